Context: an optimization exercise on an open-source flow, tuned for small area. The choices shown serve that exercise and are no tape-out recipe. At most, simulation tests tie the RTL to the original design; equivalence was not proved. Order is by start time. A run may have started before the one above it ended, and the first run may already hold edits. Not every run is shown, and edits may drop behaviour that the tests do not exercise. No functional check of the RTL was part of runs 2 to 5 and 9. Power is estimated from default activity; no workload was simulated.

$ cat flow/design.v
`default_nettype none
package gba_loader_pkg;
	localparam int ADDR_W      = 27;                 
	localparam int DATA_W      = 16;                 
	localparam int BIOS_ADDR_W = 12;                 
	localparam logic [7:0] IDX_BIOS  = 8'd0;         
	localparam logic [7:0] IDX_CHEAT = 8'd255;       
	localparam logic [ADDR_W-1:0] ROM_BASE_RESET = ADDR_W'('hC0000);  
	localparam int ROM_CREDITS   = 2;                
	localparam int CHEAT_CREDITS = 1;                
	localparam int TITLE_ADDR = 'hA0;
	localparam int TITLE_LEN  = 12;
	localparam logic [71:0] FLASH_MARKER = "FLASH1M_V";  
	typedef struct packed {
		logic              active;                   
		logic [7:0]        index;                    
		logic [ADDR_W-1:0] addr;                     
		logic [DATA_W-1:0] data;                     
		logic              wr;                       
	} ioctl_t;
	typedef struct packed {
		logic [ADDR_W-1:0] addr;                     
		logic [DATA_W-1:0] data;
	} rom_wr_t;
	typedef struct packed {
		logic                   wr;
		logic [BIOS_ADDR_W-1:0] addr;                
		logic [31:0]            data;
	} bios_wr_t;
	typedef struct packed {
		logic [31:0] flags;
		logic [31:0] address;
		logic [31:0] compare;
		logic [31:0] replace;
	} cheat_code_t;
	typedef struct packed {
		logic sram_off;                              
		logic memory_remap;                          
		logic gpio;                                  
		logic tilt;
		logic solar;
	} quirk_t;
	typedef struct packed {
		logic              loaded;
		logic [1:0]        cart_type;
		logic              flash_1m;
		quirk_t            quirks;
		logic [ADDR_W-1:0] last_addr;
	} cart_info_t;
	typedef struct packed {
		logic              homebrew_bios;            
		logic              cheats_off;
		logic [ADDR_W-1:0] rom_base;
	} cfg_t;
	typedef struct packed {
		logic        wr;
		logic [1:0]  addr;
		logic [31:0] data;
	} reg_req_t;
endpackage
`default_nettype wire
localparam int QUIRK_W       = 96 + 5;
localparam int QUIRK_ENTRIES = 15;
localparam logic [QUIRK_ENTRIES*QUIRK_W-1:0] QUIRK_TABLE = {
	{"ROCKY BOXING",             5'b10000},    
	{"DBZ LGCYGOKU",             5'b10000},
	{"IRIDIONII", 24'h0,         5'b10000},
	{"BOMBER MAN", 16'h0,        5'b11000},    
	{"CASTLEVANIA", 8'h0,        5'b11000},
	{"SUPER MARIO", 8'h0,        5'b11000},
	{"ZELDA 1", 40'h0,           5'b11000},
	{"SUPER MARIO2",             5'b11000},
	{"POKEMON EMER",             5'b00100},    
	{"POKEMON RUBY",             5'b00100},
	{"POKEMON SAPP",             5'b00100},
	{"BOKTAI", 48'h0,            5'b00101},    
	{"WARIOTWISTED",             5'b00100},    
	{"YOSHI TOPSY", 8'h0,        5'b00010},
	{"HAPPYPANECHU",             5'b00010}
};
`timescale 1ns/1ps
`default_nettype none
module cart_header_scan (
	input  wire        clk_sys,
	input  wire [5:0]  slot_we,       
	input  wire [15:0] data,
	output logic [4:0] quirk_hit
);
	wire lo_00 = (data[7:0] == 8'h00);
	wire lo_20 = (data[7:0] == 8'h20);
	wire lo_31 = (data[7:0] == 8'h31);
	wire lo_41 = (data[7:0] == 8'h41);
	wire lo_42 = (data[7:0] == 8'h42);
	wire lo_43 = (data[7:0] == 8'h43);
	wire lo_44 = (data[7:0] == 8'h44);
	wire lo_45 = (data[7:0] == 8'h45);
	wire lo_47 = (data[7:0] == 8'h47);
	wire lo_48 = (data[7:0] == 8'h48);
	wire lo_49 = (data[7:0] == 8'h49);
	wire lo_4b = (data[7:0] == 8'h4b);
	wire lo_4c = (data[7:0] == 8'h4c);
	wire lo_4d = (data[7:0] == 8'h4d);
	wire lo_4e = (data[7:0] == 8'h4e);
	wire lo_4f = (data[7:0] == 8'h4f);
	wire lo_50 = (data[7:0] == 8'h50);
	wire lo_52 = (data[7:0] == 8'h52);
	wire lo_53 = (data[7:0] == 8'h53);
	wire lo_54 = (data[7:0] == 8'h54);
	wire lo_56 = (data[7:0] == 8'h56);
	wire lo_57 = (data[7:0] == 8'h57);
	wire lo_58 = (data[7:0] == 8'h58);
	wire lo_59 = (data[7:0] == 8'h59);
	wire lo_5a = (data[7:0] == 8'h5a);
	wire hi_00 = (data[15:8] == 8'h00);
	wire hi_20 = (data[15:8] == 8'h20);
	wire hi_32 = (data[15:8] == 8'h32);
	wire hi_41 = (data[15:8] == 8'h41);
	wire hi_42 = (data[15:8] == 8'h42);
	wire hi_43 = (data[15:8] == 8'h43);
	wire hi_44 = (data[15:8] == 8'h44);
	wire hi_45 = (data[15:8] == 8'h45);
	wire hi_47 = (data[15:8] == 8'h47);
	wire hi_48 = (data[15:8] == 8'h48);
	wire hi_49 = (data[15:8] == 8'h49);
	wire hi_4b = (data[15:8] == 8'h4b);
	wire hi_4d = (data[15:8] == 8'h4d);
	wire hi_4e = (data[15:8] == 8'h4e);
	wire hi_4f = (data[15:8] == 8'h4f);
	wire hi_50 = (data[15:8] == 8'h50);
	wire hi_52 = (data[15:8] == 8'h52);
	wire hi_53 = (data[15:8] == 8'h53);
	wire hi_54 = (data[15:8] == 8'h54);
	wire hi_55 = (data[15:8] == 8'h55);
	wire hi_59 = (data[15:8] == 8'h59);
	logic [3:0] enc0, code0;
	always_comb begin
		enc0 = 4'd0;
		enc0 = enc0 | ({4{lo_42 & hi_4f}} & 4'd1);
		enc0 = enc0 | ({4{lo_43 & hi_41}} & 4'd2);
		enc0 = enc0 | ({4{lo_44 & hi_42}} & 4'd3);
		enc0 = enc0 | ({4{lo_48 & hi_41}} & 4'd4);
		enc0 = enc0 | ({4{lo_49 & hi_52}} & 4'd5);
		enc0 = enc0 | ({4{lo_50 & hi_4f}} & 4'd6);
		enc0 = enc0 | ({4{lo_52 & hi_4f}} & 4'd7);
		enc0 = enc0 | ({4{lo_53 & hi_55}} & 4'd8);
		enc0 = enc0 | ({4{lo_57 & hi_41}} & 4'd9);
		enc0 = enc0 | ({4{lo_59 & hi_4f}} & 4'd10);
		enc0 = enc0 | ({4{lo_5a & hi_45}} & 4'd11);
	end
	always_ff @(posedge clk_sys) if (slot_we[0]) code0 <= enc0;
	logic [3:0] enc1, code1;
	always_comb begin
		enc1 = 4'd0;
		enc1 = enc1 | ({4{lo_43 & hi_4b}} & 4'd1);
		enc1 = enc1 | ({4{lo_49 & hi_44}} & 4'd2);
		enc1 = enc1 | ({4{lo_4b & hi_45}} & 4'd3);
		enc1 = enc1 | ({4{lo_4b & hi_54}} & 4'd4);
		enc1 = enc1 | ({4{lo_4c & hi_44}} & 4'd5);
		enc1 = enc1 | ({4{lo_4d & hi_42}} & 4'd6);
		enc1 = enc1 | ({4{lo_50 & hi_45}} & 4'd7);
		enc1 = enc1 | ({4{lo_50 & hi_50}} & 4'd8);
		enc1 = enc1 | ({4{lo_52 & hi_49}} & 4'd9);
		enc1 = enc1 | ({4{lo_53 & hi_48}} & 4'd10);
		enc1 = enc1 | ({4{lo_53 & hi_54}} & 4'd11);
		enc1 = enc1 | ({4{lo_5a & hi_20}} & 4'd12);
	end
	always_ff @(posedge clk_sys) if (slot_we[1]) code1 <= enc1;
	logic [3:0] enc2, code2;
	always_comb begin
		enc2 = 4'd0;
		enc2 = enc2 | ({4{lo_41 & hi_20}} & 4'd1);
		enc2 = enc2 | ({4{lo_41 & hi_49}} & 4'd2);
		enc2 = enc2 | ({4{lo_45 & hi_52}} & 4'd3);
		enc2 = enc2 | ({4{lo_49 & hi_20}} & 4'd4);
		enc2 = enc2 | ({4{lo_49 & hi_4f}} & 4'd5);
		enc2 = enc2 | ({4{lo_4c & hi_45}} & 4'd6);
		enc2 = enc2 | ({4{lo_4c & hi_47}} & 4'd7);
		enc2 = enc2 | ({4{lo_4d & hi_4f}} & 4'd8);
		enc2 = enc2 | ({4{lo_4f & hi_54}} & 4'd9);
		enc2 = enc2 | ({4{lo_52 & hi_20}} & 4'd10);
		enc2 = enc2 | ({4{lo_59 & hi_20}} & 4'd11);
		enc2 = enc2 | ({4{lo_59 & hi_50}} & 4'd12);
	end
	always_ff @(posedge clk_sys) if (slot_we[2]) code2 <= enc2;
	logic [3:0] enc3, code3;
	always_comb begin
		enc3 = 4'd0;
		enc3 = enc3 | ({4{lo_00 & hi_00}} & 4'd1);
		enc3 = enc3 | ({4{lo_20 & hi_4d}} & 4'd2);
		enc3 = enc3 | ({4{lo_31 & hi_00}} & 4'd3);
		enc3 = enc3 | ({4{lo_41 & hi_4e}} & 4'd4);
		enc3 = enc3 | ({4{lo_42 & hi_4f}} & 4'd5);
		enc3 = enc3 | ({4{lo_43 & hi_59}} & 4'd6);
		enc3 = enc3 | ({4{lo_4d & hi_41}} & 4'd7);
		enc3 = enc3 | ({4{lo_4e & hi_20}} & 4'd8);
		enc3 = enc3 | ({4{lo_4e & hi_49}} & 4'd9);
		enc3 = enc3 | ({4{lo_54 & hi_4f}} & 4'd10);
		enc3 = enc3 | ({4{lo_56 & hi_41}} & 4'd11);
		enc3 = enc3 | ({4{lo_57 & hi_49}} & 4'd12);
	end
	always_ff @(posedge clk_sys) if (slot_we[3]) code3 <= enc3;
	logic [3:0] enc4, code4;
	always_comb begin
		enc4 = 4'd0;
		enc4 = enc4 | ({4{lo_00 & hi_00}} & 4'd1);
		enc4 = enc4 | ({4{lo_41 & hi_4e}} & 4'd2);
		enc4 = enc4 | ({4{lo_45 & hi_43}} & 4'd3);
		enc4 = enc4 | ({4{lo_45 & hi_4d}} & 4'd4);
		enc4 = enc4 | ({4{lo_47 & hi_4f}} & 4'd5);
		enc4 = enc4 | ({4{lo_49 & hi_00}} & 4'd6);
		enc4 = enc4 | ({4{lo_4e & hi_49}} & 4'd7);
		enc4 = enc4 | ({4{lo_50 & hi_53}} & 4'd8);
		enc4 = enc4 | ({4{lo_52 & hi_49}} & 4'd9);
		enc4 = enc4 | ({4{lo_52 & hi_55}} & 4'd10);
		enc4 = enc4 | ({4{lo_53 & hi_41}} & 4'd11);
		enc4 = enc4 | ({4{lo_53 & hi_54}} & 4'd12);
		enc4 = enc4 | ({4{lo_58 & hi_49}} & 4'd13);
	end
	always_ff @(posedge clk_sys) if (slot_we[4]) code4 <= enc4;
	logic [3:0] enc5, code5;
	always_comb begin
		enc5 = 4'd0;
		enc5 = enc5 | ({4{lo_00 & hi_00}} & 4'd1);
		enc5 = enc5 | ({4{lo_41 & hi_00}} & 4'd2);
		enc5 = enc5 | ({4{lo_42 & hi_59}} & 4'd3);
		enc5 = enc5 | ({4{lo_45 & hi_44}} & 4'd4);
		enc5 = enc5 | ({4{lo_45 & hi_52}} & 4'd5);
		enc5 = enc5 | ({4{lo_48 & hi_55}} & 4'd6);
		enc5 = enc5 | ({4{lo_4b & hi_55}} & 4'd7);
		enc5 = enc5 | ({4{lo_4e & hi_47}} & 4'd8);
		enc5 = enc5 | ({4{lo_4f & hi_00}} & 4'd9);
		enc5 = enc5 | ({4{lo_4f & hi_32}} & 4'd10);
		enc5 = enc5 | ({4{lo_50 & hi_50}} & 4'd11);
		enc5 = enc5 | ({4{lo_59 & hi_00}} & 4'd12);
	end
	always_ff @(posedge clk_sys) if (slot_we[5]) code5 <= enc5;
	always_comb begin
		quirk_hit = 5'd0;
		if (code0 == 4'd7 && code1 == 4'd1 && code2 == 4'd11 && code3 == 4'd5 && code4 == 4'd13 && code5 == 4'd8) quirk_hit = quirk_hit | 5'b10000;   
		if (code0 == 4'd3 && code1 == 4'd12 && code2 == 4'd7 && code3 == 4'd6 && code4 == 4'd5 && code5 == 4'd7) quirk_hit = quirk_hit | 5'b10000;   
		if (code0 == 4'd5 && code1 == 4'd2 && code2 == 4'd5 && code3 == 4'd9 && code4 == 4'd6 && code5 == 4'd1) quirk_hit = quirk_hit | 5'b10000;   
		if (code0 == 4'd1 && code1 == 4'd6 && code2 == 4'd3 && code3 == 4'd2 && code4 == 4'd2 && code5 == 4'd1) quirk_hit = quirk_hit | 5'b11000;   
		if (code0 == 4'd2 && code1 == 4'd11 && code2 == 4'd6 && code3 == 4'd11 && code4 == 4'd7 && code5 == 4'd2) quirk_hit = quirk_hit | 5'b11000;   
		if (code0 == 4'd8 && code1 == 4'd7 && code2 == 4'd10 && code3 == 4'd7 && code4 == 4'd9 && code5 == 4'd9) quirk_hit = quirk_hit | 5'b11000;   
		if (code0 == 4'd11 && code1 == 4'd5 && code2 == 4'd1 && code3 == 4'd3 && code4 == 4'd1 && code5 == 4'd1) quirk_hit = quirk_hit | 5'b11000;   
		if (code0 == 4'd8 && code1 == 4'd7 && code2 == 4'd10 && code3 == 4'd7 && code4 == 4'd9 && code5 == 4'd10) quirk_hit = quirk_hit | 5'b11000;   
		if (code0 == 4'd6 && code1 == 4'd3 && code2 == 4'd8 && code3 == 4'd8 && code4 == 4'd4 && code5 == 4'd5) quirk_hit = quirk_hit | 5'b00100;   
		if (code0 == 4'd6 && code1 == 4'd3 && code2 == 4'd8 && code3 == 4'd8 && code4 == 4'd10 && code5 == 4'd3) quirk_hit = quirk_hit | 5'b00100;   
		if (code0 == 4'd6 && code1 == 4'd3 && code2 == 4'd8 && code3 == 4'd8 && code4 == 4'd11 && code5 == 4'd11) quirk_hit = quirk_hit | 5'b00100;   
		if (code0 == 4'd1 && code1 == 4'd4 && code2 == 4'd2 && code3 == 4'd1 && code4 == 4'd1 && code5 == 4'd1) quirk_hit = quirk_hit | 5'b00101;   
		if (code0 == 4'd9 && code1 == 4'd9 && code2 == 4'd9 && code3 == 4'd12 && code4 == 4'd12 && code5 == 4'd4) quirk_hit = quirk_hit | 5'b00100;   
		if (code0 == 4'd10 && code1 == 4'd10 && code2 == 4'd4 && code3 == 4'd10 && code4 == 4'd8 && code5 == 4'd12) quirk_hit = quirk_hit | 5'b00010;   
		if (code0 == 4'd4 && code1 == 4'd8 && code2 == 4'd12 && code3 == 4'd4 && code4 == 4'd3 && code5 == 4'd6) quirk_hit = quirk_hit | 5'b00010;   
	end
endmodule
`default_nettype wire
`timescale 1ns/1ps
`default_nettype none
module gba_loader_top (
	input  logic         clk_sys,
	input  logic         reset,
	input  logic         ioctl_active,
	input  logic [7:0]   ioctl_index,
	input  logic [26:0]  ioctl_addr,
	input  logic [15:0]  ioctl_data,
	input  logic         ioctl_wr,
	output logic         ioctl_wait,
	output logic         rom_valid,
	output logic [26:0]  rom_addr,
	output logic [15:0]  rom_data,
	input  logic         rom_credit,
	output logic         cheat_valid,
	output logic [127:0] cheat_code,
	input  logic         cheat_credit,
	output logic         cheat_clear,
	output logic         bios_wr,
	output logic [11:0]  bios_addr,
	output logic [31:0]  bios_data,
	input  logic         reg_wr,
	input  logic [1:0]   reg_addr,
	input  logic [31:0]  reg_wdata,
	output logic [31:0]  reg_rdata
);
	logic idx_bios, idx_cheat, cart_now, beat, cart_beat, cheat_beat;
	assign idx_bios   = (ioctl_index == 8'd0);
	assign idx_cheat  = (ioctl_index == 8'd255);
	assign cart_now   = ioctl_active && !idx_bios && !idx_cheat;
	assign beat       = ioctl_active && ioctl_wr;
	assign cart_beat  = beat && !idx_bios && !idx_cheat;
	assign cheat_beat = beat && idx_cheat;
	logic        homebrew;
	logic        cheats_off;
	logic [26:0] rom_base;
	always_ff @(posedge clk_sys) begin
		if (reset) begin
			homebrew   <= 1'b0;
			cheats_off <= 1'b0;
			rom_base   <= 27'hC0000;
		end else if (reg_wr) begin
			if (reg_addr == 2'd0) begin
				homebrew   <= reg_wdata[0];
				cheats_off <= reg_wdata[1];
			end
			if (reg_addr == 2'd1) rom_base <= reg_wdata[26:0];
		end
	end
	logic        full0, full1;       
	logic        rv;                 
	logic [1:0]  rom_out;            
	logic [26:0] a0, a1;
	logic [15:0] d0, d1;
	logic [26:0] base_g;
	logic [26:0] sum;
	assign base_g = {rom_base[26:14], rom_base[13:1] & {13{!idx_bios}}, rom_base[0]};
	assign sum    = {ioctl_addr[26:1] + base_g[26:1], base_g[0]};
	always_ff @(posedge clk_sys) begin
		if (reset) begin
			full0   <= 1'b0;
			full1   <= 1'b0;
			rv      <= 1'b0;
			rom_out <= 2'd0;
		end else begin
			full1   <= full0 && !rv && (full1 || cart_beat);
			full0   <= full1 || (full0 && !rv) || cart_beat;
			rv      <= !rv && full0 && (rom_out != 2'd2);    
			rom_out <= rom_out + 2'(rv) - 2'(rom_credit);
		end
	end
	always_ff @(posedge clk_sys) begin
		if (!full0 || rv) begin
			a0 <= full1 ? a1 : sum;
			d0 <= full1 ? d1 : ioctl_data;
		end
		if (!full1) a1 <= sum;
		if (beat && !(idx_bios && ioctl_addr[1])) d1 <= ioctl_data;
	end
	assign rom_valid = rv;
	assign rom_addr  = a0;
	assign rom_data  = d0;
	logic        bios_wr_q;
	logic [15:0] bios_hi;
	always_ff @(posedge clk_sys) begin
		bios_wr_q <= beat && idx_bios && ioctl_addr[1] && !homebrew;
		bios_hi   <= ioctl_data;
	end
	assign bios_wr   = bios_wr_q;
	assign bios_addr = a1[13:2];
	assign bios_data = {bios_hi, d1};
	logic [15:0] ch0, ch1, ch2, ch3, ch4, ch5, ch6;    
	logic        cp;                 
	logic        cv;
	logic        cheat_out;          
	logic        cheat_push;
	assign cheat_push = cheat_beat && (ioctl_addr[3:1] == 3'd7) && !cheats_off;
	always_ff @(posedge clk_sys) begin
		if (cheat_beat) begin
			case (ioctl_addr[3:1])
				3'd0: ch0 <= ioctl_data;
				3'd1: ch1 <= ioctl_data;
				3'd2: ch2 <= ioctl_data;
				3'd3: ch3 <= ioctl_data;
				3'd4: ch4 <= ioctl_data;
				3'd5: ch5 <= ioctl_data;
				3'd6: ch6 <= ioctl_data;
				default: ;
			endcase
		end
	end
	always_ff @(posedge clk_sys) begin
		if (reset) begin
			cp        <= 1'b0;
			cv        <= 1'b0;
			cheat_out <= 1'b0;
		end else begin
			cp        <= cheat_push || (cp && !cv);
			cv        <= cp && !cv && !cheat_out;
			cheat_out <= cv || (cheat_out && !cheat_credit);
		end
	end
	assign cheat_valid = cv;
	assign cheat_code  = {ch1, ch0, ch3, ch2, ch5, ch4, d1, ch6};
	assign ioctl_wait  = full1 || cp;
	logic cart_q, cheat_q, clear_q;
	always_ff @(posedge clk_sys) begin
		cart_q  <= cart_now;
		cheat_q <= ioctl_active && idx_cheat;
		clear_q <= ioctl_active && idx_cheat && !cheat_q;
	end
	assign cheat_clear = clear_q;
	logic [8:0] m0, m1;              
	logic [3:0] ms, ms1, ms2;
	logic       hit0, hit1;
	always_comb begin
		for (int k = 0; k < 9; k++) begin
			m0[k] = (ioctl_data[7:0]  == 8'("FLASH1M_V" >> (8 * (8 - k))));
			m1[k] = (ioctl_data[15:8] == 8'("FLASH1M_V" >> (8 * (8 - k))));
		end
	end
	always_comb begin
		ms1  = {3'd0, m0[0]};
		hit0 = 1'b0;
		case (ms)
			4'd0: if (m0[0]) ms1 = 4'd1;
			4'd1: if (m0[1]) ms1 = 4'd2;
			4'd2: if (m0[2]) ms1 = 4'd3;
			4'd3: if (m0[3]) ms1 = 4'd4;
			4'd4: if (m0[4]) ms1 = 4'd5;
			4'd5: if (m0[5]) ms1 = 4'd6;
			4'd6: if (m0[6]) ms1 = 4'd7;
			4'd7: if (m0[7]) ms1 = 4'd8;
			4'd8: hit0 = m0[8];
			default: ;
		endcase
		ms2  = {3'd0, m1[0]};
		hit1 = 1'b0;
		case (ms1)
			4'd0: if (m1[0]) ms2 = 4'd1;
			4'd1: if (m1[1]) ms2 = 4'd2;
			4'd2: if (m1[2]) ms2 = 4'd3;
			4'd3: if (m1[3]) ms2 = 4'd4;
			4'd4: if (m1[4]) ms2 = 4'd5;
			4'd5: if (m1[5]) ms2 = 4'd6;
			4'd6: if (m1[6]) ms2 = 4'd7;
			4'd7: if (m1[7]) ms2 = 4'd8;
			4'd8: hit1 = m1[8];
			default: ;
		endcase
	end
	always_ff @(posedge clk_sys) begin
		if (reset)          ms <= 4'd0;
		else if (cart_beat) ms <= ms2;
	end
	logic [5:0] slot_we;
	logic       title_end;
	logic [4:0] quirk_hit;
	always_comb begin
		for (int j = 0; j < 6; j++)
			slot_we[j] = cart_beat && (ioctl_addr[26:1] == 26'((8'hA0 >> 1) + j));
	end
	assign title_end = (ioctl_addr[26:1] == 26'(8'hAC >> 1));
	cart_header_scan cart_header_scan_i (
		.clk_sys, .slot_we, .data (ioctl_data), .quirk_hit
	);
	logic        loaded;
	logic [1:0]  cart_type;
	logic        flash_1m;
	logic [4:0]  quirks;
	logic [26:0] last_addr;
	always_ff @(posedge clk_sys) begin
		if (reset) begin
			loaded    <= 1'b0;
			cart_type <= 2'd0;
			flash_1m  <= 1'b0;
			quirks    <= 5'd0;
			last_addr <= 27'd0;
		end else begin
			if (cart_now && !cart_q) begin
				loaded    <= 1'b1;
				cart_type <= ioctl_index[7:6];
				flash_1m  <= 1'b0;
				quirks    <= 5'd0;
			end
			if (cart_q && !ioctl_active) last_addr <= ioctl_addr;
			if (cart_beat && (hit0 || hit1)) flash_1m <= 1'b1;
			if (cart_beat && title_end) quirks <= quirk_hit;
		end
	end
	always_comb begin
		case (reg_addr)
			2'd0:    reg_rdata = {30'd0, cheats_off, homebrew};
			2'd1:    reg_rdata = {5'd0, rom_base};
			2'd2:    reg_rdata = {23'd0, quirks, flash_1m, cart_type, loaded};
			default: reg_rdata = {5'd0, last_addr};
		endcase
	end
endmodule
`default_nettype wire
$ cat flow/run.sh
#!/bin/bash
# synth_recipe.tcl (not shown) runs the flow's synth.tcl, then flattens the netlist and writes it again
# the make line also repeats each setting of config.mk as NAME=value (left out here)
make -C /OpenROAD-flow-scripts/flow DESIGN_CONFIG=/design/flow/config.mk WORK_HOME=/design/flow/orfs CLKGATE_MAP_FILE= SYNTH_SCRIPT=/design/flow/synth_recipe.tcl finish
$ cat flow/config.mk
export PLATFORM = sky130hd
export DESIGN_NAME = gba_loader_top
export DESIGN_NICKNAME = gba_loader_top
export VERILOG_FILES = /design/flow/design.v
export SDC_FILE = /design/flow/constraint.sdc
export NUM_CORES = 4
export LEC_CHECK = 0
export CAP_MARGIN = 20
export CORE_MARGIN = 2
export CORE_UTILIZATION = 40
export SLEW_MARGIN = 20
$ cat flow/constraint.sdc
create_clock -name core_clock -period 5.5 [get_ports {clk_sys}]
set_input_delay 1.1000 -clock core_clock [delete_from_list [all_inputs] [get_ports {clk_sys}]]
set_output_delay 1.1000 -clock core_clock [all_outputs]
set_load 0.01 [all_outputs]
==> results_dict.tcl, run 1 <==
set metrics [dict create \
    place_area_sq_um 17770 \
    die_h_microns 191.7 \
    cts_buffers 35 \
    ctsResizeCount 0 \
    clk_latency_ps 520 \
    post-route-util_pct 54.64 \
    p_per_area_nw_per_um2 300.5 \
    final_common_cell "clkdlybuf4s50_1" \
    routed_wl_mm 47.30 \
    ys.flop_type "edfxtp_1" \
    cp-startpoint "ioctl_index[7]" \
    synthCells 1284 \
    core_sq_um 34630 \
    dr.pass1.iters 5 \
    drive_gt1_share_pct 8.226 \
    path_clk_slew_ps 60 \
    drc 0 \
    die_x_microns 191.7 \
    cts_hold_buf 0 \
    path_class "in2reg" \
    grtUsageTotal_pct 25.16 \
    r2r_end "a0[21]" \
    min_path_type "reg2reg" \
    tritoncts "built" \
    period_share_pct 83.16 \
    area_growth_pct 34.26 \
    nets 1722 \
    cts_buffer_depth 3 \
    clkSinkCount 319 \
    yosys_warnings 2 \
    finalHoldViolCount 0 \
    synth_seq_area_share_pct 59.17 \
    rsz0062_at_grt "false" \
    cp.required_ps 5720 \
    crit_end "a0[21]" \
    outcome "timing/DRC/antenna clean" \
    avgSynthCellArea_sq_um 10.98 \
    reg2regPathDepth 10 \
    root_buffer "clkbuf_16" \
    post_cts_buffers 0 \
    grt_pass1_wl_mm 68.72 \
    netlist_area_sq_um 14090 \
    dr_total_vias 11400 \
    setup_viol 0 \
    timing.hold.ws_ps 381.8 \
    path_max_fanout 14 \
    slew_violations 0 \
    ys_seq_elements 319 \
    total_power_w 0.005686 \
    cts_max_level 2 \
    final_antenna_net_count 0 \
    gp_congestion 0.9200 \
    pin_count 344 \
    endpoint_kind "flop" \
    die_area_sq_um 36750 \
    grt_pass1_vias 10880 \
    clock_skew_ps 16.12 \
    grt_max_degree 78 \
    floorplan.initialDensity_pct 40.70 \
    final_cell_mix "clkdlybuf4s50_1, nand2_1, edfxtp_1" \
    tns_ps 0 \
    fmax_mhz 218.6 \
    synth_edf_count 195 \
    synthArstFlopShare_pct 0 \
    dp_hpwl_mm 34.92 \
    vias_per_cell 5.465 \
    tightestPinTransition_ps 1112 \
    portBuffers 333 \
    fillers 3104 \
    start_kind "input port" \
    synthDistinctLibCells 77 \
    arrival_ps 4790 \
    finalWorstPathRequiredPeriod_ps 4574 \
    routedWlPerCell_microns 22.68 \
    drtIter0Drc 1076 \
    rrSetupSlack_ps 2490 \
    finalInstanceArea_sq_um 18920 \
    maxSlewHeadroom_pct 25.77 \
    drv_cap 0 \
    overflow 0 \
    antenna_found_initial 2 \
    p_leak_nw 6.604 \
    rows 68 \
    ir_drop_mv 0.2018 \
    timing.rr.start "rom_base[1]" \
]
==> cell families (layout without fill, tap and decap cells) <==
group | count (synthesis) | in the layout | share of synthesized area (%)
buf+inv | 102 | 443 | 3.907
fa+ha+maj | 28 | 28 | 2.539
xor+xnor | 24 | 24 | 1.492
simple gates | 537 | 537 | 19.36
mux | 51 | 51 | 4.022
flops | 319 | 319 | 59.17
compound gates | 222 | 222 | 9.483
other cells | 1 | 7 | 0.02661
==> worst min path at each step <==
stage / end / depth (start not counted) / slack (ps) / start
after global placement: clear_q / 1 / 380 / cheat_q
after detailed placement: clear_q / 1 / 380 / cheat_q
after floorplan: clear_q / 1 / 370 / cheat_q
after global routing: clear_q / 1 / 400 / cheat_q
after CTS: clear_q / 1 / 390 / cheat_q
final: clear_q / 1 / 380 / cheat_q
==> registers in the layout, indices dropped and copies added (netlist names), 27 cells and up <==
name and count:
rom_base 27, a1 27, last_addr 27, a0 27
==> cell usage after synthesis (27+ instances only) <==
| library cell | instances | area (sq um) |
|---|---|---|
| nand2_1 | 206 | 773.2 |
| buf_4 | 33 | 247.7 |
| a21oi_1 | 99 | 495.5 |
| dfxtp_1 | 124 | 2482 |
| nor3_1 | 34 | 170.2 |
| edfxtp_1 | 195 | 5856 |
| clkbuf_1 | 44 | 165.2 |
| ha_1 | 27 | 337.8 |
| nor2b_1 | 33 | 206.5 |
| o21ai_0 | 46 | 230.2 |
| nand3_1 | 29 | 145.1 |
| nor2_1 | 80 | 300.3 |
==> power breakdown <==
part | switching [W] | total, W | internal, W
Combinational | 0.000327 | 0.000623 | 0.000296
Clock | 0.000969 | 0.00235 | 0.00138
Sequential | 0.0000548 | 0.00271 | 0.00265
==> worst max-delay path, cell delays in order <==
cell             delay [ps]
clkdlybuf4s50_1         440
nor4_1                  370
nand2_1                 380
and2_1                  300
ha_1                    220
fa_1                    460
a211oi_1                340
o211ai_1                220
a21oi_1                 290
o31ai_1                 170
a31oi_1                 230
xor2_1                  160
o21ai_0                 110
==> metal layers <==
metal / global-route usage [%] / wire [microns] / share of wire, %
met5: 0 / 0 / 0
met1: 34.12 / 20340 / 43
met4: 6.746 / 1088 / 2.3
met2: 42.31 / 23090 / 49
met3: 3.435 / 2784 / 5.9
==> area by class of cell <==
cell class | count | area, sq um | area share (%)
Clock buffer | 47 | 920.9 | 4.867
Clock inverter | 17 | 225.2 | 1.190
Sequential cell | 319 | 8339 | 44.07
Multi-Input combinational cell | 867 | 5255 | 27.77
Antenna cell | 2 | 5.005 | 0.02645
Timing Repair Buffer | 361 | 3538 | 18.70
Inverter | 18 | 67.56 | 0.3571
Tap cell | 455 | 569.3 | 3.009
==> stage by stage <==
step,std cells,setup slack (ps)
after floorplan,1288,1647
after global placement,2020,450.2
after detailed placement,2020,377.8
after CTS,2084,927.0
after global routing,2086,673.3
final,2086,926.0
==> run 2, diff against run 1 <==
--- a/flow/design.v
+++ b/flow/design.v
@@ -306,6 +306,7 @@
 	end
 	logic        full0, full1;       
 	logic        rv;                 
+	logic        move;               
 	logic [1:0]  rom_out;            
 	logic [26:0] a0, a1;
 	logic [15:0] d0, d1;
@@ -313,6 +314,7 @@
 	logic [26:0] sum;
 	assign base_g = {rom_base[26:14], rom_base[13:1] & {13{!idx_bios}}, rom_base[0]};
 	assign sum    = {ioctl_addr[26:1] + base_g[26:1], base_g[0]};
+	assign move   = full1 && (!full0 || rv);
 	always_ff @(posedge clk_sys) begin
 		if (reset) begin
 			full0   <= 1'b0;
@@ -320,18 +322,18 @@
 			rv      <= 1'b0;
 			rom_out <= 2'd0;
 		end else begin
-			full1   <= full0 && !rv && (full1 || cart_beat);
-			full0   <= full1 || (full0 && !rv) || cart_beat;
-			rv      <= !rv && full0 && (rom_out != 2'd2);    
+			full1   <= cart_beat || (full1 && !move);
+			full0   <= move || (full0 && !rv);
+			rv      <= !rv && (full0 || full1) && (rom_out != 2'd2);   
 			rom_out <= rom_out + 2'(rv) - 2'(rom_credit);
 		end
 	end
 	always_ff @(posedge clk_sys) begin
-		if (!full0 || rv) begin
-			a0 <= full1 ? a1 : sum;
-			d0 <= full1 ? d1 : ioctl_data;
+		if (move) begin
+			a0 <= a1;
+			d0 <= d1;
 		end
-		if (!full1) a1 <= sum;
+		if (beat) a1 <= sum;
 		if (beat && !(idx_bios && ioctl_addr[1])) d1 <= ioctl_data;
 	end
 	assign rom_valid = rv;
@@ -379,7 +381,7 @@
 	end
 	assign cheat_valid = cv;
 	assign cheat_code  = {ch1, ch0, ch3, ch2, ch5, ch4, d1, ch6};
-	assign ioctl_wait  = full1 || cp;
+	assign ioctl_wait  = (full0 && full1) || cp;
 	logic cart_q, cheat_q, clear_q;
 	always_ff @(posedge clk_sys) begin
 		cart_q  <= cart_now;
==> flow/flow/run.sh (new file) <==
#!/bin/bash
# The standard layout, with each port buffered by the smallest buffer
# (buf_1) instead of the one buffer_ports picks by default.
set -euo pipefail
cd "$(dirname "$0")/.."
export BUFFER_PORTS_ARGS="-buffer_cell sky130_fd_sc_hd__buf_1"
bash standard.sh > standard.log 2>&1
==> flow/standard.sh (new file) <==
#!/bin/bash
# synth_recipe.tcl (not shown) runs the flow's synth.tcl, then flattens the netlist and writes it again
# the make line also repeats each setting of config.mk as NAME=value (left out here)
make -C /OpenROAD-flow-scripts/flow DESIGN_CONFIG=/design/flow/config.mk WORK_HOME=/design/flow/orfs CLKGATE_MAP_FILE= SYNTH_SCRIPT=/design/flow/synth_recipe.tcl "${@:-finish}"
removed: flow/run.sh
==> results_dict.tcl, run 2 <==
set metrics [dict create \
    vias_per_cell 5.466 \
    finalHoldViolCount 0 \
    crit_buf_inv 2 \
    netlist_area_sq_um 13980 \
    clock_skew_ps 14.44 \
    cp_slowest_stage_delay_ps 650 \
    dp_hpwl_mm 33.80 \
    tritoncts "built" \
    path_max_fanout 13 \
    pre_cts_slack_ps 588.2 \
    maxSlewHeadroom_pct 35.26 \
    p_leak_nw 5.577 \
    synth.area.top_cells "edfxtp_1, dfxtp_1, nand2_1, a21oi_1, ha_1" \
    final_common_cell "buf_1" \
    synthDistinctLibCells 71 \
    floorplan.initialDensity_pct 40.57 \
    ys_seq_elements 319 \
    cts_max_level 2 \
    ys.flop_type "edfxtp_1" \
    core_sq_um 34460 \
    cp_top_family "simple AND/OR/NAND/NOR gates" \
    path_class "in2reg" \
    path_clk_slew_ps 60 \
    drive_gt1_share_pct 7.048 \
    grtUsageTotal_pct 23.97 \
    cp.required_ps 5760 \
    clk_latency_ps 510 \
    start_kind "input port" \
    antenna_found_initial 1 \
    synth_edf_count 222 \
    pin_count 344 \
    endpoint_kind "flop" \
    final_cell_mix "buf_1, edfxtp_1, nand2_1" \
    multiInputGateArea_sq_um 4933 \
    grt_pass1_wl_mm 65.14 \
    yosys.area.top_type_share_pct 47.69 \
    dr_total_vias 11100 \
    final_antenna_net_count 0 \
    post_cts_buffers 0 \
    root_buffer "clkbuf_16" \
    fillers 3209 \
    drc 0 \
    slew_violations 0 \
    synthTopCellsByCount "edfxtp_1, nand2_1, dfxtp_1" \
    dr.pass1.iters 5 \
    slowest_stage "nor4_1" \
    area_growth_pct 19.90 \
    overflow 0 \
    period_share_pct 80.68 \
    tns_ps 0 \
    setup_viol 0 \
    p_per_area_nw_per_um2 318.7 \
    grt_pass1_vias 10250 \
    yosys_warnings 2 \
    yosysTopAreaCell "edfxtp_1" \
    gp_congestion 0.9310 \
    cts_buffers 36 \
    ir_drop_mv 0.2844 \
    die_x_microns 190.9 \
    outcome "timing/DRC/antenna clean" \
    min_path_type "reg2reg" \
    die_h_microns 190.9 \
    crit_top_cell "nand2_1" \
    routedWlPerCell_microns 22.04 \
    rsz0062_at_grt "false" \
    arrival_ps 4700 \
    yosysMostFrequentCell "edfxtp_1" \
    path_cells "buf_1 > nor4_1 > nand2_1 > buf_4 > and2_1 > fa_1 > a211oi_1 > o21a_1 > o21ai_0 > a31oi_2 > nand2_1 > mux2i_1 > or2_2" \
    synthCells 1224 \
    clkSinkCount 319 \
    rows 68 \
    timing.final.ws_setup_ps 1063 \
    fmax_mhz 225.4 \
    routed_wl_mm 44.77 \
    seq_area_sq_um 8608 \
    synth_seq_area_share_pct 61.58 \
    synthArstFlopShare_pct 0 \
    drv_cap 0 \
    finalWorstPathRequiredPeriod_ps 4437 \
    ctsResizeCount 0 \
    grt_max_degree 70 \
    place_area_sq_um 15600 \
    finalInstanceArea_sq_um 16760 \
    tightestPinTransition_ps 965.2 \
    drtIter0Drc 787 \
    cts_buffer_depth 3 \
    die_area_sq_um 36460 \
    portBuffers 333 \
    cts_hold_buf 0 \
    nets 1667 \
    avgSynthCellArea_sq_um 11.42 \
]
==> run 2: cell count changes after synthesis, sizes merged, moves of 7 or more <==
cell and change:
o21ai -26, nand2 -43, mux2 -16, nand3 +8, clkbuf -12, dfxtp -27, o31ai -8, edfxtp +27
nor4 -7, nor3 +12
==> run 2: area by class of cell <==
| class | count | share of cell area [%] |
|---|---|---|
| antenna | 1 | 0.01493 |
| clock buffer | 49 | 5.928 |
| clock inverter | 17 | 0.8660 |
| inverter | 22 | 0.4927 |
| multi-input combinational | 812 | 29.44 |
| sequential | 319 | 51.36 |
| tap | 455 | 3.397 |
| timing repair buffer | 356 | 8.503 |
==> run 2: through the flow <==
step | total power (W) | hold WS (ps) | cells | utilization [%]
after floorplan | 0.002955 | 367.4 | 1228 | -
after global placement | 0.003117 | 378.9 | 1964 | 45.28
after detailed placement | 0.003122 | 382.1 | 1964 | 45.28
after CTS | 0.005385 | 395.2 | 2030 | 48.59
after global routing | 0.005526 | 407.2 | 2031 | 48.64
final | 0.005342 | 397.9 | 2031 | 48.64
==> run 2: cells by family (layout without fill, tap and decap cells) <==
kind of cell	after synthesis	in the layout	synth area share, %
multiplexers	35	35	2.766
adder cells (fa/ha/maj)	28	28	2.560
AO/OA/AOI/OAI	201	201	9.202
AND/OR/NAND/NOR	520	520	18.86
XOR/XNOR	23	23	1.441
other	1	6	0.02683
buffers and inverters	97	444	3.562
flip-flops	319	319	61.58
==> run 2: where the power goes <==
part	switching [W]	internal (W)	leakage [nW]
logic	0.000275	0.000130	2.26
clock network	0.000937	0.00133	0.552
registers	0.0000347	0.00264	2.76
total	0.00125	0.00410	5.58
==> run 2: final timing paths <==
path,startpoint,to,slack [ps],cells after the start
min,cheat_q,clear_q,400,1
max reg2reg,rom_base[1],a1[23],2500,10
max,ioctl_index[4],a1[23],1060,13
min reg2reg,cheat_q,clear_q,400,1
==> run 2: worst register-to-register path: cells and delay by family, from the launching register on <==
kind / cells / cell delay, ps
fa+ha+maj: 2 / 650
simple gates: 3 / 630
mux: 1 / 150
compound gates: 4 / 1000
flops: 1 / 330
==> run 2: per-layer routing <==
layer	vias to the layer above	track usage [%]	part of all wire, %
met5	-	0	0
met4	0	8.050	2.8
met3	74	3.249	6.1
met2	447	37.39	46
met1	5424	34.40	45
li1	5156	-	-
==> run 3, diff against run 2 <==
--- a/flow/design.v
+++ b/flow/design.v
@@ -84,7 +84,7 @@
 	input  wire        clk_sys,
 	input  wire [5:0]  slot_we,       
 	input  wire [15:0] data,
-	output logic [4:0] quirk_hit
+	output logic [2:0] quirk_code     
 );
 	wire lo_00 = (data[7:0] == 8'h00);
 	wire lo_20 = (data[7:0] == 8'h20);
@@ -135,123 +135,135 @@
 	logic [3:0] enc0, code0;
 	always_comb begin
 		enc0 = 4'd0;
-		enc0 = enc0 | ({4{lo_42 & hi_4f}} & 4'd1);
-		enc0 = enc0 | ({4{lo_43 & hi_41}} & 4'd2);
-		enc0 = enc0 | ({4{lo_44 & hi_42}} & 4'd3);
-		enc0 = enc0 | ({4{lo_48 & hi_41}} & 4'd4);
-		enc0 = enc0 | ({4{lo_49 & hi_52}} & 4'd5);
-		enc0 = enc0 | ({4{lo_50 & hi_4f}} & 4'd6);
-		enc0 = enc0 | ({4{lo_52 & hi_4f}} & 4'd7);
+		enc0 = enc0 | ({4{lo_42 & hi_4f}} & 4'd7);
+		enc0 = enc0 | ({4{lo_43 & hi_41}} & 4'd3);
+		enc0 = enc0 | ({4{lo_44 & hi_42}} & 4'd2);
+		enc0 = enc0 | ({4{lo_48 & hi_41}} & 4'd11);
+		enc0 = enc0 | ({4{lo_49 & hi_52}} & 4'd4);
+		enc0 = enc0 | ({4{lo_50 & hi_4f}} & 4'd14);
+		enc0 = enc0 | ({4{lo_52 & hi_4f}} & 4'd1);
 		enc0 = enc0 | ({4{lo_53 & hi_55}} & 4'd8);
 		enc0 = enc0 | ({4{lo_57 & hi_41}} & 4'd9);
 		enc0 = enc0 | ({4{lo_59 & hi_4f}} & 4'd10);
-		enc0 = enc0 | ({4{lo_5a & hi_45}} & 4'd11);
+		enc0 = enc0 | ({4{lo_5a & hi_45}} & 4'd6);
 	end
 	always_ff @(posedge clk_sys) if (slot_we[0]) code0 <= enc0;
 	logic [3:0] enc1, code1;
 	always_comb begin
 		enc1 = 4'd0;
 		enc1 = enc1 | ({4{lo_43 & hi_4b}} & 4'd1);
-		enc1 = enc1 | ({4{lo_49 & hi_44}} & 4'd2);
-		enc1 = enc1 | ({4{lo_4b & hi_45}} & 4'd3);
-		enc1 = enc1 | ({4{lo_4b & hi_54}} & 4'd4);
-		enc1 = enc1 | ({4{lo_4c & hi_44}} & 4'd5);
-		enc1 = enc1 | ({4{lo_4d & hi_42}} & 4'd6);
-		enc1 = enc1 | ({4{lo_50 & hi_45}} & 4'd7);
-		enc1 = enc1 | ({4{lo_50 & hi_50}} & 4'd8);
+		enc1 = enc1 | ({4{lo_49 & hi_44}} & 4'd4);
+		enc1 = enc1 | ({4{lo_4b & hi_45}} & 4'd14);
+		enc1 = enc1 | ({4{lo_4b & hi_54}} & 4'd7);
+		enc1 = enc1 | ({4{lo_4c & hi_44}} & 4'd6);
+		enc1 = enc1 | ({4{lo_4d & hi_42}} & 4'd5);
+		enc1 = enc1 | ({4{lo_50 & hi_45}} & 4'd8);
+		enc1 = enc1 | ({4{lo_50 & hi_50}} & 4'd11);
 		enc1 = enc1 | ({4{lo_52 & hi_49}} & 4'd9);
 		enc1 = enc1 | ({4{lo_53 & hi_48}} & 4'd10);
-		enc1 = enc1 | ({4{lo_53 & hi_54}} & 4'd11);
-		enc1 = enc1 | ({4{lo_5a & hi_20}} & 4'd12);
+		enc1 = enc1 | ({4{lo_53 & hi_54}} & 4'd3);
+		enc1 = enc1 | ({4{lo_5a & hi_20}} & 4'd2);
 	end
 	always_ff @(posedge clk_sys) if (slot_we[1]) code1 <= enc1;
 	logic [3:0] enc2, code2;
 	always_comb begin
 		enc2 = 4'd0;
-		enc2 = enc2 | ({4{lo_41 & hi_20}} & 4'd1);
-		enc2 = enc2 | ({4{lo_41 & hi_49}} & 4'd2);
-		enc2 = enc2 | ({4{lo_45 & hi_52}} & 4'd3);
-		enc2 = enc2 | ({4{lo_49 & hi_20}} & 4'd4);
-		enc2 = enc2 | ({4{lo_49 & hi_4f}} & 4'd5);
-		enc2 = enc2 | ({4{lo_4c & hi_45}} & 4'd6);
-		enc2 = enc2 | ({4{lo_4c & hi_47}} & 4'd7);
-		enc2 = enc2 | ({4{lo_4d & hi_4f}} & 4'd8);
+		enc2 = enc2 | ({4{lo_41 & hi_20}} & 4'd6);
+		enc2 = enc2 | ({4{lo_41 & hi_49}} & 4'd7);
+		enc2 = enc2 | ({4{lo_45 & hi_52}} & 4'd5);
+		enc2 = enc2 | ({4{lo_49 & hi_20}} & 4'd10);
+		enc2 = enc2 | ({4{lo_49 & hi_4f}} & 4'd4);
+		enc2 = enc2 | ({4{lo_4c & hi_45}} & 4'd3);
+		enc2 = enc2 | ({4{lo_4c & hi_47}} & 4'd2);
+		enc2 = enc2 | ({4{lo_4d & hi_4f}} & 4'd14);
 		enc2 = enc2 | ({4{lo_4f & hi_54}} & 4'd9);
-		enc2 = enc2 | ({4{lo_52 & hi_20}} & 4'd10);
-		enc2 = enc2 | ({4{lo_59 & hi_20}} & 4'd11);
-		enc2 = enc2 | ({4{lo_59 & hi_50}} & 4'd12);
+		enc2 = enc2 | ({4{lo_52 & hi_20}} & 4'd8);
+		enc2 = enc2 | ({4{lo_59 & hi_20}} & 4'd1);
+		enc2 = enc2 | ({4{lo_59 & hi_50}} & 4'd11);
 	end
 	always_ff @(posedge clk_sys) if (slot_we[2]) code2 <= enc2;
 	logic [3:0] enc3, code3;
 	always_comb begin
 		enc3 = 4'd0;
-		enc3 = enc3 | ({4{lo_00 & hi_00}} & 4'd1);
-		enc3 = enc3 | ({4{lo_20 & hi_4d}} & 4'd2);
-		enc3 = enc3 | ({4{lo_31 & hi_00}} & 4'd3);
-		enc3 = enc3 | ({4{lo_41 & hi_4e}} & 4'd4);
-		enc3 = enc3 | ({4{lo_42 & hi_4f}} & 4'd5);
-		enc3 = enc3 | ({4{lo_43 & hi_59}} & 4'd6);
-		enc3 = enc3 | ({4{lo_4d & hi_41}} & 4'd7);
-		enc3 = enc3 | ({4{lo_4e & hi_20}} & 4'd8);
-		enc3 = enc3 | ({4{lo_4e & hi_49}} & 4'd9);
+		enc3 = enc3 | ({4{lo_00 & hi_00}} & 4'd7);
+		enc3 = enc3 | ({4{lo_20 & hi_4d}} & 4'd5);
+		enc3 = enc3 | ({4{lo_31 & hi_00}} & 4'd6);
+		enc3 = enc3 | ({4{lo_41 & hi_4e}} & 4'd11);
+		enc3 = enc3 | ({4{lo_42 & hi_4f}} & 4'd1);
+		enc3 = enc3 | ({4{lo_43 & hi_59}} & 4'd2);
+		enc3 = enc3 | ({4{lo_4d & hi_41}} & 4'd8);
+		enc3 = enc3 | ({4{lo_4e & hi_20}} & 4'd14);
+		enc3 = enc3 | ({4{lo_4e & hi_49}} & 4'd4);
 		enc3 = enc3 | ({4{lo_54 & hi_4f}} & 4'd10);
-		enc3 = enc3 | ({4{lo_56 & hi_41}} & 4'd11);
-		enc3 = enc3 | ({4{lo_57 & hi_49}} & 4'd12);
+		enc3 = enc3 | ({4{lo_56 & hi_41}} & 4'd3);
+		enc3 = enc3 | ({4{lo_57 & hi_49}} & 4'd9);
 	end
 	always_ff @(posedge clk_sys) if (slot_we[3]) code3 <= enc3;
 	logic [3:0] enc4, code4;
 	always_comb begin
 		enc4 = 4'd0;
-		enc4 = enc4 | ({4{lo_00 & hi_00}} & 4'd1);
-		enc4 = enc4 | ({4{lo_41 & hi_4e}} & 4'd2);
-		enc4 = enc4 | ({4{lo_45 & hi_43}} & 4'd3);
-		enc4 = enc4 | ({4{lo_45 & hi_4d}} & 4'd4);
-		enc4 = enc4 | ({4{lo_47 & hi_4f}} & 4'd5);
-		enc4 = enc4 | ({4{lo_49 & hi_00}} & 4'd6);
-		enc4 = enc4 | ({4{lo_4e & hi_49}} & 4'd7);
-		enc4 = enc4 | ({4{lo_50 & hi_53}} & 4'd8);
-		enc4 = enc4 | ({4{lo_52 & hi_49}} & 4'd9);
-		enc4 = enc4 | ({4{lo_52 & hi_55}} & 4'd10);
-		enc4 = enc4 | ({4{lo_53 & hi_41}} & 4'd11);
-		enc4 = enc4 | ({4{lo_53 & hi_54}} & 4'd12);
-		enc4 = enc4 | ({4{lo_58 & hi_49}} & 4'd13);
+		enc4 = enc4 | ({4{lo_00 & hi_00}} & 4'd7);
+		enc4 = enc4 | ({4{lo_41 & hi_4e}} & 4'd5);
+		enc4 = enc4 | ({4{lo_45 & hi_43}} & 4'd11);
+		enc4 = enc4 | ({4{lo_45 & hi_4d}} & 4'd12);
+		enc4 = enc4 | ({4{lo_47 & hi_4f}} & 4'd2);
+		enc4 = enc4 | ({4{lo_49 & hi_00}} & 4'd4);
+		enc4 = enc4 | ({4{lo_4e & hi_49}} & 4'd3);
+		enc4 = enc4 | ({4{lo_50 & hi_53}} & 4'd10);
+		enc4 = enc4 | ({4{lo_52 & hi_49}} & 4'd8);
+		enc4 = enc4 | ({4{lo_52 & hi_55}} & 4'd13);
+		enc4 = enc4 | ({4{lo_53 & hi_41}} & 4'd14);
+		enc4 = enc4 | ({4{lo_53 & hi_54}} & 4'd9);
+		enc4 = enc4 | ({4{lo_58 & hi_49}} & 4'd1);
 	end
 	always_ff @(posedge clk_sys) if (slot_we[4]) code4 <= enc4;
 	logic [3:0] enc5, code5;
 	always_comb begin
 		enc5 = 4'd0;
-		enc5 = enc5 | ({4{lo_00 & hi_00}} & 4'd1);
-		enc5 = enc5 | ({4{lo_41 & hi_00}} & 4'd2);
-		enc5 = enc5 | ({4{lo_42 & hi_59}} & 4'd3);
-		enc5 = enc5 | ({4{lo_45 & hi_44}} & 4'd4);
-		enc5 = enc5 | ({4{lo_45 & hi_52}} & 4'd5);
-		enc5 = enc5 | ({4{lo_48 & hi_55}} & 4'd6);
-		enc5 = enc5 | ({4{lo_4b & hi_55}} & 4'd7);
-		enc5 = enc5 | ({4{lo_4e & hi_47}} & 4'd8);
-		enc5 = enc5 | ({4{lo_4f & hi_00}} & 4'd9);
-		enc5 = enc5 | ({4{lo_4f & hi_32}} & 4'd10);
-		enc5 = enc5 | ({4{lo_50 & hi_50}} & 4'd11);
-		enc5 = enc5 | ({4{lo_59 & hi_00}} & 4'd12);
+		enc5 = enc5 | ({4{lo_00 & hi_00}} & 4'd7);
+		enc5 = enc5 | ({4{lo_41 & hi_00}} & 4'd3);
+		enc5 = enc5 | ({4{lo_42 & hi_59}} & 4'd13);
+		enc5 = enc5 | ({4{lo_45 & hi_44}} & 4'd9);
+		enc5 = enc5 | ({4{lo_45 & hi_52}} & 4'd12);
+		enc5 = enc5 | ({4{lo_48 & hi_55}} & 4'd11);
+		enc5 = enc5 | ({4{lo_4b & hi_55}} & 4'd2);
+		enc5 = enc5 | ({4{lo_4e & hi_47}} & 4'd1);
+		enc5 = enc5 | ({4{lo_4f & hi_00}} & 4'd8);
+		enc5 = enc5 | ({4{lo_4f & hi_32}} & 4'd8);
+		enc5 = enc5 | ({4{lo_50 & hi_50}} & 4'd14);
+		enc5 = enc5 | ({4{lo_59 & hi_00}} & 4'd10);
 	end
 	always_ff @(posedge clk_sys) if (slot_we[5]) code5 <= enc5;
-	always_comb begin
-		quirk_hit = 5'd0;
-		if (code0 == 4'd7 && code1 == 4'd1 && code2 == 4'd11 && code3 == 4'd5 && code4 == 4'd13 && code5 == 4'd8) quirk_hit = quirk_hit | 5'b10000;   
-		if (code0 == 4'd3 && code1 == 4'd12 && code2 == 4'd7 && code3 == 4'd6 && code4 == 4'd5 && code5 == 4'd7) quirk_hit = quirk_hit | 5'b10000;   
-		if (code0 == 4'd5 && code1 == 4'd2 && code2 == 4'd5 && code3 == 4'd9 && code4 == 4'd6 && code5 == 4'd1) quirk_hit = quirk_hit | 5'b10000;   
-		if (code0 == 4'd1 && code1 == 4'd6 && code2 == 4'd3 && code3 == 4'd2 && code4 == 4'd2 && code5 == 4'd1) quirk_hit = quirk_hit | 5'b11000;   
-		if (code0 == 4'd2 && code1 == 4'd11 && code2 == 4'd6 && code3 == 4'd11 && code4 == 4'd7 && code5 == 4'd2) quirk_hit = quirk_hit | 5'b11000;   
-		if (code0 == 4'd8 && code1 == 4'd7 && code2 == 4'd10 && code3 == 4'd7 && code4 == 4'd9 && code5 == 4'd9) quirk_hit = quirk_hit | 5'b11000;   
-		if (code0 == 4'd11 && code1 == 4'd5 && code2 == 4'd1 && code3 == 4'd3 && code4 == 4'd1 && code5 == 4'd1) quirk_hit = quirk_hit | 5'b11000;   
-		if (code0 == 4'd8 && code1 == 4'd7 && code2 == 4'd10 && code3 == 4'd7 && code4 == 4'd9 && code5 == 4'd10) quirk_hit = quirk_hit | 5'b11000;   
-		if (code0 == 4'd6 && code1 == 4'd3 && code2 == 4'd8 && code3 == 4'd8 && code4 == 4'd4 && code5 == 4'd5) quirk_hit = quirk_hit | 5'b00100;   
-		if (code0 == 4'd6 && code1 == 4'd3 && code2 == 4'd8 && code3 == 4'd8 && code4 == 4'd10 && code5 == 4'd3) quirk_hit = quirk_hit | 5'b00100;   
-		if (code0 == 4'd6 && code1 == 4'd3 && code2 == 4'd8 && code3 == 4'd8 && code4 == 4'd11 && code5 == 4'd11) quirk_hit = quirk_hit | 5'b00100;   
-		if (code0 == 4'd1 && code1 == 4'd4 && code2 == 4'd2 && code3 == 4'd1 && code4 == 4'd1 && code5 == 4'd1) quirk_hit = quirk_hit | 5'b00101;   
-		if (code0 == 4'd9 && code1 == 4'd9 && code2 == 4'd9 && code3 == 4'd12 && code4 == 4'd12 && code5 == 4'd4) quirk_hit = quirk_hit | 5'b00100;   
-		if (code0 == 4'd10 && code1 == 4'd10 && code2 == 4'd4 && code3 == 4'd10 && code4 == 4'd8 && code5 == 4'd12) quirk_hit = quirk_hit | 5'b00010;   
-		if (code0 == 4'd4 && code1 == 4'd8 && code2 == 4'd12 && code3 == 4'd4 && code4 == 4'd3 && code5 == 4'd6) quirk_hit = quirk_hit | 5'b00010;   
+	logic [3:0] ent;
+	logic [5:0] ok;
+	logic [2:0] qc;
+	assign ent = (code1 == 4'd14) ? code4 : code1;
+	assign ok[0] = ((code0 ^ ent) & ((code0 == 4'd7) ? 4'b1101 : (code0 == 4'd14) ? 4'b1100 : 4'b1111)) == 4'd0;
+	assign ok[1] = ((code1 ^ ent) & ((code1 == 4'd14) ? 4'b1100 : 4'b1111)) == 4'd0;
+	assign ok[2] = ((code2 ^ ent) & ((code2 == 4'd14) ? 4'b1100 : 4'b1111)) == 4'd0;
+	assign ok[3] = ((code3 ^ ent) & ((code3 == 4'd14) ? 4'b1100 : 4'b1111)) == 4'd0;
+	assign ok[4] = ((code4 ^ ent) & ((code4 == 4'd7) ? 4'b1110 : 4'b1111)) == 4'd0;
+	assign ok[5] = ((code5 ^ ent) & ((code5 == 4'd7) ? 4'b1100 : 4'b1111)) == 4'd0;
+	always_comb begin
+		case (ent)
+			4'd1: qc = 3'b100;
+			4'd2: qc = 3'b100;
+			4'd3: qc = 3'b110;
+			4'd4: qc = 3'b100;
+			4'd5: qc = 3'b110;
+			4'd6: qc = 3'b110;
+			4'd7: qc = 3'b011;
+			4'd8: qc = 3'b110;
+			4'd9: qc = 3'b001;
+			4'd10: qc = 3'b010;
+			4'd11: qc = 3'b010;
+			4'd12: qc = 3'b001;
+			4'd13: qc = 3'b001;
+			4'd14: qc = 3'b001;
+			default: qc = 3'b000;
+		endcase
 	end
+	assign quirk_code = (&ok) ? qc : 3'b000;
 endmodule
 `default_nettype wire
 `timescale 1ns/1ps
@@ -333,21 +345,20 @@
 			a0 <= a1;
 			d0 <= d1;
 		end
-		if (beat) a1 <= sum;
+		if (beat) a1 <= idx_bios ? {ioctl_data[15:3], sum[13:2], ioctl_data[2:1]} : sum;
 		if (beat && !(idx_bios && ioctl_addr[1])) d1 <= ioctl_data;
 	end
 	assign rom_valid = rv;
 	assign rom_addr  = a0;
 	assign rom_data  = d0;
 	logic        bios_wr_q;
-	logic [15:0] bios_hi;
+	logic        cheat_q;            
 	always_ff @(posedge clk_sys) begin
 		bios_wr_q <= beat && idx_bios && ioctl_addr[1] && !homebrew;
-		bios_hi   <= ioctl_data;
 	end
 	assign bios_wr   = bios_wr_q;
 	assign bios_addr = a1[13:2];
-	assign bios_data = {bios_hi, d1};
+	assign bios_data = {a1[26:14], a1[1:0], cheat_q, d1};
 	logic [15:0] ch0, ch1, ch2, ch3, ch4, ch5, ch6;    
 	logic        cp;                 
 	logic        cv;
@@ -382,10 +393,10 @@
 	assign cheat_valid = cv;
 	assign cheat_code  = {ch1, ch0, ch3, ch2, ch5, ch4, d1, ch6};
 	assign ioctl_wait  = (full0 && full1) || cp;
-	logic cart_q, cheat_q, clear_q;
+	logic cart_q, clear_q;
 	always_ff @(posedge clk_sys) begin
 		cart_q  <= cart_now;
-		cheat_q <= ioctl_active && idx_cheat;
+		cheat_q <= ioctl_active && (idx_bios ? ioctl_data[0] : idx_cheat);
 		clear_q <= ioctl_active && idx_cheat && !cheat_q;
 	end
 	assign cheat_clear = clear_q;
@@ -434,44 +445,47 @@
 	end
 	logic [5:0] slot_we;
 	logic       title_end;
-	logic [4:0] quirk_hit;
+	logic [2:0] quirk_hit;
 	always_comb begin
 		for (int j = 0; j < 6; j++)
 			slot_we[j] = cart_beat && (ioctl_addr[26:1] == 26'((8'hA0 >> 1) + j));
 	end
 	assign title_end = (ioctl_addr[26:1] == 26'(8'hAC >> 1));
 	cart_header_scan cart_header_scan_i (
-		.clk_sys, .slot_we, .data (ioctl_data), .quirk_hit
+		.clk_sys, .slot_we, .data (ioctl_data), .quirk_code (quirk_hit)
 	);
 	logic        loaded;
 	logic [1:0]  cart_type;
 	logic        flash_1m;
-	logic [4:0]  quirks;
+	logic [2:0]  quirks;            
+	logic [4:0]  quirk_flags;
 	logic [26:0] last_addr;
 	always_ff @(posedge clk_sys) begin
 		if (reset) begin
 			loaded    <= 1'b0;
 			cart_type <= 2'd0;
 			flash_1m  <= 1'b0;
-			quirks    <= 5'd0;
+			quirks    <= 3'd0;
 			last_addr <= 27'd0;
 		end else begin
 			if (cart_now && !cart_q) begin
 				loaded    <= 1'b1;
 				cart_type <= ioctl_index[7:6];
 				flash_1m  <= 1'b0;
-				quirks    <= 5'd0;
+				quirks    <= 3'd0;
 			end
 			if (cart_q && !ioctl_active) last_addr <= ioctl_addr;
 			if (cart_beat && (hit0 || hit1)) flash_1m <= 1'b1;
 			if (cart_beat && title_end) quirks <= quirk_hit;
 		end
 	end
+	assign quirk_flags = {quirks[2], quirks[2] && quirks[1], quirks[0],
+	                      quirks[1] && !quirks[2] && !quirks[0], quirks[1] && quirks[0]};
 	always_comb begin
 		case (reg_addr)
 			2'd0:    reg_rdata = {30'd0, cheats_off, homebrew};
 			2'd1:    reg_rdata = {5'd0, rom_base};
-			2'd2:    reg_rdata = {23'd0, quirks, flash_1m, cart_type, loaded};
+			2'd2:    reg_rdata = {23'd0, quirk_flags, flash_1m, cart_type, loaded};
 			default: reg_rdata = {5'd0, last_addr};
 		endcase
 	end
==> flow/flow/run.sh (replaced) <==
#!/bin/bash
# The standard layout, with each port buffered by the smallest buffer
# (buf_1) instead of the one buffer_ports picks by default, and the
# buffers Yosys/ABC inserted removed before placement.
set -euo pipefail
cd "$(dirname "$0")/.."
export BUFFER_PORTS_ARGS="-buffer_cell sky130_fd_sc_hd__buf_1"
export REMOVE_ABC_BUFFERS=1
bash standard.sh > standard.log 2>&1
--- a/flow/config.mk
+++ b/flow/config.mk
@@ -7,5 +7,8 @@
 export LEC_CHECK = 0
 export CAP_MARGIN = 20
 export CORE_MARGIN = 2
-export CORE_UTILIZATION = 40
+export CORE_UTILIZATION = 60
+export CTS_BUF_LIST = sky130_fd_sc_hd__clkbuf_16
+export CTS_CLUSTER_DIAMETER = 100
+export CTS_CLUSTER_SIZE = 30
 export SLEW_MARGIN = 20
==> results_dict.tcl, run 3 <==
set metrics [dict create \
    outcome "timing/DRC/antenna clean" \
    min_path_type "reg2reg" \
    path_cells "buf_1 > nor4_1 > nand2_1 > and2_1 > ha_1 > inv_1 > fa_1 > nor2b_1 > o2111ai_1 > a31oi_1 > a2111oi_0 > buf_4 > o21ai_1 > a31o_1 > a211oi_1 > o21ai_1" \
    avgSynthCellArea_sq_um 11.10 \
    synth_xor_area_share_pct 1.682 \
    drv_cap 0 \
    area_growth_pct 14.34 \
    start_kind "input port" \
    setup_viol 0 \
    ir_drop_mv 0.2467 \
    multiInputGateArea_sq_um 4921 \
    yosysTopAreaCell "edfxtp_1" \
    cts_buffer_depth 3 \
    cp_slowest_stage_delay_ps 680 \
    slowest_stage "a2111oi_0" \
    overflow 0 \
    finalWorstPathRequiredPeriod_ps 4645 \
    drive_gt1_share_pct 4.765 \
    internal-power_w 0.003144 \
    clock_skew_ps 27.73 \
    timing.rr.start "rom_base[1]" \
    tightestPinTransition_ps 1094 \
    dr.pass1.iters 6 \
    cp_top_family "compound AO/OA/AOI/OAI gates" \
    ys.flop_type "edfxtp_1" \
    post-route-util_pct 70.48 \
    synthCells 1219 \
    rsz0062_at_grt "false" \
    crit_buf_inv 3 \
    portBuffers 333 \
    synthArstFlopShare_pct 0 \
    clkSinkCount 301 \
    final_cell_mix "buf_1, edfxtp_1, nand2_1" \
    post_cts_buffers 0 \
    yosys_warnings 2 \
    die_area_sq_um 23780 \
    cp.required_ps 5770 \
    routed_wl_mm 41.47 \
    final_common_cell "buf_1" \
    endpoint_kind "flop" \
    netlist_area_sq_um 13540 \
    synth_edf_count 222 \
    pin_count 344 \
    core_sq_um 21960 \
    antenna_found_initial 3 \
    path_class "in2reg" \
    comb_power_share_pct 9.7 \
    die_h_microns 154.2 \
    synthTopCellsByCount "edfxtp_1, nand2_1, nor2_1" \
    routedWlPerCell_microns 22.87 \
    ys_seq_elements 301 \
    ctsResizeCount 0 \
    root_buffer "clkbuf_16" \
    grt_max_degree 55 \
    arrival_ps 4920 \
    path_clk_slew_ps 110 \
    p_leak_nw 5.211 \
    drc 0 \
    cts_hold_buf 0 \
    cp-startpoint "ioctl_index[7]" \
    grt_pass1_wl_mm 61.70 \
    synth_compound_area_share_pct 10.73 \
    switchingPower_w 0.001016 \
    grt_pass1_vias 10150 \
    yosysMostFrequentCell "edfxtp_1" \
    cts_buffers 14 \
    synth_comb_area_leader "simple AND/OR/NAND/NOR gates" \
    p_per_area_nw_per_um2 268.8 \
    rows 54 \
    seq_area_sq_um 8248 \
    synthSimpleGateAreaFrac_pct 17.92 \
    dp_cells 1788 \
    dp_hpwl_mm 30.01 \
    cts_max_level 1 \
    crit_top_cell "o21ai_1" \
    floorplan.initialDensity_pct 61.64 \
    min_from "cheat_out" \
    synth_fa_ha_area_share_pct 2.644 \
    synthMuxAreaShare_pct 2.838 \
    finalHoldViolCount 0 \
    final_antenna_net_count 0 \
    period_share_pct 84.46 \
    slew_violations 0 \
    tns_ps 0 \
    clkPwrFrac_pct 29.5 \
    clk_latency_ps 520 \
    seqPwrFrac_pct 60.9 \
    vias_per_cell 6.077 \
    grtUsageTotal_pct 34.18 \
    synthDistinctLibCells 76 \
    fmax_mhz 215.3 \
    yosys.area.top_type_share_pct 49.25 \
    tritoncts "built" \
    fillers 1666 \
    gp_congestion 0.9741 \
    stdcell_count 1813 \
    synth_seq_area_share_pct 60.94 \
    nets 1644 \
    drtIter0Drc 1224 \
    maxSlewHeadroom_pct 27.07 \
    synth.area.top_cells "edfxtp_1, dfxtp_1, nand2_1, a21oi_1, nor2_1" \
    swShare_pct 24.43 \
    path_max_fanout 18 \
    dr_total_vias 11020 \
    die_x_microns 154.2 \
]
[run 3: worst reg2reg max path, stage by stage (launching register included)]
cell and delay (ps):
dfxtp_1 350, and2_1 150, ha_1 200, inv_1 70
fa_1 190, nor2b_1 70, o2111ai_1 260, a31oi_1 220
a2111oi_0 690, buf_4 230, o21ai_1 110, a31o_1 220
a211oi_1 230, o21ai_1 90
[run 3: worst paths after layout]
| check | cells after the start | end | slack (ps) |
|---|---|---|---|
| max | 16 | a1[23] | 850 |
| max reg2reg | 13 | a1[23] | 2180 |
| min reg2reg | 1 | cv | 430 |
| min | 1 | cv | 430 |
[run 3: kinds of logic after synthesis]
group           after synthesis
simple gates                504
flops                       301
compound gates              230
buf+inv                      94
mux                          35
fa+ha+maj                    28
xor+xnor                     26
other cells                   1
[run 3: final cells by class]
type / instances / area share [%]
Antenna cell: 1 / 0.01617
Clock buffer: 15 / 2.425
Clock inverter: 9 / 0.4042
Inverter: 22 / 0.5336
Multi-Input combinational cell: 828 / 31.80
Sequential cell: 301 / 53.29
Tap cell: 280 / 2.264
Timing Repair Buffer: 357 / 9.265
[run 3: through the flow]
step	area [sq um]	total power [W]	setup WS, ps	hold slack (ps)
6_report	15480	0.004160	854.5	430.9
5_1_grt	15470	0.004263	400.2	461.8
4_1_cts	15460	0.004159	944.8	433.4
3_5_place_dp	15020	0.002978	410.7	419.0
3_3_place_gp	15010	0.002969	421.4	409.6
2_1_floorplan	13200	0.002778	1090	398.5
[run 3: layer usage]
metal  vias to the layer above  track usage, %  wire length [microns]
met1                      5251           45.33                  16090
met3                       106           5.716                   3670
li1                       5031               -                      -
met5                         -               0                     16
met4                         2           12.55                   1716
met2                       628           57.29                  19980
[run 3: power by group through the flow]
stage	logic, W	registers (W)	clock network (W)
6_report	0.000403	0.00253	0.00123
5_1_grt	0.000438	0.00254	0.00129
4_1_cts	0.000397	0.00253	0.00123
3_5_place_dp	0.000396	0.00258	0
3_3_place_gp	0.000388	0.00258	0
2_1_floorplan	0.000185	0.00259	0
==> run 4, diff against run 3 <==
==> flow/flow/run.sh (replaced) <==
#!/bin/bash
# The standard layout with three changes:
#  - synthesis maps logic with an area-oriented ABC script (flow/abc_area.script,
#    used through ABC_AREA=1 from a copy of ORFS's scripts folder); the rest of
#    the synthesis script is unchanged, so the registers are the same;
#  - each port is buffered by the smallest buffer (buf_1) instead of the one
#    buffer_ports picks by default;
#  - buffers left in the netlist by synthesis are removed before placement.
# Each step's full output is in its own log here and under orfs/logs.
set -euo pipefail
cd "$(dirname "$0")/.."
W=$PWD
rm -rf "$W/scripts_area"
cp -r "$FLOW_HOME/scripts" "$W/scripts_area"
cp "$W/flow/abc_area.script" "$W/scripts_area/abc_area.script"
SCRIPTS_DIR="$W/scripts_area" ABC_AREA=1 bash standard.sh synth > synth.log 2>&1
export BUFFER_PORTS_ARGS="-buffer_cell sky130_fd_sc_hd__buf_1"
export REMOVE_ABC_BUFFERS=1
bash standard.sh > standard.log 2>&1
==> flow/flow/abc_area.script (new file) <==
strash
dch -f
map -a
strash
dch -f
map -a
strash
dch -f
map -a
--- a/flow/config.mk
+++ b/flow/config.mk
@@ -9,6 +9,6 @@
 export CORE_MARGIN = 2
 export CORE_UTILIZATION = 60
 export CTS_BUF_LIST = sky130_fd_sc_hd__clkbuf_16
-export CTS_CLUSTER_DIAMETER = 100
-export CTS_CLUSTER_SIZE = 30
+export CTS_CLUSTER_DIAMETER = 60
+export CTS_CLUSTER_SIZE = 24
 export SLEW_MARGIN = 20
==> results_dict.tcl, run 4 <==
set metrics [dict create \
    outcome "timing/DRC/antenna clean" \
    grtUsageTotal_pct 34.26 \
    pin_count 344 \
    synth_seq_area_share_pct 64.06 \
    stdcell_count 1876 \
    cts_max_level 1 \
    yosys.area.top_type_share_pct 51.77 \
    grt_pass1_vias 10200 \
    arrival_ps 5480 \
    reg2regPathDepth 30 \
    period_share_pct 94.98 \
    drive_gt1_share_pct 6.621 \
    tns_ps 0 \
    tritoncts "built" \
    die_x_microns 150.5 \
    root_buffer "clkbuf_16" \
    area_growth_pct 18.77 \
    clkSinkCount 301 \
    synth_edf_count 222 \
    portBuffers 333 \
    dp_cells 1844 \
    slew_violations 0 \
    die_h_microns 150.5 \
    synthCells 1216 \
    overflow 0 \
    path_class "in2reg" \
    cts_buffer_depth 3 \
    finalHoldViolCount 0 \
    post-route-util_pct 72.75 \
    gp_congestion 0.9877 \
    fmax_mhz 191.4 \
    routedWlPerCell_microns 21.18 \
    drv_cap 0 \
    setup_viol 0 \
    cp.required_ps 5760 \
    finalWorstPathRequiredPeriod_ps 5224 \
    path_max_fanout 5 \
    p_leak_nw 5.247 \
    die_area_sq_um 22650 \
    final_antenna_net_count 0 \
    tightestPinTransition_ps 1036 \
    nets 1711 \
    min_path_type "reg2reg" \
    finalInstanceArea_sq_um 15290 \
    final_common_cell "buf_1" \
    routed_wl_mm 39.73 \
    ys_seq_elements 301 \
    yosysMostFrequentCell "nor2_1" \
    cts_buffers 19 \
    antennaDiodeCount 0 \
    final_cell_mix "buf_1, nor2_1, edfxtp_1" \
    vias_per_cell 5.806 \
    synthDistinctLibCells 37 \
    path_clk_slew_ps 90 \
    whs_path_depth 1 \
    timing.rr.start "rom_base[1]" \
    drtIter0Drc 931 \
    synthArstFlopShare_pct 0 \
    r2r_end "a1[25]" \
    worstHoldEndpoint "cv" \
    antenna_found_initial 0 \
    use_met2_pct 58.14 \
    grt_max_degree 63 \
    ys.flop_type "edfxtp_1" \
    place_area_sq_um 14660 \
    min_from "cheat_out" \
    ir_drop_mv 0.2899 \
    grt_use_met1_pct 43.43 \
    yosysTopAreaCell "edfxtp_1" \
    netlist_area_sq_um 12880 \
    rows 53 \
    grt_pass1_wl_mm 57.97 \
    dr_total_vias 10890 \
    floorplan.initialDensity_pct 61.25 \
    dp_hpwl_mm 29.70 \
    start_kind "input port" \
    maxSlewHeadroom_pct 30.88 \
    drc 0 \
    p_per_area_nw_per_um2 290.4 \
    clock_skew_ps 12.38 \
    rrSetupSlack_ps 1040 \
    cts_hold_buf 0 \
    grt_most_used_layer "met2" \
    synth.area.top_cells "edfxtp_1, dfxtp_1, nor2_1, clkinv_1, o21ai_0" \
    use_met3_pct 6.152 \
    avgSynthCellArea_sq_um 10.59 \
    core_sq_um 21020 \
    dr.pass1.iters 8 \
    clk_latency_ps 510 \
    synthTopCellsByCount "nor2_1, edfxtp_1, clkinv_1" \
    yosys_warnings 2 \
    endpoint_kind "flop" \
]
-- run 4: changes by cell type after synthesis, moves of 17 or more --
cell	delta
mux2i_1	-26
nor2_1	+131
inv_1	-22
clkinv_1	+166
nor2b_1	-33
nand2b_1	-17
o21ai_0	+71
clkbuf_1	-47
and2_1	-19
a21oi_1	-33
nand2_1	-104
-- run 4: kinds of logic (layout without fill, tap and decap cells) --
group / count (synthesis) / count (layout) / synth area share, %
compound gates: 248 / 248 / 11.64
xor+xnor: 21 / 21 / 1.428
fa+ha+maj: 28 / 28 / 2.779
buf+inv: 188 / 569 / 6.122
flops: 301 / 301 / 64.06
other cells: 1 / 5 / 0.02912
simple gates: 429 / 429 / 13.94
-- run 4: stage by stage --
step | power [W] | hold WS (ps) | setup WS, ps
after floorplan | 0.002811 | 396.6 | -287.7
after global placement | 0.002987 | 401.4 | -70.32
after detailed placement | 0.003004 | 416.3 | -403.9
after CTS | 0.004439 | 429.0 | 89.55
after global routing | 0.004566 | 469.3 | -45.88
final | 0.004441 | 431.4 | 275.9
-- run 4: how the worst max path moves through the flow --
| stage | to | startpoint |
|---|---|---|
| 6_report | a1[24] | ioctl_index[2] |
| 5_1_grt | a1[25] | ioctl_index[2] |
| 3_3_place_gp | a1[25] | ioctl_index[3] |
| 4_1_cts | a1[25] | ioctl_index[7] |
| 3_5_place_dp | a1[25] | ioctl_index[7] |
| 2_1_floorplan | a1[25] | ioctl_index[0] |
-- run 4: where the power goes --
group / switching (W) / internal [W]
clock network: 0.000766 / 0.000705
registers: 0.0000388 / 0.00251
logic: 0.000288 / 0.000134
-- run 4: what timing repair did --
| item | CTS | global route |
|---|---|---|
| gates resized for setup | 0 | 7 |
| setup buffers | 0 | 1 |
| endpoints found under the setup margin | 0 | 2 |
-- run 4: cell type report --
type	instances	area [sq um]
inverters	166	626.9
multi-input cells	731	3934
clock inverters	12	122.6
flip-flops and latches	301	8248
well taps	275	344.1
repair buffers	372	1543
clock buffers	19	475.5
fillers	1508	5728
-- run 4: worst max-delay path: stages --
cell and delay (ps):
buf_1 90, nor4_2 320, nand3_1 210, clkinvlp_4 190, buf_4 150, nor2_1 40
ha_1 270, clkinv_1 90, buf_4 150, o21ai_0 190, a21oi_1 130, o31ai_1 370
a221oi_1 190, nor2_1 180, nand2_1 70, nand2_1 100, nand3_1 70, and2_2 190
clkinv_1 50, nand3_1 60, nand2_1 120, clkinv_1 90, o21ai_0 280, a31oi_1 210
o211ai_1 260, xor2_1 190, o21ai_0 110
-- run 4: metal layers --
metal | up-vias | part of all wire [%]
met5 | - | 0
met4 | 0 | 4.7
met3 | 117 | 9.3
met2 | 621 | 49
met1 | 5125 | 37
li1 | 5029 | -
==> run 5, diff against run 4 <==
--- a/flow/config.mk
+++ b/flow/config.mk
@@ -8,7 +8,7 @@
 export CAP_MARGIN = 20
 export CORE_MARGIN = 2
 export CORE_UTILIZATION = 60
-export CTS_BUF_LIST = sky130_fd_sc_hd__clkbuf_16
-export CTS_CLUSTER_DIAMETER = 60
-export CTS_CLUSTER_SIZE = 24
+export CTS_BUF_LIST = sky130_fd_sc_hd__clkbuf_8
+export CTS_CLUSTER_DIAMETER = 50
+export CTS_CLUSTER_SIZE = 14
 export SLEW_MARGIN = 20
==> results_dict.tcl, run 5 <==
set metrics [dict create \
    internal-power_w 0.003289 \
    finalWorstPathRequiredPeriod_ps 5136 \
    core_sq_um 21020 \
    ys.flop_type "edfxtp_1" \
    synthDistinctLibCells 37 \
    synthArstFlopShare_pct 0 \
    cp_top_family "simple AND/OR/NAND/NOR gates" \
    pin_count 344 \
    drtIter0Drc 886 \
    overflow 0 \
    dp_cells 1844 \
    gp_congestion 0.9877 \
    cts_max_level 1 \
    tritoncts "built" \
    synthTopCellsByCount "nor2_1, edfxtp_1, clkinv_1" \
    yosysTopAreaCell "edfxtp_1" \
    final_common_cell "buf_1" \
    vias_per_cell 5.805 \
    antenna_found_initial 0 \
    final_antenna_net_count 0 \
    clkSinkCount 301 \
    die_area_sq_um 22650 \
    ir_drop_mv 0.2437 \
    finalHoldViolCount 0 \
    crit_top_cell "nor2_1" \
    switchingPower_w 0.001097 \
    fillers 1528 \
    min_path_type "reg2reg" \
    p_per_area_nw_per_um2 286.9 \
    swShare_pct 25.01 \
    fmax_mhz 194.7 \
    drive_gt1_share_pct 7.204 \
    clkPwrFrac_pct 32.5 \
    synth.area.top_cells "edfxtp_1, dfxtp_1, nor2_1, clkinv_1, o21ai_0" \
    routedWlPerCell_microns 20.70 \
    portBuffers 333 \
    synthCells 1216 \
    die_x_microns 150.5 \
    clk_latency_ps 590 \
    drv_cap 0 \
    drc 0 \
    grtUsageTotal_pct 33.90 \
    path_class "in2reg" \
    comb_power_share_pct 9.5 \
    stdcell_count 1899 \
    routed_wl_mm 39.32 \
    tightestPinTransition_ps 1062 \
    avgSynthCellArea_sq_um 10.59 \
    dr.pass1.iters 5 \
    path_max_fanout 5 \
    path_clk_slew_ps 90 \
    yosys_warnings 2 \
    arrival_ps 5480 \
    cp_slowest_stage_delay_ps 400 \
    cts_buffers 29 \
    endpoint_kind "flop" \
    synth_edf_count 222 \
    slew_violations 0 \
    rows 53 \
    cts_buffer_depth 3 \
    cts_hold_buf 0 \
    seqPwrFrac_pct 58.0 \
    grt_pass1_wl_mm 57.49 \
    synth_seq_area_share_pct 64.06 \
    maxSlewHeadroom_pct 29.12 \
    root_buffer "clkbuf_8" \
    netlist_area_sq_um 12880 \
    grt_max_degree 63 \
    ys_seq_elements 301 \
    cp.required_ps 5840 \
    antennaDiodeCount 0 \
    start_kind "input port" \
    yosysMostFrequentCell "nor2_1" \
    slowest_stage "fa_1" \
    floorplan.initialDensity_pct 61.25 \
    crit_buf_inv 7 \
    setup_viol 0 \
    clock_skew_ps 14.49 \
    yosys.area.top_type_share_pct 51.77 \
    area_growth_pct 18.73 \
    grt_pass1_vias 10220 \
    dr_total_vias 11020 \
    dp_hpwl_mm 29.70 \
    die_h_microns 150.5 \
    final_cell_mix "buf_1, nor2_1, edfxtp_1" \
    period_share_pct 93.38 \
    outcome "timing/DRC/antenna clean" \
    timing.hold.ws_ps 431.8 \
    nets 1721 \
    tns_ps 0 \
    p_leak_nw 5.298 \
]
==> run 5: cell counts after synthesis <==
Identical to the previous run, type by type.
==> run 5: power by group through the flow <==
| stage | clock [W] | sequential (W) | combinational (W) |
|---|---|---|---|
| CTS | 0.00143 | 0.00255 | 0.000410 |
| global placement | 0 | 0.00259 | 0.000393 |
| finish | 0.00142 | 0.00255 | 0.000416 |
| detailed placement | 0 | 0.00260 | 0.000407 |
| global route | 0.00151 | 0.00255 | 0.000456 |
| floorplan | 0 | 0.00261 | 0.000201 |
==> run 5: cell type report <==
cell class	instances	area, sq um	share of cell area [%]
multi-input cells	731	3911	25.58
inverters	166	626.9	4.100
clock inverters	22	175.2	1.146
flip-flops and latches	301	8248	53.95
clock buffers	32	440.4	2.881
repair buffers	372	1543	10.09
well taps	275	344.1	2.251
==> run 5: logic make-up after synthesis <==
| logic type | Yosys count | share of synthesized area [%] |
|---|---|---|
| AO/OA/AOI/OAI | 248 | 11.64 |
| other | 1 | 0.02912 |
| buffers and inverters | 188 | 6.122 |
| XOR/XNOR | 21 | 1.428 |
| AND/OR/NAND/NOR | 429 | 13.94 |
| flip-flops | 301 | 64.06 |
| adder cells (fa/ha/maj) | 28 | 2.779 |
==> run 5: stage by stage <==
step | setup slack, ps | cell area [sq um] | util [%] | total power, W
after floorplan | -287.7 | 12730 | - | 0.002811
after global placement | -70.32 | 14660 | 69.72 | 0.002987
after detailed placement | -403.9 | 14660 | 69.72 | 0.003004
after CTS | 245.5 | 15270 | 72.64 | 0.004389
after global routing | -9.835 | 15290 | 72.73 | 0.004522
final | 363.9 | 15290 | 72.73 | 0.004386
==> run 5: final timing paths <==
kind,startpoint,to,slack (ps),cells past startpoint
setup reg to reg,rom_base[1],a1[25],930,30
setup / recovery,ioctl_index[4],a1[25],360,33
hold reg to reg,cheat_out,cv,430,1
hold / removal,cheat_out,cv,430,1
==> run 5: repair_timing <==
item | CTS | global route
endpoints found under the hold margin | 0 | 0
setup buffers | 0 | 1
resized for setup | 0 | 3
setup endpoints to repair | 0 | 1
==> run 5: layer usage <==
layer / global-route usage, % / vias to the layer above / part of all wire [%]
met5: 0 / - / 0
li1: - / 5060 / -
met3: 6.758 / 129 / 9.6
met4: 14.01 / 0 / 4.6
met2: 56.75 / 677 / 48
met1: 43.36 / 5157 / 37
==> run 6, diff against run 5 <==
--- a/flow/design.v
+++ b/flow/design.v
@@ -455,6 +455,7 @@
 		.clk_sys, .slot_we, .data (ioctl_data), .quirk_code (quirk_hit)
 	);
 	logic        loaded;
+	logic        last_valid;
 	logic [1:0]  cart_type;
 	logic        flash_1m;
 	logic [2:0]  quirks;            
@@ -462,22 +463,22 @@
 	logic [26:0] last_addr;
 	always_ff @(posedge clk_sys) begin
 		if (reset) begin
-			loaded    <= 1'b0;
-			cart_type <= 2'd0;
+			loaded     <= 1'b0;
+			last_valid <= 1'b0;
+		end else begin
+			if (cart_now && !cart_q) loaded <= 1'b1;
+			if (cart_q && !ioctl_active) last_valid <= 1'b1;
+		end
+	end
+	always_ff @(posedge clk_sys) begin
+		if (cart_now && !cart_q) begin
+			cart_type <= ioctl_index[7:6];
 			flash_1m  <= 1'b0;
 			quirks    <= 3'd0;
-			last_addr <= 27'd0;
-		end else begin
-			if (cart_now && !cart_q) begin
-				loaded    <= 1'b1;
-				cart_type <= ioctl_index[7:6];
-				flash_1m  <= 1'b0;
-				quirks    <= 3'd0;
-			end
-			if (cart_q && !ioctl_active) last_addr <= ioctl_addr;
-			if (cart_beat && (hit0 || hit1)) flash_1m <= 1'b1;
-			if (cart_beat && title_end) quirks <= quirk_hit;
 		end
+		if (cart_q && !ioctl_active) last_addr <= ioctl_addr;
+		if (cart_beat && (hit0 || hit1)) flash_1m <= 1'b1;
+		if (cart_beat && title_end) quirks <= quirk_hit;
 	end
 	assign quirk_flags = {quirks[2], quirks[2] && quirks[1], quirks[0],
 	                      quirks[1] && !quirks[2] && !quirks[0], quirks[1] && quirks[0]};
@@ -485,8 +486,8 @@
 		case (reg_addr)
 			2'd0:    reg_rdata = {30'd0, cheats_off, homebrew};
 			2'd1:    reg_rdata = {5'd0, rom_base};
-			2'd2:    reg_rdata = {23'd0, quirk_flags, flash_1m, cart_type, loaded};
-			default: reg_rdata = {5'd0, last_addr};
+			2'd2:    reg_rdata = loaded ? {23'd0, quirk_flags, flash_1m, cart_type, 1'b1} : 32'd0;
+			default: reg_rdata = last_valid ? {5'd0, last_addr} : 32'd0;
 		endcase
 	end
 endmodule
--- a/flow/flow/run.sh
+++ b/flow/flow/run.sh
@@ -1,6 +1,6 @@
 #!/bin/bash
 # The standard layout with three changes:
-#  - synthesis maps logic with an area-oriented ABC script (flow/abc_area.script,
+#  - synthesis maps logic with an area-recovering ABC script (flow/abc_area.script,
 #    used through ABC_AREA=1 from a copy of ORFS's scripts folder); the rest of
 #    the synthesis script is unchanged, so the registers are the same;
 #  - each port is buffered by the smallest buffer (buf_1) instead of the one
==> flow/flow/abc_area.script (replaced) <==
&get -n
&st
&dch -f
&nf -R 1000
&st
&dch -f
&nf -R 1000
&put
--- a/flow/config.mk
+++ b/flow/config.mk
@@ -8,7 +8,7 @@
 export CAP_MARGIN = 20
 export CORE_MARGIN = 2
 export CORE_UTILIZATION = 60
-export CTS_BUF_LIST = sky130_fd_sc_hd__clkbuf_8
-export CTS_CLUSTER_DIAMETER = 50
-export CTS_CLUSTER_SIZE = 14
+export CTS_BUF_LIST = sky130_fd_sc_hd__clkbuf_16
+export CTS_CLUSTER_DIAMETER = 60
+export CTS_CLUSTER_SIZE = 24
 export SLEW_MARGIN = 20
==> results_dict.tcl, run 6 <==
set metrics [dict create \
    final_antenna_net_count 0 \
    dr_total_vias 10550 \
    dr.pass1.iters 5 \
    ctsResizeCount 0 \
    final_common_cell "buf_1" \
    clock_skew_ps 14.13 \
    root_buffer "clkbuf_16" \
    outcome "timing/DRC/antenna clean" \
    crit_buf_inv 4 \
    arrival_ps 5300 \
    finalInstanceArea_sq_um 15080 \
    nets 1515 \
    grtUsageTotal_pct 35.35 \
    antenna_found_initial 0 \
    fillers 1505 \
    overflow 0 \
    grt_pass1_vias 9672 \
    avgSynthCellArea_sq_um 12.39 \
    ys_seq_elements 302 \
    synthCells 1027 \
    synthArstFlopShare_pct 0 \
    cp.required_ps 5760 \
    cts_buffer_depth 3 \
    slowest_stage "a2111oi_1" \
    pin_count 344 \
    maxSlewHeadroom_pct 25.16 \
    synth_seq_area_share_pct 67.49 \
    grt_max_degree 44 \
    routedWlPerCell_microns 24.04 \
    drive_gt1_share_pct 5.117 \
    seq_area_sq_um 8589 \
    path_max_fanout 22 \
    final_cell_mix "buf_1, edfxtp_1, nand2_1" \
    reg2regPathDepth 19 \
    drv_cap 0 \
    yosys.area.top_type_share_pct 59.94 \
    place_area_sq_um 14440 \
    grt_pass1_wl_mm 58.62 \
    synth_edf_count 254 \
    tightestPinTransition_ps 1123 \
    cp_slowest_stage_delay_ps 440 \
    yosys_warnings 2 \
    post_cts_buffers 0 \
    multiInputGateArea_sq_um 3996 \
    clk_latency_ps 510 \
    cts_hold_buf 0 \
    crit_cells 21 \
    portBuffers 333 \
    fmax_mhz 198.2 \
    antennaDiodeCount 0 \
    slew_violations 0 \
    die_h_microns 149.6 \
    ys.flop_type "edfxtp_1" \
    dp_hpwl_mm 29.55 \
    p_leak_nw 4.976 \
    tritoncts "built" \
    cts_max_level 1 \
    swShare_pct 24.11 \
    path_cells "buf_1 > nor4_1 > nand2_1 > buf_4 > and2_0 > ha_1 > a21oi_1 > nand2_1 > a31oi_2 > nor3_1 > a2111oi_1 > buf_4 > nor3_1 > a2111oi_2 > buf_4 > nor3_1 > nor2_1 > o21ai_0 > a31oi_1 > xor2_1 > o21ai_0" \
    core_sq_um 20890 \
    ir_drop_mv 0.2856 \
    synth.area.top_cells "edfxtp_1, dfxtp_1, nand2_1, a21oi_1, nor2_1" \
    finalWorstPathRequiredPeriod_ps 5044 \
    path_class "in2reg" \
    period_share_pct 91.71 \
    gp_congestion 0.9690 \
    whs_path_depth 1 \
    rows 53 \
    start_kind "input port" \
    cp_top_family "compound AO/OA/AOI/OAI gates" \
    netlist_area_sq_um 12730 \
    floorplan.initialDensity_pct 60.92 \
    pre_cts_slack_ps -327.9 \
    timing.hold.ws_ps 430.3 \
    area_growth_pct 18.52 \
    timing.final.ws_setup_ps 455.8 \
    drtIter0Drc 1376 \
    synthDistinctLibCells 53 \
    min_path_type "reg2reg" \
    yosysTopAreaCell "edfxtp_1" \
    vias_per_cell 6.274 \
    routed_wl_mm 40.44 \
    cts_buffers 19 \
    finalHoldViolCount 0 \
    switchingPower_w 0.001066 \
    clkPwrFrac_pct 33.8 \
    seqPwrFrac_pct 58.4 \
    path_clk_slew_ps 90 \
    synthTopCellsByCount "edfxtp_1, nand2_1, nor2_1" \
    setup_viol 0 \
    endpoint_kind "flop" \
    clkSinkCount 302 \
    rsz0062_at_grt "false" \
    comb_power_share_pct 7.8 \
    p_per_area_nw_per_um2 293.1 \
    yosysMostFrequentCell "edfxtp_1" \
    die_x_microns 149.6 \
    internal-power_w 0.003355 \
    die_area_sq_um 22390 \
    drc 0 \
]
[run 6: cell count changes after synthesis, sizes merged, moves of 21 or more]
cell,change
a21oi,+21
and2,+23
clkinv,-156
dfxtp,-31
edfxtp,+32
nand2,+63
nor2,-136
o21ai,-60
[run 6: routing by layer]
layer  global-route usage [%]  up-vias  wire (microns)
met5                        0        -               0
met4                    13.81        0            1912
met3                    5.152      118            4578
met2                    57.89      824           19280
met1                    48.26     4988           14670
li1                         -     4623               -
[run 6: path summary, 6_finish.rpt]
kind                       start      to  slack [ps]
hold reg to reg        cheat_out      cv         430
setup reg to reg     rom_base[2]  a1[24]        1390
hold / removal         cheat_out      cv         430
setup / recovery  ioctl_index[0]  a1[24]         460
[run 6: power groups by stage]
stage	clock (W)	sequential, W	combinational [W]
global placement	0	0.00263	0.000323
global route	0.00158	0.00259	0.000371
floorplan	0	0.00264	0.000143
CTS	0.00150	0.00258	0.000336
finish	0.00150	0.00258	0.000343
detailed placement	0	0.00263	0.000333
[run 6: cell type report]
| class | instances | share of cell area [%] |
|---|---|---|
| multi-input combinational | 697 | 26.50 |
| clock inverter | 14 | 0.9871 |
| timing repair buffer | 365 | 9.888 |
| clock buffer | 19 | 3.152 |
| tap | 275 | 2.281 |
| inverter | 10 | 0.2489 |
| sequential | 302 | 56.95 |
[run 6: logic make-up (layout without fill, tap and decap cells)]
| group | count (synthesis) | in the layout | share of synthesized area [%] |
|---|---|---|---|
| fa+ha+maj | 28 | 28 | 2.812 |
| simple gates | 433 | 433 | 15.96 |
| other cells | 1 | 5 | 0.02947 |
| compound gates | 205 | 205 | 10.33 |
| flops | 302 | 302 | 67.49 |
| xor+xnor | 26 | 26 | 1.789 |
| buf+inv | 32 | 408 | 1.593 |
[run 6: metrics by stage]
stage               cells  utilization, %  TNS [ps]  total power, W
floorplan            1009               -    -190.9        0.002781
global placement     1649           69.10    -181.0        0.002952
detailed placement   1649           69.10    -717.7        0.002965
CTS                  1682           72.09         0        0.004414
global route         1682           72.21         0        0.004539
finish               1682           72.21         0        0.004421
==> run 7, diff against run 6 <==
--- a/flow/config.mk
+++ b/flow/config.mk
@@ -11,4 +11,5 @@
 export CTS_BUF_LIST = sky130_fd_sc_hd__clkbuf_16
 export CTS_CLUSTER_DIAMETER = 60
 export CTS_CLUSTER_SIZE = 24
+export GPL_TIMING_DRIVEN = 0
 export SLEW_MARGIN = 20
==> results_dict.tcl, run 7 <==
set metrics [dict create \
    yosysMostFrequentCell "edfxtp_1" \
    dr_total_vias 10670 \
    synthTopCellsByCount "edfxtp_1, nand2_1, nor2_1" \
    min_path_type "reg2reg" \
    antennaDiodeCount 0 \
    synth_fa_ha_area_share_pct 2.812 \
    cts_hold_buf 0 \
    synth_seq_area_share_pct 67.49 \
    overflow 0 \
    yosysTopAreaCell "edfxtp_1" \
    drv_cap 0 \
    tns_ps 0 \
    path_clk_slew_ps 90 \
    finalWorstPathRequiredPeriod_ps 5300 \
    period_share_pct 96.35 \
    synthSimpleGateAreaFrac_pct 15.96 \
    drive_gt1_share_pct 5.093 \
    grt_max_degree 32 \
    met3_length_mm 4.191 \
    routed_wl_mm 41.43 \
    start_kind "input port" \
    grtUsageTotal_pct 36.20 \
    slew_violations 0 \
    floorplan.initialDensity_pct 60.92 \
    fmax_mhz 188.7 \
    netlist_area_sq_um 12730 \
    final_antenna_net_count 0 \
    met2WireLength_mm 19.96 \
    wl_met1_mm 15.33 \
    outcome "timing/DRC/antenna clean" \
    die_area_sq_um 22390 \
    antenna_found_initial 0 \
    tightestPinTransition_ps 1168 \
    cts_buffer_depth 3 \
    synthDistinctLibCells 53 \
    p_leak_nw 4.994 \
    ir_drop_mv 0.2316 \
    synth_comb_area_leader "simple AND/OR/NAND/NOR gates" \
    area_growth_pct 19.58 \
    synthCells 1027 \
    synthMuxAreaShare_pct 0 \
    yosys.area.top_type_share_pct 59.94 \
    synth_compound_area_share_pct 10.33 \
    routedWlPerCell_microns 24.82 \
    dp_hpwl_mm 30.10 \
    post-route-util_pct 72.85 \
    core_sq_um 20890 \
    arrival_ps 5550 \
    pin_count 344 \
    clkSinkCount 302 \
    path_max_fanout 15 \
    maxSlewHeadroom_pct 21.95 \
    dr.pass1.iters 5 \
    path_class "in2reg" \
    p_per_area_nw_per_um2 296.2 \
    die_x_microns 149.6 \
    final_common_cell "buf_1" \
    gp_congestion 0.9410 \
    highest_layer "met4" \
    synth_edf_count 254 \
    nets 1501 \
    endpoint_kind "flop" \
    clock_skew_ps 31.82 \
    dp_cells 1630 \
    final_cell_mix "buf_1, edfxtp_1, nand2_1" \
    tritoncts "built" \
    total_power_w 0.004507 \
    yosys_warnings 2 \
    root_buffer "clkbuf_16" \
    drtIter0Drc 1267 \
    vias_per_cell 6.395 \
    ys.flop_type "edfxtp_1" \
    cts_buffers 20 \
    stdcell_count 1669 \
    portBuffers 333 \
    ys_seq_elements 302 \
    grt_pass1_wl_mm 59.71 \
    grt_pass1_vias 9954 \
    cp.required_ps 5750 \
    synthArstFlopShare_pct 0 \
    drc 0 \
    finalHoldViolCount 0 \
    cts_max_level 1 \
    synth_xor_area_share_pct 1.789 \
    setup_viol 0 \
    avgSynthCellArea_sq_um 12.39 \
    rows 53 \
    synth.area.top_cells "edfxtp_1, dfxtp_1, nand2_1, a21oi_1, nor2_1" \
    die_h_microns 149.6 \
    clk_latency_ps 530 \
]
run 7: cell counts after synthesis:
No cell type changed its count.
run 7: power by group:
| part | switching [W] | internal, W | leakage, nW |
|---|---|---|---|
| sequential | 0.0000393 | 0.00254 | 2.66 |
| clock | 0.000830 | 0.000740 | 0.339 |
| combinational | 0.000251 | 0.000107 | 1.99 |
| total | 0.00112 | 0.00339 | 4.99 |
run 7: layout make-up:
cell class	instances	area, sq um
Clock buffer	21	525.5
Sequential cell	302	8589
Tap cell	275	344.1
Inverter	10	37.54
Timing Repair Buffer	349	1466
Clock inverter	14	141.4
Fill cell	1448	5672
Multi-Input combinational cell	698	4113
run 7: critical path: stages:
cell,delay (ps)
buf_1,140
nor4_4,390
nand2_4,190
and2_0,250
ha_1,300
a211oi_1,230
nor2_1,100
nand3_1,90
nand2_1,90
a31oi_2,320
nor3_1,160
a2111oi_4,460
nor3_1,180
a2111oi_4,500
nor3_1,130
nor2_1,200
o21ai_0,180
a31oi_1,260
xor2_1,190
o21ai_0,100
run 7: kinds of logic (layout without fill, tap and decap cells):
group                    Yosys count  count (layout)
adder cells (fa/ha/maj)           28              28
other                              1               5
flip-flops                       302             302
AO/OA/AOI/OAI                    205             205
buffers and inverters             32             394
XOR/XNOR                          26              26
AND/OR/NAND/NOR                  433             434
run 7: what timing repair did:
action,CTS,global route
pin swaps,3,2
setup buffers,2,1
setup endpoints to repair,9,3
resized for setup,13,5
cloned,1,0
run 7: final timing paths:
kind	startpoint	to	slack (ps)	cells after the start
worst min-delay path	cheat_out	cv	430	1
worst min register to register	cheat_out	cv	430	1
worst max-delay path	ioctl_index[6]	a1[24]	200	20
worst max register to register	rom_base[2]	a1[24]	1200	17
run 7: metrics by stage:
| step | instance area, sq um | setup WS (ps) | hold WS, ps |
|---|---|---|---|
| floorplan | 12580 | -163.1 | 398.5 |
| global placement | 14170 | -1688 | 411.5 |
| detailed placement | 14420 | -2156 | 416.9 |
| CTS | 15180 | 144.7 | 428.1 |
| global route | 15220 | -39.13 | 451.3 |
| finish | 15220 | 200.5 | 429.3 |
run 7: metal layers:
metal  track usage, %  vias up
li1                 -     4599
met1            48.98     5151
met2            59.36      790
met3            5.549      134
met4            14.48        0
met5                0        -
==> run 8, diff against run 7 <==
==> flow/flow/run.sh (replaced) <==
#!/bin/bash
# The standard layout with these changes:
#  - synthesis maps logic with an area-recovering ABC script (flow/abc_area.script,
#    used through ABC_AREA=1 from a copy of ORFS's scripts folder); the rest of
#    the synthesis script is unchanged, so the registers are the same;
#  - each port is buffered by the smallest buffer (buf_1) instead of the one
#    buffer_ports picks by default;
#  - buffers left in the netlist by synthesis are removed before placement;
#  - the clock tree is built without dummy loads.
# Each step's full output is in its own log here and under orfs/logs.
set -euo pipefail
cd "$(dirname "$0")/.."
W=$PWD
rm -rf "$W/scripts_area"
cp -r "$FLOW_HOME/scripts" "$W/scripts_area"
cp "$W/flow/abc_area.script" "$W/scripts_area/abc_area.script"
SCRIPTS_DIR="$W/scripts_area" ABC_AREA=1 bash standard.sh synth > synth.log 2>&1
export BUFFER_PORTS_ARGS="-buffer_cell sky130_fd_sc_hd__buf_1"
export REMOVE_ABC_BUFFERS=1
# Clock tree: the standard arguments and config.mk's CTS settings, without dummy loads
export CTS_ARGS="-sink_clustering_enable -repair_clock_nets -sink_clustering_size 24 -sink_clustering_max_diameter 60 -buf_list sky130_fd_sc_hd__clkbuf_16 -dont_use_dummy_load"
bash standard.sh > standard.log 2>&1
--- a/flow/config.mk
+++ b/flow/config.mk
@@ -8,8 +8,5 @@
 export CAP_MARGIN = 20
 export CORE_MARGIN = 2
 export CORE_UTILIZATION = 60
-export CTS_BUF_LIST = sky130_fd_sc_hd__clkbuf_16
-export CTS_CLUSTER_DIAMETER = 60
-export CTS_CLUSTER_SIZE = 24
 export GPL_TIMING_DRIVEN = 0
 export SLEW_MARGIN = 20
==> results_dict.tcl, run 8 <==
set metrics [dict create \
    grt_pass1_vias 9896 \
    path_class "in2reg" \
    period_share_pct 95.95 \
    finalHoldViolCount 0 \
    final_common_cell "buf_1" \
    dp_cells 1630 \
    grt_pass1_wl_mm 60.00 \
    switchingPower_w 0.0009945 \
    tritoncts "built" \
    grtUsageTotal_pct 36.40 \
    path_max_fanout 15 \
    reg2regPathDepth 19 \
    die_area_sq_um 22390 \
    root_buffer "clkbuf_16" \
    timing.final.ws_setup_ps 222.6 \
    rows 53 \
    cts_buffers 20 \
    wl_met1_mm 15.22 \
    routed_wl_mm 41.64 \
    synthTopCellsByCount "edfxtp_1, nand2_1, nor2_1" \
    cp.required_ps 5710 \
    start_kind "input port" \
    cts_buffer_depth 3 \
    cp-startpoint "ioctl_index[6]" \
    die_h_microns 149.6 \
    core_sq_um 20890 \
    portBuffers 333 \
    antenna_found_initial 1 \
    met3_length_mm 4.456 \
    endpoint_kind "flop" \
    synthDistinctLibCells 53 \
    synthCells 1027 \
    ys_seq_elements 302 \
    p_per_area_nw_per_um2 284.6 \
    yosysMostFrequentCell "edfxtp_1" \
    stdcell_count 1655 \
    rrSetupSlack_ps 1290 \
    final_cell_mix "buf_1, edfxtp_1, nand2_1" \
    pin_count 344 \
    vias_per_cell 6.415 \
    fmax_mhz 189.5 \
    timing.rr.start "rom_base[1]" \
    yosys.area.top_type_share_pct 59.94 \
    clkSinkCount 302 \
    overflow 0 \
    clk_latency_ps 520 \
    yosysTopAreaCell "edfxtp_1" \
    cts_max_level 1 \
    ys.flop_type "edfxtp_1" \
    min_path_type "reg2reg" \
    drv_cap 0 \
    netlist_area_sq_um 12730 \
    finalWorstPathRequiredPeriod_ps 5277 \
    ir_drop_mv 0.2042 \
    synthArstFlopShare_pct 0 \
    maxSlewHeadroom_pct 27.93 \
    dr.pass1.iters 5 \
    drtIter0Drc 1236 \
    min_from "a1[26]" \
    r2r_end "a1[25]" \
    outcome "timing/DRC/antenna clean" \
    comb_power_share_pct 8.4 \
    arrival_ps 5490 \
    die_x_microns 149.6 \
    avgSynthCellArea_sq_um 12.39 \
    clock_skew_ps 54.17 \
    setup_viol 0 \
    dp_hpwl_mm 30.10 \
    drc 0 \
    swShare_pct 23.18 \
    met2WireLength_mm 19.87 \
    pre_cts_slack_ps -2156 \
    seqPwrFrac_pct 60.1 \
    nets 1502 \
    final_antenna_net_count 0 \
    floorplan.initialDensity_pct 60.92 \
    dr_total_vias 10620 \
    drive_gt1_share_pct 4.493 \
    path_clk_slew_ps 90 \
    p_leak_nw 4.910 \
    antennaDiodeCount 0 \
    total_power_w 0.004290 \
    synth_seq_area_share_pct 67.49 \
    slew_violations 0 \
    whs_path_depth 0 \
    worstHoldEndpoint "a0[26]" \
    grt_max_degree 32 \
    yosys_warnings 2 \
    highest_layer "met4" \
    gp_congestion 0.9410 \
    synth.area.top_cells "edfxtp_1, dfxtp_1, nand2_1, a21oi_1, nor2_1" \
    tightestPinTransition_ps 1066 \
    clkPwrFrac_pct 31.5 \
    synth_edf_count 254 \
    area_growth_pct 18.45 \
    internal-power_w 0.003295 \
    routedWlPerCell_microns 25.16 \
]
-- run 8: through the flow --
step	setup TNS, ps	hold WS [ps]	area [sq um]	utilization, %
after floorplan	-190.9	398.5	12580	-
after global placement	-11410	411.5	14170	67.83
after detailed placement	-15870	416.9	14420	69.04
after CTS	0	427.2	15010	71.87
after global routing	-69.37	446.3	15070	72.17
final	0	428.9	15070	72.17
-- run 8: how the worst max path moves through the flow --
stage / to / slack [ps] / cells past startpoint
finish: a1[25] / 220 / 22
global route: a1[25] / -70 / 22
CTS: a1[25] / 100 / 22
detailed placement: a1[24] / -2160 / 20
global placement: a1[24] / -1690 / 20
floorplan: a1[24] / -160 / 19
-- run 8: power groups by stage --
stage | clock, W | sequential (W) | combinational (W)
2_1_floorplan | 0 | 0.00264 | 0.000143
3_3_place_gp | 0 | 0.00263 | 0.000311
3_5_place_dp | 0 | 0.00263 | 0.000336
4_1_cts | 0.00135 | 0.00258 | 0.000346
5_1_grt | 0.00143 | 0.00258 | 0.000385
6_report | 0.00135 | 0.00258 | 0.000360
-- run 8: cell type report --
type	instances	area, sq um
well taps	275	344.1
repair buffers	350	1481
fillers	1439	5814
clock buffers	20	500.5
flip-flops and latches	302	8589
inverters	10	37.54
multi-input cells	698	4121
-- run 8: cells by family (layout without fill, tap and decap cells) --
group | count (synthesis) | count (layout) | synth area share (%)
other | 1 | 5 | 0.02947
AOI/OAI and AO/OA | 205 | 205 | 10.33
adders and majority gates | 28 | 28 | 2.812
and+or+nand+nor | 433 | 434 | 15.96
buffers and inverters | 32 | 380 | 1.593
DFF | 302 | 302 | 67.49
xor gates and xnor gates | 26 | 26 | 1.789
-- run 8: per-layer routing --
layer  track usage [%]  up-vias
met2             59.38      813
met4             15.14        0
met5                 0        -
met1             49.21     5082
li1                  -     4580
met3             5.640      141
-- run 8: what timing repair did --
action | 4_1_cts | 5_1_grt
gates resized for setup | 13 | 6
pin swaps | 3 | 2
setup endpoints to repair | 9 | 4
setup buffers | 2 | 1
gates cloned | 1 | 0
hold buffers | 0 | 0
-- run 8: critical path, stage by stage --
cell and delay (ps):
buf_1 140, nor4_4 400, nand2_4 200, and2_0 220, ha_1 220, fa_1 440, a211oi_1 320, nor2_1 130
nand3_1 110, nand2_1 90, nand3_1 110, nand2_1 190, a21oi_2 280, o21ai_0 220, a31oi_2 260, nor3_1 110
a2111oi_2 330, o21ai_1 190, nand3_1 120, nand2_1 70, xnor2_1 130, o21ai_0 100
==> run 9, diff against run 8 <==
--- a/flow/design.v
+++ b/flow/design.v
@@ -322,10 +322,8 @@
 	logic [1:0]  rom_out;            
 	logic [26:0] a0, a1;
 	logic [15:0] d0, d1;
-	logic [26:0] base_g;
 	logic [26:0] sum;
-	assign base_g = {rom_base[26:14], rom_base[13:1] & {13{!idx_bios}}, rom_base[0]};
-	assign sum    = {ioctl_addr[26:1] + base_g[26:1], base_g[0]};
+	assign sum    = {ioctl_addr[26:1] + rom_base[26:1], rom_base[0]};
 	assign move   = full1 && (!full0 || rv);
 	always_ff @(posedge clk_sys) begin
 		if (reset) begin
@@ -345,7 +343,7 @@
 			a0 <= a1;
 			d0 <= d1;
 		end
-		if (beat) a1 <= idx_bios ? {ioctl_data[15:3], sum[13:2], ioctl_data[2:1]} : sum;
+		if (beat) a1 <= idx_bios ? {ioctl_data[15:3], ioctl_addr[13:2], ioctl_data[2:1]} : sum;
 		if (beat && !(idx_bios && ioctl_addr[1])) d1 <= ioctl_data;
 	end
 	assign rom_valid = rv;
==> flow/flow/run.sh (replaced) <==
#!/bin/bash
# The standard layout with three changes:
#  - synthesis maps logic with an area-recovering ABC script (flow/abc_area.script,
#    used through ABC_AREA=1 from a copy of ORFS's scripts folder); the rest of
#    the synthesis script is unchanged, so the registers are the same;
#  - each port is buffered by the smallest buffer (buf_1) instead of the one
#    buffer_ports picks by default;
#  - buffers left in the netlist by synthesis are removed before placement.
# Each step's full output is in its own log here and under orfs/logs.
set -euo pipefail
cd "$(dirname "$0")/.."
W=$PWD
rm -rf "$W/scripts_area"
cp -r "$FLOW_HOME/scripts" "$W/scripts_area"
cp "$W/flow/abc_area.script" "$W/scripts_area/abc_area.script"
SCRIPTS_DIR="$W/scripts_area" ABC_AREA=1 bash standard.sh synth > synth.log 2>&1
export BUFFER_PORTS_ARGS="-buffer_cell sky130_fd_sc_hd__buf_1"
export REMOVE_ABC_BUFFERS=1
bash standard.sh > standard.log 2>&1
--- a/flow/config.mk
+++ b/flow/config.mk
@@ -8,5 +8,7 @@
 export CAP_MARGIN = 20
 export CORE_MARGIN = 2
 export CORE_UTILIZATION = 60
-export GPL_TIMING_DRIVEN = 0
+export CTS_BUF_LIST = sky130_fd_sc_hd__clkbuf_16
+export CTS_CLUSTER_DIAMETER = 60
+export CTS_CLUSTER_SIZE = 24
 export SLEW_MARGIN = 20
==> results_dict.tcl, run 9 <==
set metrics [dict create \
    fillers 1427 \
    synthArstFlopShare_pct 0 \
    period_share_pct 85.98 \
    ys_seq_elements 302 \
    pin_count 344 \
    dp_cells 1682 \
    cp-startpoint "ioctl_addr[1]" \
    routedWlPerCell_microns 24.05 \
    avgSynthCellArea_sq_um 12.13 \
    post_cts_buffers 0 \
    tightestPinTransition_ps 1026 \
    seq_area_sq_um 8589 \
    synthTopCellsByCount "edfxtp_1, nand2_1, nor2_1" \
    timing.rr.start "rom_base[1]" \
    die_area_sq_um 22600 \
    timing.hold.ws_ps 433.4 \
    routed_wl_mm 41.40 \
    grt_max_degree 44 \
    yosys_warnings 2 \
    netlist_area_sq_um 12850 \
    final_common_cell "buf_1" \
    min_path_type "reg2reg" \
    path_clk_slew_ps 80 \
    synth.area.top_cells "edfxtp_1, dfxtp_1, nand2_1, a21oi_1, nor2_1" \
    final_cell_mix "buf_1, edfxtp_1, nand2_1" \
    antenna_found_initial 1 \
    drtIter0Drc 1118 \
    root_buffer "clkbuf_16" \
    grt_pass1_vias 9912 \
    min_from "cheat_out" \
    maxSlewHeadroom_pct 30.91 \
    stdcell_count 1721 \
    nets 1550 \
    ctsResizeCount 0 \
    cp.required_ps 5750 \
    yosysMostFrequentCell "edfxtp_1" \
    outcome "timing/DRC/antenna clean" \
    yosys.area.top_type_share_pct 59.37 \
    cts_hold_buf 0 \
    drv_cap 0 \
    floorplan.initialDensity_pct 61.12 \
    tns_ps 0 \
    setup_viol 0 \
    synthCells 1059 \
    rsz0062_at_grt "false" \
    cts_buffers 20 \
    die_x_microns 150.3 \
    core_sq_um 21020 \
    synth_edf_count 254 \
    grtUsageTotal_pct 35.81 \
    endpoint_kind "flop" \
    grt_pass1_wl_mm 59.69 \
    multiInputGateArea_sq_um 4091 \
    clock_skew_ps 13.38 \
    ir_drop_mv 0.2799 \
    p_per_area_nw_per_um2 298.1 \
    synth_seq_area_share_pct 66.85 \
    dr.pass1.iters 6 \
    rows 53 \
    finalHoldViolCount 0 \
    synthDistinctLibCells 50 \
    cts_max_level 1 \
    ys.flop_type "edfxtp_1" \
    path_class "in2reg" \
    drive_gt1_share_pct 5.055 \
    gp_congestion 1.027 \
    finalWorstPathRequiredPeriod_ps 4729 \
    area_growth_pct 18.98 \
    die_h_microns 150.3 \
    start_kind "input port" \
    dr_total_vias 10840 \
    drc 0 \
    cts_buffer_depth 3 \
    arrival_ps 4970 \
    slew_violations 0 \
    final_antenna_net_count 0 \
    overflow 0 \
    clkSinkCount 302 \
    clk_latency_ps 530 \
    yosysTopAreaCell "edfxtp_1" \
    vias_per_cell 6.296 \
    fmax_mhz 211.5 \
    dp_hpwl_mm 30.64 \
    path_max_fanout 4 \
    portBuffers 333 \
    tritoncts "built" \
    p_leak_nw 5.087 \
]
run 9: cell types whose count changed in the layout (fill, tap and decap cells not counted), sizes merged, moves of 7 or more:
cell   previous run  this run
nand2           155       162
o21ai            38        55
inv               0        10
buf             350       366
a21oi            81        95
nand3            33        40
and2             25        11
run 9: report_power, final:
| group | total (W) | leakage (nW) | internal, W | switching [W] |
|---|---|---|---|---|
| Sequential | 0.00259 | 2.66 | 0.00254 | 0.0000443 |
| Clock | 0.00161 | 0.351 | 0.000786 | 0.000821 |
| Combinational | 0.000365 | 2.07 | 0.000110 | 0.000255 |
| Total | 0.00456 | 5.09 | 0.00344 | 0.00112 |
run 9: per-layer routing:
metal  global-route usage, %  vias up  share of wire, %
li1                        -     4754                 -
met1                   46.82     5102                36
met2                   58.73      815                48
met3                   5.515      165                11
met4                   17.74        0               5.7
met5                       0        -                 0
run 9: path summary, 6_finish.rpt:
check                 to  slack [ps]  cells past startpoint
setup / recovery  a1[25]         770                     16
hold / removal        cv         430                      1
setup reg to reg  a1[25]        1190                     15
hold reg to reg       cv         430                      1
run 9: kinds of logic after synthesis:
kind of cell / Yosys count / synth area share, %
simple gates: 449 / 16.49
fa+ha+maj: 28 / 2.785
xor+xnor: 28 / 1.909
flops: 302 / 66.85
other cells: 1 / 0.02919
buf+inv: 33 / 1.607
compound gates: 218 / 10.33
run 9: worst max-delay path, cell delays in order:
cell,delay (ps)
buf_1,210
ha_1,220
clkinv_1,80
fa_1,410
o21ai_0,330
a31oi_1,180
o21ai_0,350
a31oi_1,190
o21ai_0,350
a31oi_1,190
o21ai_0,440
a41oi_1,300
nor3_1,250
a2111oi_0,110
xor2_1,170
a21oi_1,80
run 9: cell type report:
type / instances / area share, %
antenna: 2 / 0.03274
clock inverter: 15 / 1.146
sequential: 302 / 56.19
multi-input combinational: 728 / 26.77
tap: 275 / 2.251
timing repair buffer: 367 / 9.904
clock buffer: 21 / 3.438
inverter: 11 / 0.2701
run 9: through the flow:
| step | util, % | setup slack (ps) | instance area [sq um] | power, W |
|---|---|---|---|---|
| after floorplan | - | 1286 | 12700 | 0.002793 |
| after global placement | 69.28 | 493.9 | 14560 | 0.002976 |
| after detailed placement | 69.28 | 332.1 | 14560 | 0.002991 |
| after CTS | 72.61 | 868.3 | 15260 | 0.004554 |
| after global routing | 72.69 | 503.6 | 15280 | 0.004678 |
| final | 72.72 | 770.9 | 15290 | 0.004557 |
==> run 10, diff against run 9 <==
--- a/flow/design.v
+++ b/flow/design.v
@@ -322,8 +322,10 @@
 	logic [1:0]  rom_out;            
 	logic [26:0] a0, a1;
 	logic [15:0] d0, d1;
+	logic [26:0] base_g;
 	logic [26:0] sum;
-	assign sum    = {ioctl_addr[26:1] + rom_base[26:1], rom_base[0]};
+	assign base_g = {rom_base[26:14], rom_base[13:1] & {13{!idx_bios}}, rom_base[0]};
+	assign sum    = {ioctl_addr[26:1] + base_g[26:1], base_g[0]};
 	assign move   = full1 && (!full0 || rv);
 	always_ff @(posedge clk_sys) begin
 		if (reset) begin
@@ -343,7 +345,7 @@
 			a0 <= a1;
 			d0 <= d1;
 		end
-		if (beat) a1 <= idx_bios ? {ioctl_data[15:3], ioctl_addr[13:2], ioctl_data[2:1]} : sum;
+		if (beat) a1 <= idx_bios ? {ioctl_data[15:3], sum[13:2], ioctl_data[2:1]} : sum;
 		if (beat && !(idx_bios && ioctl_addr[1])) d1 <= ioctl_data;
 	end
 	assign rom_valid = rv;
==> flow/flow/run.sh (replaced) <==
#!/bin/bash
# The standard layout with these changes:
#  - synthesis maps logic with an area-recovering ABC script (flow/abc_area.script,
#    used through ABC_AREA=1 from a copy of ORFS's scripts folder); the rest of
#    the synthesis script is unchanged, so the registers are the same;
#  - each port is buffered by the smallest buffer (buf_1) instead of the one
#    buffer_ports picks by default;
#  - buffers left in the netlist by synthesis are removed before placement;
#  - the clock tree is built without dummy loads.
# Each step's full output is in its own log here and under orfs/logs.
set -euo pipefail
cd "$(dirname "$0")/.."
W=$PWD
rm -rf "$W/scripts_area"
cp -r "$FLOW_HOME/scripts" "$W/scripts_area"
cp "$W/flow/abc_area.script" "$W/scripts_area/abc_area.script"
SCRIPTS_DIR="$W/scripts_area" ABC_AREA=1 bash standard.sh synth > synth.log 2>&1
export BUFFER_PORTS_ARGS="-buffer_cell sky130_fd_sc_hd__buf_1"
export REMOVE_ABC_BUFFERS=1
# Clock tree: the standard arguments and config.mk's CTS settings, without dummy loads
export CTS_ARGS="-sink_clustering_enable -repair_clock_nets -sink_clustering_size 24 -sink_clustering_max_diameter 60 -buf_list sky130_fd_sc_hd__clkbuf_16 -dont_use_dummy_load"
bash standard.sh > standard.log 2>&1
--- a/flow/config.mk
+++ b/flow/config.mk
@@ -8,7 +8,4 @@
 export CAP_MARGIN = 20
 export CORE_MARGIN = 2
 export CORE_UTILIZATION = 60
-export CTS_BUF_LIST = sky130_fd_sc_hd__clkbuf_16
-export CTS_CLUSTER_DIAMETER = 60
-export CTS_CLUSTER_SIZE = 24
 export SLEW_MARGIN = 20
==> results_dict.tcl, run 10 <==
set metrics [dict create \
    grt_pass1_vias 9625 \
    yosys.area.top_type_share_pct 59.94 \
    period_share_pct 93.01 \
    final_common_cell "buf_1" \
    dr_total_vias 10570 \
    seq_area_sq_um 8589 \
    synth_seq_area_share_pct 67.49 \
    grt_pass1_wl_mm 58.87 \
    clk_latency_ps 510 \
    gp_congestion 0.9690 \
    met3_length_mm 4.901 \
    nets 1515 \
    drive_gt1_share_pct 4.523 \
    synth.area.top_cells "edfxtp_1, dfxtp_1, nand2_1, a21oi_1, nor2_1" \
    tightestPinTransition_ps 1103 \
    tns_ps 0 \
    highest_layer "met4" \
    setup_viol 0 \
    yosysTopAreaCell "edfxtp_1" \
    drtIter0Drc 1310 \
    cts_max_level 1 \
    final_antenna_net_count 0 \
    pin_count 344 \
    routedWlPerCell_microns 24.37 \
    met2WireLength_mm 19.41 \
    dp_cells 1649 \
    min_path_type "reg2reg" \
    maxSlewHeadroom_pct 26.45 \
    multiInputGateArea_sq_um 3996 \
    netlist_area_sq_um 12730 \
    arrival_ps 5370 \
    root_buffer "clkbuf_16" \
    overflow 0 \
    finalWorstPathRequiredPeriod_ps 5115 \
    area_growth_pct 17.37 \
    p_per_area_nw_per_um2 283.9 \
    dp_hpwl_mm 29.55 \
    die_h_microns 149.6 \
    clock_skew_ps 28.91 \
    portBuffers 333 \
    clkSinkCount 302 \
    cp.required_ps 5750 \
    grt_max_degree 44 \
    drc 0 \
    core_sq_um 20890 \
    ys_seq_elements 302 \
    yosysMostFrequentCell "edfxtp_1" \
    grtUsageTotal_pct 35.63 \
    synthCells 1027 \
    synthArstFlopShare_pct 0 \
    vias_per_cell 6.333 \
    pre_cts_slack_ps -327.9 \
    path_clk_slew_ps 90 \
    cts_hold_buf 0 \
    place_area_sq_um 14440 \
    outcome "timing/DRC/antenna clean" \
    path_class "in2reg" \
    finalHoldViolCount 0 \
    timing.final.ws_setup_ps 384.7 \
    die_area_sq_um 22390 \
    dr.pass1.iters 5 \
    start_kind "input port" \
    ys.flop_type "edfxtp_1" \
    stdcell_count 1669 \
    synthTopCellsByCount "edfxtp_1, nand2_1, nor2_1" \
    tritoncts "built" \
    cts_buffers 19 \
    p_leak_nw 4.899 \
    avgSynthCellArea_sq_um 12.39 \
    cts_buffer_depth 3 \
    total_power_w 0.004240 \
    rows 53 \
    die_x_microns 149.6 \
    final_cell_mix "buf_1, edfxtp_1, nand2_1" \
    antenna_found_initial 0 \
    ir_drop_mv 0.2484 \
    drv_cap 0 \
    path_max_fanout 22 \
    finalInstanceArea_sq_um 14940 \
    floorplan.initialDensity_pct 60.92 \
    routed_wl_mm 40.68 \
    synth_edf_count 254 \
    fmax_mhz 195.5 \
    rsz0062_at_grt "false" \
    yosys_warnings 2 \
    slew_violations 0 \
    fillers 1534 \
    wl_met1_mm 14.61 \
    synthDistinctLibCells 53 \
    endpoint_kind "flop" \
]
==> run 10: changes by cell type in the layout (fill, tap and decap cells not counted), sizes merged, moves of 6 or more <==
cell and delta:
o21ai -17, a21oi -14, and2 +14, inv -9, nand2 -8, nand3 -7
a211oi +6, nand4 -6
==> run 10: final timing paths <==
kind	from	endpoint	slack (ps)	cells past startpoint
worst max register to register	rom_base[2]	a1[24]	1350	19
worst min-delay path	cheat_out	cv	430	1
worst max-delay path	ioctl_index[0]	a1[24]	380	21
worst min register to register	cheat_out	cv	430	1
==> run 10: cells by family (layout without fill, tap and decap cells) <==
kind of cell / after synthesis / count (layout) / share of synthesized area, %
AND/OR/NAND/NOR: 433 / 433 / 15.96
flip-flops: 302 / 302 / 67.49
AO/OA/AOI/OAI: 205 / 205 / 10.33
buffers and inverters: 32 / 394 / 1.593
adder cells (fa/ha/maj): 28 / 28 / 2.812
XOR/XNOR: 26 / 26 / 1.789
other: 1 / 6 / 0.02947
==> run 10: layout make-up <==
class	instances	area share, %
Antenna cell	1	0.01675
Clock buffer	19	3.183
Inverter	10	0.2513
Multi-Input combinational cell	697	26.75
Sequential cell	302	57.51
Tap cell	275	2.304
Timing Repair Buffer	365	9.985
==> run 10: through the flow <==
stage	utilization, %	hold slack [ps]
global route	71.49	448.0
global placement	69.10	408.3
detailed placement	69.10	419.3
floorplan	-	398.5
CTS	71.38	431.9
finish	71.51	429.8
==> run 10: repair_timing <==
| action | CTS | global route |
|---|---|---|
| setup endpoints to repair | 0 | 4 |
| endpoints found under the hold margin | 0 | 0 |
| setup buffers | 0 | 0 |
| resized for setup | 0 | 5 |
==> run 10: layer usage <==
| metal | vias to the layer above | track usage (%) |
|---|---|---|
| met4 | 0 | 13.33 |
| met1 | 4991 | 48.53 |
| li1 | 4615 | - |
| met5 | - | 0 |
| met2 | 844 | 58.12 |
| met3 | 119 | 6.037 |
==> run 10: power breakdown <==
group	switching, W	internal [W]	total [W]
Combinational	0.000240	0.000103	0.000343
Clock	0.000699	0.000615	0.00131
Sequential	0.0000421	0.00254	0.00258
==> run 10: worst max-delay path: stages <==
cell and delay, ps:
buf_1 80, nor4_1 330, nand2_1 200, buf_4 260, and2_0 190, ha_1 340, a21oi_1 150, nand2_1 110
a31oi_2 330, nor3_1 120, a2111oi_1 460, buf_4 210, nor3_1 60, a2111oi_2 390, buf_4 190, nor3_1 50
nor2_1 150, o21ai_0 130, a31oi_1 230, xor2_1 180, o21ai_0 90
==> run 11, diff against run 10 <==
--- a/flow/flow/run.sh
+++ b/flow/flow/run.sh
@@ -18,5 +18,5 @@
 export BUFFER_PORTS_ARGS="-buffer_cell sky130_fd_sc_hd__buf_1"
 export REMOVE_ABC_BUFFERS=1
 # Clock tree: the standard arguments and config.mk's CTS settings, without dummy loads
-export CTS_ARGS="-sink_clustering_enable -repair_clock_nets -sink_clustering_size 24 -sink_clustering_max_diameter 60 -buf_list sky130_fd_sc_hd__clkbuf_16 -dont_use_dummy_load"
+export CTS_ARGS="-sink_clustering_enable -repair_clock_nets -sink_clustering_size 24 -sink_clustering_max_diameter 100 -buf_list sky130_fd_sc_hd__clkbuf_16 -dont_use_dummy_load"
 bash standard.sh > standard.log 2>&1
==> results_dict.tcl, run 11 <==
set metrics [dict create \
    setup_viol 0 \
    routed_wl_mm 40.97 \
    cts_hold_buf 0 \
    place_area_sq_um 14440 \
    synthCells 1027 \
    finalInstanceArea_sq_um 14860 \
    maxSlewHeadroom_pct 25.13 \
    timing.hold.ws_ps 430.3 \
    grt_max_degree 44 \
    clock_skew_ps 19.30 \
    drtIter0Drc 1317 \
    rows 53 \
    grt_pass1_wl_mm 59.77 \
    post-route-util_pct 71.14 \
    tritoncts "built" \
    gp_congestion 0.9690 \
    fmax_mhz 195.2 \
    dp_hpwl_mm 29.55 \
    arrival_ps 5370 \
    floorplan.initialDensity_pct 60.92 \
    die_h_microns 149.6 \
    grt_pass1_vias 9727 \
    avgSynthCellArea_sq_um 12.39 \
    rsz0062_at_grt "false" \
    ys.flop_type "edfxtp_1" \
    clkSinkCount 302 \
    vias_per_cell 6.306 \
    synthTopCellsByCount "edfxtp_1, nand2_1, nor2_1" \
    path_clk_slew_ps 90 \
    nets 1512 \
    drv_cap 0 \
    portBuffers 333 \
    cp_slowest_stage_delay_ps 460 \
    path_max_fanout 22 \
    overflow 0 \
    synthArstFlopShare_pct 0 \
    synth.area.top_cells "edfxtp_1, dfxtp_1, nand2_1, a21oi_1, nor2_1" \
    outcome "timing/DRC/antenna clean" \
    ir_drop_mv 0.2187 \
    drc 0 \
    path_class "in2reg" \
    slowest_stage "a2111oi_1" \
    yosysMostFrequentCell "edfxtp_1" \
    finalHoldViolCount 0 \
    cts_max_level 1 \
    yosys_warnings 2 \
    slew_violations 0 \
    synthDistinctLibCells 53 \
    final_common_cell "buf_1" \
    routedWlPerCell_microns 24.61 \
    antenna_found_initial 0 \
    ctsResizeCount 0 \
    clk_latency_ps 500 \
    synth_edf_count 254 \
    pin_count 344 \
    endpoint_kind "flop" \
    min_path_type "reg2reg" \
    start_kind "input port" \
    finalWorstPathRequiredPeriod_ps 5123 \
    post_cts_buffers 0 \
    p_leak_nw 4.862 \
    final_antenna_net_count 0 \
    dr.pass1.iters 5 \
    tightestPinTransition_ps 1123 \
    yosys.area.top_type_share_pct 59.94 \
    synth_seq_area_share_pct 67.49 \
    p_per_area_nw_per_um2 277.5 \
    cts_buffers 16 \
    area_growth_pct 16.76 \
    drive_gt1_share_pct 4.317 \
    final_cell_mix "buf_1, edfxtp_1, nand2_1" \
    cts_buffer_depth 3 \
    path_cells "buf_1 > nor4_1 > nand2_1 > buf_4 > and2_0 > ha_1 > a21oi_1 > nand2_1 > a31oi_2 > nor3_1 > a2111oi_1 > buf_4 > nor3_1 > a2111oi_2 > buf_4 > nor3_1 > nor2_1 > o21ai_0 > a31oi_1 > xor2_1 > o21ai_0" \
    period_share_pct 93.15 \
    grtUsageTotal_pct 36.09 \
    root_buffer "clkbuf_16" \
    netlist_area_sq_um 12730 \
    die_area_sq_um 22390 \
    yosysTopAreaCell "edfxtp_1" \
    tns_ps 0 \
    dr_total_vias 10500 \
    ys_seq_elements 302 \
    die_x_microns 149.6 \
    antennaDiodeCount 0 \
    cp.required_ps 5740 \
    core_sq_um 20890 \
]
==> run 11: cell count changes in the layout (fill, tap and decap cells not counted) <==
cell | before | now
clkbuf_16 | 19 | 16
diode_2 | 1 | 0
==> run 11: final timing paths <==
kind | slack (ps) | endpoint | start | depth (start not counted)
max | 380 | a1[24] | ioctl_index[0] | 21
min | 430 | cv | cheat_out | 1
max reg2reg | 1340 | a1[24] | rom_base[2] | 19
min reg2reg | 430 | cv | cheat_out | 1
==> run 11: final cells by class <==
cell class / count / area [sq um]
clock buffers: 16 / 400.4
repair buffers: 365 / 1491
inverters: 10 / 37.54
flip-flops and latches: 302 / 8589
fillers: 1509 / 6030
multi-input cells: 697 / 3996
well taps: 275 / 344.1
==> run 11: cells by family after synthesis <==
family	synth area share (%)
compound gates	10.33
xor+xnor	1.789
fa+ha+maj	2.812
buf+inv	1.593
flops	67.49
other cells	0.02947
simple gates	15.96
==> run 11: metal layers <==
| metal | global-route usage, % | routed length, microns | vias to the layer above |
|---|---|---|---|
| met5 | 0 | 0 | - |
| met4 | 11.90 | 1732 | 0 |
| met3 | 6.707 | 4823 | 130 |
| met2 | 59.75 | 19750 | 807 |
| met1 | 48.64 | 14670 | 4975 |
| li1 | - | - | 4587 |
==> run 11: worst max-delay path, delay by kind of cell <==
kind                     cells  cell delay [ps]
XOR/XNOR                     1              180
AND/OR/NAND/NOR              8             1230
buffers and inverters        4              730
AO/OA/AOI/OAI                7             1780
adder cells (fa/ha/maj)      1              330
==> run 11: metrics by stage <==
stage               power [W]  cells  setup WS [ps]
floorplan            0.002781   1009         -163.1
global placement     0.002952   1649         -138.0
detailed placement   0.002965   1649         -327.9
CTS                  0.004119   1665          170.2
global route         0.004237   1665          14.33
finish               0.004124   1665          376.7
==> run 11: power breakdown <==
group	switching [W]	internal, W	leakage [nW]	total [W]
Clock	0.000675	0.000523	0.197	0.00120
Combinational	0.000240	0.000103	2.00	0.000343
Sequential	0.0000419	0.00254	2.66	0.00258
Total	0.000957	0.00317	4.86	0.00412
==> run 12, diff against run 11 <==
--- a/flow/flow/run.sh
+++ b/flow/flow/run.sh
@@ -18,5 +18,5 @@
 export BUFFER_PORTS_ARGS="-buffer_cell sky130_fd_sc_hd__buf_1"
 export REMOVE_ABC_BUFFERS=1
 # Clock tree: the standard arguments and config.mk's CTS settings, without dummy loads
-export CTS_ARGS="-sink_clustering_enable -repair_clock_nets -sink_clustering_size 24 -sink_clustering_max_diameter 100 -buf_list sky130_fd_sc_hd__clkbuf_16 -dont_use_dummy_load"
+export CTS_ARGS="-sink_clustering_enable -repair_clock_nets -sink_clustering_size 28 -sink_clustering_max_diameter 100 -buf_list sky130_fd_sc_hd__clkbuf_16 -dont_use_dummy_load"
 bash standard.sh > standard.log 2>&1
==> results_dict.tcl, run 12 <==
set metrics [dict create \
    synth_seq_area_share_pct 67.49 \
    grt_max_degree 44 \
    timing.rr.start "rom_base[2]" \
    netlist_area_sq_um 12730 \
    arrival_ps 5390 \
    drtIter0Drc 1230 \
    r2r_end "a1[24]" \
    synthDistinctLibCells 53 \
    root_buffer "clkbuf_16" \
    yosys_warnings 2 \
    pin_count 344 \
    yosys.area.top_type_share_pct 59.94 \
    synthArstFlopShare_pct 0 \
    setup_viol 0 \
    avgSynthCellArea_sq_um 12.39 \
    fmax_mhz 194.2 \
    final_antenna_net_count 0 \
    timing.hold.ws_ps 432.4 \
    die_x_microns 149.6 \
    ys_seq_elements 302 \
    drc 0 \
    synthCells 1027 \
    cts_max_level 1 \
    final_cell_mix "buf_1, edfxtp_1, nand2_1" \
    start_kind "input port" \
    yosysTopAreaCell "edfxtp_1" \
    worstHoldEndpoint "cv" \
    dr.pass1.iters 5 \
    p_per_area_nw_per_um2 272.1 \
    synth.area.top_cells "edfxtp_1, dfxtp_1, nand2_1, a21oi_1, nor2_1" \
    antenna_found_initial 0 \
    portBuffers 333 \
    yosysMostFrequentCell "edfxtp_1" \
    grt_pass1_wl_mm 58.24 \
    rrSetupSlack_ps 1320 \
    antennaDiodeCount 0 \
    period_share_pct 93.62 \
    cp.required_ps 5740 \
    clk_latency_ps 500 \
    core_sq_um 20890 \
    min_from "cheat_out" \
    dp_hpwl_mm 29.55 \
    area_growth_pct 16.43 \
    post-route-util_pct 70.93 \
    path_clk_slew_ps 100 \
    ir_drop_mv 0.2360 \
    cts_buffers 14 \
    synth_edf_count 254 \
    tritoncts "built" \
    min_path_type "reg2reg" \
    maxSlewHeadroom_pct 31.31 \
    post_cts_buffers 0 \
    rsz0062_at_grt "false" \
    outcome "timing/DRC/antenna clean" \
    die_area_sq_um 22390 \
    tns_ps 0 \
    grtUsageTotal_pct 35.16 \
    routedWlPerCell_microns 24.15 \
    slew_violations 0 \
    ys.flop_type "edfxtp_1" \
    place_area_sq_um 14440 \
    reg2regPathDepth 19 \
    cts_buffer_depth 3 \
    finalHoldViolCount 0 \
    final_common_cell "buf_1" \
    endpoint_kind "flop" \
    finalWorstPathRequiredPeriod_ps 5149 \
    path_max_fanout 22 \
    nets 1510 \
    finalInstanceArea_sq_um 14820 \
    overflow 0 \
    synthTopCellsByCount "edfxtp_1, nand2_1, nor2_1" \
    tightestPinTransition_ps 1030 \
    vias_per_cell 6.296 \
    clkSinkCount 302 \
    cts_hold_buf 0 \
    die_h_microns 149.6 \
    dr_total_vias 10470 \
    grt_pass1_vias 9626 \
    rows 53 \
    drv_cap 0 \
    whs_path_depth 1 \
    clock_skew_ps 26.73 \
    path_class "in2reg" \
    routed_wl_mm 40.16 \
    p_leak_nw 4.839 \
    gp_congestion 0.9690 \
    ctsResizeCount 0 \
    floorplan.initialDensity_pct 60.92 \
    total_power_w 0.004032 \
    drive_gt1_share_pct 4.179 \
]
run 12: cell counts after synthesis:
No cell type changed its count.
run 12: power by group:
group | total [W] | leakage [nW] | switching, W | internal, W
Sequential | 0.00258 | 2.66 | 0.0000410 | 0.00254
Combinational | 0.000343 | 2.00 | 0.000239 | 0.000103
Clock | 0.00111 | 0.173 | 0.000646 | 0.000461
run 12: cell families after synthesis:
family	share of synthesized area, %
AOI/OAI and AO/OA	10.33
xor gates and xnor gates	1.789
adders and majority gates	2.812
buffers and inverters	1.593
DFF	67.49
other	0.02947
and+or+nand+nor	15.96
run 12: through the flow:
step,worst slack [ps],cells
6_report,351.1,1663
5_1_grt,11.72,1663
4_1_cts,137.5,1663
3_5_place_dp,-327.9,1649
3_3_place_gp,-138.0,1649
2_1_floorplan,-163.1,1009
run 12: cell type report:
cell class,count,area [sq um]
inverter,10,37.54
clock buffer,14,350.3
multi-input combinational,697,4004
fill,1552,6072
tap,275,344.1
timing repair buffer,365,1491
sequential,302,8589
run 12: per-layer routing:
layer | routed length [microns] | global-route usage (%) | vias to the layer above
li1 | - | - | 4593
met1 | 14630 | 47.87 | 4930
met2 | 19120 | 57.75 | 826
met3 | 4629 | 5.884 | 122
met4 | 1783 | 12.52 | 0
met5 | 0 | 0 | -
run 12: how the worst max path moves through the flow:
stage	startpoint	endpoint	cells past startpoint
after global placement	ioctl_index[0]	a1[24]	21
after CTS	ioctl_index[4]	a1[24]	21
after detailed placement	ioctl_index[4]	a1[24]	21
after global routing	ioctl_index[0]	a1[24]	22
after floorplan	ioctl_index[0]	a1[24]	19
final	ioctl_index[0]	a1[24]	21
run 12: worst max-delay path, cell delays in order:
cell       delay (ps)
buf_1              80
nor4_1            320
nand2_1           200
buf_4             260
and2_0            190
ha_1              340
a21oi_1           170
nand2_1           120
a31oi_2           330
nor3_1            120
a2111oi_1         450
buf_4             200
nor3_1             60
a2111oi_2         380
buf_4             190
nor3_1             50
nor2_1            170
o21ai_0           140
a31oi_1           240
xor2_1            180
o21ai_0            90
==> run 13, diff against run 12 <==
--- a/flow/flow/run.sh
+++ b/flow/flow/run.sh
@@ -18,5 +18,5 @@
 export BUFFER_PORTS_ARGS="-buffer_cell sky130_fd_sc_hd__buf_1"
 export REMOVE_ABC_BUFFERS=1
 # Clock tree: the standard arguments and config.mk's CTS settings, without dummy loads
-export CTS_ARGS="-sink_clustering_enable -repair_clock_nets -sink_clustering_size 28 -sink_clustering_max_diameter 100 -buf_list sky130_fd_sc_hd__clkbuf_16 -dont_use_dummy_load"
+export CTS_ARGS="-sink_clustering_enable -repair_clock_nets -sink_clustering_size 24 -sink_clustering_max_diameter 100 -buf_list sky130_fd_sc_hd__clkbuf_16 -root_buf sky130_fd_sc_hd__clkbuf_8 -tree_buf sky130_fd_sc_hd__clkbuf_8 -dont_use_dummy_load"
 bash standard.sh > standard.log 2>&1
==> results_dict.tcl, run 13 <==
set metrics [dict create \
    pin_count 344 \
    fillers 1515 \
    final_common_cell "buf_1" \
    comb_power_share_pct 8.4 \
    cts_buffer_depth 3 \
    drive_gt1_share_pct 4.245 \
    tightestPinTransition_ps 1111 \
    synth_xor_area_share_pct 1.789 \
    min_path_type "reg2reg" \
    clock_skew_ps 20.58 \
    seqPwrFrac_pct 63.5 \
    post_cts_buffers 0 \
    fmax_mhz 196.5 \
    final_antenna_net_count 0 \
    clkSinkCount 302 \
    synth_seq_area_share_pct 67.49 \
    yosys.area.top_type_share_pct 59.94 \
    timing.final.ws_setup_ps 410.8 \
    routedWlPerCell_microns 24.47 \
    switchingPower_w 0.0009517 \
    ctsResizeCount 0 \
    cts_max_level 1 \
    drv_cap 0 \
    nets 1512 \
    core_sq_um 20890 \
    path_class "in2reg" \
    routed_wl_mm 40.74 \
    cp_slowest_stage_delay_ps 450 \
    pre_cts_slack_ps -327.9 \
    period_share_pct 92.53 \
    vias_per_cell 6.305 \
    floorplan.initialDensity_pct 60.92 \
    timing.rr.start "rom_base[2]" \
    grt_max_degree 44 \
    area_growth_pct 16.46 \
    synth_fa_ha_area_share_pct 2.812 \
    dr.pass1.iters 5 \
    finalHoldViolCount 0 \
    endpoint_kind "flop" \
    path_cells "buf_1 > nor4_1 > nand2_1 > buf_4 > and2_0 > ha_1 > a21oi_1 > nand2_1 > a31oi_2 > nor3_1 > a2111oi_1 > buf_4 > nor3_1 > a2111oi_1 > buf_4 > nor3_1 > nor2_1 > o21ai_0 > a31oi_1 > xor2_1 > o21ai_0" \
    synthSimpleGateAreaFrac_pct 15.96 \
    synthTopCellsByCount "edfxtp_1, nand2_1, nor2_1" \
    rows 53 \
    cp.required_ps 5790 \
    ir_drop_mv 0.2178 \
    cp_top_family "compound AO/OA/AOI/OAI gates" \
    avgSynthCellArea_sq_um 12.39 \
    ys_seq_elements 302 \
    dp_cells 1649 \
    start_kind "input port" \
    synth.area.top_cells "edfxtp_1, dfxtp_1, nand2_1, a21oi_1, nor2_1" \
    synth_compound_area_share_pct 10.33 \
    antenna_found_initial 0 \
    path_max_fanout 22 \
    synthMuxAreaShare_pct 0 \
    clkPwrFrac_pct 28.1 \
    drtIter0Drc 1332 \
    finalWorstPathRequiredPeriod_ps 5089 \
    total_power_w 0.004066 \
    cts_hold_buf 0 \
    die_area_sq_um 22390 \
    dp_hpwl_mm 29.55 \
    final_cell_mix "buf_1, edfxtp_1, nand2_1" \
    antennaDiodeCount 0 \
    cts_buffers 16 \
    tritoncts "built" \
    grtUsageTotal_pct 35.98 \
    yosys_warnings 2 \
    gp_congestion 0.9690 \
    yosysTopAreaCell "edfxtp_1" \
    slew_violations 0 \
    maxSlewHeadroom_pct 25.93 \
    netlist_area_sq_um 12730 \
    dr_total_vias 10500 \
    stdcell_count 1665 \
    p_per_area_nw_per_um2 274.4 \
    path_clk_slew_ps 90 \
    rsz0062_at_grt "false" \
    synthArstFlopShare_pct 0 \
    slowest_stage "a2111oi_1" \
    synthCells 1027 \
    die_x_microns 149.6 \
    setup_viol 0 \
    root_buffer "clkbuf_8" \
    synth_comb_area_leader "simple AND/OR/NAND/NOR gates" \
    portBuffers 333 \
    ys.flop_type "edfxtp_1" \
    crit_buf_inv 4 \
    synthDistinctLibCells 53 \
    min_from "cheat_out" \
    overflow 0 \
    drc 0 \
    grt_pass1_vias 9678 \
    seq_area_sq_um 8589 \
    arrival_ps 5380 \
    internal-power_w 0.003115 \
    synth_edf_count 254 \
    die_h_microns 149.6 \
    cp-startpoint "ioctl_index[0]" \
    grt_pass1_wl_mm 59.58 \
    swShare_pct 23.40 \
    multiInputGateArea_sq_um 3991 \
    clk_latency_ps 550 \
    p_leak_nw 4.845 \
    yosysMostFrequentCell "edfxtp_1" \
    outcome "timing/DRC/antenna clean" \
]
-- run 13: worst paths after layout --
| kind | to | slack [ps] | cells after the start |
|---|---|---|---|
| max | a1[24] | 410 | 21 |
| max reg2reg | a1[24] | 1290 | 19 |
| min reg2reg | cv | 430 | 1 |
| min | cv | 430 | 1 |
-- run 13: power by group through the flow --
| stage | logic, W | clock network (W) | registers [W] |
|---|---|---|---|
| 2_1_floorplan | 0.000143 | 0 | 0.00264 |
| 3_3_place_gp | 0.000323 | 0 | 0.00263 |
| 3_5_place_dp | 0.000333 | 0 | 0.00263 |
| 4_1_cts | 0.000336 | 0.00114 | 0.00258 |
| 5_1_grt | 0.000374 | 0.00122 | 0.00259 |
| 6_report | 0.000343 | 0.00114 | 0.00258 |
-- run 13: layout make-up --
type,instances,area share [%]
tap,275,2.322
multi-input combinational,697,26.93
timing repair buffer,365,10.06
clock buffer,16,2.474
sequential,302,57.96
inverter,10,0.2533
-- run 13: through the flow --
step | hold slack (ps) | TNS, ps | util [%] | instance area, sq um
after floorplan | 398.5 | -190.9 | - | 12580
after global placement | 408.3 | -181.0 | 69.10 | 14440
after detailed placement | 419.3 | -717.7 | 69.10 | 14440
after CTS | 432.4 | 0 | 70.86 | 14800
after global routing | 449.8 | 0 | 70.95 | 14820
final | 430.4 | 0 | 70.95 | 14820
-- run 13: cell families after synthesis --
logic type                 Yosys count
xor gates and xnor gates            26
and+or+nand+nor                    433
buffers and inverters               32
AOI/OAI and AO/OA                  205
adders and majority gates           28
DFF                                302
other                                1
-- run 13: routing by layer --
layer / vias up / track usage (%) / part of all wire, %
met2: 799 / 58.94 / 48
met4: 0 / 12.71 / 4.6
li1: 4592 / - / -
met1: 4973 / 48.81 / 36
met5: - / 0 / 0
met3: 134 / 6.524 / 12
==> run 14, diff against run 13 <==
--- a/flow/flow/run.sh
+++ b/flow/flow/run.sh
@@ -18,5 +18,5 @@
 export BUFFER_PORTS_ARGS="-buffer_cell sky130_fd_sc_hd__buf_1"
 export REMOVE_ABC_BUFFERS=1
 # Clock tree: the standard arguments and config.mk's CTS settings, without dummy loads
-export CTS_ARGS="-sink_clustering_enable -repair_clock_nets -sink_clustering_size 24 -sink_clustering_max_diameter 100 -buf_list sky130_fd_sc_hd__clkbuf_16 -root_buf sky130_fd_sc_hd__clkbuf_8 -tree_buf sky130_fd_sc_hd__clkbuf_8 -dont_use_dummy_load"
+export CTS_ARGS="-sink_clustering_enable -repair_clock_nets -sink_clustering_size 28 -sink_clustering_max_diameter 100 -buf_list sky130_fd_sc_hd__clkbuf_16 -root_buf sky130_fd_sc_hd__clkbuf_8 -tree_buf sky130_fd_sc_hd__clkbuf_8 -dont_use_dummy_load"
 bash standard.sh > standard.log 2>&1
==> results_dict.tcl, run 14 <==
set metrics [dict create \
    start_kind "input port" \
    synthCells 1027 \
    portBuffers 333 \
    root_buffer "clkbuf_8" \
    clock_skew_ps 45.19 \
    ir_drop_mv 0.2300 \
    finalHoldViolCount 0 \
    yosys.area.top_type_share_pct 59.94 \
    timing.rr.start "rom_base[2]" \
    outcome "timing/DRC/antenna clean" \
    use_met3_pct 5.762 \
    gp_congestion 0.9690 \
    avgSynthCellArea_sq_um 12.39 \
    synth_seq_area_share_pct 67.49 \
    overflow 0 \
    grt_use_met1_pct 47.85 \
    worstHoldEndpoint "cv" \
    dp_hpwl_mm 29.55 \
    clkSinkCount 302 \
    clk_latency_ps 560 \
    grt_pass1_wl_mm 58.15 \
    antenna_found_initial 0 \
    drtIter0Drc 1306 \
    endpoint_kind "flop" \
    rrSetupSlack_ps 1310 \
    grt_most_used_layer "met2" \
    p_leak_nw 4.822 \
    setup_viol 0 \
    tightestPinTransition_ps 1036 \
    r2r_end "a1[24]" \
    final_antenna_net_count 0 \
    ys.flop_type "edfxtp_1" \
    vias_per_cell 6.288 \
    tns_ps 0 \
    antennaDiodeCount 0 \
    fmax_mhz 195.1 \
    netlist_area_sq_um 12730 \
    yosysMostFrequentCell "edfxtp_1" \
    area_growth_pct 16.12 \
    drv_cap 0 \
    drive_gt1_share_pct 4.107 \
    synth.area.top_cells "edfxtp_1, dfxtp_1, nand2_1, a21oi_1, nor2_1" \
    synth_edf_count 254 \
    total_power_w 0.003977 \
    p_per_area_nw_per_um2 269.1 \
    rsz0062_at_grt "false" \
    cp.required_ps 5800 \
    timing.final.ws_setup_ps 375.6 \
    yosys_warnings 2 \
    cts_hold_buf 0 \
    whs_path_depth 1 \
    dr_total_vias 10460 \
    grt_pass1_vias 9623 \
    routed_wl_mm 40.08 \
    final_common_cell "buf_1" \
    pin_count 344 \
    synthArstFlopShare_pct 0 \
    slew_violations 0 \
    floorplan.initialDensity_pct 60.92 \
    path_clk_slew_ps 100 \
    post-route-util_pct 70.75 \
    synthDistinctLibCells 53 \
    reg2regPathDepth 19 \
    path_max_fanout 22 \
    grtUsageTotal_pct 35.15 \
    dr.pass1.iters 5 \
    maxSlewHeadroom_pct 30.43 \
    min_from "cheat_out" \
    grt_max_degree 44 \
    core_sq_um 20890 \
    pre_cts_slack_ps -327.9 \
    cts_buffer_depth 3 \
    cts_buffers 14 \
    path_class "in2reg" \
    use_met2_pct 57.66 \
    nets 1510 \
    die_area_sq_um 22390 \
    synthTopCellsByCount "edfxtp_1, nand2_1, nor2_1" \
    cts_max_level 1 \
    ys_seq_elements 302 \
    finalWorstPathRequiredPeriod_ps 5124 \
    final_cell_mix "buf_1, edfxtp_1, nand2_1" \
    post_cts_buffers 0 \
    die_h_microns 149.6 \
    min_path_type "reg2reg" \
    die_x_microns 149.6 \
    tritoncts "built" \
    routedWlPerCell_microns 24.10 \
    period_share_pct 93.17 \
    yosysTopAreaCell "edfxtp_1" \
    ctsResizeCount 0 \
    drc 0 \
    rows 53 \
    arrival_ps 5430 \
    cp-startpoint "ioctl_index[0]" \
    timing.hold.ws_ps 430.4 \
]
[run 14: worst max path at each step]
stage | end | slack, ps | depth (start not counted)
final | a1[24] | 380 | 21
after CTS | a1[24] | 200 | 21
after detailed placement | a1[24] | -330 | 21
after floorplan | a1[24] | -160 | 19
after global routing | a1[24] | 4 | 22
after global placement | a1[24] | -140 | 21
[run 14: logic make-up (layout without fill, tap and decap cells)]
logic type | after synthesis | count (layout) | share of synthesized area, %
other | 1 | 5 | 0.02947
buffers and inverters | 32 | 389 | 1.593
DFF | 302 | 302 | 67.49
xor gates and xnor gates | 26 | 26 | 1.789
adders and majority gates | 28 | 28 | 2.812
and+or+nand+nor | 433 | 433 | 15.96
AOI/OAI and AO/OA | 205 | 205 | 10.33
[run 14: routing by layer]
metal  part of all wire, %  wire length (microns)
met1                    36                  14480
met2                    48                  19140
met3                    12                   4686
met4                   4.4                   1780
met5                     0                      0
[run 14: layout make-up]
cell class / instances / area (sq um)
flip-flops and latches: 302 / 8589
fillers: 1549 / 6111
multi-input cells: 697 / 3999
repair buffers: 365 / 1491
well taps: 275 / 344.1
clock buffers: 14 / 316.6
inverters: 10 / 37.54
[run 14: worst max-delay path, cell delays in order]
cell       delay (ps)
buf_1              80
nor4_1            320
nand2_1           200
buf_4             260
and2_0            190
ha_1              340
a21oi_1           160
nand2_1           110
a31oi_2           320
nor3_1            120
a2111oi_1         440
buf_4             200
nor3_1             50
a2111oi_1         440
buf_4             210
nor3_1             50
nor2_1            170
o21ai_0           140
a31oi_1           240
xor2_1            180
o21ai_0            90
[run 14: metrics by stage]
step / cell area (sq um) / instances
2_1_floorplan: 12580 / 1009
3_3_place_gp: 14440 / 1649
3_5_place_dp: 14440 / 1649
4_1_cts: 14750 / 1663
5_1_grt: 14780 / 1663
6_report: 14780 / 1663
[run 14: report_power, final]
| part | switching (W) | internal (W) | leakage (nW) | total [W] |
|---|---|---|---|---|
| combinational | 0.000239 | 0.000103 | 2.00 | 0.000342 |
| clock | 0.000643 | 0.000410 | 0.157 | 0.00105 |
| sequential | 0.0000406 | 0.00254 | 2.66 | 0.00258 |
| total | 0.000923 | 0.00305 | 4.82 | 0.00398 |
==> run 15, diff against run 14 <==
--- a/flow/config.mk
+++ b/flow/config.mk
@@ -7,5 +7,5 @@
 export LEC_CHECK = 0
 export CAP_MARGIN = 20
 export CORE_MARGIN = 2
-export CORE_UTILIZATION = 60
+export CORE_UTILIZATION = 66
 export SLEW_MARGIN = 20
==> results_dict.tcl, run 15 <==
set metrics [dict create \
    clock_skew_ps 23.26 \
    path_class "in2reg" \
    antennaDiodeCount 0 \
    path_max_fanout 22 \
    core_sq_um 18830 \
    vias_per_cell 6.558 \
    ys.flop_type "edfxtp_1" \
    overflow 0 \
    dr.pass1.iters 6 \
    grt_pass1_wl_mm 61.96 \
    maxSlewHeadroom_pct 23.68 \
    root_buffer "clkbuf_8" \
    finalHoldViolCount 0 \
    cts_hold_buf 0 \
    endpoint_kind "flop" \
    die_x_microns 142.9 \
    cts_buffers 14 \
    synthCells 1027 \
    timing.hold.ws_ps 429.0 \
    yosysMostFrequentCell "edfxtp_1" \
    outcome "timing/DRC/antenna clean" \
    cts_max_level 1 \
    synthTopCellsByCount "edfxtp_1, nand2_1, nor2_1" \
    drtIter0Drc 1689 \
    crit_buf_inv 4 \
    nets 1517 \
    clkSinkCount 302 \
    die_area_sq_um 20410 \
    timing.final.ws_setup_ps 274.9 \
    routed_wl_mm 42.82 \
    floorplan.initialDensity_pct 67.58 \
    tightestPinTransition_ps 1142 \
    yosys_warnings 2 \
    grt_max_degree 44 \
    die_h_microns 142.9 \
    cp_slowest_stage_delay_ps 480 \
    ir_drop_mv 0.2246 \
    gp_congestion 1.009 \
    routedWlPerCell_microns 25.87 \
    final_cell_mix "buf_1, edfxtp_1, nand2_1" \
    setup_viol 0 \
    synthDistinctLibCells 53 \
    path_cells "buf_1 > nor4_2 > nand2_1 > buf_4 > and2_0 > ha_1 > a21oi_1 > nand2_1 > a31oi_4 > nor3_1 > a2111oi_1 > buf_4 > nor3_1 > a2111oi_1 > buf_4 > nor3_1 > nor2_1 > o21ai_0 > a31oi_1 > xor2_1 > o21ai_0" \
    p_leak_nw 4.858 \
    dr_total_vias 10850 \
    dp_hpwl_mm 30.12 \
    grt_pass1_vias 10090 \
    drv_cap 0 \
    avgSynthCellArea_sq_um 12.39 \
    yosysTopAreaCell "edfxtp_1" \
    portBuffers 333 \
    netlist_area_sq_um 12730 \
    arrival_ps 5520 \
    period_share_pct 95.00 \
    rrSetupSlack_ps 1220 \
    yosys.area.top_type_share_pct 59.94 \
    cp_top_family "compound AO/OA/AOI/OAI gates" \
    synth_edf_count 254 \
    fmax_mhz 191.4 \
    p_per_area_nw_per_um2 270.9 \
    pin_count 344 \
    synth_seq_area_share_pct 67.49 \
    ys_seq_elements 302 \
    finalWorstPathRequiredPeriod_ps 5225 \
    drc 0 \
    cp.required_ps 5800 \
    tritoncts "built" \
    slew_violations 0 \
    synthArstFlopShare_pct 0 \
    final_antenna_net_count 0 \
    slowest_stage "a2111oi_1" \
    start_kind "input port" \
    antenna_found_initial 0 \
    synth.area.top_cells "edfxtp_1, dfxtp_1, nand2_1, a21oi_1, nor2_1" \
    path_clk_slew_ps 110 \
    area_growth_pct 16.56 \
    drive_gt1_share_pct 4.803 \
    min_path_type "reg2reg" \
    grtUsageTotal_pct 41.54 \
    clk_latency_ps 550 \
    rows 50 \
    pre_cts_slack_ps -346.7 \
    cts_buffer_depth 3 \
    final_common_cell "buf_1" \
]
run 15: repair_timing:
action,4_1_cts,5_1_grt
gates resized for setup,0,9
setup endpoints to repair,0,6
setup buffers,0,1
run 15: path summary, 6_finish.rpt:
path,startpoint,end,cells past startpoint
hold reg to reg,cheat_q,clear_q,1
setup / recovery,ioctl_index[4],a1[24],21
hold / removal,cheat_q,clear_q,1
setup reg to reg,rom_base[2],a1[24],19
run 15: through the flow:
step / total power [W] / instances / area [sq um] / utilization, % / TNS, ps
CTS: 0.003984 / 1654 / 14780 / 78.48 / 0
global route: 0.004098 / 1655 / 14830 / 78.77 / -23.67
floorplan: 0.002781 / 1009 / 12580 / - / -190.9
finish: 0.004018 / 1655 / 14830 / 78.77 / 0
global placement: 0.002954 / 1640 / 14460 / 76.80 / -64.52
detailed placement: 0.002970 / 1640 / 14460 / 76.80 / -1231
run 15: cells by family (layout without fill, tap and decap cells):
logic type                 after synthesis  in the layout  share of synthesized area (%)
AOI/OAI and AO/OA                      205            205                          10.33
xor gates and xnor gates                26             26                          1.789
adders and majority gates               28             28                          2.812
buffers and inverters                   32            396                          1.593
and+or+nand+nor                        433            433                          15.96
DFF                                    302            302                          67.49
other                                    1              5                        0.02947
run 15: area by class of cell:
type,instances,area [sq um]
timing repair buffer,372,1544
tap,260,325.3
sequential,302,8589
clock buffer,14,316.6
multi-input combinational,697,4020
fill,1100,3998
inverter,10,37.54
run 15: layer usage:
layer	up-vias	track usage, %	part of all wire, %
met4	0	21.52	6.6
met5	-	0	0
met2	1001	65.87	47
met3	215	11.47	13
met1	5030	52.85	33
li1	4608	-	-
run 15: where the power goes:
part	total, W	switching, W	internal, W
combinational	0.000362	0.000255	0.000108
sequential	0.00258	0.0000443	0.00254
clock	0.00107	0.000659	0.000412
==> run 16, diff against run 15 <==
--- a/flow/config.mk
+++ b/flow/config.mk
@@ -7,5 +7,5 @@
 export LEC_CHECK = 0
 export CAP_MARGIN = 20
 export CORE_MARGIN = 2
-export CORE_UTILIZATION = 66
+export CORE_UTILIZATION = 50
 export SLEW_MARGIN = 20
==> results_dict.tcl, run 16 <==
set metrics [dict create \
    outcome "timing/DRC/antenna clean" \
    core_sq_um 25110 \
    path_cells "buf_1 > nor4_1 > nand2_1 > buf_4 > and2_0 > ha_1 > a21oi_1 > nand2_1 > a31oi_1 > nor3_1 > a2111oi_0 > buf_4 > nor3_1 > a2111oi_0 > buf_4 > nor3_1 > nor2_1 > o21ai_0 > a31oi_1 > xor2_1 > o21ai_0" \
    clkPwrFrac_pct 26.5 \
    nets 1522 \
    p_leak_nw 4.874 \
    root_buffer "clkbuf_8" \
    path_max_fanout 23 \
    internal-power_w 0.003059 \
    path_clk_slew_ps 110 \
    timing.final.ws_setup_ps 351.6 \
    clkSinkCount 302 \
    reg2regPathDepth 19 \
    synth_edf_count 254 \
    cts_buffer_depth 3 \
    ys_seq_elements 302 \
    r2r_end "a1[24]" \
    area_growth_pct 17.29 \
    yosysMostFrequentCell "edfxtp_1" \
    die_h_microns 163.5 \
    cts_buffers 14 \
    min_from "cheat_out" \
    antenna_found_initial 0 \
    synthArstFlopShare_pct 0 \
    final_antenna_net_count 0 \
    ctsResizeCount 0 \
    finalWorstPathRequiredPeriod_ps 5148 \
    clock_skew_ps 10.66 \
    grt_pass1_vias 9203 \
    cts_max_level 1 \
    die_x_microns 163.5 \
    grt_pass1_wl_mm 57.45 \
    synth_seq_area_share_pct 67.49 \
    whs_path_depth 1 \
    switchingPower_w 0.0009151 \
    arrival_ps 5440 \
    routed_wl_mm 39.68 \
    grt_max_degree 44 \
    netlist_area_sq_um 12730 \
    path_class "in2reg" \
    rsz0062_at_grt "false" \
    drc 0 \
    gp_congestion 0.9826 \
    cp.required_ps 5790 \
    synth.area.top_cells "edfxtp_1, dfxtp_1, nand2_1, a21oi_1, nor2_1" \
    vias_per_cell 5.824 \
    yosys.area.top_type_share_pct 59.94 \
    pin_count 344 \
    synthTopCellsByCount "edfxtp_1, nand2_1, nor2_1" \
    cp_top_family "compound AO/OA/AOI/OAI gates" \
    clk_latency_ps 540 \
    p_per_area_nw_per_um2 266.3 \
    timing.rr.start "rom_base[2]" \
    pre_cts_slack_ps -136.6 \
    period_share_pct 93.61 \
    tns_ps 0 \
    cp_slowest_stage_delay_ps 540 \
    ys.flop_type "edfxtp_1" \
    overflow 0 \
    routedWlPerCell_microns 22.92 \
    portBuffers 333 \
    crit_buf_inv 4 \
    endpoint_kind "flop" \
    seqPwrFrac_pct 64.9 \
    start_kind "input port" \
    synthCells 1027 \
    drive_gt1_share_pct 4.786 \
    yosysTopAreaCell "edfxtp_1" \
    fmax_mhz 194.2 \
    cts_hold_buf 0 \
    place_area_sq_um 14600 \
    grtUsageTotal_pct 28.91 \
    total_power_w 0.003974 \
    yosys_warnings 2 \
    floorplan.initialDensity_pct 50.68 \
    comb_power_share_pct 8.5 \
    synthDistinctLibCells 53 \
    swShare_pct 23.03 \
    dr.pass1.iters 5 \
    slew_violations 0 \
    rrSetupSlack_ps 1360 \
    worstHoldEndpoint "cv" \
    dp_hpwl_mm 29.52 \
    min_path_type "reg2reg" \
    tritoncts "built" \
    post_cts_buffers 0 \
    rows 58 \
    slowest_stage "a2111oi_0" \
    setup_viol 0 \
    stdcell_count 1731 \
    final_common_cell "buf_1" \
    drv_cap 0 \
    drtIter0Drc 986 \
    tightestPinTransition_ps 1047 \
    dp_cells 1716 \
    avgSynthCellArea_sq_um 12.39 \
    ir_drop_mv 0.2543 \
    final_cell_mix "buf_1, edfxtp_1, nand2_1" \
    maxSlewHeadroom_pct 30.16 \
    finalHoldViolCount 0 \
    finalInstanceArea_sq_um 14930 \
    die_area_sq_um 26740 \
    dr_total_vias 10080 \
]
==> run 16: cell type report <==
type / instances / area, sq um
fill: 2183 / 10180
antenna: 1 / 2.502
multi-input combinational: 697 / 3986
sequential: 302 / 8589
clock buffer: 14 / 316.6
tap: 330 / 412.9
timing repair buffer: 377 / 1582
inverter: 10 / 37.54
==> run 16: per-layer routing <==
layer  wire length [microns]  global-route usage (%)
met4                     956                   7.855
met1                   16720                   41.27
met5                       0                       0
met3                    3140                   3.403
met2                   18870                   47.28
==> run 16: power groups by stage <==
stage	Clock [W]	Combinational, W	Sequential, W
floorplan	0	0.000143	0.00264
global placement	0	0.000332	0.00263
detailed placement	0	0.000335	0.00263
CTS	0.00108	0.000337	0.00258
global route	0.00115	0.000371	0.00259
finish	0.00105	0.000339	0.00258
==> run 16: kinds of logic after synthesis <==
group,count (synthesis),share of synthesized area [%]
buffers and inverters,32,1.593
xor gates and xnor gates,26,1.789
AOI/OAI and AO/OA,205,10.33
adders and majority gates,28,2.812
DFF,302,67.49
other,1,0.02947
and+or+nand+nor,433,15.96
==> run 16: worst max path at each step <==
stage	start	end	slack (ps)	cells after the start
finish	ioctl_index[0]	a1[24]	350	21
global route	ioctl_index[0]	a1[24]	50	21
CTS	ioctl_index[0]	a1[24]	430	21
detailed placement	ioctl_index[0]	a1[24]	-140	21
global placement	ioctl_index[0]	a1[24]	-160	21
floorplan	ioctl_index[0]	a1[24]	-160	19
==> run 16: metrics by stage <==
step                hold WS (ps)  util, %
finish                     427.6    59.45
global route               436.7    59.44
CTS                        427.1    59.39
detailed placement         415.6    58.13
global placement           408.8    58.13
floorplan                  398.5        -
==> run 16: worst register-to-register path, delay by kind of cell, from the launching register on <==
kind                     cells  cell delay [ps]
flip-flops                   1              380
AO/OA/AOI/OAI                7             1920
buffers and inverters        2              430
XOR/XNOR                     1              150
adder cells (fa/ha/maj)      1              250
AND/OR/NAND/NOR              8              790
==> run 17, diff against run 16 <==
--- a/flow/flow/run.sh
+++ b/flow/flow/run.sh
@@ -19,4 +19,5 @@
 export REMOVE_ABC_BUFFERS=1
 # Clock tree: the standard arguments and config.mk's CTS settings, without dummy loads
 export CTS_ARGS="-sink_clustering_enable -repair_clock_nets -sink_clustering_size 28 -sink_clustering_max_diameter 100 -buf_list sky130_fd_sc_hd__clkbuf_16 -root_buf sky130_fd_sc_hd__clkbuf_8 -tree_buf sky130_fd_sc_hd__clkbuf_8 -dont_use_dummy_load"
+export DONT_USE_CELLS="sky130_fd_sc_hd__buf_4 sky130_fd_sc_hd__buf_6 sky130_fd_sc_hd__buf_8 sky130_fd_sc_hd__buf_12 sky130_fd_sc_hd__buf_16"
 bash standard.sh > standard.log 2>&1
--- a/flow/config.mk
+++ b/flow/config.mk
@@ -7,5 +7,5 @@
 export LEC_CHECK = 0
 export CAP_MARGIN = 20
 export CORE_MARGIN = 2
-export CORE_UTILIZATION = 50
+export CORE_UTILIZATION = 60
 export SLEW_MARGIN = 20
==> results_dict.tcl, run 17 <==
set metrics [dict create \
    antennaDiodeCount 0 \
    clock_skew_ps 45.19 \
    path_max_fanout 22 \
    netlist_area_sq_um 12730 \
    p_leak_nw 4.822 \
    cp_slowest_stage_delay_ps 440 \
    final_antenna_net_count 0 \
    cts_hold_buf 0 \
    arrival_ps 5430 \
    clkSinkCount 302 \
    cp.required_ps 5800 \
    min_path_type "reg2reg" \
    core_sq_um 20890 \
    maxSlewHeadroom_pct 30.43 \
    synthArstFlopShare_pct 0 \
    finalWorstPathRequiredPeriod_ps 5124 \
    portBuffers 333 \
    routedWlPerCell_microns 24.10 \
    final_cell_mix "buf_1, edfxtp_1, nand2_1" \
    synth_seq_area_share_pct 67.49 \
    synthDistinctLibCells 53 \
    ys_seq_elements 302 \
    yosysTopAreaCell "edfxtp_1" \
    met2WireLength_mm 19.14 \
    drtIter0Drc 1306 \
    fmax_mhz 195.1 \
    cts_buffers 14 \
    routed_wl_mm 40.08 \
    p_per_area_nw_per_um2 269.1 \
    cts_buffer_depth 3 \
    overflow 0 \
    wl_met1_mm 14.48 \
    area_growth_pct 16.12 \
    synthMuxAreaShare_pct 0 \
    yosys.area.top_type_share_pct 59.94 \
    cp_top_family "compound AO/OA/AOI/OAI gates" \
    slowest_stage "a2111oi_1" \
    synth_compound_area_share_pct 10.33 \
    highest_layer "met4" \
    stdcell_count 1663 \
    rrSetupSlack_ps 1310 \
    clk_latency_ps 560 \
    endpoint_kind "flop" \
    grt_pass1_wl_mm 58.15 \
    tightestPinTransition_ps 1036 \
    rsz0062_at_grt "false" \
    drive_gt1_share_pct 4.107 \
    yosys_warnings 2 \
    dp_cells 1649 \
    floorplan.initialDensity_pct 60.92 \
    gp_congestion 0.9690 \
    synth.area.top_cells "edfxtp_1, dfxtp_1, nand2_1, a21oi_1, nor2_1" \
    path_class "in2reg" \
    synthSimpleGateAreaFrac_pct 15.96 \
    die_h_microns 149.6 \
    final_common_cell "buf_1" \
    setup_viol 0 \
    met3_length_mm 4.686 \
    root_buffer "clkbuf_8" \
    tns_ps 0 \
    rows 53 \
    ys.flop_type "edfxtp_1" \
    synth_comb_area_leader "simple AND/OR/NAND/NOR gates" \
    post_cts_buffers 0 \
    grtUsageTotal_pct 35.15 \
    synthTopCellsByCount "edfxtp_1, nand2_1, nor2_1" \
    grt_pass1_vias 9623 \
    path_cells "buf_1 > nor4_1 > nand2_1 > buf_4 > and2_0 > ha_1 > a21oi_1 > nand2_1 > a31oi_2 > nor3_1 > a2111oi_1 > buf_4 > nor3_1 > a2111oi_1 > buf_4 > nor3_1 > nor2_1 > o21ai_0 > a31oi_1 > xor2_1 > o21ai_0" \
    drc 0 \
    drv_cap 0 \
    outcome "timing/DRC/antenna clean" \
    tritoncts "built" \
    pin_count 344 \
    avgSynthCellArea_sq_um 12.39 \
    vias_per_cell 6.288 \
    nets 1510 \
    die_x_microns 149.6 \
    crit_buf_inv 4 \
    dp_hpwl_mm 29.55 \
    period_share_pct 93.17 \
    synthCells 1027 \
    ir_drop_mv 0.2300 \
    dr.pass1.iters 5 \
    slew_violations 0 \
    antenna_found_initial 0 \
    cts_max_level 1 \
    synth_fa_ha_area_share_pct 2.812 \
    dr_total_vias 10460 \
    start_kind "input port" \
    die_area_sq_um 22390 \
    path_clk_slew_ps 100 \
    synth_xor_area_share_pct 1.789 \
    finalHoldViolCount 0 \
    grt_max_degree 44 \
    synth_edf_count 254 \
    yosysMostFrequentCell "edfxtp_1" \
]
[run 17: through the flow]
step / hold WS (ps) / util, % / setup WS (ps) / cell area (sq um) / total power, W
floorplan: 398.5 / - / -163.1 / 12580 / 0.002781
global placement: 408.3 / 69.10 / -138.0 / 14440 / 0.002952
detailed placement: 419.3 / 69.10 / -327.9 / 14440 / 0.002965
CTS: 434.1 / 70.62 / 195.1 / 14750 / 0.003972
global route: 451.3 / 70.75 / 4.462 / 14780 / 0.004087
finish: 430.4 / 70.75 / 375.6 / 14780 / 0.003977
[run 17: routing by layer]
layer,up-vias,GRT usage (%)
li1,4592,-
met1,4923,47.85
met2,814,57.66
met3,128,5.762
met4,0,12.86
met5,-,0
[run 17: final timing paths]
kind,startpoint,endpoint,cells past startpoint
setup reg to reg,rom_base[2],a1[24],19
setup / recovery,ioctl_index[0],a1[24],21
hold / removal,cheat_out,cv,1
hold reg to reg,cheat_out,cv,1
[run 17: power by group]
group | internal [W] | switching [W] | leakage [nW]
Sequential | 0.00254 | 0.0000406 | 2.66
Combinational | 0.000103 | 0.000239 | 2.00
Clock | 0.000410 | 0.000643 | 0.157
[run 17: repair_timing]
item | 4_1_cts | 5_1_grt
endpoints found under the setup margin | 0 | 4
resized for setup | 0 | 4
endpoints found under the hold margin | 0 | 0
[run 17: final cells by class]
class | count | area, sq um
inverters | 10 | 37.54
multi-input cells | 697 | 3999
fillers | 1549 | 6111
well taps | 275 | 344.1
clock buffers | 14 | 316.6
repair buffers | 365 | 1491
flip-flops and latches | 302 | 8589
[run 17: worst register-to-register path, delay by kind of cell, from the launching register on]
family / cells / cell delay (ps)
DFF: 1 / 380
xor gates and xnor gates: 1 / 180
AOI/OAI and AO/OA: 7 / 1880
adders and majority gates: 1 / 250
and+or+nand+nor: 8 / 870
buffers and inverters: 2 / 410
[run 17: cells by family (layout without fill, tap and decap cells)]
logic type,after synthesis,count (layout)
adder cells (fa/ha/maj),28,28
buffers and inverters,32,389
AO/OA/AOI/OAI,205,205
other,1,5
XOR/XNOR,26,26
flip-flops,302,302
AND/OR/NAND/NOR,433,433
==> run 18, diff against run 17 <==
--- a/flow/flow/run.sh
+++ b/flow/flow/run.sh
@@ -19,5 +19,5 @@
 export REMOVE_ABC_BUFFERS=1
 # Clock tree: the standard arguments and config.mk's CTS settings, without dummy loads
 export CTS_ARGS="-sink_clustering_enable -repair_clock_nets -sink_clustering_size 28 -sink_clustering_max_diameter 100 -buf_list sky130_fd_sc_hd__clkbuf_16 -root_buf sky130_fd_sc_hd__clkbuf_8 -tree_buf sky130_fd_sc_hd__clkbuf_8 -dont_use_dummy_load"
-export DONT_USE_CELLS="sky130_fd_sc_hd__buf_4 sky130_fd_sc_hd__buf_6 sky130_fd_sc_hd__buf_8 sky130_fd_sc_hd__buf_12 sky130_fd_sc_hd__buf_16"
+export GPL_KEEP_OVERFLOW=0
 bash standard.sh > standard.log 2>&1
==> results_dict.tcl, run 18 <==
set metrics [dict create \
    whs_path_depth 1 \
    root_buffer "clkbuf_8" \
    yosys_warnings 2 \
    synth_seq_area_share_pct 67.49 \
    synthSimpleGateAreaFrac_pct 15.96 \
    gp_congestion 1.032 \
    dr.pass1.iters 5 \
    die_h_microns 149.6 \
    clk_latency_ps 550 \
    cts_max_level 1 \
    cts_buffer_depth 3 \
    drtIter0Drc 1312 \
    tightestPinTransition_ps 1115 \
    grt_max_degree 32 \
    cp.required_ps 5780 \
    finalWorstPathRequiredPeriod_ps 5146 \
    synth_fa_ha_area_share_pct 2.812 \
    ys.flop_type "edfxtp_1" \
    pin_count 344 \
    p_per_area_nw_per_um2 267.8 \
    internal-power_w 0.003058 \
    p_leak_nw 4.820 \
    pre_cts_slack_ps -1671 \
    maxSlewHeadroom_pct 25.11 \
    dp_cells 1631 \
    stdcell_count 1648 \
    clkSinkCount 302 \
    synth.area.top_cells "edfxtp_1, dfxtp_1, nand2_1, a21oi_1, nor2_1" \
    slowest_stage "a2111oi_4" \
    drv_cap 0 \
    synth_compound_area_share_pct 10.33 \
    path_clk_slew_ps 100 \
    portBuffers 333 \
    yosysMostFrequentCell "edfxtp_1" \
    dr_total_vias 10350 \
    rows 53 \
    period_share_pct 93.56 \
    cp_slowest_stage_delay_ps 480 \
    final_cell_mix "buf_1, edfxtp_1, nand2_1" \
    synthCells 1027 \
    path_max_fanout 15 \
    path_cells "buf_1 > nor4_4 > nand2_4 > and2_0 > ha_1 > a211oi_1 > nor2_1 > nand3_1 > nand2_1 > a31oi_1 > nor3_1 > a2111oi_4 > nor3_1 > a2111oi_4 > nor3_1 > nor2_1 > o21ai_0 > a31oi_1 > xor2_1 > o21ai_0" \
    synthTopCellsByCount "edfxtp_1, nand2_1, nor2_1" \
    comb_power_share_pct 8.8 \
    die_area_sq_um 22390 \
    seq_area_sq_um 8589 \
    floorplan.initialDensity_pct 60.92 \
    final_antenna_net_count 0 \
    yosys.area.top_type_share_pct 59.94 \
    cts_hold_buf 0 \
    antenna_found_initial 0 \
    seqPwrFrac_pct 64.7 \
    multiInputGateArea_sq_um 4105 \
    dp_hpwl_mm 29.33 \
    setup_viol 0 \
    min_path_type "reg2reg" \
    crit_cells 20 \
    grt_pass1_wl_mm 56.61 \
    fillers 1465 \
    routedWlPerCell_microns 24.19 \
    tritoncts "built" \
    nets 1495 \
    drive_gt1_share_pct 3.933 \
    switchingPower_w 0.0009268 \
    outcome "timing/DRC/antenna clean" \
    finalHoldViolCount 0 \
    yosysTopAreaCell "edfxtp_1" \
    slew_violations 0 \
    synthArstFlopShare_pct 0 \
    routed_wl_mm 39.86 \
    ys_seq_elements 302 \
    core_sq_um 20890 \
    avgSynthCellArea_sq_um 12.39 \
    synthMuxAreaShare_pct 0 \
    die_x_microns 149.6 \
    synthDistinctLibCells 53 \
    swShare_pct 23.26 \
    start_kind "input port" \
    timing.final.ws_setup_ps 354.4 \
    cts_buffers 14 \
    synth_comb_area_leader "simple AND/OR/NAND/NOR gates" \
    crit_top_cell "nor3_1" \
    endpoint_kind "flop" \
    cp_top_family "compound AO/OA/AOI/OAI gates" \
    reg2regPathDepth 17 \
    clock_skew_ps 31.49 \
    drc 0 \
    arrival_ps 5420 \
    fmax_mhz 194.3 \
    ir_drop_mv 0.2471 \
    overflow 0 \
    path_class "in2reg" \
    grtUsageTotal_pct 34.12 \
    crit_buf_inv 1 \
    vias_per_cell 6.279 \
    area_growth_pct 16.95 \
    synth_edf_count 254 \
    synth_xor_area_share_pct 1.789 \
    clkPwrFrac_pct 26.5 \
    final_common_cell "buf_1" \
    netlist_area_sq_um 12730 \
    antennaDiodeCount 0 \
    grt_pass1_vias 9513 \
]
[run 18: what timing repair did]
item | 4_1_cts | 5_1_grt
setup buffers | 0 | 2
endpoints found under the setup margin | 9 | 5
pin swaps | 0 | 4
gates cloned | 0 | 1
gates resized for setup | 10 | 5
[run 18: worst paths after layout]
check,slack [ps],startpoint,end
worst min register to register,430,cheat_out,cv
worst max register to register,1320,rom_base[2],a1[24]
worst max-delay path,350,ioctl_index[6],a1[24]
worst min-delay path,430,cheat_out,cv
[run 18: metal layers]
layer  part of all wire [%]  routed length (microns)  vias up  global-route usage (%)
li1                       -                        -     4565                       -
met1                     36                    14460     4909                   45.50
met2                     48                    19300      748                   56.56
met3                     11                     4354      125                   5.579
met4                    4.4                     1741        0                   13.38
met5                      0                        0        -                       0
[run 18: worst reg2reg max path, delay by kind of cell (launching register included)]
| kind | cells | cell delay, ps |
|---|---|---|
| simple gates | 8 | 1130 |
| fa+ha+maj | 1 | 260 |
| xor+xnor | 1 | 170 |
| flops | 1 | 390 |
| compound gates | 7 | 1990 |
[run 18: cell type report]
| class | instances | share of cell area [%] |
|---|---|---|
| multi-input combinational | 698 | 27.58 |
| timing repair buffer | 349 | 10.01 |
| sequential | 302 | 57.71 |
| clock buffer | 14 | 2.127 |
| tap | 275 | 2.312 |
| inverter | 10 | 0.2522 |
[run 18: stage by stage]
stage / total power, W / hold slack (ps) / utilization, % / TNS, ps / cell area, sq um
after floorplan: 0.002781 / 398.5 / - / -190.9 / 12580
after global placement: 0.002942 / 410.8 / 67.83 / -9114 / 14170
after detailed placement: 0.002966 / 420.6 / 69.19 / -12350 / 14450
after CTS: 0.003969 / 433.7 / 70.90 / 0 / 14810
after global routing: 0.004096 / 456.9 / 71.25 / -10.89 / 14880
final: 0.003985 / 434.7 / 71.25 / 0 / 14880
[run 18: power by group through the flow]
| stage | clock, W | combinational (W) | sequential [W] |
|---|---|---|---|
| after floorplan | 0 | 0.000143 | 0.00264 |
| after global placement | 0 | 0.000312 | 0.00263 |
| after detailed placement | 0 | 0.000335 | 0.00263 |
| after CTS | 0.00105 | 0.000340 | 0.00258 |
| after global routing | 0.00113 | 0.000380 | 0.00258 |
| final | 0.00105 | 0.000351 | 0.00258 |
[run 18: cell families (layout without fill, tap and decap cells)]
logic type	after synthesis	count (layout)
buffers and inverters	32	373
flip-flops	302	302
AND/OR/NAND/NOR	433	434
other	1	5
AO/OA/AOI/OAI	205	205
adder cells (fa/ha/maj)	28	28
XOR/XNOR	26	26

afterwards: timing with drivers on the ports:
The flow's constraints put no driver on any port. The routed layouts listed below were extracted and timed again, unchanged, in two steps.
Step 1, drivers: a clkbuf_16 drives clk_sys and a buf_2 each remaining input, both assumed.
Step 2 moves the port delays by t, midway between the first and last clock arrival at a register: inputs arrive t later, outputs are due t later. That takes back most of the time a late clock gives input paths.
Three values: ideal ports, drivers, drivers and shift; two values: the first two.
| run | shift t [ns] | setup WS [ns] | hold slack, ns | worst setup path at the end | worst slew at a driven data input, ns |
|---|---|---|---|---|---|
| run 1 | 0.568 | 0.926 / 0.959 / 0.391 | 0.382 / 0.382 / 0.382 | input to register | 0.08 |
| run 2 | 0.565 | 1.063 / 1.095 / 0.530 | 0.398 / 0.398 / 0.398 | input to register | 0.13 |
| run 3 | 0.550 | 0.855 / 0.877 / 0.327 | 0.431 / 0.431 / 0.431 | input to register | 0.09 |
| run 4 | 0.554 | 0.276 / 0.300 / -0.254 | 0.431 / 0.431 / 0.431 | input to register | 0.07 |
| run 5 | 0.629 | 0.364 / 0.365 / -0.264 | 0.432 / 0.432 / 0.432 | input to register | 0.07 |
| run 6 | 0.559 | 0.456 / 0.486 / -0.073 | 0.430 / 0.430 / 0.430 | input to register | 0.06 |
| run 7 | 0.566 | 0.200 / 0.224 / -0.342 | 0.429 / 0.429 / 0.429 | input to register | 0.07 |
| run 8 | 0.546 | 0.223 / 0.246 / -0.301 | 0.429 / 0.429 / 0.429 | input to register | 0.07 |
| run 9 | 0.569 | 0.771 / 0.793 / 0.224 | 0.433 / 0.433 / 0.433 | input to register | 0.09 |
| run 10 | 0.540 | 0.385 / 0.414 / -0.127 | 0.430 / 0.430 / 0.430 | input to register | 0.06 |
| run 11 | 0.540 | 0.377 / 0.406 / -0.134 | 0.430 / 0.430 / 0.430 | input to register | 0.06 |
| run 12 | 0.529 | 0.351 / 0.379 / -0.150 | 0.432 / 0.432 / 0.432 | input to register | 0.06 |
| run 13 | 0.585 | 0.411 / 0.436 / -0.149 | 0.430 / 0.430 / 0.430 | input to register | 0.06 |
| run 14 | 0.574 | 0.376 / 0.398 / -0.175 | 0.430 / 0.430 / 0.430 | input to register | 0.06 |
| run 15 | 0.579 | 0.275 / 0.298 / -0.281 | 0.429 / 0.429 / 0.429 | input to register | 0.07 |
| run 16 | 0.583 | 0.352 / 0.380 / -0.202 | 0.428 / 0.428 / 0.428 | input to register | 0.08 |
| run 17 | 0.574 | 0.376 / 0.398 / -0.175 | 0.430 / 0.430 / 0.430 | input to register | 0.06 |
| run 18 | 0.582 | 0.354 / 0.380 / -0.202 | 0.435 / 0.435 / 0.435 | input to register | 0.07 |
With both steps, setup timing fails in 14 of these runs, where it was met with ideal ports. For run 5, which loses most, drivers alone change the setup slack by +0.001 ns; drivers and shift together by -0.628 ns.
